From an optimization exercise on the open Yosys and OpenROAD flow, aimed at small area; shortcuts taken in it are not production practice.
Where RTL was checked, it was by simulation tests only, not by an equivalence proof against the original.
The runs stand in the order in which they began. Some may have run side by side, so a run need not build on the results above it, and the first need not be the original design.
Some runs may be left out. An edit can pass the tests and still lose a function that they never use.
Function not checked in run 1: the RTL went through the layout flow alone. The flow treats the clock pin as an ideal source, which a real chip does not have.

==> design/flow/design.v <==
package ra_flit_pkg;
	localparam int DATA_WIDTH = 32;
	localparam int VC_BITS = 1;
	localparam int ID_BITS = 4;
	localparam int EXTRA_BITS = 2;
	localparam int TYPE_BITS = 2;
	localparam int FLIT_WIDTH = (2 * ID_BITS) + EXTRA_BITS + TYPE_BITS + VC_BITS + DATA_WIDTH;
	localparam int VC_COUNT = 1 << VC_BITS;
	typedef enum logic [TYPE_BITS-1:0] {
		BODY = 2'd0,
		TAIL = 2'd1,
		HEAD = 2'd2,
		ALL  = 2'd3
	} flit_type_e;
	typedef struct packed {
		logic [ID_BITS-1:0]    dest_id;
		logic [ID_BITS-1:0]    src_id;
		logic [EXTRA_BITS-1:0] sub_flow;
		flit_type_e            flit_type;
		logic [VC_BITS-1:0]    vc;
		logic [DATA_WIDTH-1:0] data;
	} flit_t;
	typedef logic [VC_COUNT-1:0] vc_mask_t;
endpackage
package ra_ctrl_pkg;
	typedef enum logic [2:0] {
		RD_IDLE,
		RD_CHECK_VC,
		RD_CHECK_AGAIN,
		RD_READ_DELAY,
		RD_READ,
		RD_WAIT_RESP
	} reader_state_e;
	typedef enum logic [1:0] {
		SND_IDLE,
		SND_SEARCH,
		SND_READY,
		SND_READY2
	} send_state_e;
	typedef enum logic {
		DLV_IDLE,
		DLV_TAIL
	} deliver_state_e;
endpackage
`timescale 1ns/1ps
module ra_vc_buffer #(
	parameter int VC_DEPTH_BITS = 4
) (
	input  logic                                clock,
	input  logic                                reset,
	input  logic                                write_en,
	input  ra_flit_pkg::flit_t                  write_flit,
	input  logic [ra_flit_pkg::VC_BITS-1:0]     write_vc,
	input  logic                                read_en,
	input  logic [ra_flit_pkg::VC_BITS-1:0]     read_vc,
	output ra_flit_pkg::flit_t                  read_flit,
	output logic                                read_valid,
	output ra_flit_pkg::vc_mask_t               empty,
	output ra_flit_pkg::vc_mask_t               full
);
	localparam int DEPTH = 1 << VC_DEPTH_BITS;
	localparam int VCS = ra_flit_pkg::VC_COUNT;
	logic [ra_flit_pkg::FLIT_WIDTH-1:0] head_word [VCS];
	logic do_write;
	logic do_read;
	assign do_write = write_en & ~full[write_vc];
	assign do_read = read_en & ~empty[read_vc];
	for (genvar v = 0; v < VCS; v++) begin : g_chan
		logic [ra_flit_pkg::FLIT_WIDTH-1:0] mem [DEPTH];
		logic [VC_DEPTH_BITS-1:0] wr_ptr;
		logic [VC_DEPTH_BITS-1:0] rd_ptr;
		logic [VC_DEPTH_BITS:0] count;
		logic wr_hit;
		logic rd_hit;
		assign wr_hit = do_write && (write_vc == (ra_flit_pkg::VC_BITS)'(v));
		assign rd_hit = do_read && (read_vc == (ra_flit_pkg::VC_BITS)'(v));
		assign empty[v] = (count == '0);
		assign full[v] = (count == (VC_DEPTH_BITS + 1)'(DEPTH));
		assign head_word[v] = mem[rd_ptr];
		always_ff @(posedge clock) begin
			if (reset) begin
				wr_ptr <= '0;
				rd_ptr <= '0;
				count <= '0;
			end else begin
				if (wr_hit)
					wr_ptr <= wr_ptr + 1'b1;
				if (rd_hit)
					rd_ptr <= rd_ptr + 1'b1;
				case ({wr_hit, rd_hit})
					2'b10:   count <= count + 1'b1;
					2'b01:   count <= count - 1'b1;
					default: count <= count;
				endcase
			end
		end
		always_ff @(posedge clock) begin
			if (wr_hit)
				mem[wr_ptr] <= write_flit;
		end
	end
	always_ff @(posedge clock) begin
		if (reset)
			read_valid <= 1'b0;
		else
			read_valid <= do_read;
	end
	always_ff @(posedge clock) begin
		if (do_read)
			read_flit <= ra_flit_pkg::flit_t'(head_word[read_vc]);
	end
endmodule
`timescale 1ns/1ps
module ra_msg_stage (
	input  logic               clock,
	input  logic               reset,
	input  ra_flit_pkg::flit_t flit_in,
	input  logic               flit_valid,
	output ra_flit_pkg::flit_t flit0,
	output logic               v0,
	output ra_flit_pkg::flit_t flit1,
	output logic               v1,
	output logic               ready,
	input  logic               release_pulse
);
	logic load0;
	logic load1;
	logic load_last;
	assign load0 = flit_valid &&
		((flit_in.flit_type == ra_flit_pkg::HEAD) || (flit_in.flit_type == ra_flit_pkg::ALL));
	assign load1 = flit_valid && (flit_in.flit_type == ra_flit_pkg::TAIL);
	assign load_last = flit_valid &&
		((flit_in.flit_type == ra_flit_pkg::ALL) || (flit_in.flit_type == ra_flit_pkg::TAIL));
	always_ff @(posedge clock) begin
		if (reset) begin
			v0 <= 1'b0;
			v1 <= 1'b0;
			ready <= 1'b0;
		end else begin
			v0 <= load0 ? 1'b1 : (release_pulse ? 1'b0 : v0);
			v1 <= load1 ? 1'b1 : (release_pulse ? 1'b0 : v1);
			ready <= load_last ? 1'b1 : (release_pulse ? 1'b0 : ready);
		end
	end
	always_ff @(posedge clock) begin
		if (load0)
			flit0 <= flit_in;
		if (load1)
			flit1 <= flit_in;
	end
endmodule
`timescale 1ns/1ps
module ra_cache_reader (
	input  logic                            clock,
	input  logic                            reset,
	input  ra_flit_pkg::vc_mask_t           empty,
	output logic                            read_en,
	output logic [ra_flit_pkg::VC_BITS-1:0] read_vc,
	input  ra_flit_pkg::flit_t              read_flit,
	input  logic                            read_valid,
	input  logic                            cache_sent,
	output ra_flit_pkg::flit_t              c_flit_received,
	output logic                            cv_rec_flit,
	output logic                            c_ready
);
	ra_ctrl_pkg::reader_state_e state;
	logic [ra_flit_pkg::VC_BITS-1:0] cur_vc;
	always_ff @(posedge clock) begin
		if (reset) begin
			state <= ra_ctrl_pkg::RD_IDLE;
			cur_vc <= '0;
			read_en <= 1'b0;
			read_vc <= '0;
			cv_rec_flit <= 1'b0;
			c_ready <= 1'b0;
		end else begin
			case (state)
				ra_ctrl_pkg::RD_IDLE: begin
					cur_vc <= cur_vc + 1'b1;
					c_ready <= 1'b0;
					state <= ra_ctrl_pkg::RD_CHECK_VC;
				end
				ra_ctrl_pkg::RD_CHECK_VC: begin
					if (!empty[cur_vc]) begin
						read_en <= 1'b1;
						read_vc <= cur_vc;
						state <= ra_ctrl_pkg::RD_READ_DELAY;
					end else begin
						state <= ra_ctrl_pkg::RD_IDLE;
					end
				end
				ra_ctrl_pkg::RD_CHECK_AGAIN: begin
					cv_rec_flit <= 1'b0;
					if (!empty[cur_vc]) begin
						read_en <= 1'b1;
						read_vc <= cur_vc;
						state <= ra_ctrl_pkg::RD_READ_DELAY;
					end
				end
				ra_ctrl_pkg::RD_READ_DELAY: begin
					read_en <= 1'b0;
					state <= ra_ctrl_pkg::RD_READ;
				end
				ra_ctrl_pkg::RD_READ: begin
					if (read_valid) begin
						cv_rec_flit <= 1'b1;
						c_ready <= 1'b1;
						if (read_flit.flit_type == ra_flit_pkg::HEAD)
							state <= ra_ctrl_pkg::RD_CHECK_AGAIN;
						else
							state <= ra_ctrl_pkg::RD_WAIT_RESP;
					end
				end
				ra_ctrl_pkg::RD_WAIT_RESP: begin
					cv_rec_flit <= 1'b0;
					if (cache_sent)
						state <= ra_ctrl_pkg::RD_IDLE;
				end
				default: state <= ra_ctrl_pkg::RD_IDLE;
			endcase
		end
	end
	always_ff @(posedge clock) begin
		if ((state == ra_ctrl_pkg::RD_READ) && read_valid)
			c_flit_received <= read_flit;
	end
endmodule
`timescale 1ns/1ps
module ra_core_deliver (
	input  logic               clock,
	input  logic               reset,
	input  ra_flit_pkg::flit_t in_flit0,
	input  logic               in_v0,
	input  ra_flit_pkg::flit_t in_flit1,
	input  logic               in_v1,
	input  logic               in_ready,
	output logic               in_release,
	output ra_flit_pkg::flit_t p_flit_received,
	output logic               pv_rec_flit,
	output logic               p_ready
);
	ra_ctrl_pkg::deliver_state_e state;
	ra_flit_pkg::flit_t tail_hold;
	assign in_release = (state == ra_ctrl_pkg::DLV_IDLE) && in_ready;
	always_ff @(posedge clock) begin
		if (reset) begin
			state <= ra_ctrl_pkg::DLV_IDLE;
			pv_rec_flit <= 1'b0;
			p_ready <= 1'b1;
		end else begin
			case (state)
				ra_ctrl_pkg::DLV_IDLE: begin
					pv_rec_flit <= in_ready && in_v0;
					p_ready <= !(in_ready && in_v1);
					if (in_ready && in_v1)
						state <= ra_ctrl_pkg::DLV_TAIL;
				end
				ra_ctrl_pkg::DLV_TAIL: begin
					pv_rec_flit <= 1'b1;
					p_ready <= 1'b1;
					state <= ra_ctrl_pkg::DLV_IDLE;
				end
				default: state <= ra_ctrl_pkg::DLV_IDLE;
			endcase
		end
	end
	always_ff @(posedge clock) begin
		if ((state == ra_ctrl_pkg::DLV_IDLE) && in_ready) begin
			p_flit_received <= in_flit0;
			tail_hold <= in_flit1;
		end else if (state == ra_ctrl_pkg::DLV_TAIL) begin
			p_flit_received <= tail_hold;
		end
	end
endmodule
`timescale 1ns/1ps
module ra_send_arbiter (
	input  logic                  clock,
	input  logic                  reset,
	input  ra_flit_pkg::flit_t    c_flit0,
	input  logic                  c_v0,
	input  ra_flit_pkg::flit_t    c_flit1,
	input  logic                  c_v1,
	input  logic                  c_rdy,
	output logic                  c_release,
	input  ra_flit_pkg::flit_t    p_flit0,
	input  logic                  p_v0,
	input  ra_flit_pkg::flit_t    p_flit1,
	input  logic                  p_v1,
	input  logic                  p_rdy,
	output logic                  p_release,
	input  ra_flit_pkg::vc_mask_t to_core_empty,
	output ra_flit_pkg::flit_t    from_core_flit,
	output logic                  v_from_core,
	output logic                  cache_sent
);
	ra_ctrl_pkg::send_state_e state;
	logic [ra_flit_pkg::VC_BITS-1:0] free_vc;
	logic [ra_flit_pkg::VC_BITS-1:0] high_vc;
	logic send_proc;
	logic cache_go;
	logic proc_go;
	ra_flit_pkg::flit_t next_flit;
	always_comb begin
		high_vc = '0;
		for (int v = 0; v < ra_flit_pkg::VC_COUNT; v++) begin
			if (to_core_empty[v])
				high_vc = (ra_flit_pkg::VC_BITS)'(v);
		end
	end
	assign cache_go = (state == ra_ctrl_pkg::SND_READY) && c_rdy;
	assign proc_go = (state == ra_ctrl_pkg::SND_READY) && !c_rdy && p_rdy;
	assign c_release = (cache_go && !c_v1) ||
		((state == ra_ctrl_pkg::SND_READY2) && !send_proc);
	assign p_release = (proc_go && !p_v1) ||
		((state == ra_ctrl_pkg::SND_READY2) && send_proc);
	assign cache_sent = c_release;
	always_ff @(posedge clock) begin
		if (reset) begin
			state <= ra_ctrl_pkg::SND_IDLE;
			free_vc <= '0;
			send_proc <= 1'b0;
			v_from_core <= 1'b0;
		end else begin
			v_from_core <= 1'b0;
			case (state)
				ra_ctrl_pkg::SND_IDLE: state <= ra_ctrl_pkg::SND_SEARCH;
				ra_ctrl_pkg::SND_SEARCH: begin
					if (|to_core_empty) begin
						free_vc <= high_vc;
						state <= ra_ctrl_pkg::SND_READY;
					end
				end
				ra_ctrl_pkg::SND_READY: begin
					if (cache_go || proc_go) begin
						v_from_core <= 1'b1;
						send_proc <= proc_go;
						if ((cache_go && c_v1) || (proc_go && p_v1))
							state <= ra_ctrl_pkg::SND_READY2;
						else
							state <= ra_ctrl_pkg::SND_IDLE;
					end
				end
				ra_ctrl_pkg::SND_READY2: begin
					v_from_core <= 1'b1;
					state <= ra_ctrl_pkg::SND_IDLE;
				end
				default: state <= ra_ctrl_pkg::SND_IDLE;
			endcase
		end
	end
	always_comb begin
		if (cache_go)
			next_flit = c_flit0;
		else if (proc_go)
			next_flit = p_flit0;
		else
			next_flit = send_proc ? p_flit1 : c_flit1;
		next_flit.vc = free_vc;
	end
	always_ff @(posedge clock) begin
		if (cache_go || proc_go || (state == ra_ctrl_pkg::SND_READY2))
			from_core_flit <= next_flit;
	end
endmodule
`timescale 1ns/1ps
module ra_packetizer #(
	parameter int VC_DEPTH_BITS = 4
) (
	input  logic        clock,
	input  logic        reset,
	input  logic [44:0] c_flit_to_send,
	input  logic        cv_send_flit,
	output logic [44:0] c_flit_received,
	output logic        cv_rec_flit,
	output logic        c_ready,
	input  logic [44:0] p_flit_to_send,
	input  logic        pv_send_flit,
	output logic [44:0] p_flit_received,
	output logic        pv_rec_flit,
	output logic        p_ready,
	output logic [44:0] from_core_flit,
	output logic        v_from_core,
	output logic [1:0]  from_core_empty,
	output logic [1:0]  from_core_full,
	input  logic [44:0] to_core_flit,
	input  logic        v_to_core,
	input  logic [1:0]  to_core_empty
);
	ra_flit_pkg::flit_t c_in;
	ra_flit_pkg::flit_t p_in;
	ra_flit_pkg::flit_t r_in;
	ra_flit_pkg::flit_t cs_flit0, cs_flit1;
	logic cs_v0, cs_v1, cs_ready, cs_release;
	ra_flit_pkg::flit_t ps_flit0, ps_flit1;
	logic ps_v0, ps_v1, ps_ready, ps_release;
	ra_flit_pkg::flit_t ks_flit0, ks_flit1;
	logic ks_v0, ks_v1, ks_ready, ks_release;
	logic cache_traffic;
	logic core_traffic;
	logic buf_write_en;
	ra_flit_pkg::flit_t buf_write_flit;
	logic [ra_flit_pkg::VC_BITS-1:0] buf_write_vc;
	logic buf_read_en;
	logic [ra_flit_pkg::VC_BITS-1:0] buf_read_vc;
	ra_flit_pkg::flit_t buf_read_flit;
	logic buf_read_valid;
	logic cache_sent;
	assign c_in = c_flit_to_send;
	assign p_in = p_flit_to_send;
	assign r_in = to_core_flit;
	assign cache_traffic = v_to_core && !r_in.sub_flow[1];
	assign core_traffic = v_to_core && r_in.sub_flow[1];
	always_ff @(posedge clock) begin
		if (reset)
			buf_write_en <= 1'b0;
		else
			buf_write_en <= cache_traffic;
	end
	always_ff @(posedge clock) begin
		buf_write_flit <= r_in;
		buf_write_vc <= r_in.vc;
	end
	ra_vc_buffer #(
		.VC_DEPTH_BITS(VC_DEPTH_BITS)
	) u_vc_buffer (
		.clock      (clock),
		.reset      (reset),
		.write_en   (buf_write_en),
		.write_flit (buf_write_flit),
		.write_vc   (buf_write_vc),
		.read_en    (buf_read_en),
		.read_vc    (buf_read_vc),
		.read_flit  (buf_read_flit),
		.read_valid (buf_read_valid),
		.empty      (from_core_empty),
		.full       (from_core_full)
	);
	ra_msg_stage u_cache_stage (
		.clock         (clock),
		.reset         (reset),
		.flit_in       (c_in),
		.flit_valid    (cv_send_flit),
		.flit0         (cs_flit0),
		.v0            (cs_v0),
		.flit1         (cs_flit1),
		.v1            (cs_v1),
		.ready         (cs_ready),
		.release_pulse (cs_release)
	);
	ra_msg_stage u_proc_stage (
		.clock         (clock),
		.reset         (reset),
		.flit_in       (p_in),
		.flit_valid    (pv_send_flit),
		.flit0         (ps_flit0),
		.v0            (ps_v0),
		.flit1         (ps_flit1),
		.v1            (ps_v1),
		.ready         (ps_ready),
		.release_pulse (ps_release)
	);
	ra_msg_stage u_core_in_stage (
		.clock         (clock),
		.reset         (reset),
		.flit_in       (r_in),
		.flit_valid    (core_traffic),
		.flit0         (ks_flit0),
		.v0            (ks_v0),
		.flit1         (ks_flit1),
		.v1            (ks_v1),
		.ready         (ks_ready),
		.release_pulse (ks_release)
	);
	ra_flit_pkg::flit_t c_rec;
	ra_flit_pkg::flit_t p_rec;
	ra_flit_pkg::flit_t f_out;
	ra_cache_reader u_cache_reader (
		.clock           (clock),
		.reset           (reset),
		.empty           (from_core_empty),
		.read_en         (buf_read_en),
		.read_vc         (buf_read_vc),
		.read_flit       (buf_read_flit),
		.read_valid      (buf_read_valid),
		.cache_sent      (cache_sent),
		.c_flit_received (c_rec),
		.cv_rec_flit     (cv_rec_flit),
		.c_ready         (c_ready)
	);
	ra_core_deliver u_core_deliver (
		.clock           (clock),
		.reset           (reset),
		.in_flit0        (ks_flit0),
		.in_v0           (ks_v0),
		.in_flit1        (ks_flit1),
		.in_v1           (ks_v1),
		.in_ready        (ks_ready),
		.in_release      (ks_release),
		.p_flit_received (p_rec),
		.pv_rec_flit     (pv_rec_flit),
		.p_ready         (p_ready)
	);
	ra_send_arbiter u_send_arbiter (
		.clock          (clock),
		.reset          (reset),
		.c_flit0        (cs_flit0),
		.c_v0           (cs_v0),
		.c_flit1        (cs_flit1),
		.c_v1           (cs_v1),
		.c_rdy          (cs_ready),
		.c_release      (cs_release),
		.p_flit0        (ps_flit0),
		.p_v0           (ps_v0),
		.p_flit1        (ps_flit1),
		.p_v1           (ps_v1),
		.p_rdy          (ps_ready),
		.p_release      (ps_release),
		.to_core_empty  (to_core_empty),
		.from_core_flit (f_out),
		.v_from_core    (v_from_core),
		.cache_sent     (cache_sent)
	);
	assign c_flit_received = c_rec;
	assign p_flit_received = p_rec;
	assign from_core_flit = f_out;
endmodule
==> design/flow/run.sh <==
#!/bin/bash
# synth_recipe.tcl (not shown) runs the flow's synth.tcl, then flattens the netlist and writes it again
# the make line also repeats each setting of config.mk as NAME=value (left out here)
make -C /OpenROAD-flow-scripts/flow DESIGN_CONFIG=/design/flow/config.mk WORK_HOME=/design/flow/orfs CLKGATE_MAP_FILE= SYNTH_SCRIPT=/design/flow/synth_recipe.tcl finish
==> design/flow/config.mk <==
export PLATFORM = sky130hd
export DESIGN_NAME = ra_packetizer
export DESIGN_NICKNAME = ra_packetizer
export VERILOG_FILES = /design/flow/design.v
export SDC_FILE = /design/flow/constraint.sdc
export NUM_CORES = 4
export LEC_CHECK = 0
export CAP_MARGIN = 20
export CORE_MARGIN = 2
export CORE_UTILIZATION = 40
export PLACE_DENSITY = 0.6
export SLEW_MARGIN = 20
==> design/flow/constraint.sdc <==
create_clock -name core_clock -period 5.0 [get_ports {clock}]
set_input_delay 1.0000 -clock core_clock [delete_from_list [all_inputs] [get_ports {clock}]]
set_output_delay 1.0000 -clock core_clock [all_outputs]
set_load 0.01 [all_outputs]
==> summary.txt, run 1 <==
STA
  • Hold Slack: between 300 and 400 ps
  • Max-slew headroom: between 20% and 30%
  • Fmax: 0.264 GHz
  • Final hold violation count: 0
  • Slew @ Worst Pin: 1070 ps
  • Final worst slack: 1210 ps
  • Final slew viol count: 0
  • RSZ-0062 raised after global routing: false
  • # setup viols final: 0
  • Final worst-path cycle share: around 76%
  • Final min period: roughly 3800 ps
  • Worst Skew: ~63 ps

Yosys
  • Top cell type's share of synthesized area: between 70 and 80%
  • Synth area leaders: edfxtp_1 78%, mux4_2 9.5%, dfxtp_1 2.8%
  • EDFF count, synth: a little under 2000
  • Distinct cells, synth: slightly above 60
  • Seq cells post-synth: between 2000 and 2500
  • Mapped Cells: approximately 3600
  • Syn Area/Cell: 20.9 sq um
  • Syn nets: between 3000 and 4000
  • Async SR Flop Fraction: 0%
  • Warnings from Yosys: 7
  • Post-Syn Area: 0.0744 sq mm
  • Ys flop type: edfxtp_1
  • Post-synthesis sequential area ratio: roughly four fifths
  • Yosys top cell by area: edfxtp_1

Job
  • Max_cap viols: 0

Final layout
  • Multi-input gate area: 0.0137 sq mm
  • Register Area: 0.0601 sq mm
  • Commonest non-fill, non-tap cells in the layout: 1931 x edfxtp_1, 315 x mux4_2, 282 x clkdlybuf4s50_1, 247 x nand2_1, 203 x clkbuf_16
  • Commonest non-fill, non-tap cell in the layout: edfxtp_1
  • Fillcell total: between 15000 and 20000
  • Area grow syn2layout: 17.7%
  • Fin nets: 4124
  • Share of layout cells above drive strength 1: 19.1%

CTS
  • CTS root buffer: clkbuf_16
  • CTS Buf Count: between 200 and 250
  • Worst skew pair latency: 850 ps
  • Sink Count: roughly 2000
  • Clock Pin Slew Worst Setup and Hold Paths: 70 ps
  • CTS tree: done
  • Resized Gates After CTS: 0
  • Clock H-tree levels: 4
  • Cts hold-fix bufs: 0
  • Bufs on Longest Clock Path: 3
  • Post-CTS setup buffers: 0

Detailed routing
  • Vias per cell: 5.42
  • DRT Pass-1 Iters: 5
  • Routed length on met3: around 10000 um
  • Wirelength per Cell: 26.4 um
  • Met2 routed WL: around 86000 um
  • Post-Route WL: ~170000 um
  • Drt drc: 0
  • Wl on met1: approximately 74000 um
  • Iter 0 DRT Violations: 3370
  • Post-DRT Antenna Nets: 0
  • Via count: between 30000 and 40000
  • Top Layer Used: met5

Critical path
  • Crit-path slowest cell: clkdlybuf4s50_1
  • Kind of critical path: reg2out
  • Cell Chain, Critical Path: nor4_1 -> and2_1 -> clkdlybuf4s50_1
  • Crit path max fanout: 8
  • WP data required: roughly 4000 ps
  • Crit path DAT: ~2800 ps
  • Crit-path max cell delay: between 600 and 700 ps
  • Crit start category: flip-flop
  • CP Capture Type: output pin

Placed design
  • Gpl congestion: ~0.74
  • Setup WS pre-CTS: 1480 ps
  • Dpl hpwl: a little under 100000 um
  • IO Port Bufs: 283

Floorplan
  • Starting density of the core: roughly 40%
  • # IOs: roughly 290
  • Core Footprint: roughly 0.19 sq mm
  • Std cell rows: between 150 and 200
  • Die Ht: approximately 440 um
  • Die Area: 0.189 sq mm
  • DIE WIDTH: about 440 um

Global route
  • Grt ovf: 0
  • First-pass GRT wire length: between 200000 and 300000 um
  • Tot GR Track Use: a little under a fifth
  • Largest net degree at the start of global routing: 73
  • Initial antenna violation count: 16
  • Number of global-route vias before repair: about 36000

Run status
  • Status: complete, no violations

Worst hold path
  • Worst hold path class: reg2reg
## final timing paths
check / from / endpoint / slack (ps) / cells after the start
max reg2reg: u_vc_buffer.g_chan[1].count[1] / u_vc_buffer.g_chan[1].count[4] / 1460 / 11
max: u_vc_buffer.g_chan[1].count[1] / from_core_empty[1] / 1210 / 3
min reg2reg: u_vc_buffer.read_flit[18] / u_cache_reader.c_flit_received[18] / 400 / 0
min: u_vc_buffer.read_flit[18] / u_cache_reader.c_flit_received[18] / 400 / 0
## layer usage
layer	up-vias	GRT usage, %
li1	15500	-
met1	19100	24.7
met2	1093	30.1
met3	252	3.32
met4	2	5.39
met5	-	0
## cell families (layout without fill, tap and decap cells)
family | Yosys count | after routing | synth area share, %
flops | 2035 | 2035 | 80.8
mux | 455 | 455 | 11.4
compound gates | 416 | 416 | 3.69
simple gates | 415 | 415 | 2.44
buf+inv | 203 | 785 | 1.16
xor+xnor | 22 | 22 | 0.259
fa+ha+maj | 15 | 15 | 0.252
other cells | 0 | 4 | 0
## synth_stat cells (2+ instances only)
library cell / instances
edfxtp_1: 1931
mux4_2: 315
nand2_1: 248
mux2i_1: 139
o22ai_1: 135
clkbuf_1: 104
dfxtp_1: 104
a211oi_1: 93
nor2_1: 71
o21ai_0: 67
a22oi_1: 47
buf_2: 40
buf_1: 34
o31ai_1: 30
a21oi_1: 26
nor3_1: 20
inv_1: 17
ha_1: 15
xor2_1: 14
and2_1: 11
nand3_1: 9
nor2b_1: 9
xnor2_1: 8
nand2b_1: 7
nand3b_1: 7
nor4_1: 7
nand4_1: 4
a31oi_1: 3
clkbuf_8: 3
nor3b_1: 3
o21a_1: 3
a221o_1: 2
and3_1: 2
buf_4: 2
buf_6: 2
or2_2: 2
or3_1: 2
or3b_2: 2
## flip-flops by register name, indices dropped and copies added (netlist names), 10 cells and up, named ones only
register                        cells
u_proc_stage.flit0                 44
u_proc_stage.flit1                 44
u_core_deliver.p_flit_received     45
u_vc_buffer.read_flit              45
u_vc_buffer.g_chan.mem           1440
u_send_arbiter.from_core_flit      45
u_cache_reader.c_flit_received     45
u_vc_buffer.g_chan.count           10
u_cache_stage.flit1                44
u_core_deliver.tail_hold           45
u_core_in_stage.flit0              45
u_core_in_stage.flit1              45
buf_write_flit                     45
u_cache_stage.flit0                44
## critical path, delay by kind of cell (launching register included)
kind	cells	cell delay (ps)
buffers and inverters	1	640
DFF	1	380
and+or+nand+nor	2	930
## area by class of cell
type | count | share of cell area, %
sequential | 2035 | 68.7
multi-input combinational | 1323 | 15.7
clock buffer | 285 | 6.40
timing repair buffer | 387 | 4.43
tap | 2480 | 3.55
clock inverter | 95 | 1.15
inverter | 18 | 0.0801
antenna | 4 | 0.0114
## through the flow
step	cells	setup TNS (ps)	util (%)	area, sq um
6_report	6627	0	47.3	87500
3_5_place_dp	6243	0	43.7	80900
4_1_cts	6623	0	47.3	87500
3_3_place_gp	6242	0	43.7	80900
2_1_floorplan	3561	-227550	-	74400
5_1_grt	6624	0	47.3	87500
Power of run 1 is not shown: the default activity estimate is doubtful for this run.
==> inputs of run 2 (changes only) <==
==> design/flow/design.v (replaced) <==
package ra_flit_pkg;
	localparam int DATA_WIDTH = 32;
	localparam int VC_BITS = 1;
	localparam int ID_BITS = 4;
	localparam int EXTRA_BITS = 2;
	localparam int TYPE_BITS = 2;
	localparam int FLIT_WIDTH = (2 * ID_BITS) + EXTRA_BITS + TYPE_BITS + VC_BITS + DATA_WIDTH;
	localparam int VC_COUNT = 1 << VC_BITS;
	typedef enum logic [TYPE_BITS-1:0] {
		BODY = 2'd0,
		TAIL = 2'd1,
		HEAD = 2'd2,
		ALL  = 2'd3
	} flit_type_e;
	typedef struct packed {
		logic [ID_BITS-1:0]    dest_id;
		logic [ID_BITS-1:0]    src_id;
		logic [EXTRA_BITS-1:0] sub_flow;
		flit_type_e            flit_type;
		logic [VC_BITS-1:0]    vc;
		logic [DATA_WIDTH-1:0] data;
	} flit_t;
	typedef logic [VC_COUNT-1:0] vc_mask_t;
endpackage
package ra_ctrl_pkg;
	typedef enum logic [2:0] {
		RD_IDLE,
		RD_CHECK_VC,
		RD_CHECK_AGAIN,
		RD_READ_DELAY,
		RD_READ,
		RD_WAIT_RESP
	} reader_state_e;
	typedef enum logic [1:0] {
		SND_IDLE,
		SND_SEARCH,
		SND_READY,
		SND_READY2
	} send_state_e;
	typedef enum logic {
		DLV_IDLE,
		DLV_TAIL
	} deliver_state_e;
endpackage
`timescale 1ns/1ps
module ra_vc_buffer #(
	parameter int VC_DEPTH_BITS = 4
) (
	input  logic        clock,
	input  logic        reset,
	input  logic [44:0] in_flit,
	input  logic        in_valid,
	input  logic        read_en,
	input  logic        read_vc,
	output logic [42:0] read_word,
	output logic [1:0]  empty,
	output logic [1:0]  full
);
	localparam int DEPTH = 1 << VC_DEPTH_BITS;
	logic acc;
	logic acc_vc;
	logic [42:0] in_word;
	logic [42:0] mem_of [2][DEPTH];
	logic [VC_DEPTH_BITS-1:0] rd_ptr_of [2];
	logic [1:0] take;
	assign in_word = {in_flit[44:37], in_flit[35:33], in_flit[31:0]};
	for (genvar v = 0; v < 2; v++) begin : g_chan
		logic [42:0] mem [DEPTH];
		logic [VC_DEPTH_BITS-1:0] rd_ptr;
		logic [VC_DEPTH_BITS-1:0] nx_ptr;
		logic [VC_DEPTH_BITS:0] count;
		logic [VC_DEPTH_BITS:0] count_nx;
		logic wr_hit;
		logic rd_hit;
		assign wr_hit = acc && (acc_vc == v[0]);
		assign rd_hit = read_en && (read_vc == v[0]);
		assign count_nx = count + {{VC_DEPTH_BITS{1'b0}}, wr_hit} - {{VC_DEPTH_BITS{1'b0}}, rd_hit};
		assign take[v] = in_valid && (in_flit[32] == v[0]) &&
			(count_nx != (VC_DEPTH_BITS + 1)'(DEPTH));
		assign empty[v] = (count == '0);
		assign full[v] = (count == (VC_DEPTH_BITS + 1)'(DEPTH));
		assign rd_ptr_of[v] = rd_ptr;
		for (genvar i = 0; i < DEPTH; i++) begin : g_slot
			assign mem_of[v][i] = mem[i];
		end
		always_ff @(posedge clock) begin
			if (reset) begin
				rd_ptr <= '0;
				nx_ptr <= '0;
				count <= '0;
			end else begin
				if (take[v])
					nx_ptr <= nx_ptr + 1'b1;
				if (rd_hit)
					rd_ptr <= rd_ptr + 1'b1;
				count <= count_nx;
			end
		end
		always_ff @(posedge clock) begin
			if (take[v])
				mem[nx_ptr] <= in_word;
		end
	end
	always_ff @(posedge clock) begin
		if (reset)
			acc <= 1'b0;
		else
			acc <= |take;
	end
	always_ff @(posedge clock)
		acc_vc <= in_flit[32];
	logic [42:0] rd_mux;
	always_comb begin
		rd_mux = '0;
		for (int v = 0; v < 2; v++)
			for (int i = 0; i < DEPTH; i++)
				if ((read_vc == v[0]) && (rd_ptr_of[v] == i[VC_DEPTH_BITS-1:0]))
					rd_mux = rd_mux | mem_of[v][i];
	end
	always_ff @(posedge clock) begin
		if (read_en)
			read_word <= rd_mux;
	end
endmodule
`timescale 1ns/1ps
module ra_msg_stage #(
	parameter int W = 42
) (
	input  logic         clock,
	input  logic         reset,
	input  logic [1:0]   flit_type,
	input  logic [W-1:0] flit_rest,
	input  logic         flit_valid,
	output logic [W:0]   flit0,
	output logic         v0,
	output logic [W-1:0] flit1,
	output logic         v1,
	output logic         ready,
	input  logic         release_pulse
);
	logic load0;
	logic load1;
	logic load_last;
	assign load0 = flit_valid && flit_type[1];
	assign load1 = flit_valid && (flit_type == 2'd1);
	assign load_last = flit_valid && flit_type[0];
	always_ff @(posedge clock) begin
		if (reset) begin
			v0 <= 1'b0;
			v1 <= 1'b0;
			ready <= 1'b0;
		end else begin
			v0 <= load0 ? 1'b1 : (release_pulse ? 1'b0 : v0);
			v1 <= load1 ? 1'b1 : (release_pulse ? 1'b0 : v1);
			ready <= load_last ? 1'b1 : (release_pulse ? 1'b0 : ready);
		end
	end
	always_ff @(posedge clock) begin
		if (load0)
			flit0 <= {flit_rest, flit_type[0]};
		if (load1)
			flit1 <= flit_rest;
	end
endmodule
`timescale 1ns/1ps
module ra_cache_reader (
	input  logic        clock,
	input  logic        reset,
	input  logic [1:0]  empty,
	output logic        read_en,
	output logic        read_vc,
	input  logic [42:0] read_word,
	input  logic        cache_sent,
	output logic [44:0] c_flit_received,
	output logic        cv_rec_flit,
	output logic        c_ready
);
	ra_ctrl_pkg::reader_state_e state;
	logic cur_vc;
	assign read_en = (state == ra_ctrl_pkg::RD_READ_DELAY);
	assign read_vc = cur_vc;
	always_ff @(posedge clock) begin
		if (reset) begin
			state <= ra_ctrl_pkg::RD_IDLE;
			cur_vc <= 1'b0;
			cv_rec_flit <= 1'b0;
			c_ready <= 1'b0;
		end else begin
			case (state)
				ra_ctrl_pkg::RD_IDLE: begin
					cur_vc <= !cur_vc;
					c_ready <= 1'b0;
					state <= ra_ctrl_pkg::RD_CHECK_VC;
				end
				ra_ctrl_pkg::RD_CHECK_VC: begin
					if (!empty[cur_vc])
						state <= ra_ctrl_pkg::RD_READ_DELAY;
					else
						state <= ra_ctrl_pkg::RD_IDLE;
				end
				ra_ctrl_pkg::RD_CHECK_AGAIN: begin
					cv_rec_flit <= 1'b0;
					if (!empty[cur_vc])
						state <= ra_ctrl_pkg::RD_READ_DELAY;
				end
				ra_ctrl_pkg::RD_READ_DELAY: begin
					state <= ra_ctrl_pkg::RD_READ;
				end
				ra_ctrl_pkg::RD_READ: begin
					cv_rec_flit <= 1'b1;
					c_ready <= 1'b1;
					if (read_word[33:32] == 2'd2)
						state <= ra_ctrl_pkg::RD_CHECK_AGAIN;
					else
						state <= ra_ctrl_pkg::RD_WAIT_RESP;
				end
				ra_ctrl_pkg::RD_WAIT_RESP: begin
					cv_rec_flit <= 1'b0;
					if (cache_sent)
						state <= ra_ctrl_pkg::RD_IDLE;
				end
				default: state <= ra_ctrl_pkg::RD_IDLE;
			endcase
		end
	end
	assign c_flit_received = {read_word[42:35], 1'b0, read_word[34:32], cur_vc, read_word[31:0]};
endmodule
`timescale 1ns/1ps
module ra_core_deliver (
	input  logic        clock,
	input  logic        reset,
	input  logic [42:0] in_flit0,
	input  logic        in_v0,
	input  logic [41:0] in_flit1,
	input  logic        in_v1,
	input  logic        in_ready,
	output logic        in_release,
	output logic [44:0] p_flit_received,
	output logic        pv_rec_flit,
	output logic        p_ready
);
	ra_ctrl_pkg::deliver_state_e state;
	logic [41:0] pf_rest;
	logic [1:0] pf_type;
	assign in_release = (state == ra_ctrl_pkg::DLV_IDLE) && in_ready;
	always_ff @(posedge clock) begin
		if (reset) begin
			state <= ra_ctrl_pkg::DLV_IDLE;
			pv_rec_flit <= 1'b0;
			p_ready <= 1'b1;
		end else begin
			case (state)
				ra_ctrl_pkg::DLV_IDLE: begin
					pv_rec_flit <= in_ready && in_v0;
					p_ready <= !(in_ready && in_v1);
					if (in_ready && in_v1)
						state <= ra_ctrl_pkg::DLV_TAIL;
				end
				ra_ctrl_pkg::DLV_TAIL: begin
					pv_rec_flit <= 1'b1;
					p_ready <= 1'b1;
					state <= ra_ctrl_pkg::DLV_IDLE;
				end
				default: state <= ra_ctrl_pkg::DLV_IDLE;
			endcase
		end
	end
	always_ff @(posedge clock) begin
		if (state == ra_ctrl_pkg::DLV_TAIL) begin
			pf_rest <= in_flit1;
			pf_type <= 2'd1;
		end else begin
			pf_rest <= in_flit0[42:1];
			pf_type <= {1'b1, in_flit0[0]};
		end
	end
	assign p_flit_received = {pf_rest[41:34], 1'b1, pf_rest[33], pf_type, pf_rest[32:0]};
endmodule
`timescale 1ns/1ps
module ra_send_arbiter (
	input  logic        clock,
	input  logic        reset,
	input  logic [42:0] c_flit0,
	input  logic [41:0] c_flit1,
	input  logic        c_v1,
	input  logic        c_rdy,
	output logic        c_release,
	input  logic [42:0] p_flit0,
	input  logic [41:0] p_flit1,
	input  logic        p_v1,
	input  logic        p_rdy,
	output logic        p_release,
	input  logic [1:0]  to_core_empty,
	output logic [44:0] from_core_flit,
	output logic        v_from_core,
	output logic        cache_sent
);
	ra_ctrl_pkg::send_state_e state;
	logic free_vc;
	logic send_proc;
	logic cache_go;
	logic proc_go;
	logic [41:0] fo_rest;
	logic [1:0] fo_type;
	assign cache_go = (state == ra_ctrl_pkg::SND_READY) && c_rdy;
	assign proc_go = (state == ra_ctrl_pkg::SND_READY) && !c_rdy && p_rdy;
	assign c_release = (cache_go && !c_v1) ||
		((state == ra_ctrl_pkg::SND_READY2) && !send_proc);
	assign p_release = (proc_go && !p_v1) ||
		((state == ra_ctrl_pkg::SND_READY2) && send_proc);
	assign cache_sent = c_release;
	always_ff @(posedge clock) begin
		if (reset) begin
			state <= ra_ctrl_pkg::SND_IDLE;
			free_vc <= 1'b0;
			send_proc <= 1'b0;
			v_from_core <= 1'b0;
		end else begin
			v_from_core <= 1'b0;
			case (state)
				ra_ctrl_pkg::SND_IDLE: state <= ra_ctrl_pkg::SND_SEARCH;
				ra_ctrl_pkg::SND_SEARCH: begin
					if (|to_core_empty) begin
						free_vc <= to_core_empty[1];
						state <= ra_ctrl_pkg::SND_READY;
					end
				end
				ra_ctrl_pkg::SND_READY: begin
					if (cache_go || proc_go) begin
						v_from_core <= 1'b1;
						send_proc <= proc_go;
						if ((cache_go && c_v1) || (proc_go && p_v1))
							state <= ra_ctrl_pkg::SND_READY2;
						else
							state <= ra_ctrl_pkg::SND_IDLE;
					end
				end
				ra_ctrl_pkg::SND_READY2: begin
					v_from_core <= 1'b1;
					state <= ra_ctrl_pkg::SND_IDLE;
				end
				default: state <= ra_ctrl_pkg::SND_IDLE;
			endcase
		end
	end
	always_ff @(posedge clock) begin
		if (cache_go) begin
			fo_rest <= c_flit0[42:1];
			fo_type <= {1'b1, c_flit0[0]};
		end else if (proc_go) begin
			fo_rest <= p_flit0[42:1];
			fo_type <= {1'b1, p_flit0[0]};
		end else begin
			fo_rest <= send_proc ? p_flit1 : c_flit1;
			fo_type <= 2'd1;
		end
	end
	assign from_core_flit = {fo_rest[41:32], fo_type, free_vc, fo_rest[31:0]};
endmodule
`timescale 1ns/1ps
module ra_packetizer #(
	parameter int VC_DEPTH_BITS = 4
) (
	input  logic        clock,
	input  logic        reset,
	input  logic [44:0] c_flit_to_send,
	input  logic        cv_send_flit,
	output logic [44:0] c_flit_received,
	output logic        cv_rec_flit,
	output logic        c_ready,
	input  logic [44:0] p_flit_to_send,
	input  logic        pv_send_flit,
	output logic [44:0] p_flit_received,
	output logic        pv_rec_flit,
	output logic        p_ready,
	output logic [44:0] from_core_flit,
	output logic        v_from_core,
	output logic [1:0]  from_core_empty,
	output logic [1:0]  from_core_full,
	input  logic [44:0] to_core_flit,
	input  logic        v_to_core,
	input  logic [1:0]  to_core_empty
);
	logic [42:0] cs_flit0, ps_flit0, ks_flit0;
	logic [41:0] cs_flit1, ps_flit1, ks_flit1;
	logic cs_v0, cs_v1, cs_ready, cs_release;
	logic ps_v0, ps_v1, ps_ready, ps_release;
	logic ks_v0, ks_v1, ks_ready, ks_release;
	logic cache_traffic;
	logic core_traffic;
	logic buf_read_en;
	logic buf_read_vc;
	logic [42:0] buf_read_word;
	logic cache_sent;
	assign cache_traffic = v_to_core && !to_core_flit[36];
	assign core_traffic = v_to_core && to_core_flit[36];
	ra_vc_buffer #(
		.VC_DEPTH_BITS(VC_DEPTH_BITS)
	) u_vc_buffer (
		.clock     (clock),
		.reset     (reset),
		.in_flit   (to_core_flit),
		.in_valid  (cache_traffic),
		.read_en   (buf_read_en),
		.read_vc   (buf_read_vc),
		.read_word (buf_read_word),
		.empty     (from_core_empty),
		.full      (from_core_full)
	);
	ra_msg_stage #(.W(42)) u_cache_stage (
		.clock         (clock),
		.reset         (reset),
		.flit_type     (c_flit_to_send[34:33]),
		.flit_rest     ({c_flit_to_send[44:35], c_flit_to_send[31:0]}),
		.flit_valid    (cv_send_flit),
		.flit0         (cs_flit0),
		.v0            (cs_v0),
		.flit1         (cs_flit1),
		.v1            (cs_v1),
		.ready         (cs_ready),
		.release_pulse (cs_release)
	);
	ra_msg_stage #(.W(42)) u_proc_stage (
		.clock         (clock),
		.reset         (reset),
		.flit_type     (p_flit_to_send[34:33]),
		.flit_rest     ({p_flit_to_send[44:35], p_flit_to_send[31:0]}),
		.flit_valid    (pv_send_flit),
		.flit0         (ps_flit0),
		.v0            (ps_v0),
		.flit1         (ps_flit1),
		.v1            (ps_v1),
		.ready         (ps_ready),
		.release_pulse (ps_release)
	);
	ra_msg_stage #(.W(42)) u_core_in_stage (
		.clock         (clock),
		.reset         (reset),
		.flit_type     (to_core_flit[34:33]),
		.flit_rest     ({to_core_flit[44:37], to_core_flit[35], to_core_flit[32:0]}),
		.flit_valid    (core_traffic),
		.flit0         (ks_flit0),
		.v0            (ks_v0),
		.flit1         (ks_flit1),
		.v1            (ks_v1),
		.ready         (ks_ready),
		.release_pulse (ks_release)
	);
	ra_cache_reader u_cache_reader (
		.clock           (clock),
		.reset           (reset),
		.empty           (from_core_empty),
		.read_en         (buf_read_en),
		.read_vc         (buf_read_vc),
		.read_word       (buf_read_word),
		.cache_sent      (cache_sent),
		.c_flit_received (c_flit_received),
		.cv_rec_flit     (cv_rec_flit),
		.c_ready         (c_ready)
	);
	ra_core_deliver u_core_deliver (
		.clock           (clock),
		.reset           (reset),
		.in_flit0        (ks_flit0),
		.in_v0           (ks_v0),
		.in_flit1        (ks_flit1),
		.in_v1           (ks_v1),
		.in_ready        (ks_ready),
		.in_release      (ks_release),
		.p_flit_received (p_flit_received),
		.pv_rec_flit     (pv_rec_flit),
		.p_ready         (p_ready)
	);
	ra_send_arbiter u_send_arbiter (
		.clock          (clock),
		.reset          (reset),
		.c_flit0        (cs_flit0),
		.c_flit1        (cs_flit1),
		.c_v1           (cs_v1),
		.c_rdy          (cs_ready),
		.c_release      (cs_release),
		.p_flit0        (ps_flit0),
		.p_flit1        (ps_flit1),
		.p_v1           (ps_v1),
		.p_rdy          (ps_ready),
		.p_release      (ps_release),
		.to_core_empty  (to_core_empty),
		.from_core_flit (from_core_flit),
		.v_from_core    (v_from_core),
		.cache_sent     (cache_sent)
	);
endmodule
==> summary.txt, run 2 <==
Detailed routing
  • Via count: 39200 (was 35900)
  • DRT Pass-1 Iters: 6 (was 5)
  • Post-DRT Antenna Nets: 0 (unchanged)
  • Vias per cell: 6.17 (was 5.42)
  • Wirelength per Cell: 34.4 um (was 26.4 um)
  • Iter 0 DRT Violations: 6181 (was 3370)
  • Drt drc: 0 (unchanged)
  • Post-Route WL: 218000 um (was 175000 um)

Yosys
  • Compound-Gate Fraction of Synth Area: 9.37% (was 3.69%)
  • Synth area leaders: edfxtp_1 76%, dfxtp_1 4.2%, a22oi_1 3.9% (was edfxtp_1 78%, mux4_2 9.5%, dfxtp_1 2.8%)
  • Post-Syn Area: 0.0659 sq mm (was 0.0744 sq mm)
  • Top cell type's share of synthesized area: 76.3% (was 78.0%)
  • Syn Area/Cell: 18.4 sq um (was 20.9 sq um)
  • Largest family of logic cells by synthesized area: compound AO/OA/AOI/OAI gates (was multiplexers)
  • Yosys top cell by area: edfxtp_1 (unchanged)
  • Multiplexer share of the synthesized area: 3.15% (was 11.4%)
  • Synth cell count leaders: 1674 x edfxtp_1, 341 x a22oi_1, 137 x dfxtp_1 (was 1931 x edfxtp_1, 315 x mux4_2, 248 x nand2_1)
  • EDFF count, synth: 1674 (was 1931)
  • Mapped Cells: 3580 (was 3561)
  • Warnings from Yosys: 7 (unchanged)
  • Syn nets: 3752 (was 3718)
  • Post-synthesis sequential area ratio: 80.5% (was 80.8%)
  • Ys flop type: edfxtp_1 (unchanged)
  • Top-count cell post-synth: edfxtp_1 (unchanged)
  • XOR/XNOR share of the synthesized area: 0.199% (was 0.259%)
  • Async SR Flop Fraction: 0% (unchanged)
  • Area share of fa/ha/maj cells after synthesis: 0.593% (was 0.252%)
  • Simple-Gate Fraction of Synth Area: 4.46% (was 2.44%)
  • Distinct cells, synth: 66 (was 61)
  • Seq cells post-synth: 1811 (was 2035)

Critical path
  • Top delay family on crit path: simple AND/OR/NAND/NOR gates (unchanged)
  • Crit path DAT: 4970 ps (was 2790 ps)
  • WP data required: 5490 ps (was 4000 ps)
  • CP Capture Type: flip-flop (was output pin)
  • Crit-path slowest cell: and2_4 (was clkdlybuf4s50_1)
  • Kind of critical path: reg2reg (was reg2out)
  • Crit-path max cell delay: 750 ps (was 640 ps)
  • Crit path max fanout: 23 (was 8)
  • WP buf/inv: 4 (was 1)
  • Cell Chain, Critical Path: nand3b_1 -> inv_2 -> and2_1 -> ha_1 -> inv_1 -> ha_1 -> inv_1 -> fa_1 -> nand2b_1 -> a21oi_1 -> xnor2_1 -> a31oi_1 -> and2_4 -> buf_4 (was nor4_1 -> and2_1 -> clkdlybuf4s50_1)
  • Crit start category: flip-flop (unchanged)

Floorplan
  • Die Ht: 410 um (was 435 um)
  • Starting density of the core: 40.4% (was 40.2%)
  • # IOs: 286 (unchanged)
  • Core Footprint: 0.163 sq mm (was 0.185 sq mm)
  • Std cell rows: 148 (was 158)
  • DIE WIDTH: 410 um (was 435 um)
  • Die Area: 0.168 sq mm (was 0.189 sq mm)

STA
  • Setup TNS: 0 ps (unchanged)
  • Final hold violation count: 0 (unchanged)
  • Final min period: 4480 ps (was 3790 ps)
  • Fmax: 0.223 GHz (was 0.264 GHz)
  • Max-slew headroom: 15.6% (was 29.0%)
  • Final slew viol count: 0 (unchanged)
  • Final worst-path cycle share: 89.6% (was 75.9%)
  • Slew @ Worst Pin: 1260 ps (was 1070 ps)
  • # setup viols final: 0 (unchanged)
  • RSZ-0062 raised after global routing: false (unchanged)
  • Worst Skew: 57.2 ps (was 63.0 ps)

Global route
  • Largest net degree at the start of global routing: 57 (was 73)
  • Initial antenna violation count: 11 (was 16)
  • Number of global-route vias before repair: 37400 (was 36200)
  • First-pass GRT wire length: 299000 um (was 252000 um)
  • Tot GR Track Use: 25.5% (was 18.2%)
  • Grt ovf: 0 (unchanged)

Final layout
  • Max reg flops: 1376 (was 1440)
  • Commonest non-fill, non-tap cell in the layout: edfxtp_1 (unchanged)
  • Share of layout cells above drive strength 1: 17.0% (was 19.1%)
  • Top reg by flops: u_vc_buffer.g_chan.mem (unchanged)
  • Final core utilization: 48.2% (was 47.3%)
  • Fin nets: 4189 (was 4124)
  • Commonest non-fill, non-tap cells in the layout: 1674 x edfxtp_1, 341 x a22oi_1, 260 x clkdlybuf4s50_1, 186 x clkbuf_16, 147 x buf_4 (was 1931 x edfxtp_1, 315 x mux4_2, 282 x clkdlybuf4s50_1, 247 x nand2_1, 203 x clkbuf_16)
  • Area grow syn2layout: 19.4% (was 17.7%)

CTS
  • Bufs on Longest Clock Path: 3 (unchanged)
  • CTS Buf Count: 185 (was 202)
  • Resized Gates After CTS: 0 (unchanged)
  • Clock H-tree levels: 4 (unchanged)
  • Clock Pin Slew Worst Setup and Hold Paths: 60 ps (was 70 ps)
  • Post-CTS setup buffers: 0 (unchanged)
  • CTS root buffer: clkbuf_16 (unchanged)
  • Sink Count: 1811 (was 2035)
  • CTS tree: done (unchanged)
  • Worst skew pair latency: 850 ps (about the same)
  • Cts hold-fix bufs: 0 (unchanged)

Worst hold path
  • Worst hold path class: reg2reg (unchanged)

Job
  • Max_cap viols: 0 (unchanged)

Placed design
  • IO Port Bufs: 281 (was 283)
  • Gpl congestion: 0.828 (was 0.744)
  • Dpl hpwl: 125000 um (was 99200 um)

Run status
  • Status: complete, no violations (unchanged)
==> run 2: cell types whose count changed after synthesis, moves of 125 or more <==
cell	change
a22oi_1	+294
edfxtp_1	-257
mux2_2	+127
mux4_2	-311
nand2_1	-201
o22ai_1	-125
==> run 2: routing by layer <==
| metal | share of wire (%) | track usage, % | routed length [um] |
|---|---|---|---|
| met1 | 39 | 35.1 | 85500 |
| met2 | 45 | 39.0 | 98900 |
| met3 | 11 | 6.06 | 25000 |
| met4 | 4.1 | 10.2 | 8950 |
| met5 | 0.026 | 0 | 56 |
==> run 2: cell type report <==
type                       instances  area (sq um)
antenna                            5          12.5
inverter                          33           124
timing repair buffer             465          4540
clock buffer                     233          4920
multi-input combinational       1521         12100
fill                           13500         84500
sequential                      1811         53000
clock inverter                   109          1230
tap                             2175          2720
==> run 2: worst paths after layout <==
path | depth (start not counted) | endpoint | slack [ps] | from
max | 14 | u_vc_buffer.g_chan[1].mem[3][41] | 520 | u_cache_reader.state[2]
min | 1 | u_core_deliver.pf_type[0] | 430 | u_core_in_stage.flit0[0]
max reg2reg | 14 | u_vc_buffer.g_chan[1].mem[3][41] | 520 | u_cache_reader.state[2]
min reg2reg | 1 | u_core_deliver.pf_type[0] | 430 | u_core_in_stage.flit0[0]
==> run 2: per-stage QoR <==
stage	cell area (sq um)	worst slack [ps]	hold WS [ps]	cells
2_1_floorplan	65900	56.6	404	3580
3_3_place_gp	72600	580	411	6004
3_5_place_dp	72500	585	414	6004
4_1_cts	78700	571	428	6346
5_1_grt	78600	267	439	6348
6_report	78700	521	427	6352
==> run 2: logic make-up after synthesis <==
family	Yosys count
AO/OA/AOI/OAI	787
adder cells (fa/ha/maj)	30
buffers and inverters	248
other	2
flip-flops	1811
XOR/XNOR	15
AND/OR/NAND/NOR	501
multiplexers	186
Power of run 2 is not shown: the default activity estimate is doubtful for this run.
==> inputs of run 3 (changes only) <==
--- a/design/flow/config.mk
+++ b/design/flow/config.mk
@@ -8,5 +8,7 @@
 export CAP_MARGIN = 20
 export CORE_MARGIN = 2
 export CORE_UTILIZATION = 40
+export CTS_BUF_LIST = sky130_fd_sc_hd__clkbuf_8
+export CTS_CLUSTER_SIZE = 24
 export PLACE_DENSITY = 0.6
 export SLEW_MARGIN = 20
==> summary.txt, run 3 <==
Detailed routing
  • Iter 0 DRT Violations: 6108 (was 6181)
  • Routed length on met3: 26700 um (was 25000 um)
  • Post-DRT Antenna Nets: 0 (unchanged)
  • Post-Route WL: 221000 um (was 218000 um)
  • DRT Pass-1 Iters: 6 (unchanged)
  • Wl on met1: 84700 um (was 85500 um)
  • Wirelength per Cell: 33.7 um (was 34.4 um)
  • Vias per cell: 6.11 (was 6.17)
  • Top Layer Used: met5 (unchanged)
  • Via count: 40000 (was 39200)
  • Drt drc: 0 (unchanged)
  • Met2 routed WL: 99700 um (was 98900 um)

Final layout
  • Final core utilization: 47.8% (was 48.2%)
  • Fillcell total: 13700 (was 13500)
  • Commonest non-fill, non-tap cell in the layout: edfxtp_1 (unchanged)
  • Fin nets: 4319 (was 4189)
  • Multi-input gate area: 0.0121 sq mm (unchanged)
  • Max reg flops: 1376 (unchanged)
  • Register Area: 0.0530 sq mm (unchanged)
  • Commonest non-fill, non-tap cells in the layout: 1674 x edfxtp_1, 341 x a22oi_1, 331 x clkbuf_8, 260 x clkdlybuf4s50_1, 147 x buf_4 (was 1674 x edfxtp_1, 341 x a22oi_1, 260 x clkdlybuf4s50_1, 186 x clkbuf_16, 147 x buf_4)
  • Area grow syn2layout: 18.5% (was 19.4%)
  • Share of layout cells above drive strength 1: 18.3% (was 17.0%)
  • Top reg by flops: u_vc_buffer.g_chan.mem (unchanged)
  • Final Cell Area: 0.0780 sq mm (was 0.0787 sq mm)

Placed design
  • Area post-placement: 0.0725 sq mm (unchanged)
  • Gpl congestion: 0.828 (unchanged)
  • Dpl hpwl: 125000 um (unchanged)
  • IO Port Bufs: 281 (unchanged)

Yosys
  • EDFF count, synth: 1674 (unchanged)
  • Syn Area/Cell: 18.4 sq um (unchanged)
  • Distinct cells, synth: 66 (unchanged)
  • Seq cells post-synth: 1811 (unchanged)
  • Synth area leaders: edfxtp_1 76%, dfxtp_1 4.2%, a22oi_1 3.9% (unchanged)
  • Async SR Flop Fraction: 0% (unchanged)
  • Synth cell count leaders: 1674 x edfxtp_1, 341 x a22oi_1, 137 x dfxtp_1 (unchanged)
  • Warnings from Yosys: 7 (unchanged)
  • Ys flop type: edfxtp_1 (unchanged)
  • Top-count cell post-synth: edfxtp_1 (unchanged)
  • Yosys top cell by area: edfxtp_1 (unchanged)
  • Post-Syn Area: 0.0659 sq mm (unchanged)
  • Mapped Cells: 3580 (unchanged)
  • Top cell type's share of synthesized area: 76.3% (unchanged)
  • Syn nets: 3752 (unchanged)
  • Post-synthesis sequential area ratio: 80.5% (unchanged)

CTS
  • CTS root buffer: clkbuf_8 (was clkbuf_16)
  • Cts hold-fix bufs: 0 (unchanged)
  • CTS tree: done (unchanged)
  • Clock Pin Slew Worst Setup and Hold Paths: 60 ps (about the same)
  • Sink Count: 1811 (unchanged)
  • Bufs on Longest Clock Path: 4 (was 3)
  • Clock H-tree levels: 5 (was 4)
  • Resized Gates After CTS: 0 (unchanged)
  • Worst skew pair latency: 1060 ps (was 850 ps)
  • CTS Buf Count: 316 (was 185)
  • Post-CTS setup buffers: 0 (unchanged)

STA
  • Fmax: 0.224 GHz (was 0.223 GHz)
  • Final worst-path cycle share: 89.2% (was 89.6%)
  • RSZ-0062 raised after global routing: false (unchanged)
  • Final slew viol count: 0 (unchanged)
  • # setup viols final: 0 (unchanged)
  • Worst Skew: 99.7 ps (was 57.2 ps)
  • Setup TNS: 0 ps (unchanged)
  • Max-slew headroom: 14.8% (was 15.6%)
  • Final hold violation count: 0 (unchanged)
  • Hold Slack: 408 ps (was 427 ps)
  • Final min period: 4460 ps (was 4480 ps)
  • Slew @ Worst Pin: 1280 ps (was 1260 ps)

Global route
  • Largest net degree at the start of global routing: 57 (unchanged)
  • First-pass GRT wire length: 301000 um (was 299000 um)
  • Number of global-route vias before repair: 38500 (was 37400)
  • Grt ovf: 0 (unchanged)
  • Initial antenna violation count: 13 (was 11)
  • Tot GR Track Use: 25.7% (was 25.5%)

Critical path
  • Kind of critical path: reg2reg (unchanged)
  • CP Capture Type: flip-flop (unchanged)
  • Reg-to-reg setup timing slack: 540 ps (was 520 ps)
  • Crit start category: flip-flop (unchanged)
  • WP data required: 5650 ps (was 5490 ps)
  • R2r worst-path depth: 14 (unchanged)
  • Crit path max fanout: 23 (unchanged)
  • Crit path DAT: 5110 ps (was 4970 ps)

Floorplan
  • Starting density of the core: 40.4% (unchanged)
  • Core Footprint: 0.163 sq mm (unchanged)
  • Die Area: 0.168 sq mm (unchanged)
  • Die Ht: 410 um (unchanged)
  • Std cell rows: 148 (unchanged)
  • DIE WIDTH: 410 um (unchanged)
  • # IOs: 286 (unchanged)

Worst hold path
  • Worst hold path class: reg2reg (unchanged)
  • Hold path depth: 1 (unchanged)

Job
  • Max_cap viols: 0 (unchanged)

Run status
  • Status: complete, no violations (unchanged)
-- run 3: final timing paths --
kind	from	to
worst max-delay path	u_cache_reader.state[0]	u_vc_buffer.g_chan[1].mem[3][27]
worst min-delay path	u_core_in_stage.flit1[30]	u_core_deliver.pf_rest[30]
worst max register to register	u_cache_reader.state[0]	u_vc_buffer.g_chan[1].mem[3][27]
worst min register to register	u_core_in_stage.flit1[30]	u_core_deliver.pf_rest[30]
-- run 3: logic make-up after synthesis --
group / count (synthesis) / synth area share (%)
flip-flops: 1811 / 80.5
buffers and inverters: 248 / 1.75
other: 2 / 0.0114
multiplexers: 186 / 3.15
AO/OA/AOI/OAI: 787 / 9.37
adder cells (fa/ha/maj): 30 / 0.593
AND/OR/NAND/NOR: 501 / 4.46
XOR/XNOR: 15 / 0.199
-- run 3: final cells by class --
cell class	count	area share, %
clock buffer	331	5.84
clock inverter	201	1.28
multi-input combinational	1521	15.5
tap	2175	3.49
timing repair buffer	464	5.81
sequential	1811	68.0
antenna	4	0.0128
inverter	33	0.159
-- run 3: metal layers --
layer | track usage [%] | up-vias
li1 | - | 15900
met1 | 35.0 | 20600
met2 | 39.4 | 2891
met3 | 6.00 | 525
met4 | 11.1 | 8
met5 | 0 | -
-- run 3: through the flow --
| step | setup WS (ps) | cells |
|---|---|---|
| after CTS | 504 | 6536 |
| after global placement | 580 | 6004 |
| after global routing | 243 | 6539 |
| after floorplan | 56.6 | 3580 |
| after detailed placement | 585 | 6004 |
| final | 538 | 6540 |
-- run 3: worst max-delay path: stages, from the launching register on --
cell,delay [ps]
dfxtp_1,500
nand3b_1,210
inv_2,90
and2_1,280
ha_1,280
inv_1,60
ha_1,160
inv_1,60
fa_1,420
nand2b_1,160
a21oi_1,160
xnor2_1,130
a31oi_1,520
and2_4,740
buf_4,340
Power of run 3 is not shown: the default activity estimate is doubtful for this run.
==> inputs of run 4 (changes only) <==
==> design/flow/flow/run.sh (new file) <==
#!/bin/bash
# Standard ORFS layout with smaller port buffers and a leaner clock tree.
set -euo pipefail
export BUFFER_PORTS_ARGS="-buffer_cell sky130_fd_sc_hd__buf_1"
export CTS_ARGS="-sink_clustering_enable -repair_clock_nets -dont_use_dummy_load -sink_clustering_size 28 -sink_clustering_max_diameter 100"
bash standard.sh finish > orfs_make.log 2>&1
==> design/flow/standard.sh (new file) <==
#!/bin/bash
# synth_recipe.tcl (not shown) runs the flow's synth.tcl, then flattens the netlist and writes it again
# the make line also repeats each setting of config.mk as NAME=value (left out here)
make -C /OpenROAD-flow-scripts/flow DESIGN_CONFIG=/design/flow/config.mk WORK_HOME=/design/flow/orfs CLKGATE_MAP_FILE= SYNTH_SCRIPT=/design/flow/synth_recipe.tcl "${@:-finish}"
--- a/design/flow/config.mk
+++ b/design/flow/config.mk
@@ -8,7 +8,5 @@
 export CAP_MARGIN = 20
 export CORE_MARGIN = 2
 export CORE_UTILIZATION = 40
-export CTS_BUF_LIST = sky130_fd_sc_hd__clkbuf_8
-export CTS_CLUSTER_SIZE = 24
 export PLACE_DENSITY = 0.6
 export SLEW_MARGIN = 20
removed: design/flow/run.sh
==> summary.txt, run 4 <==
Run status
  • Status: complete, no violations (unchanged)

Final layout
  • Share of layout cells above drive strength 1: 13.0% (was 18.3%)
  • Fin nets: 4101 (was 4319)
  • Final core utilization: 44.7% (was 47.8%)
  • Area grow syn2layout: 10.7% (was 18.5%)
  • Commonest non-fill, non-tap cell in the layout: edfxtp_1 (unchanged)
  • Top reg by flops: u_vc_buffer.g_chan.mem (unchanged)
  • Max reg flops: 1376 (unchanged)
  • Commonest non-fill, non-tap cells in the layout: 1674 x edfxtp_1, 341 x a22oi_1, 277 x buf_1, 169 x buf_4, 128 x dfxtp_1 (was 1674 x edfxtp_1, 341 x a22oi_1, 331 x clkbuf_8, 260 x clkdlybuf4s50_1, 147 x buf_4)

Worst hold path
  • Hold path depth: 1 (unchanged)
  • Hold Crit Endpoint: u_core_deliver.pf_rest[24] (was u_core_deliver.pf_rest[30])
  • Worst hold path class: reg2reg (unchanged)
  • Min-delay src: u_core_in_stage.flit1[24] (was u_core_in_stage.flit1[30])

Critical path
  • R2r startpoint: u_cache_reader.state[0] (unchanged)
  • Reg-to-reg setup timing slack: 440 ps (was 540 ps)
  • Crit start category: flip-flop (unchanged)
  • Crit path DAT: 4980 ps (was 5110 ps)
  • R2r endpoint: u_vc_buffer.g_chan[0].mem[7][13] (was u_vc_buffer.g_chan[1].mem[3][27])
  • R2r worst-path depth: 13 (was 14)
  • WP data required: 5420 ps (was 5650 ps)
  • Kind of critical path: reg2reg (unchanged)
  • Crit path max fanout: 20 (was 23)
  • CP Capture Type: flip-flop (unchanged)

CTS
  • Cts hold-fix bufs: 0 (unchanged)
  • Clock Pin Slew Worst Setup and Hold Paths: 100 ps (was 60 ps)
  • CTS root buffer: clkbuf_16 (was clkbuf_8)
  • CTS tree: done (unchanged)
  • Post-CTS setup buffers: 0 (unchanged)
  • Sink Count: 1811 (unchanged)
  • Clock H-tree levels: 3 (was 5)
  • Resized Gates After CTS: 0 (unchanged)
  • Bufs on Longest Clock Path: 3 (was 4)
  • Worst skew pair latency: 750 ps (was 1060 ps)
  • CTS Buf Count: 80 (was 316)

STA
  • Max-slew headroom: 19.6% (was 14.8%)
  • Final min period: 4560 ps (was 4460 ps)
  • Final worst-path cycle share: 91.3% (was 89.2%)
  • Fmax: 0.219 GHz (was 0.224 GHz)
  • # setup viols final: 0 (unchanged)
  • Final hold violation count: 0 (unchanged)
  • Slew @ Worst Pin: 1210 ps (was 1280 ps)
  • Worst Skew: 104 ps (was 99.7 ps)
  • Setup TNS: 0 ps (unchanged)
  • RSZ-0062 raised after global routing: false (unchanged)
  • Final slew viol count: 0 (unchanged)

Job
  • Max_cap viols: 0 (unchanged)

Floorplan
  • # IOs: 286 (unchanged)
  • Die Area: 0.168 sq mm (unchanged)
  • Core Footprint: 0.163 sq mm (unchanged)
  • DIE WIDTH: 410 um (unchanged)
  • Die Ht: 410 um (unchanged)
  • Std cell rows: 148 (unchanged)
  • Starting density of the core: 40.4% (unchanged)

Global route
  • Number of global-route vias before repair: 36300 (was 38500)
  • First-pass GRT wire length: 293000 um (was 301000 um)
  • Initial antenna violation count: 4 (was 13)
  • Grt ovf: 0 (unchanged)
  • Tot GR Track Use: 24.9% (was 25.7%)
  • Largest net degree at the start of global routing: 76 (was 57)

Yosys
  • Synth cell count leaders: 1674 x edfxtp_1, 341 x a22oi_1, 137 x dfxtp_1 (unchanged)
  • Mapped Cells: 3580 (unchanged)
  • Yosys top cell by area: edfxtp_1 (unchanged)
  • Synth area leaders: edfxtp_1 76%, dfxtp_1 4.2%, a22oi_1 3.9% (unchanged)
  • Distinct cells, synth: 66 (unchanged)
  • Syn nets: 3752 (unchanged)
  • Async SR Flop Fraction: 0% (unchanged)
  • Ys flop type: edfxtp_1 (unchanged)
  • Post-synthesis sequential area ratio: 80.5% (unchanged)
  • Syn Area/Cell: 18.4 sq um (unchanged)
  • Warnings from Yosys: 7 (unchanged)
  • Top-count cell post-synth: edfxtp_1 (unchanged)
  • Post-Syn Area: 0.0659 sq mm (unchanged)
  • Seq cells post-synth: 1811 (unchanged)
  • EDFF count, synth: 1674 (unchanged)
  • Top cell type's share of synthesized area: 76.3% (unchanged)

Placed design
  • IO Port Bufs: 281 (unchanged)
  • Gpl congestion: 0.829 (was 0.828)
  • Dpl hpwl: 125000 um (about the same)

Detailed routing
  • Wirelength per Cell: 35.2 um (was 33.7 um)
  • Post-DRT Antenna Nets: 0 (unchanged)
  • Drt drc: 0 (unchanged)
  • Vias per cell: 6.27 (was 6.11)
  • DRT Pass-1 Iters: 8 (was 6)
  • Via count: 38300 (was 40000)
  • Iter 0 DRT Violations: 6046 (was 6108)
  • Post-Route WL: 215000 um (was 221000 um)
## run 4: metrics by stage
stage / instance area, sq um / cells / setup WS [ps] / hold slack (ps)
final: 72900 / 6105 / 437 / 408
after global routing: 72900 / 6103 / 227 / 418
after CTS: 72900 / 6102 / 432 / 406
after detailed placement: 70900 / 6022 / 455 / 415
after global placement: 70900 / 6020 / 427 / 421
after floorplan: 65900 / 3580 / 56.6 / 404
## run 4: final cells by class
| cell class | count | area [sq um] |
|---|---|---|
| Clock buffer | 80 | 2000 |
| Fill cell | 14000 | 90200 |
| Antenna cell | 3 | 7.51 |
| Inverter | 33 | 124 |
| Sequential cell | 1811 | 53000 |
| Timing Repair Buffer | 482 | 2980 |
| Tap cell | 2175 | 2720 |
| Multi-Input combinational cell | 1521 | 12100 |
## run 4: how the worst max path moves through the flow
stage                            startpoint                               end  slack [ps]
CTS                 u_cache_reader.state[0]  u_vc_buffer.g_chan[0].mem[7][26]         430
global placement    u_cache_reader.state[0]  u_vc_buffer.g_chan[0].mem[7][39]         430
floorplan           u_cache_reader.state[1]  u_vc_buffer.g_chan[1].mem[11][0]          60
global route        u_cache_reader.state[0]  u_vc_buffer.g_chan[0].mem[7][26]         230
detailed placement  u_cache_reader.state[0]  u_vc_buffer.g_chan[0].mem[7][26]         450
finish              u_cache_reader.state[0]  u_vc_buffer.g_chan[0].mem[7][13]         440
## run 4: metal layers
layer / vias up / part of all wire, % / global-route usage [%]
li1: 15300 / - / -
met4: 2 / 3.7 / 8.53
met3: 395 / 11 / 4.89
met5: - / 0.0061 / 0
met1: 20100 / 39 / 34.8
met2: 2520 / 46 / 38.9
## run 4: cell families (layout without fill, tap and decap cells)
kind of cell,count (synthesis),count (layout),share of synthesized area [%]
AOI/OAI and AO/OA,787,787,9.37
xor gates and xnor gates,15,15,0.199
adders and majority gates,30,30,0.593
buffers and inverters,248,595,1.75
DFF,1811,1811,80.5
muxes,186,186,3.15
other,2,5,0.0114
and+or+nand+nor,501,501,4.46
## run 4: worst max-delay path: stages (launching register included)
cell	delay (ps)
dfxtp_1	520
nand3b_1	220
nor2_1	400
ha_1	300
inv_1	60
ha_1	160
inv_1	60
fa_1	430
nand2b_1	160
a21oi_1	160
xnor2_1	150
a31oi_1	750
and2_4	630
buf_12	260
Power of run 4 is not shown: the default activity estimate is doubtful for this run.
==> inputs of run 5 (changes only) <==
==> design/flow/flow/run.sh (replaced) <==
#!/bin/bash
# Standard ORFS layout with smaller port buffers and a leaner clock tree.
set -euo pipefail
export BUFFER_PORTS_ARGS="-buffer_cell sky130_fd_sc_hd__buf_1"
export CTS_ARGS="-sink_clustering_enable -repair_clock_nets -dont_use_dummy_load -sink_clustering_size 30 -sink_clustering_max_diameter 80"
bash standard.sh finish > orfs_make.log 2>&1
==> design/flow/config.mk (replaced) <==
export PLATFORM = sky130hd
export DESIGN_NAME = ra_packetizer
export DESIGN_NICKNAME = ra_packetizer
export VERILOG_FILES = /design/flow/design.v
export SDC_FILE = /design/flow/constraint.sdc
export NUM_CORES = 4
export LEC_CHECK = 0
export CAP_MARGIN = 0
export CORE_MARGIN = 2
export CORE_UTILIZATION = 65
export PLACE_DENSITY = 0.75
export SLEW_MARGIN = 0
==> summary.txt, run 5 <==
Final layout
  • Top reg by flops: u_vc_buffer.g_chan.mem (unchanged)
  • Area grow syn2layout: 8.60% (was 10.7%)
  • Commonest non-fill, non-tap cell in the layout: edfxtp_1 (unchanged)
  • Commonest non-fill, non-tap cells in the layout: 1674 x edfxtp_1, 341 x a22oi_1, 278 x buf_1, 141 x buf_4, 128 x dfxtp_1 (was 1674 x edfxtp_1, 341 x a22oi_1, 277 x buf_1, 169 x buf_4, 128 x dfxtp_1)
  • Max reg flops: 1376 (unchanged)
  • Fin nets: 4069 (was 4101)
  • Share of layout cells above drive strength 1: 12.3% (was 13.0%)

Detailed routing
  • Post-DRT Antenna Nets: 0 (unchanged)
  • DRT Pass-1 Iters: 6 (was 8)
  • Wirelength per Cell: 36.7 um (was 35.2 um)
  • Wl on met1: 66500 um (was 84500 um)
  • Routed length on met3: 27700 um (was 23800 um)
  • Via count: 38500 (was 38300)
  • Met2 routed WL: 88600 um (was 98300 um)
  • Drt drc: 0 (unchanged)
  • Vias per cell: 7.31 (was 6.27)
  • Top Layer Used: met5 (unchanged)
  • Iter 0 DRT Violations: 7205 (was 6046)
  • Post-Route WL: 193000 um (was 215000 um)

CTS
  • Clock H-tree levels: 3 (unchanged)
  • CTS tree: done (unchanged)
  • Worst skew pair latency: 720 ps (was 750 ps)
  • CTS root buffer: clkbuf_16 (unchanged)
  • CTS Buf Count: 71 (was 80)
  • Clock Pin Slew Worst Setup and Hold Paths: 110 ps (was 100 ps)
  • Post-CTS setup buffers: 0 (unchanged)
  • Sink Count: 1811 (unchanged)
  • Resized Gates After CTS: 0 (unchanged)
  • Cts hold-fix bufs: 0 (unchanged)
  • Bufs on Longest Clock Path: 3 (unchanged)

Yosys
  • Seq cells post-synth: 1811 (unchanged)
  • Post-Syn Area: 0.0659 sq mm (unchanged)
  • Simple-Gate Fraction of Synth Area: 4.46% (unchanged)
  • Largest family of logic cells by synthesized area: compound AO/OA/AOI/OAI gates (unchanged)
  • Yosys top cell by area: edfxtp_1 (unchanged)
  • Synth area leaders: edfxtp_1 76%, dfxtp_1 4.2%, a22oi_1 3.9% (unchanged)
  • Warnings from Yosys: 7 (unchanged)
  • Ys flop type: edfxtp_1 (unchanged)
  • Synth cell count leaders: 1674 x edfxtp_1, 341 x a22oi_1, 137 x dfxtp_1 (unchanged)
  • EDFF count, synth: 1674 (unchanged)
  • Async SR Flop Fraction: 0% (unchanged)
  • Syn Area/Cell: 18.4 sq um (unchanged)
  • Area share of fa/ha/maj cells after synthesis: 0.593% (unchanged)
  • XOR/XNOR share of the synthesized area: 0.199% (unchanged)
  • Multiplexer share of the synthesized area: 3.15% (unchanged)
  • Top-count cell post-synth: edfxtp_1 (unchanged)
  • Post-synthesis sequential area ratio: 80.5% (unchanged)
  • Distinct cells, synth: 66 (unchanged)
  • Mapped Cells: 3580 (unchanged)
  • Syn nets: 3752 (unchanged)
  • Compound-Gate Fraction of Synth Area: 9.37% (unchanged)
  • Top cell type's share of synthesized area: 76.3% (unchanged)

Worst hold path
  • Hold Crit Endpoint: u_core_deliver.pf_type[0] (was u_core_deliver.pf_rest[24])
  • Hold path depth: 1 (unchanged)
  • Min-delay src: u_core_in_stage.flit0[0] (was u_core_in_stage.flit1[24])
  • Worst hold path class: reg2reg (unchanged)

Global route
  • Initial antenna violation count: 8 (was 4)
  • Tot GR Track Use: 37.1% (was 24.9%)
  • First-pass GRT wire length: 267000 um (was 293000 um)
  • Largest net degree at the start of global routing: 56 (was 76)
  • Grt ovf: 0 (unchanged)
  • Number of global-route vias before repair: 36100 (was 36300)

Critical path
  • Kind of critical path: reg2reg (unchanged)
  • Reg-to-reg setup timing slack: 700 ps (was 440 ps)
  • Crit start category: flip-flop (unchanged)
  • R2r startpoint: u_cache_reader.state[0] (unchanged)
  • Crit path max fanout: 15 (was 20)
  • R2r worst-path depth: 14 (was 13)
  • Crit-path slowest cell: and3_2 (was a31oi_1)
  • Crit path DAT: 4680 ps (was 4980 ps)
  • Cell Chain, Critical Path: nand3b_1 -> nor2_1 -> ha_1 -> inv_1 -> ha_1 -> inv_1 -> fa_1 -> nand2b_1 -> a21oi_1 -> xnor2_1 -> a311oi_1 -> buf_4 -> and3_2 -> buf_4 (was nand3b_1 -> nor2_1 -> ha_1 -> inv_1 -> ha_1 -> inv_1 -> fa_1 -> nand2b_1 -> a21oi_1 -> xnor2_1 -> a31oi_1 -> and2_4 -> buf_12)
  • WP data required: 5380 ps (was 5420 ps)
  • CP Capture Type: flip-flop (unchanged)
  • WP buf/inv: 4 (was 3)
  • Crit-path max cell delay: 780 ps (was 750 ps)
  • Top delay family on crit path: simple AND/OR/NAND/NOR gates (unchanged)
  • R2r endpoint: u_vc_buffer.g_chan[0].mem[1][39] (was u_vc_buffer.g_chan[0].mem[7][13])

Floorplan
  • Core Footprint: 0.100 sq mm (was 0.163 sq mm)
  • Std cell rows: 116 (was 148)
  • Die Area: 0.104 sq mm (was 0.168 sq mm)
  • # IOs: 286 (unchanged)
  • Starting density of the core: 65.7% (was 40.4%)
  • Die Ht: 322 um (was 410 um)
  • DIE WIDTH: 322 um (was 410 um)

STA
  • Worst Skew: 95.9 ps (was 104 ps)
  • Slew @ Worst Pin: 1450 ps (was 1210 ps)
  • # setup viols final: 0 (unchanged)
  • Final min period: 4300 ps (was 4560 ps)
  • Max-slew headroom: 3.09% (was 19.6%)
  • Final hold violation count: 0 (unchanged)
  • Final slew viol count: 0 (unchanged)
  • Final worst-path cycle share: 86.0% (was 91.3%)
  • RSZ-0062 raised after global routing: false (unchanged)
  • Fmax: 0.233 GHz (was 0.219 GHz)
  • Setup TNS: 0 ps (unchanged)

Placed design
  • Dpl hpwl: 111000 um (was 125000 um)
  • Gpl congestion: 0.869 (was 0.829)
  • IO Port Bufs: 281 (unchanged)

Job
  • Max_cap viols: 0 (unchanged)

Run status
  • Status: complete, no violations (unchanged)
==> run 5: cell counts after synthesis <==
No cell type changed its count.
==> run 5: cell families (layout without fill, tap and decap cells) <==
kind of cell	Yosys count	count (layout)
AOI/OAI and AO/OA	787	787
xor gates and xnor gates	15	15
adders and majority gates	30	30
buffers and inverters	248	563
DFF	1811	1811
muxes	186	186
other	2	13
and+or+nand+nor	501	501
==> run 5: worst max-delay path by stage <==
stage,cells after the start,to,slack [ps],from
2_1_floorplan,14,u_vc_buffer.g_chan[1].mem[11][0],60,u_cache_reader.state[1]
3_3_place_gp,14,u_vc_buffer.g_chan[0].mem[1][39],930,u_cache_reader.state[0]
3_5_place_dp,14,u_vc_buffer.g_chan[0].mem[1][7],830,u_cache_reader.state[0]
4_1_cts,14,u_vc_buffer.g_chan[0].mem[1][20],800,u_cache_reader.state[0]
5_1_grt,14,u_vc_buffer.g_chan[0].mem[1][20],480,u_cache_reader.state[0]
6_report,14,u_vc_buffer.g_chan[0].mem[1][39],700,u_cache_reader.state[0]
==> run 5: area by class of cell <==
type	instances	area (sq um)
Sequential cell	1811	53000
Fill cell	6173	28700
Multi-Input combinational cell	1521	12000
Timing Repair Buffer	459	2860
Clock buffer	71	1780
Tap cell	1357	1700
Inverter	33	124
Antenna cell	11	27.5
==> run 5: metrics by stage <==
step	std cells	instance area, sq um	utilization [%]	setup WS, ps	hold slack (ps)
global route	5259	71500	71.3	478	451
detailed placement	5181	69700	69.5	830	410
CTS	5252	71500	71.3	797	436
floorplan	3580	65900	-	56.6	404
finish	5263	71500	71.3	702	435
global placement	5181	69700	69.5	926	410
==> run 5: worst reg2reg max path: cells and delay by family (launching register included) <==
| kind | cells | cell delay [ps] |
|---|---|---|
| compound gates | 2 | 480 |
| xor+xnor | 1 | 130 |
| fa+ha+maj | 3 | 840 |
| buf+inv | 4 | 680 |
| flops | 1 | 530 |
| simple gates | 4 | 1360 |
==> run 5: layer usage <==
layer	vias up	GRT usage, %
li1	15300	-
met2	3392	56.9
met1	19200	51.4
met3	600	8.36
met4	2	17.4
met5	-	0
Power of run 5 is not shown: the default activity estimate is doubtful for this run.
==> inputs of run 6 (changes only) <==
--- a/design/flow/config.mk
+++ b/design/flow/config.mk
@@ -7,6 +7,6 @@
 export LEC_CHECK = 0
 export CAP_MARGIN = 0
 export CORE_MARGIN = 2
-export CORE_UTILIZATION = 65
-export PLACE_DENSITY = 0.75
+export CORE_UTILIZATION = 75
+export PLACE_DENSITY = 0.85
 export SLEW_MARGIN = 0
==> summary.txt, run 6 <==
Final layout
  • Top reg by flops: u_vc_buffer.g_chan.mem (unchanged)
  • Commonest non-fill, non-tap cell in the layout: edfxtp_1 (unchanged)
  • Commonest non-fill, non-tap cells in the layout: 1674 x edfxtp_1, 341 x a22oi_1, 277 x buf_1, 139 x buf_4, 129 x dfxtp_1 (was 1674 x edfxtp_1, 341 x a22oi_1, 278 x buf_1, 141 x buf_4, 128 x dfxtp_1)
  • Fin nets: 4059 (was 4069)
  • Fin cells: 5049 (was 5263)
  • Area grow syn2layout: 7.91% (was 8.60%)
  • Share of layout cells above drive strength 1: 12.0% (was 12.3%)
  • Max reg flops: 1376 (unchanged)

STA
  • RSZ-0062 raised after global routing: false (unchanged)
  • Final hold violation count: 0 (unchanged)
  • Setup TNS: 0 ps (unchanged)
  • Fmax: 0.215 GHz (was 0.233 GHz)
  • Slew @ Worst Pin: 1390 ps (was 1450 ps)
  • Final slew viol count: 0 (unchanged)
  • # setup viols final: 0 (unchanged)
  • Max-slew headroom: 7.29% (was 3.09%)
  • Worst Skew: 56.7 ps (was 95.9 ps)
  • Final worst-path cycle share: 93.1% (was 86.0%)
  • Final min period: 4660 ps (was 4300 ps)
  • Final worst slack: 344 ps (was 702 ps)

Yosys
  • Mapped Cells: 3580 (unchanged)
  • Post-Syn Area: 0.0659 sq mm (unchanged)
  • Post-synthesis sequential area ratio: 80.5% (unchanged)
  • XOR/XNOR share of the synthesized area: 0.199% (unchanged)
  • Compound-Gate Fraction of Synth Area: 9.37% (unchanged)
  • Async SR Flop Fraction: 0% (unchanged)
  • Top-count cell post-synth: edfxtp_1 (unchanged)
  • Warnings from Yosys: 7 (unchanged)
  • Ys flop type: edfxtp_1 (unchanged)
  • Top cell type's share of synthesized area: 76.3% (unchanged)
  • Syn Area/Cell: 18.4 sq um (unchanged)
  • Yosys top cell by area: edfxtp_1 (unchanged)
  • Synth area leaders: edfxtp_1 76%, dfxtp_1 4.2%, a22oi_1 3.9% (unchanged)
  • Distinct cells, synth: 66 (unchanged)
  • Largest family of logic cells by synthesized area: compound AO/OA/AOI/OAI gates (unchanged)
  • EDFF count, synth: 1674 (unchanged)
  • Area share of fa/ha/maj cells after synthesis: 0.593% (unchanged)
  • Seq cells post-synth: 1811 (unchanged)
  • Multiplexer share of the synthesized area: 3.15% (unchanged)
  • Syn nets: 3752 (unchanged)
  • Synth cell count leaders: 1674 x edfxtp_1, 341 x a22oi_1, 137 x dfxtp_1 (unchanged)
  • Simple-Gate Fraction of Synth Area: 4.46% (unchanged)

Placed design
  • Dpl hpwl: 113000 um (was 111000 um)
  • Setup WS pre-CTS: 594 ps (was 830 ps)
  • Placed Cells: 4969 (was 5181)
  • IO Port Bufs: 281 (unchanged)
  • Gpl congestion: 0.899 (was 0.869)

Critical path
  • R2r worst-path depth: 14 (unchanged)
  • Crit path DAT: 5020 ps (was 4680 ps)
  • Crit start category: flip-flop (unchanged)
  • R2r endpoint: u_vc_buffer.g_chan[1].mem[11][6] (was u_vc_buffer.g_chan[0].mem[1][39])
  • CP Capture Type: flip-flop (unchanged)
  • R2r startpoint: u_cache_reader.state[0] (unchanged)
  • Kind of critical path: reg2reg (unchanged)
  • WP data required: 5370 ps (was 5380 ps)
  • Crit path max fanout: 15 (unchanged)
  • Reg-to-reg setup timing slack: 340 ps (was 700 ps)

Global route
  • Global routing usage on met1: 57.6% (was 51.4%)
  • Met3 GRT Util: 17.6% (was 8.36%)
  • First-pass GRT wire length: 279000 um (was 267000 um)
  • Largest net degree at the start of global routing: 63 (was 56)
  • Tot GR Track Use: 44.6% (was 37.1%)
  • Met2 usage: 64.7% (was 56.9%)
  • Grt ovf: 0 (unchanged)
  • Number of global-route vias before repair: 39600 (was 36100)
  • Grt peak-use layer: met2 (unchanged)
  • Initial antenna violation count: 10 (was 8)

Floorplan
  • Die Area: 0.0902 sq mm (was 0.104 sq mm)
  • Std cell rows: 108 (was 116)
  • Core Footprint: 0.0869 sq mm (was 0.100 sq mm)
  • Die Ht: 300 um (was 322 um)
  • Starting density of the core: 75.8% (was 65.7%)
  • DIE WIDTH: 300 um (was 322 um)
  • # IOs: 286 (unchanged)

Detailed routing
  • Iter 0 DRT Violations: 9349 (was 7205)
  • Post-DRT Antenna Nets: 0 (unchanged)
  • DRT Pass-1 Iters: 10 (was 6)
  • Post-Route WL: 202000 um (was 193000 um)
  • Drt drc: 0 (unchanged)
  • Wirelength per Cell: 40.0 um (was 36.7 um)
  • Via count: 40800 (was 38500)
  • Vias per cell: 8.08 (was 7.31)

CTS
  • CTS root buffer: clkbuf_16 (unchanged)
  • Sink Count: 1811 (unchanged)
  • Worst skew pair latency: 670 ps (was 720 ps)
  • Post-CTS setup buffers: 0 (unchanged)
  • Clock H-tree levels: 3 (unchanged)
  • Resized Gates After CTS: 0 (unchanged)
  • CTS Buf Count: 71 (unchanged)
  • Clock Pin Slew Worst Setup and Hold Paths: 110 ps (about the same)
  • CTS tree: done (unchanged)
  • Cts hold-fix bufs: 0 (unchanged)
  • Bufs on Longest Clock Path: 3 (unchanged)

Worst hold path
  • Hold Crit Endpoint: u_send_arbiter.fo_rest[21] (was u_core_deliver.pf_type[0])
  • Min-delay src: u_cache_stage.flit0[22] (was u_core_in_stage.flit0[0])
  • Hold path depth: 1 (unchanged)
  • Worst hold path class: reg2reg (unchanged)

Job
  • Max_cap viols: 0 (unchanged)

Run status
  • Status: complete, no violations (unchanged)
run 6: cell counts after synthesis:
No cell type changed its count.
run 6: logic make-up after synthesis:
group / count (synthesis)
xor gates and xnor gates: 15
muxes: 186
adders and majority gates: 30
other: 2
and+or+nand+nor: 501
AOI/OAI and AO/OA: 787
DFF: 1811
buffers and inverters: 248
run 6: critical path, cell delays in order (launching register included):
cell and delay, ps:
dfxtp_1 550, nand3b_1 190, inv_2 80, and2_1 270, ha_1 280, inv_1 60, ha_1 180, inv_1 70
fa_1 420, nand2b_1 160, a21oi_1 160, xnor2_1 150, a31oi_1 570, and2_2 920, buf_12 280
run 6: routing by layer:
layer,vias up,routed length [um],share of wire (%)
li1,15200,-,-
met1,19400,60100,30
met4,12,16200,8.0
met3,1217,38100,19
met2,4894,87500,43
met5,-,188,0.093
run 6: how the worst max path moves through the flow:
stage,from,to,cells past startpoint
finish,u_cache_reader.state[0],u_vc_buffer.g_chan[1].mem[11][6],14
global route,u_cache_reader.state[0],u_vc_buffer.g_chan[1].mem[11][32],14
CTS,u_cache_reader.state[0],u_vc_buffer.g_chan[1].mem[11][17],14
detailed placement,u_cache_reader.state[0],u_vc_buffer.g_chan[1].mem[11][37],14
global placement,u_cache_reader.state[2],u_vc_buffer.g_chan[1].mem[11][21],14
floorplan,u_cache_reader.state[1],u_vc_buffer.g_chan[1].mem[11][0],14
run 6: final cells by class:
class                   instances  area (sq um)
fillers                      4011         15800
inverters                      33           124
well taps                    1155          1450
diodes                          9          22.5
clock buffers                  71          1780
flip-flops and latches       1811         53000
multi-input cells            1521         12000
repair buffers                449          2680
run 6: stage by stage:
stage	util, %	instance area, sq um	hold slack (ps)
after detailed placement	79.7	69300	420
after global placement	79.7	69300	412
final	81.8	71100	454
after CTS	81.8	71100	464
after floorplan	-	65900	404
after global routing	81.8	71100	474
Power of run 6 is not shown: the default activity estimate is doubtful for this run.
==> inputs of run 7 (changes only) <==
--- a/design/flow/design.v
+++ b/design/flow/design.v
@@ -57,55 +57,49 @@
 	output logic [1:0]  full
 );
 	localparam int DEPTH = 1 << VC_DEPTH_BITS;
+	localparam int CW = VC_DEPTH_BITS + 1;
 	logic acc;
 	logic acc_vc;
 	logic [42:0] in_word;
 	logic [42:0] mem_of [2][DEPTH];
-	logic [VC_DEPTH_BITS-1:0] rd_ptr_of [2];
-	logic [1:0] take;
+	logic [CW-1:0] fill_of [2];
 	assign in_word = {in_flit[44:37], in_flit[35:33], in_flit[31:0]};
 	for (genvar v = 0; v < 2; v++) begin : g_chan
 		logic [42:0] mem [DEPTH];
-		logic [VC_DEPTH_BITS-1:0] rd_ptr;
-		logic [VC_DEPTH_BITS-1:0] nx_ptr;
-		logic [VC_DEPTH_BITS:0] count;
-		logic [VC_DEPTH_BITS:0] count_nx;
-		logic wr_hit;
+		logic [CW-1:0] fill;
+		logic acc_hit;
 		logic rd_hit;
-		assign wr_hit = acc && (acc_vc == v[0]);
+		logic take;
+		assign acc_hit = acc && (acc_vc == v[0]);
 		assign rd_hit = read_en && (read_vc == v[0]);
-		assign count_nx = count + {{VC_DEPTH_BITS{1'b0}}, wr_hit} - {{VC_DEPTH_BITS{1'b0}}, rd_hit};
-		assign take[v] = in_valid && (in_flit[32] == v[0]) &&
-			(count_nx != (VC_DEPTH_BITS + 1)'(DEPTH));
-		assign empty[v] = (count == '0);
-		assign full[v] = (count == (VC_DEPTH_BITS + 1)'(DEPTH));
-		assign rd_ptr_of[v] = rd_ptr;
-		for (genvar i = 0; i < DEPTH; i++) begin : g_slot
-			assign mem_of[v][i] = mem[i];
+		assign take = in_valid && (in_flit[32] == v[0]) &&
+			!((fill == CW'(DEPTH)) && !rd_hit);
+		assign empty[v] = (fill == {{(CW-1){1'b0}}, acc_hit});
+		assign full[v] = (fill == CW'(DEPTH)) && !acc_hit;
+		assign fill_of[v] = fill;
+		always_ff @(posedge clock) begin
+			if (reset)
+				fill <= '0;
+			else
+				fill <= fill + {{(CW-1){1'b0}}, take} - {{(CW-1){1'b0}}, rd_hit};
 		end
 		always_ff @(posedge clock) begin
-			if (reset) begin
-				rd_ptr <= '0;
-				nx_ptr <= '0;
-				count <= '0;
-			end else begin
-				if (take[v])
-					nx_ptr <= nx_ptr + 1'b1;
-				if (rd_hit)
-					rd_ptr <= rd_ptr + 1'b1;
-				count <= count_nx;
+			if (take) begin
+				mem[0] <= in_word;
+				for (int i = 1; i < DEPTH; i++)
+					mem[i] <= mem[i-1];
 			end
 		end
-		always_ff @(posedge clock) begin
-			if (take[v])
-				mem[nx_ptr] <= in_word;
+		for (genvar i = 0; i < DEPTH; i++) begin : g_slot
+			assign mem_of[v][i] = mem[i];
 		end
 	end
 	always_ff @(posedge clock) begin
 		if (reset)
 			acc <= 1'b0;
 		else
-			acc <= |take;
+			acc <= (in_valid && (in_flit[32] == 1'b0) && g_chan[0].take) ||
+				(in_valid && (in_flit[32] == 1'b1) && g_chan[1].take);
 	end
 	always_ff @(posedge clock)
 		acc_vc <= in_flit[32];
@@ -114,7 +108,7 @@
 		rd_mux = '0;
 		for (int v = 0; v < 2; v++)
 			for (int i = 0; i < DEPTH; i++)
-				if ((read_vc == v[0]) && (rd_ptr_of[v] == i[VC_DEPTH_BITS-1:0]))
+				if ((read_vc == v[0]) && (fill_of[v] == CW'(i + 1)))
 					rd_mux = rd_mux | mem_of[v][i];
 	end
 	always_ff @(posedge clock) begin
--- a/design/flow/config.mk
+++ b/design/flow/config.mk
@@ -7,6 +7,6 @@
 export LEC_CHECK = 0
 export CAP_MARGIN = 0
 export CORE_MARGIN = 2
-export CORE_UTILIZATION = 75
-export PLACE_DENSITY = 0.85
+export CORE_UTILIZATION = 65
+export PLACE_DENSITY = 0.75
 export SLEW_MARGIN = 0
==> summary.txt, run 7 <==
Run status
  • Status: complete, no violations (unchanged)

Global route
  • Grt ovf: 0 (unchanged)
  • Largest net degree at the start of global routing: 166 (was 63)
  • Tot GR Track Use: 34.3% (was 44.6%)
  • First-pass GRT wire length: 251000 um (was 279000 um)
  • Number of global-route vias before repair: 35900 (was 39600)
  • Initial antenna violation count: 11 (was 10)

Detailed routing
  • DRT Pass-1 Iters: 8 (was 10)
  • Post-Route WL: 179000 um (was 202000 um)
  • Wirelength per Cell: 34.4 um (was 40.0 um)
  • Vias per cell: 7.28 (was 8.08)
  • Iter 0 DRT Violations: 6975 (was 9349)
  • Via count: 38000 (was 40800)
  • Post-DRT Antenna Nets: 0 (unchanged)
  • Drt drc: 0 (unchanged)

Yosys
  • Synth cell count leaders: 1674 x edfxtp_1, 363 x a22oi_1, 169 x and3_1 (was 1674 x edfxtp_1, 341 x a22oi_1, 137 x dfxtp_1)
  • Distinct cells, synth: 77 (was 66)
  • Simple-Gate Fraction of Synth Area: 5.91% (was 4.46%)
  • Async SR Flop Fraction: 0% (unchanged)
  • Post-Syn Area: 0.0656 sq mm (was 0.0659 sq mm)
  • Seq cells post-synth: 1795 (was 1811)
  • Syn nets: 3833 (was 3752)
  • Largest family of logic cells by synthesized area: compound AO/OA/AOI/OAI gates (unchanged)
  • Warnings from Yosys: 9 (was 7)
  • XOR/XNOR share of the synthesized area: 0.107% (was 0.199%)
  • Area share of fa/ha/maj cells after synthesis: 0.366% (was 0.593%)
  • Synth area leaders: edfxtp_1 77%, a22oi_1 4.2%, dfxtp_1 3.7% (was edfxtp_1 76%, dfxtp_1 4.2%, a22oi_1 3.9%)
  • Ys flop type: edfxtp_1 (unchanged)
  • EDFF count, synth: 1674 (unchanged)
  • Compound-Gate Fraction of Synth Area: 8.63% (was 9.37%)
  • Multiplexer share of the synthesized area: 2.93% (was 3.15%)
  • Yosys top cell by area: edfxtp_1 (unchanged)
  • Top cell type's share of synthesized area: 76.6% (was 76.3%)
  • Mapped Cells: 3673 (was 3580)
  • Top-count cell post-synth: edfxtp_1 (unchanged)
  • Syn Area/Cell: 17.9 sq um (was 18.4 sq um)
  • Post-synthesis sequential area ratio: 80.3% (was 80.5%)

STA
  • Final min period: 4010 ps (was 4660 ps)
  • RSZ-0062 raised after global routing: false (unchanged)
  • Final worst-path cycle share: 80.2% (was 93.1%)
  • Setup TNS: 0 ps (unchanged)
  • Worst Skew: 83.1 ps (was 56.7 ps)
  • Max-slew headroom: 6.04% (was 7.29%)
  • Final slew viol count: 0 (unchanged)
  • Slew @ Worst Pin: 1410 ps (was 1390 ps)
  • Final hold violation count: 0 (unchanged)
  • Fmax: 0.249 GHz (was 0.215 GHz)
  • # setup viols final: 0 (unchanged)

CTS
  • CTS tree: done (unchanged)
  • Post-CTS setup buffers: 0 (unchanged)
  • Clock H-tree levels: 3 (unchanged)
  • Cts hold-fix bufs: 0 (unchanged)
  • Sink Count: 1795 (was 1811)
  • CTS Buf Count: 70 (was 71)
  • Resized Gates After CTS: 0 (unchanged)
  • Bufs on Longest Clock Path: 3 (unchanged)
  • Clock Pin Slew Worst Setup and Hold Paths: 110 ps (about the same)
  • CTS root buffer: clkbuf_16 (unchanged)
  • Worst skew pair latency: 700 ps (was 670 ps)

Final layout
  • Fillcell total: 6278 (was 4011)
  • Top reg by flops: u_vc_buffer.g_chan.mem (unchanged)
  • Fin nets: 4066 (was 4059)
  • Commonest non-fill, non-tap cell in the layout: edfxtp_1 (unchanged)
  • Multi-input gate area: 0.0120 sq mm (about the same)
  • Share of layout cells above drive strength 1: 8.91% (was 12.0%)
  • Register Area: 0.0527 sq mm (was 0.0530 sq mm)
  • Area grow syn2layout: 7.15% (was 7.91%)
  • Commonest non-fill, non-tap cells in the layout: 1674 x edfxtp_1, 363 x a22oi_1, 281 x buf_1, 166 x and3_1, 114 x dfxtp_1 (was 1674 x edfxtp_1, 341 x a22oi_1, 277 x buf_1, 139 x buf_4, 129 x dfxtp_1)
  • Max reg flops: 1376 (unchanged)

Placed design
  • Gpl congestion: 0.897 (was 0.899)
  • IO Port Bufs: 281 (unchanged)
  • Dpl hpwl: 107000 um (was 113000 um)

Critical path
  • CP Capture Type: flip-flop (unchanged)
  • Worst Setup EP: u_vc_buffer.read_word[40] (was u_vc_buffer.g_chan[1].mem[11][6])
  • Crit start category: flip-flop (unchanged)
  • Crit path max fanout: 29 (was 15)
  • Crit path DAT: 4530 ps (was 5020 ps)
  • R2r worst-path depth: 8 (was 14)
  • Kind of critical path: reg2reg (unchanged)
  • Reg-to-reg setup timing slack: 990 ps (was 340 ps)
  • R2r endpoint: u_vc_buffer.read_word[40] (was u_vc_buffer.g_chan[1].mem[11][6])
  • R2r startpoint: u_vc_buffer.g_chan[0].fill[0] (was u_cache_reader.state[0])
  • Worst Setup SP: u_vc_buffer.g_chan[0].fill[0] (was u_cache_reader.state[0])
  • WP data required: 5520 ps (was 5370 ps)

Floorplan
  • DIE WIDTH: 322 um (was 300 um)
  • Std cell rows: 116 (was 108)
  • Starting density of the core: 65.6% (was 75.8%)
  • Die Ht: 322 um (was 300 um)
  • Core Footprint: 0.100 sq mm (was 0.0869 sq mm)
  • # IOs: 286 (unchanged)
  • Die Area: 0.103 sq mm (was 0.0902 sq mm)

Worst hold path
  • Worst hold path class: reg2reg (unchanged)

Job
  • Max_cap viols: 0 (unchanged)
==> run 7: cell count changes after synthesis, moves of 39 or more <==
cell | before | now
a2111oi_0 | 1 | 49
a221oi_1 | 90 | 38
a22o_1 | 89 | 20
and3_1 | 27 | 169
mux2_2 | 127 | 88
mux2i_1 | 54 | 93
nor2_1 | 60 | 111
o22ai_1 | 10 | 58
==> run 7: worst min-delay path by stage <==
stage | from | end | slack, ps | depth (start not counted)
after global placement | u_core_in_stage.flit0[0] | u_core_deliver.pf_type[0] | 410 | 1
after detailed placement | u_core_in_stage.flit0[0] | u_core_deliver.pf_type[0] | 420 | 1
after global routing | u_vc_buffer.g_chan[0].mem[3][1] | u_vc_buffer.g_chan[0].mem[4][1] | 440 | 0
after floorplan | u_core_in_stage.flit0[0] | u_core_deliver.pf_type[0] | 400 | 1
after CTS | u_vc_buffer.g_chan[0].mem[0][1] | u_vc_buffer.g_chan[0].mem[1][1] | 420 | 0
final | u_vc_buffer.g_chan[0].mem[0][1] | u_vc_buffer.g_chan[0].mem[1][1] | 410 | 0
==> run 7: final cells by class <==
cell class,count,area share [%]
well taps,1298,2.31
diodes,10,0.0356
multi-input cells,1630,17.1
flip-flops and latches,1795,75.0
clock buffers,70,2.49
repair buffers,386,2.91
inverters,23,0.123
==> run 7: metal layers <==
| layer | up-vias | global-route usage, % | share of wire, % |
|---|---|---|---|
| met5 | - | 0 | 0.012 |
| met4 | 4 | 12.6 | 4.2 |
| met3 | 442 | 9.24 | 14 |
| met2 | 3079 | 50.8 | 45 |
| met1 | 19100 | 49.8 | 37 |
| li1 | 15300 | - | - |
==> run 7: worst max-delay path, cell delays in order, from the launching register on <==
cell	delay, ps
dfxtp_4	630
buf_4	660
nand4bb_2	770
buf_4	500
nor2_1	550
buf_4	350
a22o_1	170
nor4_1	60
nand4_1	120
==> run 7: stage by stage <==
stage / setup slack, ps / cell area (sq um) / cells / util [%] / hold WS [ps]
global placement: 1270 / 68500 / 5132 / 68.5 / 411
detailed placement: 1280 / 68500 / 5132 / 68.5 / 416
global route: 1080 / 70300 / 5206 / 70.3 / 436
finish: 990 / 70300 / 5212 / 70.3 / 409
floorplan: -10610 / 65600 / 3673 / - / 404
CTS: 1220 / 70300 / 5202 / 70.3 / 422
==> run 7: cells by family after synthesis <==
logic type / after synthesis
AOI/OAI and AO/OA: 751
buffers and inverters: 248
DFF: 1795
xor gates and xnor gates: 8
muxes: 181
and+or+nand+nor: 670
other: 2
adders and majority gates: 18
Power of run 7 is not shown: the default activity estimate is doubtful for this run.
==> inputs of run 8 (changes only) <==
==> design/flow/flow/run.sh (replaced) <==
#!/bin/bash
# The standard ORFS layout (standard.sh), changed in three ways only:
#  - synthesis maps logic with an area-oriented ABC script (flow/area.abc);
#    everything else in synthesis is synth_recipe.tcl and ORFS's synth.tcl as they are
#  - port buffers are buf_1
#  - the clock tree uses larger sink clusters and no dummy loads
set -euo pipefail
here=$(pwd)
# ORFS synth.tcl with only its ABC script replaced
sed "s#^source \$::env(SCRIPTS_DIR)/synth_preamble.tcl\$#&\nset abc_args [list -script $here/flow/area.abc {*}\$lib_args {*}\$lib_dont_use_args -constr \$::env(OBJECTS_DIR)/abc.constr]#" \
  "$FLOW_HOME/scripts/synth.tcl" > "$here/area_synth.tcl"
grep -q "flow/area.abc" "$here/area_synth.tcl"
sed "s#^source \$::env(SCRIPTS_DIR)/synth.tcl\$#source $here/area_synth.tcl#" "$here/synth_recipe.tcl" > "$here/area_synth_recipe.tcl"
grep -q "area_synth.tcl" "$here/area_synth_recipe.tcl"
sed "s#SYNTH_SCRIPT=[^ ]*synth_recipe.tcl#SYNTH_SCRIPT=$here/area_synth_recipe.tcl#" "$here/standard.sh" > "$here/area_standard.sh"
grep -q "area_synth_recipe.tcl" "$here/area_standard.sh"
export BUFFER_PORTS_ARGS="-buffer_cell sky130_fd_sc_hd__buf_1"
export CTS_ARGS="-sink_clustering_enable -repair_clock_nets -dont_use_dummy_load -buf_list sky130_fd_sc_hd__clkbuf_8 -sink_clustering_size 18 -sink_clustering_max_diameter 60"
bash "$here/area_standard.sh" finish > "$here/orfs_make.log" 2>&1
==> design/flow/flow/area.abc (new file) <==
strash
&get -n
&st
&syn2
&dch
&nf -R 1000
&st
&syn2
&dch
&nf -R 1000
&put
topo
--- a/design/flow/config.mk
+++ b/design/flow/config.mk
@@ -7,6 +7,6 @@
 export LEC_CHECK = 0
 export CAP_MARGIN = 0
 export CORE_MARGIN = 2
-export CORE_UTILIZATION = 65
-export PLACE_DENSITY = 0.75
+export CORE_UTILIZATION = 75
+export PLACE_DENSITY = 0.85
 export SLEW_MARGIN = 0
==> summary.txt, run 8 <==
Job
  • Max_cap viols: 0 (unchanged)

Yosys
  • Top-count cell post-synth: edfxtp_1 (unchanged)
  • Distinct cells, synth: 45 (was 77)
  • Yosys top cell by area: edfxtp_1 (unchanged)
  • EDFF count, synth: 1674 (unchanged)
  • Async SR Flop Fraction: 0% (unchanged)
  • Synth area leaders: edfxtp_1 82%, a222oi_1 4.2%, dfxtp_1 3.9% (was edfxtp_1 77%, a22oi_1 4.2%, dfxtp_1 3.7%)
  • Seq cells post-synth: 1795 (unchanged)
  • Synth cell count leaders: 1674 x edfxtp_1, 258 x a222oi_1, 184 x a22oi_1 (was 1674 x edfxtp_1, 363 x a22oi_1, 169 x and3_1)
  • Syn Area/Cell: 20.5 sq um (was 17.9 sq um)
  • Mapped Cells: 3013 (was 3673)
  • Ys flop type: edfxtp_1 (unchanged)
  • Post-synthesis sequential area ratio: 85.5% (was 80.3%)
  • Warnings from Yosys: 9 (unchanged)
  • Post-Syn Area: 0.0617 sq mm (was 0.0656 sq mm)
  • Syn nets: 3173 (was 3833)
  • Top cell type's share of synthesized area: 81.5% (was 76.6%)

Final layout
  • Final core utilization: 81.5% (was 70.3%)
  • Top reg by flops: u_vc_buffer.g_chan.mem (unchanged)
  • Fillcell total: 3652 (was 6278)
  • Commonest non-fill, non-tap cell in the layout: edfxtp_1 (unchanged)
  • Final Cell Area: 0.0666 sq mm (was 0.0703 sq mm)
  • Commonest non-fill, non-tap cells in the layout: 1674 x edfxtp_1, 281 x buf_1, 258 x a222oi_1, 184 x a22oi_1, 131 x nand2_1 (was 1674 x edfxtp_1, 363 x a22oi_1, 281 x buf_1, 166 x and3_1, 114 x dfxtp_1)
  • Fin nets: 3645 (was 4066)
  • Max reg flops: 1376 (unchanged)
  • Area grow syn2layout: 8.01% (was 7.15%)
  • Share of layout cells above drive strength 1: 6.83% (was 8.91%)

STA
  • Final slew viol count: 0 (unchanged)
  • # setup viols final: 0 (unchanged)
  • Slew @ Worst Pin: 1240 ps (was 1410 ps)
  • Final hold violation count: 0 (unchanged)
  • Setup TNS: 0 ps (unchanged)
  • Fmax: 0.283 GHz (was 0.249 GHz)
  • RSZ-0062 raised after global routing: false (unchanged)
  • Final min period: 3540 ps (was 4010 ps)
  • Final worst-path cycle share: 70.7% (was 80.2%)
  • Worst Skew: 67.8 ps (was 83.1 ps)
  • Max-slew headroom: 17.5% (was 6.04%)

Critical path
  • Reg-to-reg setup timing slack: 1460 ps (was 990 ps)
  • Crit start category: flip-flop (unchanged)
  • Cell Chain, Critical Path: nor2_1 -> and3_2 -> buf_4 -> a22o_1 -> a221oi_1 -> nand4_1 -> or3_1 (was buf_4 -> nand4bb_2 -> buf_4 -> nor2_1 -> buf_4 -> a22o_1 -> nor4_1 -> nand4_1)
  • Kind of critical path: reg2reg (unchanged)
  • WP buf/inv: 1 (was 3)
  • R2r endpoint: u_vc_buffer.read_word[35] (was u_vc_buffer.read_word[40])
  • WP data required: 5500 ps (was 5520 ps)
  • Cell count along the critical path: 7 (was 8)
  • Crit-path max cell delay: 680 ps (was 770 ps)
  • R2r worst-path depth: 7 (was 8)
  • Crit path max fanout: 23 (was 29)
  • Crit path DAT: 4040 ps (was 4530 ps)
  • Top delay family on crit path: simple AND/OR/NAND/NOR gates (was buffers and inverters)
  • CP Capture Type: flip-flop (unchanged)
  • Crit-path slowest cell: dfxtp_1 (was nand4bb_2)
  • Worst Setup SP: u_cache_reader.cur_vc (was u_vc_buffer.g_chan[0].fill[0])
  • R2r startpoint: u_cache_reader.cur_vc (was u_vc_buffer.g_chan[0].fill[0])
  • Worst Setup EP: u_vc_buffer.read_word[35] (was u_vc_buffer.read_word[40])

CTS
  • Bufs on Longest Clock Path: 3 (unchanged)
  • Clock Pin Slew Worst Setup and Hold Paths: 110 ps (about the same)
  • CTS Buf Count: 113 (was 70)
  • Clock H-tree levels: 3 (unchanged)
  • Cts hold-fix bufs: 0 (unchanged)
  • CTS root buffer: clkbuf_8 (was clkbuf_16)
  • Worst skew pair latency: 790 ps (was 700 ps)
  • Resized Gates After CTS: 0 (unchanged)
  • Post-CTS setup buffers: 0 (unchanged)
  • Sink Count: 1795 (unchanged)
  • CTS tree: done (unchanged)

Detailed routing
  • Vias per cell: 7.81 (was 7.28)
  • Wirelength per Cell: 35.1 um (was 34.4 um)
  • Iter 0 DRT Violations: 7997 (was 6975)
  • Post-DRT Antenna Nets: 0 (unchanged)
  • Post-Route WL: 160000 um (was 179000 um)
  • Drt drc: 0 (unchanged)
  • DRT Pass-1 Iters: 10 (was 8)
  • Via count: 35600 (was 38000)

Global route
  • Number of global-route vias before repair: 35100 (was 35900)
  • Tot GR Track Use: 37.4% (was 34.3%)
  • Initial antenna violation count: 3 (was 11)
  • First-pass GRT wire length: 229000 um (was 251000 um)
  • Largest net degree at the start of global routing: 207 (was 166)
  • Grt ovf: 0 (unchanged)

Floorplan
  • Starting density of the core: 75.4% (was 65.6%)
  • Std cell rows: 105 (was 116)
  • Die Area: 0.0845 sq mm (was 0.103 sq mm)
  • # IOs: 286 (unchanged)
  • DIE WIDTH: 291 um (was 322 um)
  • Die Ht: 291 um (was 322 um)
  • Core Footprint: 0.0817 sq mm (was 0.100 sq mm)

Run status
  • Status: complete, no violations (unchanged)

Worst hold path
  • Worst hold path class: in2reg (was reg2reg)

Placed design
  • Gpl congestion: 0.908 (was 0.897)
  • IO Port Bufs: 281 (unchanged)
  • Area post-placement: 0.0650 sq mm (was 0.0685 sq mm)
  • Dpl hpwl: 90800 um (was 107000 um)
run 8: logic make-up after synthesis:
family                     Yosys count  synth area share [%]
other                                2                0.0122
muxes                               85                  1.47
and+or+nand+nor                    433                  3.53
AOI/OAI and AO/OA                  642                  8.80
buffers and inverters               27                 0.189
DFF                               1795                  85.5
xor gates and xnor gates            11                 0.156
adders and majority gates           18                 0.390
run 8: metal layers:
metal / vias to the layer above / wire (um) / GRT usage [%]
met5: - / 11 / 0
met4: 2 / 7540 / 14.8
met3: 607 / 28200 / 11.6
met2: 3945 / 73500 / 57.6
met1: 17100 / 50600 / 51.1
li1: 13900 / - / -
run 8: worst reg2reg max path: cells and delay by family (launching register included):
kind	cells	cell delay, ps
flops	1	680
simple gates	4	1530
buf+inv	1	510
compound gates	2	570
run 8: final cells by class:
| type | count | area, sq um | area share [%] |
|---|---|---|---|
| Sequential cell | 1795 | 52700 | 79.1 |
| Multi-Input combinational cell | 1191 | 9040 | 13.6 |
| Timing Repair Buffer | 361 | 1870 | 2.81 |
| Clock buffer | 113 | 1560 | 2.34 |
| Tap cell | 1070 | 1340 | 2.01 |
| Inverter | 23 | 87.6 | 0.132 |
| Antenna cell | 2 | 5.00 | 0.00752 |
run 8: worst min path at each step:
stage	from	end	cells after the start
6_report	c_flit_to_send[13]	u_cache_stage.flit1[13]	1
5_1_grt	c_flit_to_send[16]	u_cache_stage.flit1[16]	1
4_1_cts	c_flit_to_send[13]	u_cache_stage.flit1[13]	1
3_5_place_dp	u_cache_stage.flit0[6]	u_send_arbiter.fo_rest[5]	1
3_3_place_gp	u_core_in_stage.flit0[0]	u_core_deliver.pf_type[0]	1
2_1_floorplan	u_core_in_stage.flit0[0]	u_core_deliver.pf_type[0]	1
run 8: through the flow:
stage                     std cells  worst slack [ps]  hold WS (ps)
after detailed placement       4440              1610           428
after CTS                      4553              1600           368
after global placement         4440              1690           423
after global routing           4555              1460           372
final                          4555              1460           401
after floorplan                3013            -15600           406
Power of run 8 is not shown: the default activity estimate is doubtful for this run.
==> inputs of run 9 (changes only) <==
--- a/design/flow/design.v
+++ b/design/flow/design.v
@@ -83,11 +83,12 @@
 			else
 				fill <= fill + {{(CW-1){1'b0}}, take} - {{(CW-1){1'b0}}, rd_hit};
 		end
-		always_ff @(posedge clock) begin
-			if (take) begin
-				mem[0] <= in_word;
-				for (int i = 1; i < DEPTH; i++)
-					mem[i] <= mem[i-1];
+		for (genvar i = 0; i < DEPTH; i++) begin : g_shift
+			logic move;
+			assign move = take && (fill >= CW'(i));
+			always_ff @(posedge clock) begin
+				if (move)
+					mem[i] <= (i == 0) ? in_word : mem[(i == 0) ? 0 : i - 1];
 			end
 		end
 		for (genvar i = 0; i < DEPTH; i++) begin : g_slot
--- a/design/flow/flow/run.sh
+++ b/design/flow/flow/run.sh
@@ -15,5 +15,5 @@
 sed "s#SYNTH_SCRIPT=[^ ]*synth_recipe.tcl#SYNTH_SCRIPT=$here/area_synth_recipe.tcl#" "$here/standard.sh" > "$here/area_standard.sh"
 grep -q "area_synth_recipe.tcl" "$here/area_standard.sh"
 export BUFFER_PORTS_ARGS="-buffer_cell sky130_fd_sc_hd__buf_1"
-export CTS_ARGS="-sink_clustering_enable -repair_clock_nets -dont_use_dummy_load -buf_list sky130_fd_sc_hd__clkbuf_8 -sink_clustering_size 18 -sink_clustering_max_diameter 60"
+export CTS_ARGS="-sink_clustering_enable -repair_clock_nets -dont_use_dummy_load -sink_clustering_size 30 -sink_clustering_max_diameter 80"
 bash "$here/area_standard.sh" finish > "$here/orfs_make.log" 2>&1
==> summary.txt, run 9 <==
Global route
  • Number of global-route vias before repair: 39900 (was 35100)
  • Grt ovf: 0 (unchanged)
  • Tot GR Track Use: 46.9% (was 37.4%)
  • Initial antenna violation count: 3 (unchanged)
  • First-pass GRT wire length: 279000 um (was 229000 um)
  • Largest net degree at the start of global routing: 79 (was 207)

Critical path
  • Crit path max fanout: 19 (was 23)
  • Crit path DAT: 4770 ps (was 4040 ps)
  • Kind of critical path: reg2reg (unchanged)
  • Crit start category: flip-flop (unchanged)
  • WP data required: 5370 ps (was 5500 ps)
  • CP Capture Type: flip-flop (unchanged)

Floorplan
  • Std cell rows: 105 (unchanged)
  • DIE WIDTH: 293 um (was 291 um)
  • Core Footprint: 0.0822 sq mm (was 0.0817 sq mm)
  • Die Area: 0.0857 sq mm (was 0.0845 sq mm)
  • Die Ht: 293 um (was 291 um)
  • # IOs: 286 (unchanged)
  • Starting density of the core: 76.0% (was 75.4%)

STA
  • Setup TNS: 0 ps (unchanged)
  • RSZ-0062 raised after global routing: false (unchanged)
  • Slew @ Worst Pin: 1400 ps (was 1240 ps)
  • # setup viols final: 0 (unchanged)
  • Max-slew headroom: 6.64% (was 17.5%)
  • Final hold violation count: 0 (unchanged)
  • Final min period: 4400 ps (was 3540 ps)
  • Worst Skew: 68.3 ps (was 67.8 ps)
  • Final slew viol count: 0 (unchanged)
  • Fmax: 0.227 GHz (was 0.283 GHz)
  • Final worst-path cycle share: 88.1% (was 70.7%)

Yosys
  • Post-synthesis sequential area ratio: 84.3% (was 85.5%)
  • Top-count cell post-synth: edfxtp_1 (unchanged)
  • Simple-Gate Fraction of Synth Area: 4.58% (was 3.53%)
  • Mapped Cells: 3256 (was 3013)
  • Post-Syn Area: 0.0625 sq mm (was 0.0617 sq mm)
  • Synth cell count leaders: 1674 x edfxtp_1, 260 x a222oi_1, 252 x nand2_1 (was 1674 x edfxtp_1, 258 x a222oi_1, 184 x a22oi_1)
  • Multiplexer share of the synthesized area: 1.45% (was 1.47%)
  • Distinct cells, synth: 46 (was 45)
  • Yosys top cell by area: edfxtp_1 (unchanged)
  • Async SR Flop Fraction: 0% (unchanged)
  • EDFF count, synth: 1674 (unchanged)
  • Top cell type's share of synthesized area: 80.4% (was 81.5%)
  • Syn Area/Cell: 19.2 sq um (was 20.5 sq um)
  • Area share of fa/ha/maj cells after synthesis: 0.645% (was 0.390%)
  • Seq cells post-synth: 1795 (unchanged)
  • Largest family of logic cells by synthesized area: compound AO/OA/AOI/OAI gates (unchanged)
  • Ys flop type: edfxtp_1 (unchanged)
  • Syn nets: 3429 (was 3173)
  • XOR/XNOR share of the synthesized area: 0.0420% (was 0.156%)
  • Synth area leaders: edfxtp_1 80%, a222oi_1 4.2%, dfxtp_1 3.9% (was edfxtp_1 82%, a222oi_1 4.2%, dfxtp_1 3.9%)
  • Compound-Gate Fraction of Synth Area: 8.79% (was 8.80%)
  • Warnings from Yosys: 9 (unchanged)

Final layout
  • Commonest non-fill, non-tap cells in the layout: 1674 x edfxtp_1, 281 x buf_1, 260 x a222oi_1, 251 x nand2_1, 132 x a21oi_1 (was 1674 x edfxtp_1, 281 x buf_1, 258 x a222oi_1, 184 x a22oi_1, 131 x nand2_1)
  • Max reg flops: 1376 (unchanged)
  • Fin nets: 3885 (was 3645)
  • Area grow syn2layout: 9.59% (was 8.01%)
  • Top reg by flops: u_vc_buffer.g_chan.mem (unchanged)
  • Commonest non-fill, non-tap cell in the layout: edfxtp_1 (unchanged)
  • Share of layout cells above drive strength 1: 6.85% (was 6.83%)
  • Fillcell total: 3616 (was 3652)

Detailed routing
  • Post-DRT Antenna Nets: 0 (unchanged)
  • Drt drc: 0 (unchanged)
  • DRT Pass-1 Iters: 14 (was 10)
  • Vias per cell: 8.46 (was 7.81)
  • Post-Route WL: 202000 um (was 160000 um)
  • Iter 0 DRT Violations: 10800 (was 7997)
  • Via count: 40500 (was 35600)
  • Wirelength per Cell: 42.2 um (was 35.1 um)

Placed design
  • Gpl congestion: 0.927 (was 0.908)
  • IO Port Bufs: 281 (unchanged)
  • Dpl hpwl: 107000 um (was 90800 um)

CTS
  • Sink Count: 1795 (unchanged)
  • Resized Gates After CTS: 0 (unchanged)
  • CTS Buf Count: 70 (was 113)
  • Bufs on Longest Clock Path: 3 (unchanged)
  • Clock Pin Slew Worst Setup and Hold Paths: 110 ps (about the same)
  • CTS tree: done (unchanged)
  • Cts hold-fix bufs: 0 (unchanged)
  • CTS root buffer: clkbuf_16 (was clkbuf_8)
  • Clock H-tree levels: 3 (unchanged)
  • Worst skew pair latency: 680 ps (was 790 ps)
  • Post-CTS setup buffers: 0 (unchanged)

Run status
  • Status: complete, no violations (unchanged)

Job
  • Max_cap viols: 0 (unchanged)

Worst hold path
  • Worst hold path class: reg2reg (was in2reg)
==> run 9: cell type report <==
| type | instances | area (sq um) | share of cell area (%) |
|---|---|---|---|
| Antenna cell | 3 | 7.51 | 0.0110 |
| Clock buffer | 70 | 1750 | 2.56 |
| Inverter | 24 | 90.1 | 0.132 |
| Multi-Input combinational cell | 1433 | 10300 | 15.1 |
| Sequential cell | 1795 | 52700 | 76.9 |
| Tap cell | 1070 | 1340 | 1.95 |
| Timing Repair Buffer | 388 | 2310 | 3.37 |
==> run 9: path summary, 6_finish.rpt <==
path	slack, ps	from	to	depth (start not counted)
min reg2reg	440	u_vc_buffer.g_chan[1].mem[2][22]	u_vc_buffer.g_chan[1].mem[3][22]	0
max	600	u_vc_buffer.g_chan[1].fill[4]	u_vc_buffer.read_word[9]	8
max reg2reg	600	u_vc_buffer.g_chan[1].fill[4]	u_vc_buffer.read_word[9]	8
min	440	u_vc_buffer.g_chan[1].mem[2][22]	u_vc_buffer.g_chan[1].mem[3][22]	0
==> run 9: cell families (layout without fill, tap and decap cells) <==
kind of cell               count (synthesis)  in the layout
and+or+nand+nor                          630            630
adders and majority gates                 31             31
other                                      2              5
xor gates and xnor gates                   3              3
AOI/OAI and AO/OA                        682            682
buffers and inverters                     28            482
muxes                                     85             85
DFF                                     1795           1795
==> run 9: per-stage QoR <==
step	instance area, sq um	std cells	utilization, %	hold slack, ps	worst slack [ps]
floorplan	62500	3256	-	406	198
global placement	66700	4710	81.2	415	1160
detailed placement	66700	4710	81.2	432	1020
CTS	68500	4780	83.3	438	839
global route	68500	4780	83.3	455	582
finish	68500	4783	83.3	444	597
==> run 9: critical path: stages (launching register included) <==
cell and delay (ps):
dfxtp_1 770, clkinv_1 550, ha_1 450, and3_2 570, buf_4 420, a222oi_1 350, nand3_1 120, a2111oi_0 590
nand4_1 240
==> run 9: layer usage <==
layer	share of wire, %	track usage (%)
met4	8.0	26.0
met5	0.052	0.794
met3	21	19.5
met2	43	69.5
met1	28	59.5
Power of run 9 is not shown: the default activity estimate is doubtful for this run.
==> inputs of run 10 (changes only) <==
--- a/design/flow/design.v
+++ b/design/flow/design.v
@@ -83,12 +83,11 @@
 			else
 				fill <= fill + {{(CW-1){1'b0}}, take} - {{(CW-1){1'b0}}, rd_hit};
 		end
-		for (genvar i = 0; i < DEPTH; i++) begin : g_shift
-			logic move;
-			assign move = take && (fill >= CW'(i));
-			always_ff @(posedge clock) begin
-				if (move)
-					mem[i] <= (i == 0) ? in_word : mem[(i == 0) ? 0 : i - 1];
+		always_ff @(posedge clock) begin
+			if (take) begin
+				mem[0] <= in_word;
+				for (int i = 1; i < DEPTH; i++)
+					mem[i] <= mem[i-1];
 			end
 		end
 		for (genvar i = 0; i < DEPTH; i++) begin : g_slot
==> design/flow/config.mk (replaced) <==
export PLATFORM = sky130hd
export DESIGN_NAME = ra_packetizer
export DESIGN_NICKNAME = ra_packetizer
export VERILOG_FILES = /design/flow/design.v
export SDC_FILE = /design/flow/constraint.sdc
export NUM_CORES = 4
export LEC_CHECK = 0
export CAP_MARGIN = 20
export CORE_MARGIN = 2
export CORE_UTILIZATION = 70
export PLACE_DENSITY = 0.8
export SLEW_MARGIN = 20
==> summary.txt, run 10 <==
Critical path
  • Crit-path slowest cell: nor2_4 (was dfxtp_1)
  • Kind of critical path: reg2reg (unchanged)
  • Crit-path max cell delay: 940 ps (was 770 ps)
  • Crit-path most repeated cell: or3_1
  • Crit start category: flip-flop (unchanged)
  • Worst Setup SP: u_vc_buffer.g_chan[1].fill[1] (was u_vc_buffer.g_chan[1].fill[4])
  • R2r startpoint: u_vc_buffer.g_chan[1].fill[1] (was u_vc_buffer.g_chan[1].fill[4])
  • WP data required: 5470 ps (was 5370 ps)
  • Crit path DAT: 4030 ps (was 4770 ps)
  • Crit path max fanout: 23 (was 19)
  • Cell Chain, Critical Path: clkinv_1 -> or3_1 -> nor2_4 -> buf_4 -> a222oi_1 -> nand4_1 -> or3_1 (was clkinv_1 -> ha_1 -> and3_2 -> buf_4 -> a222oi_1 -> nand3_1 -> a2111oi_0 -> nand4_1)
  • CP Capture Type: flip-flop (unchanged)
  • WP buf/inv: 2 (unchanged)
  • Top delay family on crit path: simple AND/OR/NAND/NOR gates (was buffers and inverters)

Yosys
  • Yosys top cell by area: edfxtp_1 (unchanged)
  • Mapped Cells: 3013 (was 3256)
  • Seq cells post-synth: 1795 (unchanged)
  • Post-synthesis sequential area ratio: 85.5% (was 84.3%)
  • Async SR Flop Fraction: 0% (unchanged)
  • Warnings from Yosys: 9 (unchanged)
  • Ys flop type: edfxtp_1 (unchanged)
  • Synth cell count leaders: 1674 x edfxtp_1, 258 x a222oi_1, 184 x a22oi_1 (was 1674 x edfxtp_1, 260 x a222oi_1, 252 x nand2_1)
  • EDFF count, synth: 1674 (unchanged)
  • Syn nets: 3173 (was 3429)
  • Synth area leaders: edfxtp_1 82%, a222oi_1 4.2%, dfxtp_1 3.9% (was edfxtp_1 80%, a222oi_1 4.2%, dfxtp_1 3.9%)
  • Top-count cell post-synth: edfxtp_1 (unchanged)
  • Post-Syn Area: 0.0617 sq mm (was 0.0625 sq mm)
  • Syn Area/Cell: 20.5 sq um (was 19.2 sq um)
  • Top cell type's share of synthesized area: 81.5% (was 80.4%)
  • Distinct cells, synth: 45 (was 46)

CTS
  • CTS tree: done (unchanged)
  • Clock H-tree levels: 3 (unchanged)
  • Bufs on Longest Clock Path: 3 (unchanged)
  • CTS Buf Count: 70 (unchanged)
  • Post-CTS setup buffers: 0 (unchanged)
  • Resized Gates After CTS: 0 (unchanged)
  • Cts hold-fix bufs: 0 (unchanged)
  • CTS root buffer: clkbuf_16 (unchanged)
  • Clock Pin Slew Worst Setup and Hold Paths: 110 ps (about the same)
  • Worst skew pair latency: 680 ps (about the same)
  • Sink Count: 1795 (unchanged)

Detailed routing
  • Via count: 35000 (was 40500)
  • Wirelength per Cell: 34.1 um (was 42.2 um)
  • Post-Route WL: 157000 um (was 202000 um)
  • Vias per cell: 7.62 (was 8.46)
  • Iter 0 DRT Violations: 7547 (was 10800)
  • Post-DRT Antenna Nets: 0 (unchanged)
  • DRT Pass-1 Iters: 11 (was 14)
  • Drt drc: 0 (unchanged)

Floorplan
  • DIE WIDTH: 301 um (was 293 um)
  • Std cell rows: 108 (was 105)
  • Die Ht: 301 um (was 293 um)
  • Die Area: 0.0905 sq mm (was 0.0857 sq mm)
  • # IOs: 286 (unchanged)
  • Core Footprint: 0.0870 sq mm (was 0.0822 sq mm)
  • Starting density of the core: 70.8% (was 76.0%)

Global route
  • First-pass GRT wire length: 224000 um (was 279000 um)
  • Largest net degree at the start of global routing: 208 (was 79)
  • Number of global-route vias before repair: 34400 (was 39900)
  • Tot GR Track Use: 34.3% (was 46.9%)
  • Initial antenna violation count: 1 (was 3)
  • Grt ovf: 0 (unchanged)

STA
  • Final hold violation count: 0 (unchanged)
  • Slew @ Worst Pin: 1250 ps (was 1400 ps)
  • # setup viols final: 0 (unchanged)
  • Max-slew headroom: 16.2% (was 6.64%)
  • Fmax: 0.281 GHz (was 0.227 GHz)
  • Final min period: 3550 ps (was 4400 ps)
  • Worst Skew: 70.6 ps (was 68.3 ps)
  • RSZ-0062 raised after global routing: false (unchanged)
  • Setup TNS: 0 ps (unchanged)
  • Final worst-path cycle share: 71.1% (was 88.1%)
  • Final slew viol count: 0 (unchanged)

Final layout
  • Max reg flops: 1376 (unchanged)
  • Area grow syn2layout: 8.65% (was 9.59%)
  • Fillcell total: 4568 (was 3616)
  • Fin cells: 4594 (was 4783)
  • Fin nets: 3600 (was 3885)
  • Commonest non-fill, non-tap cell in the layout: edfxtp_1 (unchanged)
  • Share of layout cells above drive strength 1: 5.64% (was 6.85%)
  • Top reg by flops: u_vc_buffer.g_chan.mem (unchanged)
  • Commonest non-fill, non-tap cells in the layout: 1674 x edfxtp_1, 281 x buf_1, 258 x a222oi_1, 184 x a22oi_1, 131 x nand2_1 (was 1674 x edfxtp_1, 281 x buf_1, 260 x a222oi_1, 251 x nand2_1, 132 x a21oi_1)

Worst hold path
  • Min-delay src: u_vc_buffer.g_chan[1].mem[2][5] (was u_vc_buffer.g_chan[1].mem[2][22])
  • Worst hold path class: reg2reg (unchanged)

Run status
  • Status: complete, no violations (unchanged)

Job
  • Max_cap viols: 0 (unchanged)

Placed design
  • Gpl congestion: 0.889 (was 0.927)
  • Dpl hpwl: 88600 um (was 107000 um)
  • IO Port Bufs: 281 (unchanged)
  • Placed Cells: 4522 (was 4710)
## run 10: cell types whose count changed after synthesis, sizes merged, moves of 13 or more
cell | previous run | this run
nand2 | 252 | 131
ha | 29 | 16
a21oi | 144 | 33
or4 | 2 | 23
nand3 | 64 | 81
nor2 | 143 | 63
a22oi | 111 | 184
nor3 | 19 | 6
o21ai | 18 | 41
## run 10: path summary, 6_finish.rpt
path                                     end  slack (ps)  cells after the start
min          u_vc_buffer.g_chan[1].mem[3][5]         440                      0
max                 u_vc_buffer.read_word[9]        1450                      7
max reg2reg         u_vc_buffer.read_word[9]        1450                      7
min reg2reg  u_vc_buffer.g_chan[1].mem[3][5]         440                      0
## run 10: cell type report
class | instances | area [sq um] | share of cell area (%)
clock buffer | 70 | 1750 | 2.61
antenna | 1 | 2.50 | 0.00374
timing repair buffer | 359 | 1960 | 2.92
sequential | 1795 | 52700 | 78.7
multi-input combinational | 1191 | 9050 | 13.5
inverter | 23 | 87.6 | 0.131
tap | 1155 | 1450 | 2.16
## run 10: cells by family (layout without fill, tap and decap cells)
family / Yosys count / after routing / share of synthesized area, %
simple gates: 433 / 433 / 3.53
fa+ha+maj: 18 / 18 / 0.390
compound gates: 642 / 642 / 8.80
xor+xnor: 11 / 11 / 0.156
flops: 1795 / 1795 / 85.5
buf+inv: 27 / 452 / 0.189
mux: 85 / 85 / 1.47
other cells: 2 / 3 / 0.0122
## run 10: stage by stage
stage                     hold slack [ps]  util, %  setup WS [ps]  instance area, sq um
after floorplan                       406        -         -15600                 61700
after global placement                428     74.9           1530                 65200
after detailed placement              432     74.9           1560                 65200
after CTS                             436     76.9           1540                 67000
after global routing                  435     77.0           1370                 67000
final                                 435     77.0           1450                 67000
## run 10: routing by layer
metal / wire length [um] / up-vias / track usage, %
met4: 8180 / 0 / 15.1
met1: 51600 / 17100 / 47.3
met3: 24300 / 584 / 8.68
met5: 0 / - / 0
li1: - / 13800 / -
met2: 72800 / 3487 / 53.1
Power of run 10 is not shown: the default activity estimate is doubtful for this run.
==> inputs of run 11 (changes only) <==
--- a/design/flow/flow/run.sh
+++ b/design/flow/flow/run.sh
@@ -15,5 +15,5 @@
 sed "s#SYNTH_SCRIPT=[^ ]*synth_recipe.tcl#SYNTH_SCRIPT=$here/area_synth_recipe.tcl#" "$here/standard.sh" > "$here/area_standard.sh"
 grep -q "area_synth_recipe.tcl" "$here/area_standard.sh"
 export BUFFER_PORTS_ARGS="-buffer_cell sky130_fd_sc_hd__buf_1"
-export CTS_ARGS="-sink_clustering_enable -repair_clock_nets -dont_use_dummy_load -sink_clustering_size 30 -sink_clustering_max_diameter 80"
+export CTS_ARGS="-sink_clustering_enable -repair_clock_nets -dont_use_dummy_load -buf_list sky130_fd_sc_hd__clkbuf_8 -sink_clustering_size 18 -sink_clustering_max_diameter 60"
 bash "$here/area_standard.sh" finish > "$here/orfs_make.log" 2>&1
==> summary.txt, run 11 <==
Yosys
  • Yosys top cell by area: edfxtp_1 (unchanged)
  • Mapped Cells: 3013 (unchanged)
  • Ys flop type: edfxtp_1 (unchanged)
  • Post-Syn Area: 0.0617 sq mm (unchanged)
  • Warnings from Yosys: 9 (unchanged)
  • Synth area leaders: edfxtp_1 82%, a222oi_1 4.2%, dfxtp_1 3.9% (unchanged)
  • Post-synthesis sequential area ratio: 85.5% (unchanged)
  • Synth cell count leaders: 1674 x edfxtp_1, 258 x a222oi_1, 184 x a22oi_1 (unchanged)
  • Top cell type's share of synthesized area: 81.5% (unchanged)
  • Async SR Flop Fraction: 0% (unchanged)
  • Distinct cells, synth: 45 (unchanged)
  • Syn nets: 3173 (unchanged)
  • EDFF count, synth: 1674 (unchanged)
  • Syn Area/Cell: 20.5 sq um (unchanged)
  • Top-count cell post-synth: edfxtp_1 (unchanged)
  • Seq cells post-synth: 1795 (unchanged)

Critical path
  • Crit path max fanout: 23 (unchanged)
  • Crit path DAT: 4160 ps (was 4030 ps)
  • WP data required: 5620 ps (was 5470 ps)
  • CP Capture Type: flip-flop (unchanged)
  • Kind of critical path: reg2reg (unchanged)
  • Cell Chain, Critical Path: clkinv_1 -> or3_1 -> nor2_4 -> buf_4 -> a222oi_1 -> nand4_1 -> or3_1 (unchanged)
  • R2r endpoint: u_vc_buffer.read_word[9] (unchanged)
  • Crit-path most repeated cell: or3_1 (unchanged)
  • Worst Setup EP: u_vc_buffer.read_word[9] (unchanged)
  • WP buf/inv: 2 (unchanged)
  • Crit-path slowest cell: nor2_4 (unchanged)
  • Reg-to-reg setup timing slack: 1460 ps (was 1450 ps)
  • R2r worst-path depth: 7 (unchanged)
  • R2r startpoint: u_vc_buffer.g_chan[1].fill[1] (unchanged)
  • Cell count along the critical path: 7 (unchanged)
  • Crit start category: flip-flop (unchanged)
  • Worst Setup SP: u_vc_buffer.g_chan[1].fill[1] (unchanged)
  • Crit-path max cell delay: 960 ps (was 940 ps)
  • Top delay family on crit path: simple AND/OR/NAND/NOR gates (unchanged)

Global route
  • First-pass GRT wire length: 224000 um (about the same)
  • Number of global-route vias before repair: 34700 (was 34400)
  • Grt ovf: 0 (unchanged)
  • Largest net degree at the start of global routing: 208 (unchanged)
  • Initial antenna violation count: 2 (was 1)
  • Tot GR Track Use: 34.3% (about the same)

Final layout
  • Share of layout cells above drive strength 1: 6.84% (was 5.64%)
  • Area grow syn2layout: 8.36% (was 8.65%)
  • Commonest non-fill, non-tap cell in the layout: edfxtp_1 (unchanged)
  • Fin cells: 4639 (was 4594)
  • Final Cell Area: 0.0668 sq mm (was 0.0670 sq mm)
  • Fillcell total: 4620 (was 4568)
  • Commonest non-fill, non-tap cells in the layout: 1674 x edfxtp_1, 281 x buf_1, 258 x a222oi_1, 184 x a22oi_1, 131 x nand2_1 (unchanged)
  • Fin nets: 3644 (was 3600)
  • Top reg by flops: u_vc_buffer.g_chan.mem (unchanged)
  • Max reg flops: 1376 (unchanged)

CTS
  • CTS Buf Count: 114 (was 70)
  • Clock Pin Slew Worst Setup and Hold Paths: 110 ps (about the same)
  • Clock H-tree levels: 3 (unchanged)
  • Resized Gates After CTS: 0 (unchanged)
  • CTS tree: done (unchanged)
  • Sink Count: 1795 (unchanged)
  • Worst skew pair latency: 820 ps (was 680 ps)
  • Cts hold-fix bufs: 0 (unchanged)
  • Bufs on Longest Clock Path: 3 (unchanged)
  • CTS root buffer: clkbuf_8 (was clkbuf_16)
  • Post-CTS setup buffers: 0 (unchanged)

Run status
  • Status: complete, no violations (unchanged)

Detailed routing
  • Vias per cell: 7.54 (was 7.62)
  • Post-DRT Antenna Nets: 0 (unchanged)
  • Post-Route WL: 156000 um (was 157000 um)
  • Wirelength per Cell: 33.7 um (was 34.1 um)
  • Iter 0 DRT Violations: 7608 (was 7547)
  • DRT Pass-1 Iters: 9 (was 11)
  • Drt drc: 0 (unchanged)
  • Via count: 35000 (about the same)

Floorplan
  • Die Area: 0.0905 sq mm (unchanged)
  • Starting density of the core: 70.8% (unchanged)
  • Core Footprint: 0.0870 sq mm (unchanged)
  • Die Ht: 301 um (unchanged)
  • Std cell rows: 108 (unchanged)
  • DIE WIDTH: 301 um (unchanged)
  • # IOs: 286 (unchanged)

STA
  • Worst Skew: 76.3 ps (was 70.6 ps)
  • Fmax: 0.282 GHz (was 0.281 GHz)
  • Setup TNS: 0 ps (unchanged)
  • Final hold violation count: 0 (unchanged)
  • Final min period: 3540 ps (was 3550 ps)
  • # setup viols final: 0 (unchanged)
  • Final slew viol count: 0 (unchanged)
  • Final worst-path cycle share: 70.8% (was 71.1%)
  • Slew @ Worst Pin: 1270 ps (was 1250 ps)
  • Max-slew headroom: 15.2% (was 16.2%)
  • RSZ-0062 raised after global routing: false (unchanged)

Placed design
  • IO Port Bufs: 281 (unchanged)
  • Dpl hpwl: 88600 um (unchanged)
  • Area post-placement: 0.0652 sq mm (unchanged)
  • Placed Cells: 4522 (unchanged)
  • Gpl congestion: 0.889 (unchanged)

Job
  • Max_cap viols: 0 (unchanged)

Worst hold path
  • Worst hold path class: in2reg (was reg2reg)
[run 11: worst min-delay path by stage]
stage                                           from                               end  slack, ps  cells after the start
finish                            c_flit_to_send[38]           u_cache_stage.flit1[35]        400                      1
global route                      c_flit_to_send[40]           u_cache_stage.flit1[37]        370                      1
CTS                               c_flit_to_send[40]           u_cache_stage.flit1[37]        360                      1
detailed placement           u_cache_stage.flit0[18]        u_send_arbiter.fo_rest[17]        430                      1
global placement    u_vc_buffer.g_chan[1].mem[6][39]  u_vc_buffer.g_chan[1].mem[7][39]        430                      0
floorplan                   u_core_in_stage.flit0[0]         u_core_deliver.pf_type[0]        410                      1
[run 11: layout make-up]
class                      instances  area, sq um  share of cell area, %
sequential                      1795        52700                   78.9
timing repair buffer             359         1960                   2.93
antenna                            2         5.00                0.00749
multi-input combinational       1191         9050                   13.5
clock buffer                     114         1570                   2.35
tap                             1155         1450                   2.16
inverter                          23         87.6                  0.131
[run 11: kinds of logic (layout without fill, tap and decap cells)]
kind of cell             Yosys count  after routing  share of synthesized area [%]
AO/OA/AOI/OAI                    642            642                           8.80
XOR/XNOR                          11             11                          0.156
adder cells (fa/ha/maj)           18             18                          0.390
buffers and inverters             27            496                          0.189
flip-flops                      1795           1795                           85.5
multiplexers                      85             85                           1.47
other                              2              4                         0.0122
AND/OR/NAND/NOR                  433            433                           3.53
[run 11: metal layers]
layer | vias up | GRT usage, % | wire length, um
li1 | 13900 | - | -
met1 | 17100 | 47.2 | 52100
met4 | 0 | 14.3 | 7150
met3 | 507 | 9.66 | 24900
met5 | - | 0 | 0
met2 | 3479 | 52.8 | 72100
[run 11: per-stage QoR]
step	setup slack (ps)	hold WS [ps]	utilization (%)
CTS	1600	358	76.7
detailed placement	1560	432	74.9
global route	1430	373	76.8
global placement	1530	428	74.9
floorplan	-15600	406	-
finish	1460	401	76.8
Power of run 11 is not shown: the default activity estimate is doubtful for this run.
==> inputs of run 12 (changes only) <==
--- a/design/flow/config.mk
+++ b/design/flow/config.mk
@@ -5,8 +5,8 @@
 export SDC_FILE = /design/flow/constraint.sdc
 export NUM_CORES = 4
 export LEC_CHECK = 0
-export CAP_MARGIN = 20
+export CAP_MARGIN = 10
 export CORE_MARGIN = 2
 export CORE_UTILIZATION = 70
 export PLACE_DENSITY = 0.8
-export SLEW_MARGIN = 20
+export SLEW_MARGIN = 10
==> summary.txt, run 12 <==
Run status
  • Status: complete, no violations (unchanged)

Critical path
  • Crit path max fanout: 23 (unchanged)
  • Kind of critical path: reg2reg (unchanged)
  • WP data required: 5590 ps (was 5620 ps)
  • Reg-to-reg setup timing slack: 1430 ps (was 1460 ps)
  • Crit path DAT: 4170 ps (was 4160 ps)
  • Crit start category: flip-flop (unchanged)
  • CP Capture Type: flip-flop (unchanged)

CTS
  • CTS Buf Count: 114 (unchanged)
  • CTS root buffer: clkbuf_8 (unchanged)
  • Clock Pin Slew Worst Setup and Hold Paths: 110 ps (about the same)
  • CTS tree: done (unchanged)
  • Resized Gates After CTS: 0 (unchanged)
  • Clock H-tree levels: 3 (unchanged)
  • Post-CTS setup buffers: 0 (unchanged)
  • Bufs on Longest Clock Path: 3 (unchanged)
  • Sink Count: 1795 (unchanged)
  • Worst skew pair latency: 800 ps (was 820 ps)
  • Cts hold-fix bufs: 0 (unchanged)

STA
  • Final worst-path cycle share: 71.5% (was 70.8%)
  • Worst Skew: 105 ps (was 76.3 ps)
  • # setup viols final: 0 (unchanged)
  • Final slew viol count: 0 (unchanged)
  • Final hold violation count: 0 (unchanged)
  • Slew @ Worst Pin: 1290 ps (was 1270 ps)
  • Fmax: 0.280 GHz (was 0.282 GHz)
  • RSZ-0062 raised after global routing: false (unchanged)
  • Final min period: 3570 ps (was 3540 ps)
  • Setup TNS: 0 ps (unchanged)
  • Max-slew headroom: 13.6% (was 15.2%)

Placed design
  • Gpl congestion: 0.889 (unchanged)
  • IO Port Bufs: 281 (unchanged)
  • Dpl hpwl: 88500 um (was 88600 um)

Floorplan
  • # IOs: 286 (unchanged)
  • DIE WIDTH: 301 um (unchanged)
  • Starting density of the core: 70.8% (unchanged)
  • Core Footprint: 0.0870 sq mm (unchanged)
  • Die Ht: 301 um (unchanged)
  • Std cell rows: 108 (unchanged)
  • Die Area: 0.0905 sq mm (unchanged)

Final layout
  • Top reg by flops: u_vc_buffer.g_chan.mem (unchanged)
  • Commonest non-fill, non-tap cell in the layout: edfxtp_1 (unchanged)
  • Fin nets: 3643 (was 3644)
  • Share of layout cells above drive strength 1: 6.78% (was 6.84%)
  • Commonest non-fill, non-tap cells in the layout: 1674 x edfxtp_1, 281 x buf_1, 258 x a222oi_1, 184 x a22oi_1, 131 x nand2_1 (unchanged)
  • Max reg flops: 1376 (unchanged)
  • Area grow syn2layout: 8.30% (was 8.36%)
  • Fillcell total: 4601 (was 4620)

Global route
  • Initial antenna violation count: 1 (was 2)
  • Number of global-route vias before repair: 34800 (was 34700)
  • Tot GR Track Use: 34.3% (about the same)
  • Grt ovf: 0 (unchanged)
  • First-pass GRT wire length: 224000 um (about the same)
  • Largest net degree at the start of global routing: 208 (unchanged)

Yosys
  • Seq cells post-synth: 1795 (unchanged)
  • Warnings from Yosys: 9 (unchanged)
  • Post-synthesis sequential area ratio: 85.5% (unchanged)
  • Mapped Cells: 3013 (unchanged)
  • Yosys top cell by area: edfxtp_1 (unchanged)
  • EDFF count, synth: 1674 (unchanged)
  • Async SR Flop Fraction: 0% (unchanged)
  • Syn Area/Cell: 20.5 sq um (unchanged)
  • Post-Syn Area: 0.0617 sq mm (unchanged)
  • Top cell type's share of synthesized area: 81.5% (unchanged)
  • Ys flop type: edfxtp_1 (unchanged)
  • Distinct cells, synth: 45 (unchanged)
  • Top-count cell post-synth: edfxtp_1 (unchanged)
  • Synth area leaders: edfxtp_1 82%, a222oi_1 4.2%, dfxtp_1 3.9% (unchanged)
  • Synth cell count leaders: 1674 x edfxtp_1, 258 x a222oi_1, 184 x a22oi_1 (unchanged)
  • Syn nets: 3173 (unchanged)

Detailed routing
  • Routed length on met3: 24800 um (was 24900 um)
  • DRT Pass-1 Iters: 10 (was 9)
  • Wl on met1: 51600 um (was 52100 um)
  • Iter 0 DRT Violations: 7214 (was 7608)
  • Via count: 35000 (about the same)
  • Top Layer Used: met4 (unchanged)
  • Post-Route WL: 156000 um (about the same)
  • Wirelength per Cell: 33.7 um (about the same)
  • Vias per cell: 7.55 (was 7.54)
  • Met2 routed WL: 71900 um (was 72100 um)
  • Post-DRT Antenna Nets: 0 (unchanged)
  • Drt drc: 0 (unchanged)

Job
  • Max_cap viols: 0 (unchanged)

Worst hold path
  • Worst hold path class: reg2reg (was in2reg)
run 12: cell counts after synthesis:
No cell type changed its count.
run 12: through the flow:
step	instances	hold WS, ps	util [%]	cell area (sq um)	setup WS (ps)
after global routing	4637	351	76.7	66800	1400
after detailed placement	4521	432	74.9	65200	1540
after global placement	4521	428	74.9	65200	1530
final	4638	388	76.7	66800	1430
after CTS	4635	333	76.7	66700	1630
after floorplan	3013	406	-	61700	-15600
run 12: kinds of logic (layout without fill, tap and decap cells):
kind of cell / Yosys count / after routing / synth area share, %
flip-flops: 1795 / 1795 / 85.5
buffers and inverters: 27 / 495 / 0.189
XOR/XNOR: 11 / 11 / 0.156
AND/OR/NAND/NOR: 433 / 433 / 3.53
AO/OA/AOI/OAI: 642 / 642 / 8.80
multiplexers: 85 / 85 / 1.47
adder cells (fa/ha/maj): 18 / 18 / 0.390
other: 2 / 4 / 0.0122
run 12: layout make-up:
cell class              count  area (sq um)  share of cell area (%)
flip-flops and latches   1795         52700                    78.9
multi-input cells        1191          9050                    13.6
repair buffers            358          1920                    2.88
clock buffers             114          1570                    2.35
well taps                1155          1450                    2.16
inverters                  23          87.6                   0.131
diodes                      2          5.00                 0.00750
run 12: critical path, cell delays in order, from the launching register on:
cell and delay [ps]:
dfxtp_1 470, clkinv_1 180, or3_1 560, nor2_4 980, buf_4 640, a222oi_1 220
nand3_1 170, nor4_1 70, nand2_1 120
run 12: path summary, 6_finish.rpt:
kind | cells past startpoint | start | endpoint
min | 0 | u_vc_buffer.g_chan[0].mem[2][12] | u_vc_buffer.g_chan[0].mem[3][12]
min reg2reg | 0 | u_vc_buffer.g_chan[0].mem[2][12] | u_vc_buffer.g_chan[0].mem[3][12]
max reg2reg | 8 | u_vc_buffer.g_chan[1].fill[1] | u_vc_buffer.read_word[39]
max | 8 | u_vc_buffer.g_chan[1].fill[1] | u_vc_buffer.read_word[39]
run 12: routing by layer:
| layer | vias up | GRT usage (%) |
|---|---|---|
| met5 | - | 0 |
| met3 | 543 | 9.47 |
| met4 | 0 | 15.3 |
| met2 | 3563 | 52.6 |
| met1 | 17000 | 47.1 |
| li1 | 13900 | - |
Power of run 12 is not shown: the default activity estimate is doubtful for this run.
==> inputs of run 13 (changes only) <==
--- a/design/flow/flow/run.sh
+++ b/design/flow/flow/run.sh
@@ -15,5 +15,5 @@
 sed "s#SYNTH_SCRIPT=[^ ]*synth_recipe.tcl#SYNTH_SCRIPT=$here/area_synth_recipe.tcl#" "$here/standard.sh" > "$here/area_standard.sh"
 grep -q "area_synth_recipe.tcl" "$here/area_standard.sh"
 export BUFFER_PORTS_ARGS="-buffer_cell sky130_fd_sc_hd__buf_1"
-export CTS_ARGS="-sink_clustering_enable -repair_clock_nets -dont_use_dummy_load -buf_list sky130_fd_sc_hd__clkbuf_8 -sink_clustering_size 18 -sink_clustering_max_diameter 60"
+export CTS_ARGS="-sink_clustering_enable -repair_clock_nets -dont_use_dummy_load -buf_list sky130_fd_sc_hd__clkbuf_4 -sink_clustering_size 10 -sink_clustering_max_diameter 40"
 bash "$here/area_standard.sh" finish > "$here/orfs_make.log" 2>&1
--- a/design/flow/config.mk
+++ b/design/flow/config.mk
@@ -5,8 +5,8 @@
 export SDC_FILE = /design/flow/constraint.sdc
 export NUM_CORES = 4
 export LEC_CHECK = 0
-export CAP_MARGIN = 10
+export CAP_MARGIN = 20
 export CORE_MARGIN = 2
 export CORE_UTILIZATION = 70
 export PLACE_DENSITY = 0.8
-export SLEW_MARGIN = 10
+export SLEW_MARGIN = 20
==> summary.txt, run 13 <==
Run status
  • Status: complete, no violations (unchanged)

STA
  • Final worst-path cycle share: 73.2% (was 71.5%)
  • Setup TNS: 0 ps (unchanged)
  • Final min period: 3660 ps (was 3570 ps)
  • Final slew viol count: 0 (unchanged)
  • Fmax: 0.273 GHz (was 0.280 GHz)
  • # setup viols final: 0 (unchanged)
  • Worst Skew: 146 ps (was 105 ps)
  • Max-slew headroom: 16.1% (was 13.6%)
  • Slew @ Worst Pin: 1260 ps (was 1290 ps)
  • RSZ-0062 raised after global routing: false (unchanged)
  • Final hold violation count: 0 (unchanged)

Detailed routing
  • Met2 routed WL: 73700 um (was 71900 um)
  • Via count: 36000 (was 35000)
  • Drt drc: 0 (unchanged)
  • Top Layer Used: met5 (was met4)
  • Post-Route WL: 160000 um (was 156000 um)
  • DRT Pass-1 Iters: 10 (unchanged)
  • Vias per cell: 7.53 (was 7.55)
  • Wl on met1: 53000 um (was 51600 um)
  • Routed length on met3: 25500 um (was 24800 um)
  • Post-DRT Antenna Nets: 0 (unchanged)
  • Wirelength per Cell: 33.5 um (was 33.7 um)
  • Iter 0 DRT Violations: 7653 (was 7214)

Global route
  • First-pass GRT wire length: 230000 um (was 224000 um)
  • Initial antenna violation count: 5 (was 1)
  • Tot GR Track Use: 35.4% (was 34.3%)
  • Grt ovf: 0 (unchanged)
  • Number of global-route vias before repair: 36100 (was 34800)
  • Largest net degree at the start of global routing: 208 (unchanged)

Placed design
  • Gpl congestion: 0.889 (unchanged)
  • Dpl hpwl: 88600 um (was 88500 um)
  • IO Port Bufs: 281 (unchanged)

Yosys
  • Syn Area/Cell: 20.5 sq um (unchanged)
  • Post-synthesis sequential area ratio: 85.5% (unchanged)
  • Synth cell count leaders: 1674 x edfxtp_1, 258 x a222oi_1, 184 x a22oi_1 (unchanged)
  • Warnings from Yosys: 9 (unchanged)
  • EDFF count, synth: 1674 (unchanged)
  • Seq cells post-synth: 1795 (unchanged)
  • Top-count cell post-synth: edfxtp_1 (unchanged)
  • Top cell type's share of synthesized area: 81.5% (unchanged)
  • Yosys top cell by area: edfxtp_1 (unchanged)
  • Async SR Flop Fraction: 0% (unchanged)
  • Mapped Cells: 3013 (unchanged)
  • Post-Syn Area: 0.0617 sq mm (unchanged)
  • Ys flop type: edfxtp_1 (unchanged)
  • Synth area leaders: edfxtp_1 82%, a222oi_1 4.2%, dfxtp_1 3.9% (unchanged)
  • Distinct cells, synth: 45 (unchanged)
  • Syn nets: 3173 (unchanged)

Final layout
  • Area grow syn2layout: 9.13% (was 8.30%)
  • Top reg by flops: u_vc_buffer.g_chan.mem (unchanged)
  • Max reg flops: 1376 (unchanged)
  • Commonest non-fill, non-tap cell in the layout: edfxtp_1 (unchanged)
  • Share of layout cells above drive strength 1: 9.06% (was 6.78%)
  • Fin nets: 3783 (was 3643)
  • Commonest non-fill, non-tap cells in the layout: 1674 x edfxtp_1, 281 x buf_1, 258 x a222oi_1, 204 x clkbuf_4, 184 x a22oi_1 (was 1674 x edfxtp_1, 281 x buf_1, 258 x a222oi_1, 184 x a22oi_1, 131 x nand2_1)

Critical path
  • Kind of critical path: reg2out (was reg2reg)
  • WP data required: 4000 ps (was 5590 ps)
  • CP Capture Type: output pin (was flip-flop)
  • Crit path max fanout: 3 (was 23)
  • Crit path DAT: 2660 ps (was 4170 ps)
  • Crit start category: flip-flop (unchanged)

CTS
  • CTS root buffer: clkbuf_4 (was clkbuf_8)
  • Sink Count: 1795 (unchanged)
  • Worst skew pair latency: 1240 ps (was 800 ps)
  • Bufs on Longest Clock Path: 3 (unchanged)
  • Cts hold-fix bufs: 49 (was 0)
  • Post-CTS setup buffers: 0 (unchanged)
  • Clock Pin Slew Worst Setup and Hold Paths: 110 ps (about the same)
  • CTS Buf Count: 204 (was 114)
  • Resized Gates After CTS: 0 (unchanged)
  • Clock H-tree levels: 4 (was 3)
  • CTS tree: done (unchanged)

Floorplan
  • Std cell rows: 108 (unchanged)
  • Core Footprint: 0.0870 sq mm (unchanged)
  • Die Ht: 301 um (unchanged)
  • Die Area: 0.0905 sq mm (unchanged)
  • DIE WIDTH: 301 um (unchanged)
  • # IOs: 286 (unchanged)
  • Starting density of the core: 70.8% (unchanged)

Worst hold path
  • Worst hold path class: in2reg (was reg2reg)

Job
  • Max_cap viols: 0 (unchanged)
[run 13: cell counts after synthesis]
Identical to the previous run, type by type.
[run 13: worst paths after layout]
| check | slack, ps | depth (start not counted) | startpoint | endpoint |
|---|---|---|---|---|
| worst max-delay path | 1340 | 4 | u_vc_buffer.g_chan[1].fill[2] | from_core_empty[1] |
| worst min-delay path | 50 | 1 | p_flit_to_send[39] | u_proc_stage.flit0[37] |
| worst max register to register | 1440 | 8 | u_vc_buffer.g_chan[1].fill[1] | u_vc_buffer.read_word[39] |
| worst min register to register | 360 | 0 | u_vc_buffer.g_chan[1].mem[14][10] | u_vc_buffer.g_chan[1].mem[15][10] |
[run 13: area by class of cell]
cell class | instances | area (sq um)
multi-input combinational | 1191 | 9050
inverter | 23 | 87.6
fill | 4584 | 19700
clock buffer | 204 | 1530
timing repair buffer | 408 | 2450
sequential | 1795 | 52700
tap | 1155 | 1450
antenna | 10 | 25.0
[run 13: critical path: stages, from the launching register on]
cell and delay (ps):
dfxtp_1 350, clkinv_1 100, ha_1 200, nor4b_1 670, buf_1 210
[run 13: kinds of logic (layout without fill, tap and decap cells)]
kind of cell | after synthesis | count (layout) | share of synthesized area [%]
AO/OA/AOI/OAI | 642 | 642 | 8.80
buffers and inverters | 27 | 635 | 0.189
other | 2 | 12 | 0.0122
multiplexers | 85 | 85 | 1.47
flip-flops | 1795 | 1795 | 85.5
AND/OR/NAND/NOR | 433 | 433 | 3.53
XOR/XNOR | 11 | 11 | 0.156
adder cells (fa/ha/maj) | 18 | 18 | 0.390
[run 13: layer usage]
layer	global-route usage, %	up-vias
met4	17.3	2
met2	53.8	3700
met3	9.86	594
met5	0	-
met1	48.3	17500
li1	-	14200
[run 13: per-stage QoR]
step / instance area (sq um) / hold WS (ps) / instances / util [%] / setup WS (ps)
after CTS: 67200 / 1.37 / 4775 / 77.3 / 1310
after floorplan: 61700 / 406 / 3013 / - / -15600
after global routing: 67300 / 34.1 / 4781 / 77.3 / 1310
after global placement: 65200 / 428 / 4521 / 74.9 / 1530
after detailed placement: 65200 / 432 / 4522 / 74.9 / 1560
final: 67300 / 53.2 / 4786 / 77.3 / 1340
Power of run 13 is not shown: the default activity estimate is doubtful for this run.

## what the ideal ports hide
The results above use ideal ports. As a check the final layouts listed here were re-extracted and re-timed, cells and wires unchanged. Step 1 (the two cells are an assumption about what drives the block):
set clk [get_ports {clock}]
set_driving_cell -lib_cell sky130_fd_sc_hd__clkbuf_16 $clk
set_driving_cell -lib_cell sky130_fd_sc_hd__buf_2 [delete_from_list [all_inputs] $clk]
Step 2 times the ports against the registers' clock, not the clock port: input delays grow and output delays shrink by t, the midpoint of the rising clock arrivals with the driver on. Slacks: no drivers / after step 1 / after step 2; pairs: no drivers / after step 1.
run | shift t [ns] | slack for setup (ns) | worst hold slack (ns) | clock arrival spread, ns | slew at the worst register clock pin (ns)
run 1 | 0.907 | 1.207 / 1.119 / 1.458 | 0.399 / 0.399 / 0.399 | 0.077 / 0.077 | 0.07 / 0.07
run 2 | 0.914 | 0.521 / 0.521 / 0.521 | 0.427 / 0.427 / 0.427 | 0.070 / 0.070 | 0.07 / 0.07
run 3 | 1.081 | 0.538 / 0.538 / 0.538 | 0.408 / 0.408 / 0.408 | 0.108 / 0.109 | 0.07 / 0.07
run 4 | 0.788 | 0.437 / 0.437 / 0.437 | 0.408 / 0.408 / 0.408 | 0.120 / 0.120 | 0.12 / 0.12
run 5 | 0.723 | 0.702 / 0.702 / 0.702 | 0.435 / 0.435 / 0.435 | 0.137 / 0.137 | 0.12 / 0.12
run 6 | 0.723 | 0.344 / 0.344 / 0.344 | 0.454 / 0.454 / 0.454 | 0.086 / 0.087 | 0.12 / 0.12
run 7 | 0.736 | 0.990 / 0.990 / 0.990 | 0.409 / 0.409 / 0.409 | 0.087 / 0.087 | 0.12 / 0.12
run 8 | 0.833 | 1.463 / 1.463 / 1.463 | 0.401 / 0.361 / 0.417 | 0.081 / 0.081 | 0.12 / 0.12
run 9 | 0.721 | 0.597 / 0.597 / 0.597 | 0.444 / 0.444 / 0.444 | 0.070 / 0.070 | 0.12 / 0.12
run 10 | 0.712 | 1.446 / 1.446 / 1.446 | 0.435 / 0.435 / 0.435 | 0.070 / 0.071 | 0.11 / 0.11
run 11 | 0.848 | 1.460 / 1.460 / 1.460 | 0.401 / 0.355 / 0.409 | 0.090 / 0.090 | 0.11 / 0.11
run 12 | 0.825 | 1.425 / 1.425 / 1.425 | 0.388 / 0.343 / 0.388 | 0.105 / 0.105 | 0.11 / 0.11
run 13 | 1.230 | 1.339 / 1.273 / 1.443 | 0.053 / 0.022 / 0.359 | 0.147 / 0.146 | 0.12 / 0.12
After both steps setup and hold are still met in every run listed.
